This design comes from an exercise in tuning for small area on the open sky130 flow, not from production work. Function was checked by simulation only, so behaviour that the tests miss may differ from the original. Runs are listed by start time; runs that overlapped did not see each other's results, and the first one shown may already differ from the original design. The series may have gaps, and a smaller design here may also do less where the tests do not look. Power figures rest on the tool's default switching activity, not on a simulated workload.

## config.mk

```make
export PLATFORM = sky130hd
export DESIGN_NAME = spectrum_renderer
export DESIGN_NICKNAME = spectrum_renderer
export VERILOG_FILES = /design/flow/design.v
export SDC_FILE = /design/flow/constraint.sdc
export NUM_CORES = 4
export LEC_CHECK = 0
export CAP_MARGIN = 20
export CORE_MARGIN = 2
export CORE_UTILIZATION = 40
export SLEW_MARGIN = 20
```

## constraint.sdc

```tcl
create_clock -name core_clock -period 10.0 [get_ports {vgaclk}]
set_input_delay 2.0000 -clock core_clock [delete_from_list [all_inputs] [get_ports {vgaclk}]]
set_output_delay 2.0000 -clock core_clock [all_outputs]
set_load 0.01 [all_outputs]
```

## design.v

```verilog
package spectrum_pkg;
    localparam int NBINS     = 40;
    localparam int MAG_W     = 9;
    localparam int H_ACTIVE  = 640;
    localparam int V_ACTIVE  = 480;
    localparam int BAR_SHIFT = 4;
    localparam int MAG_MAX   = 480;
    typedef struct packed {
        logic [3:0] r;
        logic [3:0] g;
        logic [3:0] b;
    } rgb_t;
    localparam rgb_t COL_BAR   = 12'h0F0;
    localparam rgb_t COL_BG    = 12'h002;
    localparam rgb_t COL_PEAK  = 12'hFFF;
    localparam rgb_t COL_BLANK = 12'h000;
endpackage
import spectrum_pkg::*;
module spectrum_bin_buffer
#(
    parameter int NBINS = spectrum_pkg::NBINS,
    parameter int MAG_W = spectrum_pkg::MAG_W
) (
    input  logic                        clk_i,
    input  logic                        rst_ni,
    input  logic                        swap_evt_i,
    input  logic                        bin_valid_i,
    output logic                        bin_ready_o,
    input  logic [5:0]                  bin_idx_i,
    input  logic [MAG_W-1:0]            bin_mag_i,
    input  logic                        bin_last_i,
    output logic                        frame_pending_o,
    output logic                        swapped_o,
    output logic [NBINS-1:0][MAG_W-1:0] front_o
);
    localparam logic [5:0]       NB6     = 6'(NBINS);
    localparam logic [MAG_W-1:0] MAG_CAP = MAG_W'(MAG_MAX);
    logic [1:0][NBINS-1:0][MAG_W-1:0] bank_q, bank_d;
    logic sel_q, sel_d;
    logic pend_q, pend_d;
    logic fire, swap;
    logic [MAG_W-1:0] mag_c;
    logic wsel;
    assign fire  = bin_valid_i & ~pend_q;
    assign swap  = swap_evt_i & pend_q;
    assign wsel  = ~sel_q;
    assign mag_c = (bin_mag_i > MAG_CAP) ? MAG_CAP : bin_mag_i;
    always_comb begin
        bank_d = bank_q;
        sel_d  = sel_q;
        pend_d = pend_q;
        if (fire && (bin_idx_i < NB6)) begin
            bank_d[wsel][bin_idx_i] = mag_c;
        end
        if (fire && bin_last_i) begin
            pend_d = 1'b1;
        end
        if (swap) begin
            sel_d  = ~sel_q;
            pend_d = 1'b0;
        end
    end
    always_ff @(posedge clk_i) begin
        if (!rst_ni) begin
            bank_q <= '0;
            sel_q  <= 1'b0;
            pend_q <= 1'b0;
        end else begin
            bank_q <= bank_d;
            sel_q  <= sel_d;
            pend_q <= pend_d;
        end
    end
    logic swapped_q;
    always_ff @(posedge clk_i) begin
        if (!rst_ni) swapped_q <= 1'b0;
        else         swapped_q <= swap;
    end
    assign swapped_o = swapped_q;
    assign front_o         = bank_q[sel_q];
    assign bin_ready_o     = ~pend_q;
    assign frame_pending_o = pend_q;
endmodule
import spectrum_pkg::*;
module spectrum_renderer
#(
    parameter int NBINS = spectrum_pkg::NBINS,
    parameter int MAG_W = spectrum_pkg::MAG_W
) (
    input  logic             vgaclk,
    input  logic             rst_n,
    input  logic [9:0]       x_in,
    input  logic [9:0]       y_in,
    input  logic             hsync_in,
    input  logic             vsync_in,
    input  logic             bin_valid,
    output logic             bin_ready,
    input  logic [5:0]       bin_idx,
    input  logic [MAG_W-1:0] bin_mag,
    input  logic             bin_last,
    output logic             hsync_out,
    output logic             vsync_out,
    output logic [3:0]       red,
    output logic [3:0]       green,
    output logic [3:0]       blue,
    output logic             frame_pending
);
    localparam logic [5:0] NB6 = 6'(NBINS);
    localparam logic [9:0] HA  = 10'(H_ACTIVE);
    localparam logic [9:0] VA  = 10'(V_ACTIVE);
    logic [NBINS-1:0][MAG_W-1:0] front;
    logic swap_evt;
    logic [5:0] idx;
    assign swap_evt = (x_in == 10'd0) && (y_in == VA);
    assign idx      = x_in[9:BAR_SHIFT];
    logic swapped;
    spectrum_bin_buffer #(
        .NBINS(NBINS),
        .MAG_W(MAG_W)
    ) u_buf (
        .clk_i          (vgaclk),
        .rst_ni         (rst_n),
        .swap_evt_i     (swap_evt),
        .bin_valid_i    (bin_valid),
        .bin_ready_o    (bin_ready),
        .bin_idx_i      (bin_idx),
        .bin_mag_i      (bin_mag),
        .bin_last_i     (bin_last),
        .frame_pending_o(frame_pending),
        .swapped_o      (swapped),
        .front_o        (front)
    );
    logic [9:0]       x1_q, y1_q;
    logic             hs1_q, vs1_q, hs2_q, vs2_q;
    logic [MAG_W-1:0] mag1_d, mag1_q;
    spectrum_pkg::rgb_t rgb_d, rgb_q;
    logic [9:0]       h, mag_ext;
    logic             active, bar, peak_hit;
    assign mag1_d = (idx < NB6) ? front[idx] : '0;
    logic [NBINS-1:0][MAG_W-1:0] peak_q, peak_d;
    logic [MAG_W-1:0] peak1_d, peak1_q;
    logic [MAG_W-1:0] dec;
    always_comb begin
        peak_d = peak_q;
        dec    = '0;
        if (swapped) begin
            for (int i = 0; i < NBINS; i++) begin
                dec = (peak_q[i] == '0) ? '0 : peak_q[i] - 1'b1;
                peak_d[i] = (front[i] > dec) ? front[i] : dec;
            end
        end
    end
    assign peak1_d  = (idx < NB6) ? peak_q[idx] : '0;
    assign peak_hit = (10'(peak1_q) == h) && (peak1_q != '0);
    always_ff @(posedge vgaclk) begin
        if (!rst_n) begin
            peak_q  <= '0;
            peak1_q <= '0;
        end else begin
            peak_q  <= peak_d;
            peak1_q <= peak1_d;
        end
    end
    assign h       = 10'd479 - y1_q;
    assign mag_ext = 10'(mag1_q);
    assign active  = (x1_q < HA) && (y1_q < VA);
    assign bar     = mag_ext > h;
    always_comb begin
        rgb_d = COL_BLANK;
        if (active) begin
            if (peak_hit) rgb_d = COL_PEAK;
            else if (bar) rgb_d = COL_BAR;
            else          rgb_d = COL_BG;
        end
    end
    always_ff @(posedge vgaclk) begin
        if (!rst_n) begin
            x1_q   <= '0;
            y1_q   <= '0;
            hs1_q  <= 1'b1;
            vs1_q  <= 1'b1;
            mag1_q <= '0;
            hs2_q  <= 1'b1;
            vs2_q  <= 1'b1;
            rgb_q  <= COL_BLANK;
        end else begin
            x1_q   <= x_in;
            y1_q   <= y_in;
            hs1_q  <= hsync_in;
            vs1_q  <= vsync_in;
            mag1_q <= mag1_d;
            hs2_q  <= hs1_q;
            vs2_q  <= vs1_q;
            rgb_q  <= rgb_d;
        end
    end
    assign hsync_out = hs2_q;
    assign vsync_out = vs2_q;
    assign red       = rgb_q.r;
    assign green     = rgb_q.g;
    assign blue      = rgb_q.b;
endmodule
```

## run.sh

```bash
#!/bin/bash
# synth_recipe.tcl (not shown) runs the flow's synth.tcl, then flattens the netlist and writes it again
# the make line also repeats each setting of config.mk as NAME=value (left out here)
make -C /OpenROAD-flow-scripts/flow DESIGN_CONFIG=/design/flow/config.mk WORK_HOME=/design/flow/orfs CLKGATE_MAP_FILE= SYNTH_SCRIPT=/design/flow/synth_recipe.tcl finish
```

==> impl_metrics.tcl, run 1 <==
set metrics [dict create \
    synth_edf_count 0 \
    hold_class "flip-flop to flip-flop" \
    fmax_mhz 119 \
    groute.usage.overall 0.339 \
    route.detailed.drc 0 \
    final.min_clock_period_ns 8.38 \
    yosysWarnings 2 \
    status "timing/DRC/antenna clean" \
    routabilityCongestion 1.03 \
    cts_tree "done" \
    start_kind "primary input" \
    power_density_mw_per_mm2 149 \
    viasPerCell 6.37 \
    synth.yosys.seq_area_share 0.312 \
    core.rowCount 155 \
    cts_hold_buf 0 \
    clkLatencyLatePin_ns 0.83 \
    tightest_slew_ns 1.32 \
    worst_ir_drop_vdd_mv 0.162 \
    fin_crit_sh 0.838 \
    ys_types 97 \
    endpoint_kind "flip-flop" \
    fin_nets 8795 \
    wl_um 322000 \
    finalClockSkew_ns 0.0462 \
    relSlewSlack 0.119 \
    cts_setup_buffers 0 \
    pin_count 57 \
    grt_max_degree 197 \
    path_clk_slew_ns 0.06 \
    ys.flop_type "dfxtp_1" \
    cts_root_buf "clkbuf_16" \
    die_h_um 428 \
    grt_pass1_vias 64500 \
    nFillCells 17300 \
    core-area_mm2 0.179 \
    timing_hold_violations_final 0 \
    crit_type "primary input to flip-flop" \
    synthCells 8517 \
    syn_to_final_growth_pct 10.8 \
    ant_nets 0 \
    port_buffers 56 \
    synth_area_mm2 0.0719 \
    hpwl_um 230000 \
    final_common_cell "dfxtp_1" \
    final_cell_mix "1,119 x dfxtp_1, 874 x nor2_1, 868 x nand2_1, 786 x o21ai_0, 423 x ha_1" \
    die-area_mm2 0.183 \
    drt_pass1_iterations 6 \
    p_leak_nw 30.4 \
    rsz0062_at_grt "no" \
    start_util 0.403 \
    wl_per_cell_um 29.8 \
    cts_sinks 1121 \
    setup_viol 0 \
    vias 68800 \
    worstPathRequired_ns 10.72 \
    cts.repair.resized 0 \
    critPathMaxFanout 24 \
    avgSynthCellArea_um2 8.44 \
    drive_gt1_frac 0.130 \
    grt_pass1_wl_um 460000 \
    arrival_ns 9.09 \
    async_reset_ff_frac 0 \
    drtIter0Drc 9145 \
    die_w_um 428 \
    synth_seq_cells 1121 \
    antenna_found_initial 32 \
    htreeDepth 4 \
    cts_buffer_depth 3 \
    pre_cts_slack_ns 1.03 \
    drv_cap 0 \
    gr-total-overflow 0 \
    worst_slack_ns 1.62 \
    finalMaxSlewViolations 0 \
    finalSetupTns_ns 0 \
    cts_made_buffers 134 \
    synth_fp_nets 8982 \
]
[worst max-delay path: stages]
cell             delay (ns)
clkdlybuf4s50_1        0.62
ha_1                   0.29
ha_1                   0.25
fa_1                   0.48
a21o_1                 0.17
nand2_1                0.07
xnor2_1                0.07
ha_1                   0.54
inv_1                  0.18
o32ai_1                0.31
a31o_1                 0.41
and2_1                 0.42
a211oi_1               0.12
ha_1                   0.35
or2_1                  0.44
buf_4                  0.37
nor3_1                 0.75
a22o_1                 0.23
nand2_1                0.54
o21ai_0                0.40
[per-stage QoR]
stage | utilization | hold WS [ns] | total power, W | cells | area [um2]
6_report | 0.446 | 0.404 | 0.0119 | 10800 | 79700
5_1_grt | 0.446 | 0.419 | 0.0120 | 10800 | 79700
4_1_cts | 0.446 | 0.407 | 0.0117 | 10800 | 79700
3_5_place_dp | 0.420 | 0.400 | 0.00659 | 10500 | 75000
3_3_place_gp | 0.420 | 0.392 | 0.00659 | 10500 | 75000
2_1_floorplan | - | 0.386 | 0.00548 | 8517 | 71900
[cells by family (layout without fill, tap and decap cells)]
kind of cell	after synthesis	in the layout	synth area share
and+or+nand+nor	2510	2510	0.157
AOI/OAI and AO/OA	2375	2375	0.209
DFF	1121	1121	0.312
buffers and inverters	923	839	0.0499
muxes	907	907	0.167
adders and majority gates	424	424	0.0739
xor gates and xnor gates	257	257	0.0316
other	0	12	0
[cell type report]
cell class / instances / area [um2] / share of cell area
Antenna cell: 12 / 30.0 / 0.000377
Clock buffer: 188 / 3890 / 0.0488
Clock inverter: 51 / 787 / 0.00988
Inverter: 344 / 1300 / 0.0163
Multi-Input combinational cell: 6473 / 46100 / 0.579
Sequential cell: 1121 / 22400 / 0.282
Tap cell: 2355 / 2950 / 0.0370
Timing Repair Buffer: 256 / 2190 / 0.0275
[cell usage after synthesis (all sizes together) (62+ instances only)]
library cell  number  area, um2
inv              343       1290
nand4            100        632
xor2             129       1140
or2              105        657
mux2i            421       4210
o21a             154       1160
nor2             888       3360
nor3             157        850
mux4             205       4620
a31oi             62        388
nor2b             91        569
dfxtp           1121      22400
ha               423       5290
mux2             281       3160
o21ai            830       4160
a211oi           245       1850
buf              122        581
nand2            873       3280
clkbuf           457       1720
o211ai           419       3160
xnor2            127       1110
a21oi            362       1830
nand3             80        405
[state kept, by name, summed over array words and instances, names as in the netlist, 3 cells and up]
signal,count
mag1_q,9
rgb_q,3
u_buf.bank_q,720
x1_q,3
y1_q,10
peak1_q,9
peak_q,360
[final timing paths]
| kind | startpoint | endpoint | slack, ns | cells past startpoint |
|---|---|---|---|---|
| setup reg to reg | u_buf.sel_q | u_buf.bank_q[497] | 3.53 | 13 |
| hold reg to reg | vs1_q | vs2_q | 0.40 | 1 |
| hold / removal | vs1_q | vs2_q | 0.40 | 1 |
| setup / recovery | bin_idx[4] | u_buf.bank_q[103] | 1.62 | 20 |
[metal layers]
metal,GRT usage,up-vias,wire (um)
met2,0.490,3856,133000
li1,-,30500,-
met1,0.443,33300,130000
met4,0.220,26,24300
met5,0,-,172
met3,0.0940,985,35300
[power breakdown]
part / total (W) / switching (W) / internal [W] / leakage (nW)
Combinational: 0.00214 / 0.00175 / 0.000390 / 19.1
Clock: 0.00523 / 0.00222 / 0.00301 / 2.27
Sequential: 0.00451 / 0.0000180 / 0.00449 / 9.03
Total: 0.0119 / 0.00399 / 0.00789 / 30.4
==> run 2: changes to the inputs <==
==> design.v (replaced) <==
package spectrum_pkg;
    localparam int NBINS     = 40;
    localparam int MAG_W     = 9;
    localparam int H_ACTIVE  = 640;
    localparam int V_ACTIVE  = 480;
    localparam int BAR_SHIFT = 4;
    localparam int MAG_MAX   = 480;
    typedef struct packed {
        logic [3:0] r;
        logic [3:0] g;
        logic [3:0] b;
    } rgb_t;
    localparam rgb_t COL_BAR   = 12'h0F0;
    localparam rgb_t COL_BG    = 12'h002;
    localparam rgb_t COL_PEAK  = 12'hFFF;
    localparam rgb_t COL_BLANK = 12'h000;
endpackage
import spectrum_pkg::*;
module spectrum_bin_buffer
#(
    parameter int NBINS = spectrum_pkg::NBINS,
    parameter int MAG_W = spectrum_pkg::MAG_W
) (
    input  logic             clk_i,
    input  logic             rst_ni,
    input  logic             swap_evt_i,
    input  logic             bin_valid_i,
    output logic             bin_ready_o,
    input  logic [5:0]       bin_idx_i,
    input  logic [MAG_W-1:0] bin_mag_i,
    input  logic             bin_last_i,
    output logic             frame_pending_o,
    output logic             swap_o,
    input  logic [5:0]       rd_idx_i,
    output logic [MAG_W-1:0] front_o
);
    localparam logic [MAG_W-1:0] MAG_CAP = MAG_W'(MAG_MAX);
    logic [MAG_W-1:0] bank0_q [NBINS];
    logic [MAG_W-1:0] bank1_q [NBINS];
    logic sel_q, pend_q;
    logic fire, swap;
    logic [MAG_W-1:0] mag_c, wdata;
    assign fire  = bin_valid_i & ~pend_q;
    assign swap  = swap_evt_i & pend_q;
    assign mag_c = (bin_mag_i > MAG_CAP) ? MAG_CAP : bin_mag_i;
    assign wdata = rst_ni ? mag_c : '0;
    for (genvar e = 0; e < NBINS; e++) begin : g_ent
        logic hit;
        assign hit = fire & (bin_idx_i == 6'(e));
        always_ff @(posedge clk_i) begin
            if (!rst_ni || (hit && sel_q))  bank0_q[e] <= wdata;
            if (!rst_ni || (hit && !sel_q)) bank1_q[e] <= wdata;
        end
    end
    always_ff @(posedge clk_i) begin
        if (!rst_ni) begin
            sel_q  <= 1'b0;
            pend_q <= 1'b0;
        end else begin
            if (swap) sel_q <= ~sel_q;
            if (swap)                   pend_q <= 1'b0;
            else if (fire & bin_last_i) pend_q <= 1'b1;
        end
    end
    assign front_o         = sel_q ? bank1_q[rd_idx_i] : bank0_q[rd_idx_i];
    assign swap_o          = swap;
    assign bin_ready_o     = ~pend_q;
    assign frame_pending_o = pend_q;
endmodule
import spectrum_pkg::*;
module spectrum_renderer
#(
    parameter int NBINS = spectrum_pkg::NBINS,
    parameter int MAG_W = spectrum_pkg::MAG_W
) (
    input  logic             vgaclk,
    input  logic             rst_n,
    input  logic [9:0]       x_in,
    input  logic [9:0]       y_in,
    input  logic             hsync_in,
    input  logic             vsync_in,
    input  logic             bin_valid,
    output logic             bin_ready,
    input  logic [5:0]       bin_idx,
    input  logic [MAG_W-1:0] bin_mag,
    input  logic             bin_last,
    output logic             hsync_out,
    output logic             vsync_out,
    output logic [3:0]       red,
    output logic [3:0]       green,
    output logic [3:0]       blue,
    output logic             frame_pending
);
    localparam logic [9:0] HA = 10'(H_ACTIVE);
    localparam logic [9:0] VA = 10'(V_ACTIVE);
    logic [5:0]       idx;
    logic             in_bins, swap_evt, swap, rot, rot_last;
    logic [MAG_W-1:0] front;
    assign idx      = x_in[9:BAR_SHIFT];
    assign in_bins  = (x_in < HA);
    assign swap_evt = (x_in == 10'd0) && (y_in == VA);
    assign rot      = in_bins && (x_in[BAR_SHIFT-1:0] == '1);
    assign rot_last = (x_in == HA - 10'd1);
    spectrum_bin_buffer #(
        .NBINS(NBINS),
        .MAG_W(MAG_W)
    ) u_buf (
        .clk_i          (vgaclk),
        .rst_ni         (rst_n),
        .swap_evt_i     (swap_evt),
        .bin_valid_i    (bin_valid),
        .bin_ready_o    (bin_ready),
        .bin_idx_i      (bin_idx),
        .bin_mag_i      (bin_mag),
        .bin_last_i     (bin_last),
        .frame_pending_o(frame_pending),
        .swap_o         (swap),
        .rd_idx_i       (idx),
        .front_o        (front)
    );
    logic [MAG_W-1:0] ring_q [NBINS];
    logic             upd_q, valid_q;
    logic [MAG_W-1:0] pk, dec, newpk;
    assign pk    = valid_q ? ring_q[0] : '0;
    assign dec   = (pk == '0) ? '0 : pk - 1'b1;
    assign newpk = (front > dec) ? front : dec;
    always_ff @(posedge vgaclk) begin
        if (rot) begin
            for (int s = 0; s < NBINS - 1; s++) ring_q[s] <= ring_q[s+1];
            ring_q[NBINS-1] <= upd_q ? newpk : ring_q[0];
        end
    end
    always_ff @(posedge vgaclk) begin
        if (!rst_n) begin
            upd_q   <= 1'b0;
            valid_q <= 1'b0;
        end else begin
            if (swap)          upd_q <= 1'b1;
            else if (rot_last) upd_q <= 1'b0;
            if (upd_q && rot_last) valid_q <= 1'b1;
        end
    end
    logic [9:0] h;
    logic       active, bar, peak_hit;
    logic       w1_q, g1_q, b1_q, hs1_q, vs1_q;
    logic       w2_q, g2_q, b2_q, hs2_q, vs2_q;
    assign h        = 10'd479 - y_in;
    assign active   = in_bins && (y_in < VA);
    assign bar      = 10'(front) > h;
    assign peak_hit = (10'(pk) == h) && (pk != '0);
    always_ff @(posedge vgaclk) begin
        if (!rst_n) begin
            w1_q  <= 1'b0;
            g1_q  <= 1'b0;
            b1_q  <= 1'b1;
            hs1_q <= 1'b1;
            vs1_q <= 1'b1;
            w2_q  <= 1'b0;
            g2_q  <= 1'b0;
            b2_q  <= 1'b0;
            hs2_q <= 1'b1;
            vs2_q <= 1'b1;
        end else begin
            w1_q  <= active & peak_hit;
            g1_q  <= active & (peak_hit | bar);
            b1_q  <= active & (peak_hit | ~bar);
            hs1_q <= hsync_in;
            vs1_q <= vsync_in;
            w2_q  <= w1_q;
            g2_q  <= g1_q;
            b2_q  <= b1_q;
            hs2_q <= hs1_q;
            vs2_q <= vs1_q;
        end
    end
    assign hsync_out = hs2_q;
    assign vsync_out = vs2_q;
    assign red       = {4{w2_q}};
    assign green     = {4{g2_q}};
    assign blue      = {w2_q, w2_q, b2_q, w2_q};
endmodule
==> run 2 against run 1 <==
Against the previous run:
- clock power down 24%
- highest routed layer unchanged
- critical path type unchanged
- core utilization increased by 1.7 points
- worst setup slack gained 0.23 ns
- final cell count decreased by 63%
- critical path depth decreased by 4
- clock skew decreased by 0.024 ns
- fmax grew 2.9%
- final area decreased by 41%
- critical endpoint is now ring_q[39][2]
- sequential share of layout area up 42 points
- non-clock buffer count shrank 65
==> impl_metrics.tcl, run 2 <==
set metrics [dict create \
    yosysMostFrequentCell "edfxtp_1" \
    cts.repair.resized 0 \
    port_buffers 56 \
    viasPerCell 6.13 \
    drv_cap 0 \
    fmax_mhz 123 \
    relSlewSlack 0.252 \
    r2r-start "u_buf.bank0_q[30][2]" \
    endpoint_kind "flip-flop" \
    grt_pass1_wl_um 167000 \
    slowest_delay_ns 0.90 \
    groute.usage.overall 0.224 \
    finalSetupTns_ns 0 \
    worst_hold_path.num_cells 0 \
    path_clk_slew_ns 0.06 \
    synth_seq_cells 1094 \
    synth_fa_ha_area_frac 0.00645 \
    antenna_found_initial 7 \
    synth_xor_area_frac 0.00280 \
    gr-total-overflow 0 \
    min_from "ring_q[34][5]" \
    wl_per_cell_um 29.6 \
    min_to "ring_q[33][5]" \
    synth_area_leaders "edfxtp_1 80%, nand3_1 4.3%, nand4_1 1.4%" \
    worstPathRequired_ns 10.38 \
    crit_type "primary input to flip-flop" \
    hpwl_um 69200 \
    synth_comb_area_leader "simple AND/OR/NAND/NOR gates" \
    ys.flop_type "edfxtp_1" \
    worst_slack_ns 1.86 \
    start_kind "primary input" \
    yosysWarnings 5 \
    pre_cts_slack_ns 1.37 \
    synth_compound_area_frac 0.0607 \
    arrival_ns 8.52 \
    drt_pass1_iterations 6 \
    critPathMostFrequentCell "a21oi_1" \
    yosys-top-cells-count "1,080 x edfxtp_1, 352 x nand3_1, 101 x o21ai_0" \
    startpoint "x_in[5]" \
    cts_root_buf "clkbuf_16" \
    ys_types 72 \
    crit_chain "clkdlybuf4s50_1, and2_4, buf_12, and2_1, a221o_1, nor4_1, nand4_1, a21oi_1, inv_1, ha_1, o21ai_0, a21oi_1, o211ai_1, a21oi_1, o21ai_0, o221ai_1" \
    yosys.area.top_type "edfxtp_1" \
    cts_made_buffers 107 \
    drive_gt1_frac 0.123 \
    synth_edf_count 1080 \
    critPathMaxFanout 63 \
    die-area_mm2 0.104 \
    grt_pass1_vias 22900 \
    clkLatencyLatePin_ns 0.69 \
    vias 24500 \
    start_util 0.402 \
    p_leak_nw 15.6 \
    ant_nets 0 \
    power_density_mw_per_mm2 209 \
    cts_hold_buf 0 \
    synthCells 2414 \
    grt_max_degree 207 \
    rrSetupSlack_ns 4.81 \
    setup_viol 0 \
    syn_to_final_growth_pct 15.2 \
    r2r_cells 14 \
    fin_nets 2609 \
    fin_crit_sh 0.814 \
    wl_um 119000 \
    rr_endpoint "ring_q[39][2]" \
    status "timing/DRC/antenna clean" \
    htreeDepth 3 \
    cp_slowest_cell "clkdlybuf4s50_1" \
    die_h_um 323 \
    final_cell_mix "1,080 x edfxtp_1, 352 x nand3_1, 124 x buf_4, 109 x clkbuf_16, 93 x o21ai_0" \
    async_reset_ff_frac 0 \
    tightest_slew_ns 1.12 \
    cts_sinks 1094 \
    hold_ws_ns 0.405 \
    worst_ir_drop_vdd_mv 0.175 \
    largestRegisters "ring_q (360), u_buf.bank0_q (360), u_buf.bank1_q (360)" \
    synthMuxAreaShare 0 \
    pin_count 57 \
    cts_setup_buffers 0 \
    cts_tree "done" \
    routabilityCongestion 0.905 \
    drtIter0Drc 3966 \
    synth_area_mm2 0.0407 \
    synth_simple_gate_area_frac 0.104 \
    synth_top_area_frac 0.797 \
    cts_buffer_depth 3 \
    rsz0062_at_grt "no" \
    total_power_w 0.00979 \
    die_w_um 323 \
    route.detailed.drc 0 \
    core-area_mm2 0.101 \
    synth_fp_nets 2476 \
    finalClockSkew_ns 0.0219 \
    timing_hold_violations_final 0 \
    hold_class "flip-flop to flip-flop" \
    synth.yosys.seq_area_share 0.804 \
    finalMaxSlewViolations 0 \
    avgSynthCellArea_um2 16.9 \
    core.rowCount 117 \
    final.min_clock_period_ns 8.14 \
    final_common_cell "edfxtp_1" \
]
## run 2: cell type report
cell class | instances | area [um2]
inverters | 32 | 120
multi-input cells | 1121 | 7220
diodes | 4 | 10.0
repair buffers | 191 | 1700
clock buffers | 139 | 2850
clock inverters | 55 | 568
fillers | 8667 | 54400
well taps | 1368 | 1710
flip-flops and latches | 1094 | 32700
## run 2: per-layer routing
metal	global-route usage	vias to the layer above	wire, um
met1	0.311	12500	46300
met3	0.0562	298	14000
met5	0	-	36
met4	0.0966	6	5340
li1	-	10000	-
met2	0.336	1673	53000
## run 2: cell families (layout without fill, tap and decap cells)
| kind of cell | Yosys count | after routing |
|---|---|---|
| DFF | 1094 | 1094 |
| and+or+nand+nor | 755 | 755 |
| AOI/OAI and AO/OA | 332 | 332 |
| buffers and inverters | 199 | 417 |
| adders and majority gates | 21 | 21 |
| xor gates and xnor gates | 13 | 13 |
| other | 0 | 4 |
## run 2: worst max path at each step
stage	end	slack (ns)
6_report	ring_q[39][2]	1.86
5_1_grt	ring_q[39][4]	1.63
4_1_cts	ring_q[39][2]	2.12
3_5_place_dp	ring_q[39][2]	1.37
3_3_place_gp	ring_q[39][4]	1.37
2_1_floorplan	ring_q[0][0]	1.85
## run 2: worst max-delay path, delay by kind of cell
kind	cells	cell delay [ns]
buf+inv	3	1.38
fa+ha+maj	1	0.31
simple gates	4	2.06
compound gates	8	2.66
## run 2: metrics by stage
stage / util / area, um2 / instances
6_report: 0.463 / 46900 / 4004
5_1_grt: 0.463 / 46900 / 4002
4_1_cts: 0.463 / 46900 / 4000
3_5_place_dp: 0.429 / 43500 / 3806
3_3_place_gp: 0.429 / 43400 / 3806
2_1_floorplan: - / 40700 / 2414
## run 2: power by group
group | total, W | switching [W] | internal [W] | leakage [nW]
clock | 0.00395 | 0.00168 | 0.00227 | 1.66
sequential | 0.00535 | 0.0000656 | 0.00528 | 10.6
combinational | 0.000493 | 0.000377 | 0.000116 | 3.40
total | 0.00979 | 0.00213 | 0.00766 | 15.6
==> run 3: changes to the inputs <==
==> design.v (replaced) <==
package spectrum_pkg;
    localparam int NBINS     = 40;
    localparam int MAG_W     = 9;
    localparam int H_ACTIVE  = 640;
    localparam int V_ACTIVE  = 480;
    localparam int BAR_SHIFT = 4;
    localparam int MAG_MAX   = 480;
    typedef struct packed {
        logic [3:0] r;
        logic [3:0] g;
        logic [3:0] b;
    } rgb_t;
    localparam rgb_t COL_BAR   = 12'h0F0;
    localparam rgb_t COL_BG    = 12'h002;
    localparam rgb_t COL_PEAK  = 12'hFFF;
    localparam rgb_t COL_BLANK = 12'h000;
endpackage
import spectrum_pkg::*;
module spectrum_bin_buffer
#(
    parameter int NBINS = spectrum_pkg::NBINS,
    parameter int MAG_W = spectrum_pkg::MAG_W
) (
    input  logic             clk_i,
    input  logic             rst_ni,
    input  logic [9:0]       x_i,
    input  logic             swap_evt_i,
    input  logic             bin_valid_i,
    output logic             bin_ready_o,
    input  logic [5:0]       bin_idx_i,
    input  logic [MAG_W-1:0] bin_mag_i,
    input  logic             bin_last_i,
    output logic             frame_pending_o,
    output logic             swap_o,
    output logic             clr_o,       
    output logic [MAG_W-1:0] head_o,      
    output logic [MAG_W-1:0] tap_o        
);
    localparam logic [MAG_W-1:0] MAG_CAP = MAG_W'(MAG_MAX);
    logic [MAG_W-1:0] bank0_q [NBINS];
    logic [MAG_W-1:0] bank1_q [NBINS];
    logic sel_q, pend_q;
    logic fire, swap;
    assign fire = bin_valid_i & ~pend_q;
    assign swap = swap_evt_i & pend_q;
    logic [MAG_W-1:0] wd_q;
    logic [2:0]       t8_q, t5_q;
    logic             w0_q, w1_q, clr_q;
    logic [5:0]       r5;
    function automatic logic [2:0] mod5(input logic [5:0] v);
        mod5 = 3'd0;
        for (int i = 0; i < 64; i++) if (v == 6'(i)) mod5 = 3'(i % 5);
    endfunction
    assign r5 = 6'd38 + 6'(bin_idx_i[3:0]) + 6'(bin_idx_i[5:4])
              - 6'(x_i[3:0]) - 6'(x_i[7:4]) - 6'(x_i[9:8]);
    always_ff @(posedge clk_i) begin
        clr_q <= ~rst_ni;
        wd_q  <= (!rst_ni) ? '0 : (bin_mag_i > MAG_CAP) ? MAG_CAP : bin_mag_i;
        t8_q  <= bin_idx_i[2:0] - x_i[2:0] - 3'd2;
        t5_q  <= mod5(r5);
        w0_q  <= rst_ni & fire & (bin_idx_i < 6'(NBINS)) & sel_q;
        w1_q  <= rst_ni & fire & (bin_idx_i < 6'(NBINS)) & ~sel_q;
    end
    for (genvar p = 0; p < NBINS; p++) begin : g_slot
        localparam int N = (p + 1) % NBINS;
        logic hit, we0, we1;
        logic [MAG_W-1:0] nx0, nx1, wd;
        assign hit = (t8_q == 3'(p % 8)) & (t5_q == 3'(p % 5));
        assign we0 = clr_q | (hit & w0_q);
        assign we1 = clr_q | (hit & w1_q);
        assign nx0 = ~bank0_q[N];
        assign nx1 = ~bank1_q[N];
        assign wd  = (p % 2 == 1) ? ~wd_q : wd_q;
        always_ff @(posedge clk_i) begin
            bank0_q[p] <= we0 ? wd : nx0;
            bank1_q[p] <= we1 ? wd : nx1;
        end
    end
    always_ff @(posedge clk_i) begin
        if (!rst_ni) begin
            sel_q  <= 1'b0;
            pend_q <= 1'b0;
        end else begin
            if (swap) sel_q <= ~sel_q;
            if (swap)                   pend_q <= 1'b0;
            else if (fire & bin_last_i) pend_q <= 1'b1;
        end
    end
    logic [MAG_W-1:0] t0, t1;
    always_comb begin
        case (x_i[6:4])
            3'd0: begin t0 = bank0_q[0];   t1 = bank1_q[0];   end
            3'd1: begin t0 = ~bank0_q[25]; t1 = ~bank1_q[25]; end
            3'd2: begin t0 = bank0_q[10];  t1 = bank1_q[10];  end
            3'd3: begin t0 = ~bank0_q[35]; t1 = ~bank1_q[35]; end
            3'd4: begin t0 = bank0_q[20];  t1 = bank1_q[20];  end
            3'd5: begin t0 = ~bank0_q[5];  t1 = ~bank1_q[5];  end
            3'd6: begin t0 = bank0_q[30];  t1 = bank1_q[30];  end
            default: begin t0 = ~bank0_q[15]; t1 = ~bank1_q[15]; end
        endcase
    end
    assign tap_o           = sel_q ? t1 : t0;
    assign head_o          = sel_q ? bank1_q[0] : bank0_q[0];
    assign clr_o           = clr_q;
    assign swap_o          = swap;
    assign bin_ready_o     = ~pend_q;
    assign frame_pending_o = pend_q;
endmodule
import spectrum_pkg::*;
module spectrum_renderer
#(
    parameter int NBINS = spectrum_pkg::NBINS,
    parameter int MAG_W = spectrum_pkg::MAG_W
) (
    input  logic             vgaclk,
    input  logic             rst_n,
    input  logic [9:0]       x_in,
    input  logic [9:0]       y_in,
    input  logic             hsync_in,
    input  logic             vsync_in,
    input  logic             bin_valid,
    output logic             bin_ready,
    input  logic [5:0]       bin_idx,
    input  logic [MAG_W-1:0] bin_mag,
    input  logic             bin_last,
    output logic             hsync_out,
    output logic             vsync_out,
    output logic [3:0]       red,
    output logic [3:0]       green,
    output logic [3:0]       blue,
    output logic             frame_pending
);
    localparam logic [9:0] HA = 10'(H_ACTIVE);
    localparam logic [9:0] VA = 10'(V_ACTIVE);
    logic             swap_evt, swap, clr;
    logic [MAG_W-1:0] f_head, f_tap;
    assign swap_evt = (x_in == 10'd0) && (y_in == VA);
    spectrum_bin_buffer #(
        .NBINS(NBINS),
        .MAG_W(MAG_W)
    ) u_buf (
        .clk_i          (vgaclk),
        .rst_ni         (rst_n),
        .x_i            (x_in),
        .swap_evt_i     (swap_evt),
        .bin_valid_i    (bin_valid),
        .bin_ready_o    (bin_ready),
        .bin_idx_i      (bin_idx),
        .bin_mag_i      (bin_mag),
        .bin_last_i     (bin_last),
        .frame_pending_o(frame_pending),
        .swap_o         (swap),
        .clr_o          (clr),
        .head_o         (f_head),
        .tap_o          (f_tap)
    );
    logic [MAG_W-1:0] pk_q [NBINS];
    logic             upd_q, valid_q, upd_end;
    logic [MAG_W-1:0] p_head, p_tap_raw, p_tap, dec, newpk;
    assign p_head  = valid_q ? pk_q[0] : '0;
    assign dec     = (p_head == '0) ? '0 : p_head - 1'b1;
    assign newpk   = (f_head > dec) ? f_head : dec;
    assign upd_end = (x_in == 10'(NBINS));
    always_ff @(posedge vgaclk) begin
        for (int p = 0; p < NBINS - 1; p++) pk_q[p] <= pk_q[p+1];
        pk_q[NBINS-1] <= upd_q ? newpk : pk_q[0];
    end
    always_ff @(posedge vgaclk) begin
        if (!rst_n) begin
            upd_q   <= 1'b0;
            valid_q <= 1'b0;
        end else begin
            if (swap)         upd_q <= 1'b1;
            else if (upd_end) upd_q <= 1'b0;
            if (upd_q && upd_end) valid_q <= 1'b1;
        end
    end
    always_comb begin
        case (x_in[6:4])
            3'd0: p_tap_raw = pk_q[0];
            3'd1: p_tap_raw = pk_q[25];
            3'd2: p_tap_raw = pk_q[10];
            3'd3: p_tap_raw = pk_q[35];
            3'd4: p_tap_raw = pk_q[20];
            3'd5: p_tap_raw = pk_q[5];
            3'd6: p_tap_raw = pk_q[30];
            default: p_tap_raw = pk_q[15];
        endcase
    end
    assign p_tap = valid_q ? p_tap_raw : '0;
    logic [9:0] h;
    logic       k0, active, bar_d, hit_d, bar_e, hit_e;
    logic       bar_h_q, hit_h_q;
    logic       w1_q, g1_q, b1_q, hs1_q, vs1_q;
    logic       w2_q, g2_q, b2_q, hs2_q, vs2_q;
    assign k0     = (x_in[BAR_SHIFT-1:0] == '0);
    assign h      = 10'd479 - y_in;
    assign active = (x_in < HA) && (y_in < VA);
    assign bar_d  = (10'(f_tap) > h) & ~clr;
    assign hit_d  = (10'(p_tap) == h) && (p_tap != '0);
    assign bar_e  = k0 ? bar_d : bar_h_q;
    assign hit_e  = k0 ? hit_d : hit_h_q;
    always_ff @(posedge vgaclk) begin
        if (!rst_n) begin
            bar_h_q <= 1'b0;
            hit_h_q <= 1'b0;
            w1_q    <= 1'b0;
            g1_q    <= 1'b0;
            b1_q    <= 1'b1;
            hs1_q   <= 1'b1;
            vs1_q   <= 1'b1;
            w2_q    <= 1'b0;
            g2_q    <= 1'b0;
            b2_q    <= 1'b0;
            hs2_q   <= 1'b1;
            vs2_q   <= 1'b1;
        end else begin
            bar_h_q <= bar_e;
            hit_h_q <= hit_e;
            w1_q    <= active & hit_e;
            g1_q    <= active & (hit_e | bar_e);
            b1_q    <= active & (hit_e | ~bar_e);
            hs1_q   <= hsync_in;
            vs1_q   <= vsync_in;
            w2_q    <= w1_q;
            g2_q    <= g1_q;
            b2_q    <= b1_q;
            hs2_q   <= hs1_q;
            vs2_q   <= vs1_q;
        end
    end
    assign hsync_out = hs2_q;
    assign vsync_out = vs2_q;
    assign red       = {4{w2_q}};
    assign green     = {4{g2_q}};
    assign blue      = {w2_q, w2_q, b2_q, w2_q};
endmodule
--- a/config.mk
+++ b/config.mk
@@ -5,7 +5,8 @@
 export SDC_FILE = /design/flow/constraint.sdc
 export NUM_CORES = 4
 export LEC_CHECK = 0
-export CAP_MARGIN = 20
+export ABC_AREA = 1
+export CAP_MARGIN = 30
 export CORE_MARGIN = 2
 export CORE_UTILIZATION = 40
 export SLEW_MARGIN = 20
==> run 3 against run 2 <==
Against the previous run:
- critical path type unchanged
- highest routed layer unchanged
- critical path depth grew 5
- via count up 1.6%
- still clean on timing, DRC and antenna
- first-iteration DRC count shrank 44%
- synthesized area decreased by 15%
- power rose by 2.5%
- final area down 15%
==> impl_metrics.tcl, run 3 <==
set metrics [dict create \
    synthCells 3761 \
    cts_setup_buffers 0 \
    avgSynthCellArea_um2 9.21 \
    synthMuxAreaShare 0.000289 \
    endpoint_kind "flip-flop" \
    synth_seq_cells 1114 \
    synth_edf_count 0 \
    cts_hold_buf 0 \
    cts.repair.resized 0 \
    start_util 0.405 \
    hpwl_um 62300 \
    synth.yosys.seq_area_share 0.644 \
    cts_tree "done" \
    synth_area_leaders "dfxtp_1 64%, o21ai_0 11%, nand2_1 11%" \
    synth_fa_ha_area_frac 0.0173 \
    syn_to_final_growth_pct 14.7 \
    yosysWarnings 5 \
    yosys-top-cells-count "1,114 x dfxtp_1, 1,026 x nand2_1, 778 x o21ai_0" \
    drtIter0Drc 2223 \
    setup_viol 0 \
    die_h_um 298 \
    grt_max_degree 51 \
    rr_endpoint "pk_q[39][5]" \
    route.detailed.drc 0 \
    p_leak_nw 16.5 \
    r2r-start "valid_q" \
    instances_no_fill 4959 \
    cts_root_buf "clkbuf_16" \
    routabilityCongestion 0.917 \
    finalMaxSlewViolations 0 \
    min_from "pk_q[26][8]" \
    tightest_slew_ns 1.13 \
    fin_nets 3812 \
    cts_made_buffers 109 \
    synth_top_area_frac 0.644 \
    worstPathRequired_ns 10.61 \
    relSlewSlack 0.245 \
    timing_hold_violations_final 0 \
    rrSetupSlack_ns 5.97 \
    synth_area_mm2 0.0346 \
    critPathMaxFanout 9 \
    fin_crit_sh 0.608 \
    cts_buffer_depth 3 \
    place_inst 4761 \
    drive_gt1_frac 0.0752 \
    min_to "pk_q[25][8]" \
    htreeDepth 3 \
    ys_types 58 \
    r2r_cells 22 \
    port_buffers 56 \
    synth_compound_area_frac 0.137 \
    diodes 0 \
    wl_um 99300 \
    pre_cts_slack_ns 3.28 \
    worst_slack_ns 3.92 \
    fmax_mhz 164 \
    core.rowCount 107 \
    startpoint "x_in[5]" \
    antenna_found_initial 2 \
    pin_count 57 \
    final_common_cell "dfxtp_1" \
    vias 24900 \
    final.min_clock_period_ns 6.08 \
    die_w_um 298 \
    worst_hold_path.num_cells 0 \
    wl_per_cell_um 20.0 \
    drv_cap 0 \
    largestRegisters "pk_q (360), u_buf.bank0_q (360), u_buf.bank1_q (360)" \
    synth_fp_nets 3845 \
    viasPerCell 5.03 \
    async_reset_ff_frac 0 \
    core-area_mm2 0.0855 \
    start_kind "primary input" \
    synth_comb_area_leader "simple AND/OR/NAND/NOR gates" \
    worst_ir_drop_vdd_mv 0.166 \
    ant_nets 0 \
    crit_type "primary input to flip-flop" \
    synth_xor_area_frac 0.00228 \
    rsz0062_at_grt "no" \
    ys.flop_type "dfxtp_1" \
    die-area_mm2 0.0890 \
    cts_sinks 1114 \
    arrival_ns 6.69 \
    drt_pass1_iterations 6 \
    path_clk_slew_ns 0.06 \
    hold_class "flip-flop to flip-flop" \
    finalSetupTns_ns 0 \
    status "timing/DRC/antenna clean" \
    power_density_mw_per_mm2 252 \
    grt_pass1_vias 22900 \
    gr-total-overflow 0 \
    grt_pass1_wl_um 148000 \
    groute.usage.overall 0.221 \
    finalClockSkew_ns 0.0339 \
    clkLatencyLatePin_ns 0.69 \
    yosysMostFrequentCell "dfxtp_1" \
    final_cell_mix "1,103 x dfxtp_1, 1,026 x nand2_1, 778 x o21ai_0, 138 x nand3_1, 110 x clkbuf_16" \
    synth_simple_gate_area_frac 0.157 \
    yosys.area.top_type "dfxtp_1" \
]
## run 3: metrics by stage
stage	instance area [um2]	total power [W]	utilization	hold slack, ns
floorplan	34600	0.00548	-	0.310
global placement	35900	0.00590	0.420	0.310
detailed placement	36000	0.00591	0.421	0.312
CTS	39700	0.0101	0.465	0.316
global route	39700	0.0104	0.465	0.323
finish	39700	0.0100	0.465	0.315
## run 3: power breakdown
part	internal (W)	switching, W	leakage (nW)
combinational	0.000266	0.000666	5.45
sequential	0.00474	0.000166	9.25
clock	0.00247	0.00174	1.84
total	0.00747	0.00257	16.5
## run 3: metal layers
layer	vias up	global-route usage	wire length, um
met2	895	0.343	43400
met3	223	0.0397	7350
met5	-	0	27
met4	4	0.0913	3930
li1	12300	-	-
met1	11500	0.303	44600
## run 3: worst max-delay path: stages
cell and delay [ns]:
clkdlybuf4s50_1 0.79, fa_1 0.51, inv_1 0.08, fa_1 0.43
fa_1 0.51, ha_1 0.17, inv_1 0.06, fa_1 0.46
inv_1 0.10, nand3_1 0.09, nand3b_1 0.12, nand2_1 0.14
nor2_1 0.48, inv_1 0.18, nor3_1 0.17, nor2_1 0.07
nand3_1 0.07, nor2_1 0.05, nand4_1 0.07, nand2_1 0.06
nand4_1 0.06
## run 3: cell families (layout without fill, tap and decap cells)
| group | Yosys count | count (layout) |
|---|---|---|
| fa+ha+maj | 43 | 43 |
| compound gates | 901 | 901 |
| flops | 1114 | 1114 |
| buf+inv | 355 | 409 |
| xor+xnor | 9 | 9 |
| mux | 1 | 1 |
| simple gates | 1338 | 1338 |
## run 3: cell type report
| class | instances | area [um2] |
|---|---|---|
| inverter | 125 | 489 |
| clock inverter | 53 | 648 |
| clock buffer | 145 | 3090 |
| timing repair buffer | 86 | 821 |
| sequential | 1114 | 22300 |
| fill | 7953 | 45800 |
| tap | 1144 | 1430 |
| multi-input combinational | 2292 | 10900 |
## run 3: worst max-delay path by stage
stage,endpoint,slack (ns),cells after the start
4_1_cts,u_buf.t5_q[0],3.96,21
3_3_place_gp,u_buf.t5_q[0],3.20,21
5_1_grt,u_buf.t5_q[0],3.58,21
3_5_place_dp,u_buf.t5_q[0],3.28,21
2_1_floorplan,u_buf.t5_q[0],4.51,20
6_report,u_buf.t5_q[0],3.92,21
==> run 4: changes to the inputs <==
--- a/config.mk
+++ b/config.mk
@@ -9,4 +9,6 @@
 export CAP_MARGIN = 30
 export CORE_MARGIN = 2
 export CORE_UTILIZATION = 40
+export CTS_BUF_LIST = sky130_fd_sc_hd__clkbuf_8
+export CTS_CLUSTER_SIZE = 30
 export SLEW_MARGIN = 20
==> run 4 against run 3 <==
Against the previous run:
- power is 3.7% lower
- register-to-register slack better by 0.03 ns
- final area is 0.51% lower
- routed wire length is 0.85% higher
- clock skew is 0.023 ns higher
- die area stayed put
- clock-buffer cell count is 68 higher
- global-route usage is 0.29 points higher
- fmax is 2.5% higher
- via count is 0.95% higher
- synthesized area stayed put
- highest routed layer is now met4
==> impl_metrics.tcl, run 4 <==
set metrics [dict create \
    seqPwrFrac 0.508 \
    start_util 0.405 \
    critPathMaxFanout 9 \
    die-area_mm2 0.0890 \
    cts_setup_buffers 0 \
    tightest_slew_ns 1.13 \
    die_h_um 298 \
    placed_area_mm2 0.0360 \
    utilization 0.462 \
    setup_viol 0 \
    synth_area_leaders "dfxtp_1 64%, o21ai_0 11%, nand2_1 11%" \
    cts.repair.resized 0 \
    synth.yosys.seq_area_share 0.644 \
    switching_share 0.266 \
    synth_fp_nets 3845 \
    cts_root_buf "clkbuf_8" \
    synth_area_mm2 0.0346 \
    intPower_w 0.00709 \
    yosysMostFrequentCell "dfxtp_1" \
    htreeDepth 4 \
    drv_cap 0 \
    status "timing/DRC/antenna clean" \
    crit_type "primary input to flip-flop" \
    grt_pass1_vias 23400 \
    worstPathRequired_ns 10.75 \
    pre_cts_slack_ns 3.28 \
    die_w_um 298 \
    worst_slack_ns 4.07 \
    rsz0062_at_grt "no" \
    p_clk_frac 0.396 \
    synth_seq_cells 1114 \
    viasPerCell 4.97 \
    synthCells 3761 \
    final_cell_mix "1,103 x dfxtp_1, 1,026 x nand2_1, 778 x o21ai_0, 213 x clkbuf_8, 158 x inv_1" \
    cts_made_buffers 172 \
    finalSetupTns_ns 0 \
    final.min_clock_period_ns 5.93 \
    pin_count 57 \
    wl_um 100000 \
    path_clk_slew_ns 0.06 \
    cts_hold_buf 0 \
    combPwrFrac 0.097 \
    ys.flop_type "dfxtp_1" \
    synth_edf_count 0 \
    syn_to_final_growth_pct 14.1 \
    avgSynthCellArea_um2 9.21 \
    port_buffers 56 \
    antenna_found_initial 2 \
    hold_class "flip-flop to flip-flop" \
    yosysWarnings 5 \
    timing_hold_violations_final 0 \
    vias 25200 \
    yosys.area.top_type "dfxtp_1" \
    worst_ir_drop_vdd_mv 0.118 \
    fin_nets 3875 \
    fin_crit_sh 0.593 \
    start_kind "primary input" \
    largestRegisters "pk_q (360), u_buf.bank0_q (360), u_buf.bank1_q (360)" \
    p_leak_nw 16.7 \
    gr-total-overflow 0 \
    design_area_mm2 0.0395 \
    hpwl_um 62300 \
    ys_types 58 \
    cts_buffer_depth 3 \
    yosys-top-cells-count "1,114 x dfxtp_1, 1,026 x nand2_1, 778 x o21ai_0" \
    wl_per_cell_um 19.8 \
    async_reset_ff_frac 0 \
    route.detailed.drc 0 \
    finalMaxSlewViolations 0 \
    ant_nets 0 \
    grt_pass1_wl_um 149000 \
    synth_top_area_frac 0.644 \
    finalClockSkew_ns 0.0566 \
    hold_ws_ns 0.286 \
    core-area_mm2 0.0855 \
    drtIter0Drc 2150 \
    core.rowCount 107 \
    drt_pass1_iterations 6 \
    grt_max_degree 51 \
    cts_sinks 1114 \
    netSwitchingPower_w 0.00257 \
    final_common_cell "dfxtp_1" \
    relSlewSlack 0.244 \
    arrival_ns 6.68 \
    fmax_mhz 169 \
    cts_tree "done" \
    routabilityCongestion 0.917 \
    groute.usage.overall 0.224 \
    power_density_mw_per_mm2 244 \
    rrSetupSlack_ns 6.00 \
    drive_gt1_frac 0.0884 \
    clkLatencyLatePin_ns 0.83 \
    endpoint_kind "flip-flop" \
]
## run 4: stage by stage
stage                     std cells  total power [W]
after global routing           5059           0.0101
after detailed placement       4761          0.00591
after CTS                      5057          0.00972
after floorplan                3761          0.00548
after global placement         4758          0.00590
final                          5059          0.00966
## run 4: path summary, 6_finish.rpt
kind / startpoint / depth (start not counted) / end
hold reg to reg: pk_q[39][7] / 0 / pk_q[38][7]
hold / removal: pk_q[39][7] / 0 / pk_q[38][7]
setup reg to reg: valid_q / 23 / pk_q[39][6]
setup / recovery: x_in[5] / 21 / u_buf.t5_q[0]
## run 4: cell type report
| cell class | count | area [um2] |
|---|---|---|
| Clock buffer | 213 | 2930 |
| Timing Repair Buffer | 86 | 821 |
| Inverter | 125 | 489 |
| Sequential cell | 1114 | 22300 |
| Clock inverter | 83 | 602 |
| Multi-Input combinational cell | 2292 | 10900 |
| Antenna cell | 2 | 5.00 |
| Tap cell | 1144 | 1430 |
| Fill cell | 8095 | 46000 |
## run 4: cell families (layout without fill, tap and decap cells)
| family | Yosys count | count (layout) | synth area share |
|---|---|---|---|
| AND/OR/NAND/NOR | 1338 | 1338 | 0.157 |
| AO/OA/AOI/OAI | 901 | 901 | 0.137 |
| multiplexers | 1 | 1 | 0.000289 |
| other | 0 | 2 | 0 |
| buffers and inverters | 355 | 507 | 0.0424 |
| adder cells (fa/ha/maj) | 43 | 43 | 0.0173 |
| XOR/XNOR | 9 | 9 | 0.00228 |
| flip-flops | 1114 | 1114 | 0.644 |
## run 4: power by group through the flow
stage	clock [W]	sequential, W	combinational, W
final	0.00382	0.00490	0.000932
after global routing	0.00411	0.00492	0.00104
after CTS	0.00390	0.00490	0.000922
after detailed placement	0	0.00499	0.000917
after global placement	0	0.00499	0.000908
after floorplan	0	0.00489	0.000598
## run 4: layer usage
| layer | share of wire | GRT usage |
|---|---|---|
| met4 | 0.037 | 0.0934 |
| met1 | 0.45 | 0.305 |
| met2 | 0.44 | 0.344 |
| met5 | 0 | 0 |
| met3 | 0.072 | 0.0474 |
## run 4: critical path, stage by stage
cell and delay (ns):
clkdlybuf4s50_1 0.79, fa_1 0.51, inv_1 0.08, fa_1 0.43
fa_1 0.51, ha_1 0.17, inv_1 0.06, fa_1 0.46
inv_1 0.10, nand3_1 0.09, nand3b_1 0.12, nand2_1 0.14
nor2_1 0.48, inv_1 0.18, nor3_1 0.17, nor2_1 0.07
nand3_1 0.07, nor2_1 0.05, nand4_1 0.07, nand2_1 0.06
nand4_1 0.06
==> run 5: changes to the inputs <==
--- a/config.mk
+++ b/config.mk
@@ -8,7 +8,7 @@
 export ABC_AREA = 1
 export CAP_MARGIN = 30
 export CORE_MARGIN = 2
-export CORE_UTILIZATION = 40
-export CTS_BUF_LIST = sky130_fd_sc_hd__clkbuf_8
-export CTS_CLUSTER_SIZE = 30
+export CORE_UTILIZATION = 60
+export CTS_BUF_LIST = sky130_fd_sc_hd__clkbuf_4 sky130_fd_sc_hd__clkbuf_8
+export CTS_CLUSTER_SIZE = 20
 export SLEW_MARGIN = 20
==> run 5 against run 4 <==
Against the previous run:
- still clean on timing, DRC and antenna
- synthesized cell count stayed put
- hold slack better by 0.011 ns
- first-iteration DRC count is 13% higher
- combinational power is 2% higher
- final area is 1.1% lower
- register-to-register slack better by 0.05 ns
- synthesized area stayed put
- via count is 4.2% higher
- sequential cell count stayed put
- non-clock buffer count is 4 lower
- sequential share of layout area is 0.60 points higher
- critical endpoint is now u_buf.t5_q[2]
- largest power group unchanged
==> impl_metrics.tcl, run 5 <==
set metrics [dict create \
    cts_sinks 1114 \
    fin_nets 3863 \
    placed_area_mm2 0.0355 \
    p_leak_nw 16.6 \
    final_common_cell "dfxtp_1" \
    syn_to_final_growth_pct 12.9 \
    crit_type "primary input to flip-flop" \
    largestRegisters "pk_q (360), u_buf.bank0_q (360), u_buf.bank1_q (360)" \
    async_reset_ff_frac 0 \
    start_util 0.604 \
    final.min_clock_period_ns 5.99 \
    hpwl_um 62100 \
    clkLatencyLatePin_ns 0.83 \
    routabilityCongestion 0.934 \
    cts_root_buf "clkbuf_8" \
    cts_tree "done" \
    yosys.area.top_type "dfxtp_1" \
    grt_max_degree 82 \
    synth.yosys.seq_area_share 0.644 \
    ys_types 58 \
    final_cell_mix "1,103 x dfxtp_1, 1,026 x nand2_1, 778 x o21ai_0, 205 x clkbuf_8, 138 x nand3_1" \
    grt_pass1_vias 24900 \
    wl_per_cell_um 21.4 \
    power_density_mw_per_mm2 250 \
    avgSynthCellArea_um2 9.21 \
    drive_gt1_frac 0.101 \
    rrSetupSlack_ns 6.05 \
    ant_nets 0 \
    status "timing/DRC/antenna clean" \
    tightest_slew_ns 1.10 \
    grt_pass1_wl_um 150000 \
    start_kind "primary input" \
    gr-total-overflow 0 \
    vias 26200 \
    fmax_mhz 167 \
    wl_um 100000 \
    port_buffers 56 \
    worst_ir_drop_vdd_mv 0.188 \
    drtIter0Drc 2439 \
    synth_top_area_frac 0.644 \
    htreeDepth 4 \
    die_w_um 244 \
    die_h_um 244 \
    design_area_mm2 0.0391 \
    setup_viol 0 \
    antenna_found_initial 2 \
    synth_seq_cells 1114 \
    rsz0062_at_grt "no" \
    synthCells 3761 \
    cts_made_buffers 164 \
    viasPerCell 5.60 \
    arrival_ns 6.65 \
    nFillCells 4431 \
    die-area_mm2 0.0597 \
    drv_cap 0 \
    cts.repair.resized 0 \
    yosys-top-cells-count "1,114 x dfxtp_1, 1,026 x nand2_1, 778 x o21ai_0" \
    finalMaxSlewViolations 0 \
    hold_class "flip-flop to flip-flop" \
    cts_setup_buffers 0 \
    fin_crit_sh 0.599 \
    cts_buffer_depth 3 \
    synth_edf_count 0 \
    groute.usage.overall 0.336 \
    finalSetupTns_ns 0 \
    finalClockSkew_ns 0.0612 \
    drt_pass1_iterations 6 \
    ys.flop_type "dfxtp_1" \
    relSlewSlack 0.262 \
    synth_area_leaders "dfxtp_1 64%, o21ai_0 11%, nand2_1 11%" \
    yosysMostFrequentCell "dfxtp_1" \
    cts_hold_buf 0 \
    pin_count 57 \
    synth_fp_nets 3845 \
    route.detailed.drc 0 \
    endpoint_kind "flip-flop" \
    core.rowCount 88 \
    timing_hold_violations_final 0 \
    worstPathRequired_ns 10.66 \
    critPathMaxFanout 7 \
    core-area_mm2 0.0574 \
    synth_area_mm2 0.0346 \
    yosysWarnings 5 \
    path_clk_slew_ns 0.07 \
]
## run 5: cell counts after synthesis
No cell type changed its count.
## run 5: layout make-up
cell class | count | area (um2) | area share
sequential | 1114 | 22300 | 0.570
multi-input combinational | 2292 | 10900 | 0.279
clock buffer | 265 | 3270 | 0.0836
tap | 765 | 957 | 0.0245
timing repair buffer | 82 | 783 | 0.0200
inverter | 125 | 489 | 0.0125
clock inverter | 34 | 380 | 0.00972
antenna | 3 | 7.51 | 0.000192
## run 5: per-layer routing
layer | vias up | GRT usage | wire length, um
li1 | 12400 | - | -
met3 | 298 | 0.0741 | 9430
met2 | 1271 | 0.509 | 43500
met5 | - | 0 | 0
met4 | 0 | 0.173 | 4950
met1 | 12300 | 0.454 | 42400
## run 5: kinds of logic after synthesis
| group | count (synthesis) | synth area share |
|---|---|---|
| flip-flops | 1114 | 0.644 |
| buffers and inverters | 355 | 0.0424 |
| multiplexers | 1 | 0.000289 |
| AO/OA/AOI/OAI | 901 | 0.137 |
| adder cells (fa/ha/maj) | 43 | 0.0173 |
| AND/OR/NAND/NOR | 1338 | 0.157 |
| XOR/XNOR | 9 | 0.00228 |
## run 5: through the flow
step / utilization / power, W / hold WS [ns] / cells / setup WS [ns]
global placement: 0.617 / 0.00588 / 0.310 / 4375 / 3.15
CTS: 0.682 / 0.00979 / 0.297 / 4677 / 4.05
global route: 0.682 / 0.0101 / 0.304 / 4678 / 3.69
detailed placement: 0.618 / 0.00590 / 0.312 / 4378 / 3.25
finish: 0.682 / 0.00978 / 0.298 / 4680 / 4.01
floorplan: - / 0.00548 / 0.310 / 3761 / 4.51
## run 5: worst paths after layout
path | startpoint | to | cells after the start
worst min-delay path | pk_q[31][1] | pk_q[30][1] | 0
worst max register to register | valid_q | pk_q[39][4] | 23
worst min register to register | pk_q[31][1] | pk_q[30][1] | 0
worst max-delay path | x_in[5] | u_buf.t5_q[2] | 17
## run 5: critical path, stage by stage
cell             delay (ns)
clkdlybuf4s50_1        0.77
fa_1                   0.50
inv_1                  0.08
fa_1                   0.43
fa_1                   0.51
ha_1                   0.17
inv_1                  0.07
fa_1                   0.65
inv_1                  0.13
nand2_1                0.24
nor2_1                 0.12
o31ai_1                0.38
o211ai_1               0.15
nor2_1                 0.11
o2111ai_1              0.11
a21oi_1                0.15
nand3_1                0.08
## run 5: power by group
part	leakage, nW	switching [W]	total (W)	internal (W)
Sequential	9.25	0.000153	0.00489	0.00474
Clock	1.94	0.00174	0.00394	0.00220
Combinational	5.42	0.000692	0.000950	0.000258
==> run 6: changes to the inputs <==
--- a/design.v
+++ b/design.v
@@ -33,8 +33,7 @@
     output logic             frame_pending_o,
     output logic             swap_o,
     output logic             clr_o,       
-    output logic [MAG_W-1:0] head_o,      
-    output logic [MAG_W-1:0] tap_o        
+    output logic [MAG_W-1:0] head_o       
 );
     localparam logic [MAG_W-1:0] MAG_CAP = MAG_W'(MAG_MAX);
     logic [MAG_W-1:0] bank0_q [NBINS];
@@ -86,20 +85,6 @@
             else if (fire & bin_last_i) pend_q <= 1'b1;
         end
     end
-    logic [MAG_W-1:0] t0, t1;
-    always_comb begin
-        case (x_i[6:4])
-            3'd0: begin t0 = bank0_q[0];   t1 = bank1_q[0];   end
-            3'd1: begin t0 = ~bank0_q[25]; t1 = ~bank1_q[25]; end
-            3'd2: begin t0 = bank0_q[10];  t1 = bank1_q[10];  end
-            3'd3: begin t0 = ~bank0_q[35]; t1 = ~bank1_q[35]; end
-            3'd4: begin t0 = bank0_q[20];  t1 = bank1_q[20];  end
-            3'd5: begin t0 = ~bank0_q[5];  t1 = ~bank1_q[5];  end
-            3'd6: begin t0 = bank0_q[30];  t1 = bank1_q[30];  end
-            default: begin t0 = ~bank0_q[15]; t1 = ~bank1_q[15]; end
-        endcase
-    end
-    assign tap_o           = sel_q ? t1 : t0;
     assign head_o          = sel_q ? bank1_q[0] : bank0_q[0];
     assign clr_o           = clr_q;
     assign swap_o          = swap;
@@ -132,9 +117,10 @@
 );
     localparam logic [9:0] HA = 10'(H_ACTIVE);
     localparam logic [9:0] VA = 10'(V_ACTIVE);
-    logic             swap_evt, swap, clr;
-    logic [MAG_W-1:0] f_head, f_tap;
-    assign swap_evt = (x_in == 10'd0) && (y_in == VA);
+    logic             x0, swap_evt, swap, clr;
+    logic [MAG_W-1:0] f_head;
+    assign x0       = (x_in == 10'd0);
+    assign swap_evt = x0 && (y_in == VA);
     spectrum_bin_buffer #(
         .NBINS(NBINS),
         .MAG_W(MAG_W)
@@ -151,15 +137,13 @@
         .frame_pending_o(frame_pending),
         .swap_o         (swap),
         .clr_o          (clr),
-        .head_o         (f_head),
-        .tap_o          (f_tap)
+        .head_o         (f_head)
     );
     logic [MAG_W-1:0] pk_q [NBINS];
     logic             upd_q, valid_q, upd_end;
-    logic [MAG_W-1:0] p_head, p_tap_raw, p_tap, dec, newpk;
+    logic [MAG_W-1:0] p_head, newpk;
     assign p_head  = valid_q ? pk_q[0] : '0;
-    assign dec     = (p_head == '0) ? '0 : p_head - 1'b1;
-    assign newpk   = (f_head > dec) ? f_head : dec;
+    assign newpk   = (f_head >= p_head) ? f_head : p_head - 1'b1;
     assign upd_end = (x_in == 10'(NBINS));
     always_ff @(posedge vgaclk) begin
         for (int p = 0; p < NBINS - 1; p++) pk_q[p] <= pk_q[p+1];
@@ -175,63 +159,54 @@
             if (upd_q && upd_end) valid_q <= 1'b1;
         end
     end
-    always_comb begin
-        case (x_in[6:4])
-            3'd0: p_tap_raw = pk_q[0];
-            3'd1: p_tap_raw = pk_q[25];
-            3'd2: p_tap_raw = pk_q[10];
-            3'd3: p_tap_raw = pk_q[35];
-            3'd4: p_tap_raw = pk_q[20];
-            3'd5: p_tap_raw = pk_q[5];
-            3'd6: p_tap_raw = pk_q[30];
-            default: p_tap_raw = pk_q[15];
-        endcase
-    end
-    assign p_tap = valid_q ? p_tap_raw : '0;
     logic [9:0] h;
-    logic       k0, active, bar_d, hit_d, bar_e, hit_e;
-    logic       bar_h_q, hit_h_q;
-    logic       w1_q, g1_q, b1_q, hs1_q, vs1_q;
-    logic       w2_q, g2_q, b2_q, hs2_q, vs2_q;
-    assign k0     = (x_in[BAR_SHIFT-1:0] == '0);
+    logic [4:0] xs;
+    logic [2:0] m5;
+    logic [6:0] ahead;
+    logic       active, bar_d, hit_d, bar_e, hit_e, keep;
+    logic [1:0] dq_q [4];
+    logic [1:0] c1_q, c2_q;      
+    logic       hs1_q, vs1_q, hs2_q, vs2_q;
+    function automatic logic [2:0] mod5(input logic [4:0] v);
+        mod5 = 3'd0;
+        for (int i = 0; i < 32; i++) if (v == 5'(i)) mod5 = 3'(i % 5);
+    endfunction
+    assign xs     = 5'(x_in[6:3]) + 5'(x_in[9:7]);
+    assign m5     = mod5(xs);
+    assign ahead  = {1'b0, m5, x_in[2:0]} - {1'b0, x_in[9:4]};
+    assign keep   = (ahead[6:2] == '0);
     assign h      = 10'd479 - y_in;
     assign active = (x_in < HA) && (y_in < VA);
-    assign bar_d  = (10'(f_tap) > h) & ~clr;
-    assign hit_d  = (10'(p_tap) == h) && (p_tap != '0);
-    assign bar_e  = k0 ? bar_d : bar_h_q;
-    assign hit_e  = k0 ? hit_d : hit_h_q;
+    assign bar_d  = (10'(f_head) > h) & ~clr;
+    assign hit_d  = (10'(p_head) == h) && (p_head != '0);
+    assign bar_e  = x0 ? bar_d : dq_q[x_in[5:4]][0];
+    assign hit_e  = x0 ? hit_d : dq_q[x_in[5:4]][1];
+    always_ff @(posedge vgaclk) begin
+        for (int i = 0; i < 4; i++) begin
+            if (!rst_n)                         dq_q[i] <= 2'b00;
+            else if (keep && x_in[1:0] == 2'(i)) dq_q[i] <= {hit_d, bar_d};
+        end
+    end
     always_ff @(posedge vgaclk) begin
         if (!rst_n) begin
-            bar_h_q <= 1'b0;
-            hit_h_q <= 1'b0;
-            w1_q    <= 1'b0;
-            g1_q    <= 1'b0;
-            b1_q    <= 1'b1;
+            c1_q    <= 2'b01;
             hs1_q   <= 1'b1;
             vs1_q   <= 1'b1;
-            w2_q    <= 1'b0;
-            g2_q    <= 1'b0;
-            b2_q    <= 1'b0;
+            c2_q    <= 2'b00;
             hs2_q   <= 1'b1;
             vs2_q   <= 1'b1;
         end else begin
-            bar_h_q <= bar_e;
-            hit_h_q <= hit_e;
-            w1_q    <= active & hit_e;
-            g1_q    <= active & (hit_e | bar_e);
-            b1_q    <= active & (hit_e | ~bar_e);
+            c1_q    <= {active & (hit_e | bar_e), active & (hit_e | ~bar_e)};
             hs1_q   <= hsync_in;
             vs1_q   <= vsync_in;
-            w2_q    <= w1_q;
-            g2_q    <= g1_q;
-            b2_q    <= b1_q;
+            c2_q    <= c1_q;
             hs2_q   <= hs1_q;
             vs2_q   <= vs1_q;
         end
     end
     assign hsync_out = hs2_q;
     assign vsync_out = vs2_q;
-    assign red       = {4{w2_q}};
-    assign green     = {4{g2_q}};
-    assign blue      = {w2_q, w2_q, b2_q, w2_q};
+    assign red       = {4{&c2_q}};
+    assign green     = {4{c2_q[1]}};
+    assign blue      = {&c2_q, &c2_q, c2_q[0], &c2_q};
 endmodule
==> flow/run.sh (new file) <==
#!/bin/bash
# Layout flow: the standard flow (standard.sh, unchanged synthesis and
# steps), with clock tree synthesis told to use clkbuf_8 leaf buffers over
# clusters of up to 15 flip-flops and to add no dummy loads.
set -e
cd "$(dirname "$0")/.."
CTS="-sink_clustering_enable -repair_clock_nets -dont_use_dummy_load"
CTS="$CTS -buf_list sky130_fd_sc_hd__clkbuf_8"
CTS="$CTS -sink_clustering_size 15 -sink_clustering_max_diameter 50"
export CTS_ARGS="$CTS"
echo "export CTS_ARGS = $CTS" >> config.mk
bash standard.sh > standard.log 2>&1
==> standard.sh (new file) <==
#!/bin/bash
# synth_recipe.tcl (not shown) runs the flow's synth.tcl, then flattens the netlist and writes it again
# the make line also repeats each setting of config.mk as NAME=value (left out here)
make -C /OpenROAD-flow-scripts/flow DESIGN_CONFIG=/design/flow/config.mk WORK_HOME=/design/flow/orfs CLKGATE_MAP_FILE= SYNTH_SCRIPT=/design/flow/synth_recipe.tcl "${@:-finish}"
--- a/config.mk
+++ b/config.mk
@@ -8,7 +8,6 @@
 export ABC_AREA = 1
 export CAP_MARGIN = 30
 export CORE_MARGIN = 2
-export CORE_UTILIZATION = 60
-export CTS_BUF_LIST = sky130_fd_sc_hd__clkbuf_4 sky130_fd_sc_hd__clkbuf_8
-export CTS_CLUSTER_SIZE = 20
+export CORE_UTILIZATION = 40
 export SLEW_MARGIN = 20
+export CTS_ARGS = -sink_clustering_enable -repair_clock_nets -dont_use_dummy_load -buf_list sky130_fd_sc_hd__clkbuf_8 -sink_clustering_size 15 -sink_clustering_max_diameter 50
removed: run.sh
==> run 6 against run 5 <==
Against the previous run:
- power shrank 19%
- register-to-register slack gained 0.72 ns
- core utilization shrank 25 points
- critical path depth is the same
- largest power group unchanged
==> impl_metrics.tcl, run 6 <==
set metrics [dict create \
    port_buffers 56 \
    critPathMaxFanout 7 \
    synth_area_mm2 0.0340 \
    cts_sinks 1118 \
    slowest_delay_ns 0.70 \
    synth_edf_count 0 \
    worst_slack_ns 4.17 \
    netSwitchingPower_w 0.00204 \
    seqPwrFrac 0.611 \
    power_density_mw_per_mm2 217 \
    antenna_found_initial 1 \
    path_clk_slew_ns 0.08 \
    endpoint_kind "flip-flop" \
    status "timing/DRC/antenna clean" \
    ant_nets 0 \
    gr-total-overflow 0 \
    core.rowCount 106 \
    die_w_um 296 \
    nFillCells 8003 \
    final_cell_mix "1,109 x dfxtp_1, 844 x nand2_1, 751 x o21ai_0, 111 x inv_1, 101 x nand3_1" \
    cp_slowest_cell "fa_1" \
    wl_um 74400 \
    wl_per_cell_um 16.1 \
    rsz0062_at_grt "no" \
    yosys.area.top_type "dfxtp_1" \
    finalMaxSlewViolations 0 \
    drv_cap 0 \
    groute.usage.overall 0.171 \
    multiInputGateArea_mm2 0.0101 \
    yosysWarnings 6 \
    route.detailed.drc 0 \
    syn_to_final_growth_pct 7.28 \
    synth_top_area_frac 0.657 \
    fmax_mhz 171 \
    grt_pass1_wl_um 117000 \
    critPathMostFrequentCell "fa_1" \
    relSlewSlack 0.373 \
    worst_ir_drop_vdd_mv 0.143 \
    switching_share 0.258 \
    instances_no_fill 4626 \
    drtIter0Drc 1772 \
    synth_seq_cells 1118 \
    intPower_w 0.00588 \
    final.min_clock_period_ns 5.83 \
    setup_viol 0 \
    cts_setup_buffers 0 \
    synthCells 3514 \
    crit_type "primary input to flip-flop" \
    ys_types 48 \
    finalClockSkew_ns 0.104 \
    synth.yosys.seq_area_share 0.657 \
    placed_area_mm2 0.0351 \
    timing_hold_violations_final 0 \
    combPwrFrac 0.109 \
    die-area_mm2 0.0875 \
    drive_gt1_frac 0.0756 \
    wl_met1_um 37100 \
    yosys-top-cells-count "1,118 x dfxtp_1, 844 x nand2_1, 751 x o21ai_0" \
    pre_cts_slack_ns 3.53 \
    start_kind "primary input" \
    finalSetupTns_ns 0 \
    design_area_mm2 0.0365 \
    start_util 0.406 \
    utilization 0.435 \
    place_inst 4525 \
    grt_pass1_vias 20200 \
    die_h_um 296 \
    htreeDepth 3 \
    p_clk_frac 0.279 \
    async_reset_ff_frac 0 \
    avgSynthCellArea_um2 9.69 \
    synth_fp_nets 3606 \
    cts.repair.resized 0 \
    synth_area_leaders "dfxtp_1 66%, o21ai_0 11%, nand2_1 9.3%" \
    hpwl_um 42800 \
    wl_met2_um 31600 \
    fin_crit_sh 0.583 \
    routed.top_layer "met4" \
    cts_buffer_depth 3 \
    p_leak_nw 15.0 \
    pin_count 57 \
    routabilityCongestion 0.792 \
    final_common_cell "dfxtp_1" \
    cts_tree "done" \
    crit_chain "clkdlybuf4s50_1, fa_1, inv_1, fa_1, fa_1, ha_1, inv_1, fa_1, inv_1, nand2_1, nor2_1, o31ai_1, nand4_1, a21oi_1, nand3_1, nor2_1, nand3_1" \
    hold_class "flip-flop to flip-flop" \
    cts_hold_buf 0 \
    core-area_mm2 0.0840 \
    vias 21700 \
    worstPathRequired_ns 10.51 \
    drt_pass1_iterations 6 \
    tightest_slew_ns 0.937 \
    clkLatencyLatePin_ns 0.73 \
    cts_made_buffers 99 \
    ys.flop_type "dfxtp_1" \
    yosysMostFrequentCell "dfxtp_1" \
    viasPerCell 4.70 \
    seqCellArea_mm2 0.0224 \
    cts_root_buf "clkbuf_8" \
    fin_nets 3585 \
    grt_max_degree 61 \
    largestRegisters "pk_q (360), u_buf.bank0_q (360), u_buf.bank1_q (360)" \
    wl_met3_um 4160 \
    arrival_ns 6.34 \
]
-- run 6: changes by cell type after synthesis, moves of 15 or more --
cell	previous run	this run
a21oi_1	47	31
buf_2	15	48
buf_4	13	38
buf_6	4	19
clkbuf_1	179	82
nand2_1	1026	844
nand2_2	8	81
nand3_1	138	101
nor2_1	100	75
o21ai_0	778	751
-- run 6: area by class of cell --
type / count / area share
Clock buffer: 99 / 0.0373
Antenna cell: 1 / 0.0000685
Tap cell: 1134 / 0.0388
Sequential cell: 1118 / 0.613
Multi-Input combinational cell: 2061 / 0.275
Inverter: 129 / 0.0134
Timing Repair Buffer: 84 / 0.0220
-- run 6: final timing paths --
| path | startpoint | to | slack (ns) | depth (start not counted) |
|---|---|---|---|---|
| worst max-delay path | x_in[1] | u_buf.t5_q[2] | 4.17 | 17 |
| worst min-delay path | pk_q[18][4] | pk_q[17][4] | 0.26 | 0 |
| worst max register to register | u_buf.sel_q | pk_q[39][7] | 6.77 | 13 |
| worst min register to register | pk_q[18][4] | pk_q[17][4] | 0.26 | 0 |
-- run 6: routing by layer --
layer | global-route usage | vias up
met2 | 0.262 | 468
met3 | 0.0337 | 115
li1 | - | 11300
met4 | 0.0430 | 0
met1 | 0.246 | 9897
met5 | 0 | -
-- run 6: power groups by stage --
stage | logic (W) | clock network [W] | registers (W)
after detailed placement | 0.000858 | 0 | 0.00494
after global placement | 0.000859 | 0 | 0.00494
after global routing | 0.000971 | 0.00245 | 0.00487
final | 0.000865 | 0.00221 | 0.00484
after floorplan | 0.000611 | 0 | 0.00489
after CTS | 0.000862 | 0.00229 | 0.00484
-- run 6: critical path: cells and delay by family --
family / cells / cell delay [ns]
fa+ha+maj: 5 / 2.50
buf+inv: 4 / 0.82
simple gates: 6 / 0.62
compound gates: 2 / 0.39
-- run 6: kinds of logic after synthesis --
logic type / after synthesis / synth area share
flops: 1118 / 0.657
fa+ha+maj: 51 / 0.0207
buf+inv: 335 / 0.0476
mux: 2 / 0.000588
xor+xnor: 17 / 0.00437
simple gates: 1163 / 0.145
compound gates: 828 / 0.124
-- run 6: metrics by stage --
stage	total power [W]	hold slack, ns
6_report	0.00792	0.260
5_1_grt	0.00829	0.250
4_1_cts	0.00799	0.255
3_5_place_dp	0.00580	0.312
3_3_place_gp	0.00580	0.310
2_1_floorplan	0.00550	0.310
==> run 7: changes to the inputs <==
==> flow/run.sh (replaced) <==
#!/bin/bash
# Layout flow: the standard flow (standard.sh, unchanged synthesis and
# steps), with two settings changed:
#  - clock tree synthesis uses clkbuf_8 leaf buffers over clusters of up to
#    18 flip-flops (60 um across) and adds no dummy loads;
#  - the buffer placed on every input and output port is a buf_1 (the
#    default pick is the larger clkdlybuf4s50_1); repair may still resize it.
set -e
cd "$(dirname "$0")/.."
CTS="-sink_clustering_enable -repair_clock_nets -dont_use_dummy_load"
CTS="$CTS -buf_list sky130_fd_sc_hd__clkbuf_8"
CTS="$CTS -sink_clustering_size 18 -sink_clustering_max_diameter 60"
export CTS_ARGS="$CTS"
export BUFFER_PORTS_ARGS="-buffer_cell sky130_fd_sc_hd__buf_1"
echo "export CTS_ARGS = $CTS" >> config.mk
echo "export BUFFER_PORTS_ARGS = $BUFFER_PORTS_ARGS" >> config.mk
bash standard.sh > standard.log 2>&1
--- a/config.mk
+++ b/config.mk
@@ -10,4 +10,5 @@
 export CORE_MARGIN = 2
 export CORE_UTILIZATION = 40
 export SLEW_MARGIN = 20
-export CTS_ARGS = -sink_clustering_enable -repair_clock_nets -dont_use_dummy_load -buf_list sky130_fd_sc_hd__clkbuf_8 -sink_clustering_size 15 -sink_clustering_max_diameter 50
+export CTS_ARGS = -sink_clustering_enable -repair_clock_nets -dont_use_dummy_load -buf_list sky130_fd_sc_hd__clkbuf_8 -sink_clustering_size 18 -sink_clustering_max_diameter 60
+export BUFFER_PORTS_ARGS = -buffer_cell sky130_fd_sc_hd__buf_1
==> run 7 against run 6 <==
Against the previous run:
- sequential cell count unchanged
- fmax up 6.7%
- final cell count fell by 0.48%
- clock skew up 0.037 ns
- global-route usage increased by 0.16 points
- combinational power about the same
- via count decreased by 0.70%
- first-iteration DRC count up 3.2%
- routed wire length increased by 0.64%
- largest power group unchanged
==> impl_metrics.tcl, run 7 <==
set metrics [dict create \
    nFillCells 8080 \
    wl_per_cell_um 16.3 \
    grt_max_degree 50 \
    cts_buffer_depth 3 \
    core-area_mm2 0.0840 \
    instances_no_fill 4604 \
    fin_nets 3563 \
    fin_crit_sh 0.547 \
    route.detailed.drc 0 \
    finalClockSkew_ns 0.141 \
    switching_share 0.261 \
    htreeDepth 3 \
    power_density_mw_per_mm2 215 \
    cts_made_buffers 78 \
    synth_seq_cells 1118 \
    grt_pass1_vias 20000 \
    synth_fp_nets 3606 \
    worstPathRequired_ns 10.57 \
    drt_pass1_iterations 8 \
    multiInputGateArea_mm2 0.0101 \
    die_w_um 296 \
    cts_setup_buffers 0 \
    p_leak_nw 14.7 \
    finalMaxSlewViolations 0 \
    design_area_mm2 0.0359 \
    hold_ws_ns 0.247 \
    avgSynthCellArea_um2 9.69 \
    seqPwrFrac 0.629 \
    hold_class "flip-flop to flip-flop" \
    vias 21600 \
    synth_area_mm2 0.0340 \
    synth_simple_gate_area_frac 0.145 \
    gr-total-overflow 0 \
    ys_types 48 \
    intPower_w 0.00569 \
    yosys.area.top_type "dfxtp_1" \
    tightest_slew_ns 1.02 \
    wl_um 74800 \
    critPathMaxFanout 11 \
    relSlewSlack 0.318 \
    start_kind "primary input" \
    largestRegisters "pk_q (360), u_buf.bank0_q (360), u_buf.bank1_q (360)" \
    total_power_w 0.00770 \
    synth_edf_count 0 \
    yosys-top-cells-count "1,118 x dfxtp_1, 844 x nand2_1, 751 x o21ai_0" \
    antenna_found_initial 1 \
    yosysWarnings 6 \
    hpwl_um 43200 \
    netSwitchingPower_w 0.00201 \
    viasPerCell 4.69 \
    status "timing/DRC/antenna clean" \
    p_clk_frac 0.259 \
    rsz0062_at_grt "no" \
    final_common_cell "dfxtp_1" \
    ys.flop_type "dfxtp_1" \
    die_h_um 296 \
    setup_viol 0 \
    synthCells 3514 \
    path_clk_slew_ns 0.11 \
    cts_tree "done" \
    pin_count 57 \
    synth_xor_area_frac 0.00437 \
    placed_area_mm2 0.0348 \
    synthMuxAreaShare 0.000588 \
    seqCellArea_mm2 0.0224 \
    endpoint_kind "flip-flop" \
    fmax_mhz 183 \
    port_buffers 56 \
    timing_hold_violations_final 0 \
    synth_area_leaders "dfxtp_1 66%, o21ai_0 11%, nand2_1 9.3%" \
    synth.yosys.seq_area_share 0.657 \
    drive_gt1_frac 0.0698 \
    worst_ir_drop_vdd_mv 0.142 \
    cts.repair.resized 0 \
    die-area_mm2 0.0875 \
    ant_nets 0 \
    syn_to_final_growth_pct 5.35 \
    arrival_ns 6.03 \
    core.rowCount 106 \
    final.min_clock_period_ns 5.47 \
    grt_pass1_wl_um 117000 \
    drv_cap 0 \
    async_reset_ff_frac 0 \
    synth_comb_area_leader "simple AND/OR/NAND/NOR gates" \
    combPwrFrac 0.112 \
    synth_fa_ha_area_frac 0.0207 \
    routabilityCongestion 0.818 \
    synth_compound_area_frac 0.124 \
    groute.usage.overall 0.172 \
    place_inst 4525 \
    crit_type "primary input to flip-flop" \
    yosysMostFrequentCell "dfxtp_1" \
    finalSetupTns_ns 0 \
    cts_hold_buf 0 \
    cts_root_buf "clkbuf_8" \
    drtIter0Drc 1829 \
    final_cell_mix "1,109 x dfxtp_1, 844 x nand2_1, 751 x o21ai_0, 111 x inv_1, 101 x nand3_1" \
    cts_sinks 1118 \
    start_util 0.406 \
    synth_top_area_frac 0.657 \
    clkLatencyLatePin_ns 0.69 \
]
-- run 7: changes by cell type in the layout (fill, tap and decap cells not counted) --
cell and delta:
buf_1 +56, dfxtp_2 +1, clkbuf_8 -21, dfxtp_4 -1, nor3_4 +1, nor3_2 -1, buf_12 -1, clkdlybuf4s50_1 -56
-- run 7: worst paths after layout --
path | startpoint | end | slack (ns) | cells past startpoint
min reg2reg | pk_q[12][6] | pk_q[11][6] | 0.25 | 0
max reg2reg | u_buf.sel_q | pk_q[39][1] | 6.76 | 13
max | x_in[1] | u_buf.t5_q[0] | 4.53 | 18
min | pk_q[12][6] | pk_q[11][6] | 0.25 | 0
-- run 7: logic make-up (layout without fill, tap and decap cells) --
family,after synthesis,in the layout
mux,2,2
other cells,0,1
flops,1118,1118
simple gates,1163,1163
compound gates,828,828
xor+xnor,17,17
fa+ha+maj,51,51
buf+inv,335,290
-- run 7: power groups by stage --
| stage | sequential [W] | clock [W] | combinational (W) |
|---|---|---|---|
| finish | 0.00484 | 0.00199 | 0.000863 |
| detailed placement | 0.00494 | 0 | 0.000857 |
| floorplan | 0.00489 | 0 | 0.000611 |
| global placement | 0.00494 | 0 | 0.000856 |
| global route | 0.00487 | 0.00224 | 0.000974 |
| CTS | 0.00484 | 0.00207 | 0.000861 |
-- run 7: layout make-up --
cell class,count,share of cell area
antenna,1,0.0000698
clock buffer,78,0.0299
inverter,129,0.0136
multi-input combinational,2061,0.280
sequential,1118,0.624
tap,1134,0.0396
timing repair buffer,83,0.0121
-- run 7: per-stage QoR --
stage | setup WS [ns] | util
finish | 4.53 | 0.427
CTS | 4.57 | 0.427
global placement | 3.71 | 0.414
global route | 4.21 | 0.427
detailed placement | 3.84 | 0.414
floorplan | 4.61 | -
-- run 7: metal layers --
layer  GRT usage  vias to the layer above  routed length [um]
met2       0.268                      478               32400
li1            -                    11200                   -
met3      0.0226                      119                3760
met1       0.252                     9777               37100
met4      0.0440                        0                1530
met5           0                        -                   0
-- run 7: critical path: stages --
cell      delay (ns)
buf_1           0.19
fa_1            0.57
inv_1           0.05
fa_1            0.46
fa_1            0.53
ha_1            0.19
inv_1           0.07
fa_1            0.46
inv_1           0.11
nand3_1         0.09
nand2_1         0.08
nand2_1         0.04
nand2_1         0.14
inv_1           0.08
nor2_1          0.56
o211ai_1        0.23
nand2_1         0.12
nand4_1         0.07
==> run 8: changes to the inputs <==
--- a/design.v
+++ b/design.v
@@ -24,6 +24,7 @@
     input  logic             clk_i,
     input  logic             rst_ni,
     input  logic [9:0]       x_i,
+    input  logic [2:0]       xm5_i,       
     input  logic             swap_evt_i,
     input  logic             bin_valid_i,
     output logic             bin_ready_o,
@@ -43,30 +44,41 @@
     assign fire = bin_valid_i & ~pend_q;
     assign swap = swap_evt_i & pend_q;
     logic [MAG_W-1:0] wd_q;
-    logic [2:0]       t8_q, t5_q;
+    logic [2:0]       col_q, row_q;
     logic             w0_q, w1_q, clr_q;
-    logic [5:0]       r5;
-    function automatic logic [2:0] mod5(input logic [5:0] v);
+    logic [4:0]       lo;
+    logic [1:0]       bor;
+    logic [3:0]       hs;
+    function automatic logic [2:0] mod5(input logic [3:0] v);
         mod5 = 3'd0;
-        for (int i = 0; i < 64; i++) if (v == 6'(i)) mod5 = 3'(i % 5);
+        for (int i = 0; i < 16; i++) if (v == 4'(i)) mod5 = 3'(i % 5);
     endfunction
-    assign r5 = 6'd38 + 6'(bin_idx_i[3:0]) + 6'(bin_idx_i[5:4])
-              - 6'(x_i[3:0]) - 6'(x_i[7:4]) - 6'(x_i[9:8]);
+    assign lo  = 5'(bin_idx_i[2:0]) - 5'(x_i[2:0]) - 5'd2;      
+    assign bor = lo[4] ? (lo[3] ? 2'd1 : 2'd2) : 2'd0;
+    assign hs  = 4'd10 + 4'(bin_idx_i[5:3]) - 4'(xm5_i) - 4'(bor);  
     always_ff @(posedge clk_i) begin
         clr_q <= ~rst_ni;
         wd_q  <= (!rst_ni) ? '0 : (bin_mag_i > MAG_CAP) ? MAG_CAP : bin_mag_i;
-        t8_q  <= bin_idx_i[2:0] - x_i[2:0] - 3'd2;
-        t5_q  <= mod5(r5);
+        col_q <= lo[2:0];
+        row_q <= mod5(hs);
         w0_q  <= rst_ni & fire & (bin_idx_i < 6'(NBINS)) & sel_q;
         w1_q  <= rst_ni & fire & (bin_idx_i < 6'(NBINS)) & ~sel_q;
     end
+    logic [7:0] col0, col1;
+    logic [4:0] row;
+    for (genvar i = 0; i < 8; i++) begin : g_col
+        assign col0[i] = clr_q | (w0_q & (col_q == 3'(i)));
+        assign col1[i] = clr_q | (w1_q & (col_q == 3'(i)));
+    end
+    for (genvar k = 0; k < 5; k++) begin : g_row
+        assign row[k] = clr_q | (row_q == 3'(k));
+    end
     for (genvar p = 0; p < NBINS; p++) begin : g_slot
         localparam int N = (p + 1) % NBINS;
-        logic hit, we0, we1;
+        logic we0, we1;
         logic [MAG_W-1:0] nx0, nx1, wd;
-        assign hit = (t8_q == 3'(p % 8)) & (t5_q == 3'(p % 5));
-        assign we0 = clr_q | (hit & w0_q);
-        assign we1 = clr_q | (hit & w1_q);
+        assign we0 = col0[p % 8] & row[p / 8];
+        assign we1 = col1[p % 8] & row[p / 8];
         assign nx0 = ~bank0_q[N];
         assign nx1 = ~bank1_q[N];
         assign wd  = (p % 2 == 1) ? ~wd_q : wd_q;
@@ -121,6 +133,14 @@
     logic [MAG_W-1:0] f_head;
     assign x0       = (x_in == 10'd0);
     assign swap_evt = x0 && (y_in == VA);
+    logic [4:0] xs;
+    logic [2:0] m5;
+    function automatic logic [2:0] mod5(input logic [4:0] v);
+        mod5 = 3'd0;
+        for (int i = 0; i < 32; i++) if (v == 5'(i)) mod5 = 3'(i % 5);
+    endfunction
+    assign xs     = 5'(x_in[6:3]) + 5'(x_in[9:7]);
+    assign m5     = mod5(xs);
     spectrum_bin_buffer #(
         .NBINS(NBINS),
         .MAG_W(MAG_W)
@@ -128,6 +148,7 @@
         .clk_i          (vgaclk),
         .rst_ni         (rst_n),
         .x_i            (x_in),
+        .xm5_i          (m5),
         .swap_evt_i     (swap_evt),
         .bin_valid_i    (bin_valid),
         .bin_ready_o    (bin_ready),
@@ -160,19 +181,11 @@
         end
     end
     logic [9:0] h;
-    logic [4:0] xs;
-    logic [2:0] m5;
     logic [6:0] ahead;
     logic       active, bar_d, hit_d, bar_e, hit_e, keep;
     logic [1:0] dq_q [4];
     logic [1:0] c1_q, c2_q;      
     logic       hs1_q, vs1_q, hs2_q, vs2_q;
-    function automatic logic [2:0] mod5(input logic [4:0] v);
-        mod5 = 3'd0;
-        for (int i = 0; i < 32; i++) if (v == 5'(i)) mod5 = 3'(i % 5);
-    endfunction
-    assign xs     = 5'(x_in[6:3]) + 5'(x_in[9:7]);
-    assign m5     = mod5(xs);
     assign ahead  = {1'b0, m5, x_in[2:0]} - {1'b0, x_in[9:4]};
     assign keep   = (ahead[6:2] == '0);
     assign h      = 10'd479 - y_in;
==> run 8 against run 7 <==
Against the previous run:
- still clean on timing, DRC and antenna
- critical path depth is 3 higher
- fmax decreased by 0.32%
- clock-buffer cell count fell by 1
- sequential cell count is the same
- worst setup slack worse by 0.017 ns
- register-to-register slack improved by 0.17 ns
- global-route usage decreased by 0.62 points
- non-clock buffer count shrank 2
- power increased by 18%
- sequential power increased by 19%
==> impl_metrics.tcl, run 8 <==
set metrics [dict create \
    status "timing/DRC/antenna clean" \
    drtIter0Drc 1523 \
    core-area_mm2 0.0817 \
    synth_top_area_frac 0.681 \
    routabilityCongestion 0.824 \
    place_inst 4370 \
    netSwitchingPower_w 0.00247 \
    final_common_cell "dfxtp_1" \
    wl_per_cell_um 15.9 \
    hold_class "flip-flop to flip-flop" \
    worst_ir_drop_vdd_mv 0.113 \
    power_density_mw_per_mm2 260 \
    combPwrFrac 0.149 \
    vias 21000 \
    yosysWarnings 6 \
    cts_setup_buffers 0 \
    grt_pass1_vias 19200 \
    drv_cap 0 \
    synth_xor_area_frac 0.00426 \
    fin_nets 3461 \
    final_cell_mix "1,109 x dfxtp_1, 780 x nor2_1, 743 x a21oi_1, 228 x nand2_1, 103 x inv_1" \
    fin_crit_sh 0.548 \
    cts.repair.resized 0 \
    seqPwrFrac 0.633 \
    p_clk_frac 0.218 \
    endpoint_kind "flip-flop" \
    grt_max_degree 43 \
    ys_types 35 \
    route.detailed.drc 0 \
    wl_um 71000 \
    synth_seq_cells 1118 \
    nFillCells 7857 \
    viasPerCell 4.72 \
    cts_buffer_depth 3 \
    async_reset_ff_frac 0 \
    path_clk_slew_ns 0.10 \
    setup_viol 0 \
    arrival_ns 6.03 \
    grt_pass1_wl_um 111000 \
    avgSynthCellArea_um2 9.65 \
    intPower_w 0.00661 \
    cts_root_buf "clkbuf_8" \
    cts_hold_buf 0 \
    synth_fp_nets 3488 \
    die_h_um 291 \
    cts_made_buffers 77 \
    syn_to_final_growth_pct 6.23 \
    p_leak_nw 14.6 \
    critPathMaxFanout 8 \
    final.min_clock_period_ns 5.48 \
    cts_tree "done" \
    yosysMostFrequentCell "dfxtp_1" \
    synth_area_leaders "dfxtp_1 68%, a21oi_1 11%, nor2_1 8.9%" \
    start_util 0.402 \
    drt_pass1_iterations 8 \
    ys.flop_type "dfxtp_1" \
    tightest_slew_ns 0.919 \
    synthMuxAreaShare 0 \
    yosys.area.top_type "dfxtp_1" \
    start_kind "primary input" \
    htreeDepth 3 \
    rsz0062_at_grt "no" \
    yosys-top-cells-count "1,118 x dfxtp_1, 780 x nor2_1, 743 x a21oi_1" \
    pin_count 57 \
    cts_sinks 1118 \
    core.rowCount 105 \
    instances_no_fill 4449 \
    die-area_mm2 0.0845 \
    synth_comb_area_leader "simple AND/OR/NAND/NOR gates" \
    ant_nets 0 \
    finalClockSkew_ns 0.0854 \
    crit_type "primary input to flip-flop" \
    synth.yosys.seq_area_share 0.681 \
    largestRegisters "pk_q (360), u_buf.bank0_q (360), u_buf.bank1_q (360)" \
    worstPathRequired_ns 10.55 \
    relSlewSlack 0.381 \
    synth_area_mm2 0.0329 \
    timing_hold_violations_final 0 \
    fmax_mhz 182 \
    hpwl_um 41700 \
    finalMaxSlewViolations 0 \
    finalSetupTns_ns 0 \
    port_buffers 56 \
    drive_gt1_frac 0.0503 \
    antenna_found_initial 1 \
    switching_share 0.272 \
    synth_simple_gate_area_frac 0.134 \
    synth_fa_ha_area_frac 0.0164 \
    die_w_um 291 \
    clkLatencyLatePin_ns 0.72 \
    groute.usage.overall 0.166 \
    gr-total-overflow 0 \
    synth_edf_count 0 \
    synth_compound_area_frac 0.126 \
    synthCells 3407 \
]
run 8: worst paths after layout:
kind | start | to | slack, ns | cells after the start
max | x_in[4] | dq_q[0][1] | 4.52 | 21
max reg2reg | u_buf.sel_q | pk_q[39][6] | 6.93 | 10
min reg2reg | pk_q[32][4] | pk_q[31][4] | 0.26 | 0
min | pk_q[32][4] | pk_q[31][4] | 0.26 | 0
run 8: per-layer routing:
layer,GRT usage,routed length [um],up-vias
li1,-,-,10900
met2,0.255,30900,437
met5,0,0,-
met1,0.239,34800,9583
met3,0.0268,3620,113
met4,0.0517,1700,0
run 8: cell families (layout without fill, tap and decap cells):
kind of cell | Yosys count | count (layout)
fa+ha+maj | 40 | 40
xor+xnor | 16 | 16
flops | 1118 | 1118
simple gates | 1118 | 1118
compound gates | 811 | 811
buf+inv | 304 | 275
other cells | 0 | 1
run 8: cell type report:
| type | instances | area (um2) | share of cell area |
|---|---|---|---|
| multi-input combinational | 1985 | 9260 | 0.265 |
| tap | 1070 | 1340 | 0.0383 |
| antenna | 1 | 2.50 | 0.0000717 |
| clock buffer | 77 | 1060 | 0.0304 |
| timing repair buffer | 81 | 422 | 0.0121 |
| sequential | 1118 | 22400 | 0.641 |
| inverter | 117 | 439 | 0.0126 |
run 8: power by group through the flow:
stage          logic [W]  clock network (W)  registers [W]
6_report         0.00135            0.00198        0.00575
5_1_grt          0.00156            0.00223        0.00583
4_1_cts          0.00135            0.00206        0.00575
3_5_place_dp     0.00134                  0        0.00584
3_3_place_gp     0.00132                  0        0.00584
2_1_floorplan    0.00106                  0        0.00572
run 8: critical path: stages:
cell and delay, ns:
buf_1 0.26, inv_1 0.13, fa_1 0.44, or2_2 0.32, a21oi_1 0.33, inv_1 0.20
nand3_1 0.13, nand4_1 0.09, nor3_1 0.36, inv_1 0.08, ha_1 0.35, nand2_1 0.08
or2_2 0.30, nand3_1 0.07, nand2_1 0.06, nand2_1 0.13, nand3_1 0.09, nor2_1 0.37
nand3_1 0.13, nand2_1 0.08, nor2_1 0.04
run 8: through the flow:
stage / power, W / setup WS [ns] / cell area (um2) / hold slack, ns / utilization
2_1_floorplan: 0.00678 / 4.66 / 32900 / 0.310 / -
3_3_place_gp: 0.00716 / 3.96 / 33800 / 0.310 / 0.414
3_5_place_dp: 0.00718 / 3.90 / 33800 / 0.312 / 0.414
4_1_cts: 0.00917 / 4.60 / 34900 / 0.260 / 0.427
5_1_grt: 0.00962 / 4.19 / 34900 / 0.271 / 0.427
6_report: 0.00908 / 4.52 / 34900 / 0.262 / 0.427
==> run 9: changes to the inputs <==
--- a/design.v
+++ b/design.v
@@ -180,7 +180,6 @@
             if (upd_q && upd_end) valid_q <= 1'b1;
         end
     end
-    logic [9:0] h;
     logic [6:0] ahead;
     logic       active, bar_d, hit_d, bar_e, hit_e, keep;
     logic [1:0] dq_q [4];
@@ -188,10 +187,9 @@
     logic       hs1_q, vs1_q, hs2_q, vs2_q;
     assign ahead  = {1'b0, m5, x_in[2:0]} - {1'b0, x_in[9:4]};
     assign keep   = (ahead[6:2] == '0);
-    assign h      = 10'd479 - y_in;
     assign active = (x_in < HA) && (y_in < VA);
-    assign bar_d  = (10'(f_head) > h) & ~clr;
-    assign hit_d  = (10'(p_head) == h) && (p_head != '0);
+    assign bar_d  = ({1'b0, f_head} + 10'd32 > {1'b0, ~y_in[8:0]}) & ~clr;
+    assign hit_d  = ({1'b0, p_head} + 10'd32 == {1'b0, ~y_in[8:0]}) && (p_head != '0);
     assign bar_e  = x0 ? bar_d : dq_q[x_in[5:4]][0];
     assign hit_e  = x0 ? hit_d : dq_q[x_in[5:4]][1];
     always_ff @(posedge vgaclk) begin
--- a/config.mk
+++ b/config.mk
@@ -8,7 +8,7 @@
 export ABC_AREA = 1
 export CAP_MARGIN = 30
 export CORE_MARGIN = 2
-export CORE_UTILIZATION = 40
+export CORE_UTILIZATION = 65
 export SLEW_MARGIN = 20
 export CTS_ARGS = -sink_clustering_enable -repair_clock_nets -dont_use_dummy_load -buf_list sky130_fd_sc_hd__clkbuf_8 -sink_clustering_size 18 -sink_clustering_max_diameter 60
 export BUFFER_PORTS_ARGS = -buffer_cell sky130_fd_sc_hd__buf_1
==> run 9 against run 8 <==
Against the previous run:
- clock power is 3% lower
- still clean
- core utilization is 26 points higher
- clock skew is 0.014 ns higher
- synthesized cell count is 0.79% lower
- critical path depth is 2 lower
- die area is 38% lower
- final area is 1.8% lower
- critical path type unchanged
- sequential power hardly changed
- largest cell class unchanged
- non-clock buffer count stayed put
==> impl_metrics.tcl, run 9 <==
set metrics [dict create \
    drv_cap 0 \
    instances_no_fill 4021 \
    final.min_clock_period_ns 5.40 \
    path_clk_slew_ns 0.10 \
    tightest_slew_ns 1.04 \
    synth_seq_cells 1118 \
    wl_per_cell_um 17.5 \
    start_kind "primary input" \
    yosysWarnings 6 \
    worst_hold_path.num_cells 0 \
    yosys.area.top_type "dfxtp_1" \
    core.rowCount 82 \
    finalSetupTns_ns 0 \
    rsz0062_at_grt "no" \
    ys.flop_type "dfxtp_1" \
    p_leak_nw 14.5 \
    syn_to_final_growth_pct 4.56 \
    worst_ir_drop_vdd_mv 0.159 \
    relSlewSlack 0.302 \
    fin_nets 3433 \
    synth_top_area_frac 0.683 \
    hpwl_um 41000 \
    route.detailed.drc 0 \
    power_density_mw_per_mm2 265 \
    critPathMaxFanout 9 \
    path_delay_family "adder cells" \
    largestRegisters "pk_q (360), u_buf.bank0_q (360), u_buf.bank1_q (360)" \
    gr-total-overflow 0 \
    crit_type "primary input to flip-flop" \
    diodes 0 \
    min_from "pk_q[35][3]" \
    cts_tree "done" \
    groute.usage.overall 0.270 \
    wl_um 70300 \
    drt_pass1_iterations 6 \
    antenna_found_initial 0 \
    ant_nets 0 \
    yosys-top-cells-count "1,118 x dfxtp_1, 769 x nor2_1, 740 x a21oi_1" \
    synth_fp_nets 3462 \
    synth_compound_area_frac 0.126 \
    pin_count 57 \
    crit_buf_inv 4 \
    finalMaxSlewViolations 0 \
    status "timing/DRC/antenna clean" \
    viasPerCell 5.34 \
    synth_area_mm2 0.0328 \
    cp_slowest_cell "fa_1" \
    cts_buffer_depth 3 \
    die-area_mm2 0.0523 \
    slowest_delay_ns 0.48 \
    fin_crit_sh 0.540 \
    endpoint_kind "flip-flop" \
    synth_fa_ha_area_frac 0.0168 \
    synth.yosys.seq_area_share 0.683 \
    nFillCells 3927 \
    final_common_cell "dfxtp_1" \
    die_w_um 229 \
    cts_hold_buf 0 \
    finalClockSkew_ns 0.0994 \
    place_inst 3946 \
    start_util 0.656 \
    synth_comb_area_leader "simple AND/OR/NAND/NOR gates" \
    synthMuxAreaShare 0 \
    vias 21500 \
    drtIter0Drc 1919 \
    clkLatencyLatePin_ns 0.70 \
    synth_simple_gate_area_frac 0.131 \
    synth_area_leaders "dfxtp_1 68%, a21oi_1 11%, nor2_1 8.8%" \
    min_to "pk_q[34][3]" \
    final_cell_mix "1,109 x dfxtp_1, 769 x nor2_1, 740 x a21oi_1, 203 x nand2_1, 118 x inv_1" \
    async_reset_ff_frac 0 \
    cts.repair.resized 0 \
    worstPathRequired_ns 10.49 \
    rrSetupSlack_ns 6.70 \
    arrival_ns 5.90 \
    fmax_mhz 185 \
    synth_edf_count 0 \
    htreeDepth 3 \
    timing_hold_violations_final 0 \
    rr_endpoint "pk_q[39][6]" \
    core-area_mm2 0.0500 \
    hold_class "flip-flop to flip-flop" \
    yosysMostFrequentCell "dfxtp_1" \
    grt_pass1_wl_um 111000 \
    synth_xor_area_frac 0.00454 \
    drive_gt1_frac 0.0490 \
    r2r_cells 9 \
    grt_max_degree 43 \
    grt_pass1_vias 20400 \
    cts_root_buf "clkbuf_8" \
    cts_sinks 1118 \
    hold_ws_ns 0.305 \
    r2r-start "u_buf.sel_q" \
    synthCells 3380 \
    ys_types 37 \
    cts_made_buffers 74 \
    cts_setup_buffers 0 \
    avgSynthCellArea_um2 9.70 \
    die_h_um 229 \
    crit_chain "buf_1, inv_1, fa_1, or2_2, nand2_1, inv_1, nor2_1, nand3_1, nand4_1, nor2_1, nand2_1, inv_1, fa_1, fa_1, ha_1, nor2_1, nand3_1, a21oi_1, a21oi_1" \
    port_buffers 56 \
    setup_viol 0 \
    routabilityCongestion 0.844 \
]
## run 9: routing by layer
layer	global-route usage	wire, um	vias to the layer above
met3	0.0362	4480	152
met5	0	0	-
li1	-	-	10700
met2	0.417	30800	666
met4	0.0868	2070	0
met1	0.394	33000	9888
## run 9: stage by stage
step	cell area, um2	utilization	setup slack (ns)	power (W)
final	34300	0.686	4.60	0.00910
after global placement	33200	0.665	4.04	0.00716
after floorplan	32800	-	4.56	0.00679
after detailed placement	33300	0.666	3.99	0.00722
after CTS	34300	0.686	4.66	0.00912
after global routing	34300	0.686	4.19	0.00958
## run 9: cells by family after synthesis
group | Yosys count
flops | 1118
xor+xnor | 17
fa+ha+maj | 41
simple gates | 1085
compound gates | 809
buf+inv | 310
## run 9: cell type report
cell class	instances	area, um2	area share
Tap cell	672	841	0.0245
Clock buffer	74	1020	0.0297
Timing Repair Buffer	81	405	0.0118
Sequential cell	1118	22400	0.653
Inverter	124	465	0.0136
Multi-Input combinational cell	1952	9160	0.267
## run 9: worst max-delay path by stage
stage | start | slack, ns | to | depth (start not counted)
3_3_place_gp | x_in[4] | 4.04 | u_buf.row_q[0] | 19
4_1_cts | x_in[4] | 4.66 | u_buf.row_q[0] | 19
5_1_grt | x_in[4] | 4.19 | u_buf.row_q[0] | 19
2_1_floorplan | x_in[4] | 4.56 | u_buf.row_q[0] | 19
6_report | x_in[4] | 4.60 | u_buf.row_q[0] | 19
3_5_place_dp | x_in[4] | 3.99 | u_buf.row_q[0] | 19
## run 9: power by group
part	leakage, nW	internal (W)	switching, W
Sequential	9.27	0.00544	0.000333
Clock	0.532	0.000669	0.00126
Combinational	4.70	0.000487	0.000908
Total	14.5	0.00660	0.00250
==> run 10: changes to the inputs <==
--- a/flow/run.sh
+++ b/flow/run.sh
@@ -1,12 +1,22 @@
 #!/bin/bash
-# Layout flow: the standard flow (standard.sh, unchanged synthesis and
-# steps), with two settings changed:
+# Layout flow: the standard flow (standard.sh: the standard flow's synthesis script
+# and ORFS's steps), with three changes:
+#  - ABC maps the logic with flow/abc_area.script (area-oriented amap instead
+#    of map plus buffering and sizing); ORFS's scripts are copied into this
+#    folder with that one file replaced and SCRIPTS_DIR points at the copy.
+#    Registers are mapped by Yosys as before; only the gates differ.
 #  - clock tree synthesis uses clkbuf_8 leaf buffers over clusters of up to
 #    18 flip-flops (60 um across) and adds no dummy loads;
 #  - the buffer placed on every input and output port is a buf_1 (the
 #    default pick is the larger clkdlybuf4s50_1); repair may still resize it.
+# standard.sh's full output goes to standard.log; ORFS's per-step logs are
+# under orfs/logs/.
 set -e
 cd "$(dirname "$0")/.."
+rm -rf scripts_amap
+cp -r "$FLOW_HOME/scripts" scripts_amap
+cp flow/abc_area.script scripts_amap/abc_area.script
+export SCRIPTS_DIR="$PWD/scripts_amap"
 CTS="-sink_clustering_enable -repair_clock_nets -dont_use_dummy_load"
 CTS="$CTS -buf_list sky130_fd_sc_hd__clkbuf_8"
 CTS="$CTS -sink_clustering_size 18 -sink_clustering_max_diameter 60"
==> flow/abc_area.script (new file) <==
strash
dch -f
amap
topo
==> run 10 against run 9 <==
Against the previous run:
- critical path type unchanged
- sequential power about the same
- largest cell class unchanged
- final cell count is 20% lower
- die area down 8.1%
- still clean
- critical endpoint is now dq_q[3][1]
- first-iteration DRC count grew 3.0%
==> impl_metrics.tcl, run 10 <==
set metrics [dict create \
    status "timing/DRC/antenna clean" \
    multiInputGateArea_mm2 0.00704 \
    p_leak_nw 12.2 \
    route.detailed.drc 0 \
    fmax_mhz 159 \
    die_h_um 219 \
    start_util 0.661 \
    path_clk_slew_ns 0.10 \
    groute.usage.overall 0.289 \
    hpwl_um 39900 \
    startpoint "x_in[4]" \
    synth_area_mm2 0.0301 \
    final.min_clock_period_ns 6.28 \
    final_cell_mix "1,109 x dfxtp_1, 739 x o22ai_1, 188 x nor2_1, 168 x clkinv_1, 73 x clkbuf_8" \
    drv_cap 0 \
    r2r-start "u_buf.sel_q" \
    vias 19700 \
    synth_area_leaders "dfxtp_1 74%, o22ai_1 15%, nor2_1 2.3%" \
    cts.repair.resized 0 \
    yosysMostFrequentCell "dfxtp_1" \
    cts_setup_buffers 0 \
    cts_made_buffers 73 \
    start_kind "primary input" \
    critPathMostFrequentCell "clkinv_1" \
    arrival_ns 6.78 \
    cts_buffer_depth 3 \
    core-area_mm2 0.0455 \
    drt_pass1_iterations 7 \
    drtIter0Drc 1976 \
    grt_max_degree 42 \
    avgSynthCellArea_um2 12.2 \
    hold_class "flip-flop to flip-flop" \
    routabilityCongestion 0.852 \
    ys_types 36 \
    crit_buf_inv 5 \
    endpoint_kind "flip-flop" \
    synthCells 2456 \
    largestRegisters "pk_q (360), u_buf.bank0_q (360), u_buf.bank1_q (360)" \
    finalClockSkew_ns 0.0675 \
    gr-total-overflow 0 \
    total_power_w 0.00914 \
    setup_viol 0 \
    final_common_cell "dfxtp_1" \
    die-area_mm2 0.0480 \
    syn_to_final_growth_pct 7.26 \
    worst_slack_ns 3.72 \
    drive_gt1_frac 0.0449 \
    diodes 0 \
    tightest_slew_ns 1.08 \
    port_buffers 56 \
    ant_nets 0 \
    wl_per_cell_um 21.7 \
    grt_pass1_wl_um 106000 \
    seqCellArea_mm2 0.0224 \
    cts_sinks 1118 \
    min_from "pk_q[37][3]" \
    path_delay_family "compound AO/OA/AOI/OAI gates" \
    worst_ir_drop_vdd_mv 0.199 \
    async_reset_ff_frac 0 \
    finalSetupTns_ns 0 \
    viasPerCell 6.14 \
    fin_crit_sh 0.628 \
    fin_nets 2689 \
    synth_edf_count 0 \
    relSlewSlack 0.279 \
    pre_cts_slack_ns 3.09 \
    cp_slowest_cell "fa_1" \
    synth_seq_cells 1118 \
    antenna_found_initial 0 \
    crit_chain "buf_1, clkinv_1, fa_1, nor2_1, o21ai_0, clkinv_1, or3_1, o32a_1, nor4b_1, o2111ai_1, a31oi_1, clkinv_1, ha_1, a21o_1, a21oi_1, a31oi_1, or4_1, or2_0, nor2_1, clkinv_1, a22oi_1, nor2_1" \
    yosys.area.top_type "dfxtp_1" \
    finalMaxSlewViolations 0 \
    yosysWarnings 6 \
    cts_tree "done" \
    worstPathRequired_ns 10.50 \
    grt_pass1_vias 19000 \
    synth_fp_nets 2538 \
    htreeDepth 3 \
    pin_count 57 \
    synth.yosys.seq_area_share 0.744 \
    core.rowCount 78 \
    ys.flop_type "dfxtp_1" \
    slowest_delay_ns 0.47 \
    cts_hold_buf 0 \
    wl_um 69500 \
    critPathMaxFanout 9 \
    timing_hold_violations_final 0 \
    yosys-top-cells-count "1,118 x dfxtp_1, 739 x o22ai_1, 188 x nor2_1" \
    power_density_mw_per_mm2 283 \
    die_w_um 219 \
    rsz0062_at_grt "no" \
    crit_type "primary input to flip-flop" \
    cts_root_buf "clkbuf_8" \
    clkLatencyLatePin_ns 0.68 \
    nFillCells 3183 \
    synth_top_area_frac 0.744 \
]
[run 10: cell count changes after synthesis, moves of 14 or more]
| cell | previous run | this run |
|---|---|---|
| o22ai_1 | 1 | 739 |
| a21oi_1 | 740 | 37 |
| nor2_1 | 769 | 188 |
| nand2_1 | 203 | 25 |
| clkinv_1 | 3 | 168 |
| clkbuf_1 | 126 | 0 |
| inv_1 | 118 | 0 |
| buf_2 | 40 | 0 |
| nand2_2 | 33 | 0 |
| nand3_1 | 47 | 19 |
| o21ai_0 | 35 | 14 |
| a22oi_1 | 0 | 14 |
[run 10: final cells by class]
class / instances / area share
tap: 600 / 0.0233
multi-input combinational: 1161 / 0.218
sequential: 1118 / 0.694
clock buffer: 73 / 0.0311
inverter: 168 / 0.0195
timing repair buffer: 85 / 0.0138
[run 10: metrics by stage]
step,hold WS [ns],instances,util,instance area [um2]
CTS,0.311,3200,0.708,32200
global route,0.306,3205,0.709,32300
detailed placement,0.312,3127,0.686,31200
global placement,0.310,3121,0.685,31100
floorplan,0.310,2456,-,30100
finish,0.306,3205,0.709,32300
[run 10: cells by family (layout without fill, tap and decap cells)]
family                   count (synthesis)  after routing  share of synthesized area
flip-flops                            1118           1118                      0.744
AO/OA/AOI/OAI                          841            841                      0.175
AND/OR/NAND/NOR                        279            279                     0.0391
buffers and inverters                  177            326                     0.0232
adder cells (fa/ha/maj)                 41             41                     0.0183
[run 10: where the power goes]
part | internal, W | total [W] | switching (W) | leakage, nW
combinational | 0.000601 | 0.00143 | 0.000834 | 2.33
clock | 0.000661 | 0.00191 | 0.00125 | 0.525
sequential | 0.00545 | 0.00580 | 0.000347 | 9.30
total | 0.00671 | 0.00914 | 0.00243 | 12.2
[run 10: final timing paths]
path	depth (start not counted)	endpoint	slack [ns]
worst min-delay path	0	pk_q[36][3]	0.31
worst min register to register	0	pk_q[36][3]	0.31
worst max-delay path	22	dq_q[3][1]	3.72
worst max register to register	14	pk_q[39][2]	5.74
[run 10: metal layers]
metal	part of all wire	wire length [um]	track usage	up-vias
met2	0.44	30600	0.445	837
met1	0.45	31200	0.409	9324
met4	0.034	2360	0.100	0
met3	0.076	5300	0.0577	174
met5	0	0	0	-
li1	-	-	-	9355
[run 10: worst register-to-register path, stage by stage, from the launching register on]
cell,delay [ns]
dfxtp_1,0.69
clkinv_1,0.45
o22a_1,0.38
ha_1,0.36
a21oi_1,0.14
o21ai_0,0.08
a31oi_1,0.19
o21ai_0,0.12
nand3_1,0.09
nand2_1,0.06
a21o_1,0.18
a21oi_1,0.46
clkinv_1,0.48
a22oi_1,0.37
o22ai_1,0.10
==> run 11: changes to the inputs <==
--- a/design.v
+++ b/design.v
@@ -33,7 +33,6 @@
     input  logic             bin_last_i,
     output logic             frame_pending_o,
     output logic             swap_o,
-    output logic             clr_o,       
     output logic [MAG_W-1:0] head_o       
 );
     localparam logic [MAG_W-1:0] MAG_CAP = MAG_W'(MAG_MAX);
@@ -43,9 +42,9 @@
     logic fire, swap;
     assign fire = bin_valid_i & ~pend_q;
     assign swap = swap_evt_i & pend_q;
-    logic [MAG_W-1:0] wd_q;
-    logic [2:0]       col_q, row_q;
-    logic             w0_q, w1_q, clr_q;
+    logic [MAG_W-1:0] wdat;
+    logic [2:0]       col, row_w;
+    logic             w0, w1, clr;
     logic [4:0]       lo;
     logic [1:0]       bor;
     logic [3:0]       hs;
@@ -53,25 +52,23 @@
         mod5 = 3'd0;
         for (int i = 0; i < 16; i++) if (v == 4'(i)) mod5 = 3'(i % 5);
     endfunction
-    assign lo  = 5'(bin_idx_i[2:0]) - 5'(x_i[2:0]) - 5'd2;      
-    assign bor = lo[4] ? (lo[3] ? 2'd1 : 2'd2) : 2'd0;
+    assign lo  = 5'(bin_idx_i[2:0]) - 5'(x_i[2:0]) - 5'd1;      
+    assign bor = lo[4] ? 2'd1 : 2'd0;
     assign hs  = 4'd10 + 4'(bin_idx_i[5:3]) - 4'(xm5_i) - 4'(bor);  
-    always_ff @(posedge clk_i) begin
-        clr_q <= ~rst_ni;
-        wd_q  <= (!rst_ni) ? '0 : (bin_mag_i > MAG_CAP) ? MAG_CAP : bin_mag_i;
-        col_q <= lo[2:0];
-        row_q <= mod5(hs);
-        w0_q  <= rst_ni & fire & (bin_idx_i < 6'(NBINS)) & sel_q;
-        w1_q  <= rst_ni & fire & (bin_idx_i < 6'(NBINS)) & ~sel_q;
-    end
+    assign clr = ~rst_ni;
+    assign wdat = (!rst_ni) ? '0 : (bin_mag_i > MAG_CAP) ? MAG_CAP : bin_mag_i;
+    assign col = lo[2:0];
+    assign row_w = mod5(hs);
+    assign w0  = fire & (bin_idx_i < 6'(NBINS)) & sel_q;
+    assign w1  = fire & (bin_idx_i < 6'(NBINS)) & ~sel_q;
     logic [7:0] col0, col1;
     logic [4:0] row;
     for (genvar i = 0; i < 8; i++) begin : g_col
-        assign col0[i] = clr_q | (w0_q & (col_q == 3'(i)));
-        assign col1[i] = clr_q | (w1_q & (col_q == 3'(i)));
+        assign col0[i] = clr | (w0 & (col == 3'(i)));
+        assign col1[i] = clr | (w1 & (col == 3'(i)));
     end
     for (genvar k = 0; k < 5; k++) begin : g_row
-        assign row[k] = clr_q | (row_q == 3'(k));
+        assign row[k] = clr | (row_w == 3'(k));
     end
     for (genvar p = 0; p < NBINS; p++) begin : g_slot
         localparam int N = (p + 1) % NBINS;
@@ -81,7 +78,7 @@
         assign we1 = col1[p % 8] & row[p / 8];
         assign nx0 = ~bank0_q[N];
         assign nx1 = ~bank1_q[N];
-        assign wd  = (p % 2 == 1) ? ~wd_q : wd_q;
+        assign wd  = (p % 2 == 1) ? ~wdat : wdat;
         always_ff @(posedge clk_i) begin
             bank0_q[p] <= we0 ? wd : nx0;
             bank1_q[p] <= we1 ? wd : nx1;
@@ -98,7 +95,6 @@
         end
     end
     assign head_o          = sel_q ? bank1_q[0] : bank0_q[0];
-    assign clr_o           = clr_q;
     assign swap_o          = swap;
     assign bin_ready_o     = ~pend_q;
     assign frame_pending_o = pend_q;
@@ -129,7 +125,7 @@
 );
     localparam logic [9:0] HA = 10'(H_ACTIVE);
     localparam logic [9:0] VA = 10'(V_ACTIVE);
-    logic             x0, swap_evt, swap, clr;
+    logic             x0, swap_evt, swap;
     logic [MAG_W-1:0] f_head;
     assign x0       = (x_in == 10'd0);
     assign swap_evt = x0 && (y_in == VA);
@@ -157,7 +153,6 @@
         .bin_last_i     (bin_last),
         .frame_pending_o(frame_pending),
         .swap_o         (swap),
-        .clr_o          (clr),
         .head_o         (f_head)
     );
     logic [MAG_W-1:0] pk_q [NBINS];
@@ -188,7 +183,7 @@
     assign ahead  = {1'b0, m5, x_in[2:0]} - {1'b0, x_in[9:4]};
     assign keep   = (ahead[6:2] == '0);
     assign active = (x_in < HA) && (y_in < VA);
-    assign bar_d  = ({1'b0, f_head} + 10'd32 > {1'b0, ~y_in[8:0]}) & ~clr;
+    assign bar_d  = ({1'b0, f_head} + 10'd32 > {1'b0, ~y_in[8:0]});
     assign hit_d  = ({1'b0, p_head} + 10'd32 == {1'b0, ~y_in[8:0]}) && (p_head != '0);
     assign bar_e  = x0 ? bar_d : dq_q[x_in[5:4]][0];
     assign hit_e  = x0 ? hit_d : dq_q[x_in[5:4]][1];
==> run 11 against run 10 <==
Against the previous run:
- register-to-register slack improved by 0.34 ns
- still clean on timing, DRC and antenna
- worst setup slack got worse by 1.4 ns
- sequential cell count fell by 18
- power rose by 14%
- highest routed layer unchanged
- combinational power rose by 49%
- hold slack improved by 0.016 ns
- sequential share of layout area fell by 0.62 points
- largest power group unchanged
- non-clock buffer count rose by 13
- clock skew rose by 0.0054 ns
==> impl_metrics.tcl, run 11 <==
set metrics [dict create \
    synth_seq_cells 1100 \
    synth.yosys.seq_area_share 0.742 \
    fin_crit_sh 0.764 \
    cts_setup_buffers 0 \
    routed.top_layer "met4" \
    cts.repair.resized 0 \
    antenna_found_initial 1 \
    p_leak_nw 12.1 \
    clkLatencyLatePin_ns 0.68 \
    ant_nets 0 \
    setup_viol 0 \
    seqPwrFrac 0.616 \
    avgSynthCellArea_um2 12.2 \
    arrival_ns 8.19 \
    synth_area_leaders "dfxtp_1 74%, o22ai_1 16%, nor2_1 2.3%" \
    grt_pass1_wl_um 107000 \
    final_common_cell "dfxtp_1" \
    tightest_slew_ns 1.06 \
    p_clk_frac 0.180 \
    path_delay_family "compound AO/OA/AOI/OAI gates" \
    cp_slowest_cell "o31ai_1" \
    yosysMostFrequentCell "dfxtp_1" \
    rsz0062_at_grt "no" \
    endpoint_kind "flip-flop" \
    die_w_um 218 \
    synth_top_area_frac 0.742 \
    port_buffers 56 \
    hold_class "flip-flop to flip-flop" \
    async_reset_ff_frac 0 \
    cts_made_buffers 71 \
    crit_chain "buf_1, clkinv_1, fa_1, a21oi_1, or3_1, or2_0, o221ai_1, a2111oi_0, o2111ai_1, ha_1, clkinv_1, fa_1, ha_1, nand2_1, clkinv_1, o31ai_1, a21oi_2, nor2_1, clkinv_1, o22ai_1" \
    groute.usage.overall 0.296 \
    path_clk_slew_ns 0.10 \
    crit_type "primary input to flip-flop" \
    combPwrFrac 0.204 \
    slowest_delay_ns 0.62 \
    power_density_mw_per_mm2 325 \
    hpwl_um 41400 \
    finalClockSkew_ns 0.0729 \
    yosys.area.top_type "dfxtp_1" \
    synth_edf_count 0 \
    yosysWarnings 6 \
    vias 19600 \
    fmax_mhz 131 \
    drt_pass1_iterations 6 \
    wl_met1_um 31500 \
    ys_types 39 \
    worstPathRequired_ns 10.56 \
    design_area_mm2 0.0320 \
    die-area_mm2 0.0474 \
    critPathMaxFanout 16 \
    syn_to_final_growth_pct 7.93 \
    core-area_mm2 0.0452 \
    switching_share 0.292 \
    diodes 0 \
    cts_root_buf "clkbuf_8" \
    wl_um 70300 \
    start_kind "primary input" \
    timing_hold_violations_final 0 \
    pin_count 57 \
    placed_area_mm2 0.0309 \
    cts_sinks 1100 \
    wl_per_cell_um 22.1 \
    drtIter0Drc 1797 \
    nFillCells 3125 \
    intPower_w 0.00737 \
    wl_met3_um 6090 \
    routabilityCongestion 0.912 \
    viasPerCell 6.14 \
    critPathMostFrequentCell "clkinv_1" \
    worst_ir_drop_vdd_mv 0.217 \
    synth_fp_nets 2506 \
    core.rowCount 78 \
    largestRegisters "pk_q (360), u_buf.bank0_q (360), u_buf.bank1_q (360)" \
    grt_max_degree 42 \
    crit_buf_inv 5 \
    yosys-top-cells-count "1,100 x dfxtp_1, 738 x o22ai_1, 181 x nor2_1" \
    die_h_um 218 \
    drive_gt1_frac 0.0480 \
    start_util 0.656 \
    synthCells 2425 \
    drv_cap 0 \
    relSlewSlack 0.290 \
    netSwitchingPower_w 0.00304 \
    grt_pass1_vias 18300 \
    finalSetupTns_ns 0 \
    htreeDepth 3 \
    route.detailed.drc 0 \
    final.min_clock_period_ns 7.64 \
    cts_tree "done" \
    cts_buffer_depth 3 \
    final_cell_mix "1,100 x dfxtp_1, 738 x o22ai_1, 179 x nor2_1, 163 x clkinv_1, 71 x clkbuf_8" \
    synth_area_mm2 0.0297 \
    finalMaxSlewViolations 0 \
    ys.flop_type "dfxtp_1" \
    status "timing/DRC/antenna clean" \
    fin_nets 2668 \
    cts_hold_buf 0 \
    gr-total-overflow 0 \
    wl_met2_um 30600 \
]
==> run 11: cell types whose count changed in the layout (fill, tap and decap cells not counted), sizes merged, moves of 3 or more <==
cell    delta
dfxtp     -18
buf       +13
nor2       -7
a31oi      -6
clkinv     -5
nand2      +5
a21oi      -4
nand3      -4
or2        +4
nor2b      -3
o21ai      +3
or3        +3
==> run 11: per-layer routing <==
metal  vias to the layer above  GRT usage
met5                         -          0
met4                         0      0.101
met3                       166     0.0526
met2                       921      0.454
met1                      9221      0.426
li1                       9252          -
==> run 11: logic make-up (layout without fill, tap and decap cells) <==
group | after synthesis | count (layout) | share of synthesized area
AO/OA/AOI/OAI | 836 | 836 | 0.177
adder cells (fa/ha/maj) | 40 | 40 | 0.0179
buffers and inverters | 172 | 332 | 0.0229
flip-flops | 1100 | 1100 | 0.742
AND/OR/NAND/NOR | 277 | 277 | 0.0397
==> run 11: layout make-up <==
| type | instances | area [um2] | area share |
|---|---|---|---|
| multi-input cells | 1153 | 7010 | 0.219 |
| inverters | 163 | 612 | 0.0191 |
| repair buffers | 98 | 636 | 0.0199 |
| flip-flops and latches | 1100 | 22000 | 0.688 |
| well taps | 600 | 751 | 0.0235 |
| clock buffers | 71 | 977 | 0.0305 |
==> run 11: through the flow <==
| stage | util | power [W] | cells | worst slack [ns] | hold WS, ns |
|---|---|---|---|---|---|
| after CTS | 0.706 | 0.0104 | 3178 | 2.58 | 0.329 |
| after detailed placement | 0.684 | 0.00853 | 3107 | 1.87 | 0.312 |
| final | 0.708 | 0.0104 | 3185 | 2.36 | 0.323 |
| after floorplan | - | 0.00783 | 2425 | 3.00 | 0.310 |
| after global routing | 0.708 | 0.0109 | 3185 | 1.81 | 0.324 |
| after global placement | 0.681 | 0.00844 | 3094 | 1.99 | 0.310 |
==> run 11: worst register-to-register path, stage by stage, from the launching register on <==
cell and delay, ns:
dfxtp_1 0.57, clkinv_1 0.34, o22a_1 0.32, ha_1 0.35, a21oi_1 0.14, o21ai_0 0.10
a31oi_1 0.15, o21ai_0 0.12, nand3_1 0.09, nand2_1 0.05, a21o_1 0.18, a21oi_1 0.50
clkinv_1 0.43, a22oi_1 0.29, o22ai_1 0.17
==> run 11: power by group through the flow <==
| stage | Clock [W] | Combinational (W) | Sequential, W |
|---|---|---|---|
| floorplan | 0 | 0.00155 | 0.00628 |
| global placement | 0 | 0.00195 | 0.00649 |
| detailed placement | 0 | 0.00207 | 0.00646 |
| CTS | 0.00190 | 0.00208 | 0.00640 |
| global route | 0.00206 | 0.00235 | 0.00651 |
| finish | 0.00187 | 0.00213 | 0.00642 |
==> run 11: worst paths after layout <==
kind	startpoint	slack, ns	cells after the start	end
worst min-delay path	pk_q[21][2]	0.32	0	pk_q[20][2]
worst max-delay path	x_in[4]	2.36	20	u_buf.bank0_q[19][7]
worst max register to register	u_buf.sel_q	6.08	14	pk_q[39][7]
worst min register to register	pk_q[21][2]	0.32	0	pk_q[20][2]
==> run 12: changes to the inputs <==
--- a/design.v
+++ b/design.v
@@ -156,14 +156,15 @@
         .head_o         (f_head)
     );
     logic [MAG_W-1:0] pk_q [NBINS];
-    logic             upd_q, valid_q, upd_end;
+    logic             upd_q, valid_q, upd_end, take_f;
     logic [MAG_W-1:0] p_head, newpk;
     assign p_head  = valid_q ? pk_q[0] : '0;
-    assign newpk   = (f_head >= p_head) ? f_head : p_head - 1'b1;
+    assign take_f  = upd_q & (f_head >= p_head);
+    assign newpk   = take_f ? f_head : pk_q[0] - MAG_W'(upd_q);
     assign upd_end = (x_in == 10'(NBINS));
     always_ff @(posedge vgaclk) begin
         for (int p = 0; p < NBINS - 1; p++) pk_q[p] <= pk_q[p+1];
-        pk_q[NBINS-1] <= upd_q ? newpk : pk_q[0];
+        pk_q[NBINS-1] <= newpk;
     end
     always_ff @(posedge vgaclk) begin
         if (!rst_n) begin
==> run 12 against run 11 <==
Against the previous run:
- still clean on timing, DRC and antenna
- sequential share of layout area rose by 0.31 points
- non-clock buffer count shrank 5
- clock-buffer cell count unchanged
- first-iteration DRC count increased by 15%
- sequential cell count did not move
==> impl_metrics.tcl, run 12 <==
set metrics [dict create \
    synth_top_area_frac 0.744 \
    power_density_mw_per_mm2 325 \
    drtIter0Drc 2073 \
    yosysWarnings 6 \
    cp_slowest_cell "nor2_1" \
    drt_pass1_iterations 6 \
    syn_to_final_growth_pct 7.70 \
    cts_setup_buffers 0 \
    fin_nets 2651 \
    antenna_found_initial 1 \
    r2r-start "u_buf.sel_q" \
    core-area_mm2 0.0452 \
    finalClockSkew_ns 0.0654 \
    r2r_cells 16 \
    grt_pass1_vias 18300 \
    avgSynthCellArea_um2 12.3 \
    crit_buf_inv 5 \
    vias 19500 \
    slowest_delay_ns 0.65 \
    critPathMaxFanout 16 \
    hold_class "flip-flop to flip-flop" \
    grt_max_degree 42 \
    finalMaxSlewViolations 0 \
    instances_no_fill 3168 \
    synth_area_mm2 0.0296 \
    arrival_ns 8.30 \
    cts_hold_buf 0 \
    final_common_cell "dfxtp_1" \
    diodes 0 \
    p_leak_nw 12.0 \
    wl_um 71000 \
    cts.repair.resized 0 \
    rsz0062_at_grt "no" \
    htreeDepth 3 \
    setup_viol 0 \
    core.rowCount 78 \
    ys_types 36 \
    finalSetupTns_ns 0 \
    drive_gt1_frac 0.0467 \
    min_to "pk_q[23][8]" \
    worst_hold_path.num_cells 0 \
    timing_hold_violations_final 0 \
    crit_chain "buf_1, clkinv_1, fa_1, a21oi_1, or2_0, or3_1, o2111a_1, o22ai_1, a2111oi_0, o21ai_0, fa_1, clkinv_1, ha_1, ha_1, nor2_1, a21oi_1, nand2_1, clkinv_1, a21oi_1, o21ai_0, a21oi_2, nor2_1, clkinv_1, o22ai_1" \
    final_cell_mix "1,100 x dfxtp_1, 737 x o22ai_1, 167 x nor2_1, 160 x clkinv_1, 71 x clkbuf_8" \
    gr-total-overflow 0 \
    fmax_mhz 130 \
    path_delay_family "compound AO/OA/AOI/OAI gates" \
    async_reset_ff_frac 0 \
    synth_edf_count 0 \
    synth_area_leaders "dfxtp_1 74%, o22ai_1 16%, nor2_1 2.2%" \
    wl_per_cell_um 22.4 \
    ys.flop_type "dfxtp_1" \
    hpwl_um 41900 \
    rr_endpoint "pk_q[39][1]" \
    crit_type "primary input to flip-flop" \
    worst_slack_ns 2.29 \
    worst_ir_drop_vdd_mv 0.208 \
    synth_fp_nets 2494 \
    yosysMostFrequentCell "dfxtp_1" \
    place_inst 3094 \
    status "timing/DRC/antenna clean" \
    synthCells 2413 \
    synth.yosys.seq_area_share 0.744 \
    rrSetupSlack_ns 6.05 \
    pin_count 57 \
    routabilityCongestion 0.925 \
    start_kind "primary input" \
    yosys.area.top_type "dfxtp_1" \
    die_w_um 217 \
    path_clk_slew_ns 0.09 \
    endpoint_kind "flip-flop" \
    worstPathRequired_ns 10.59 \
    port_buffers 56 \
    yosys-top-cells-count "1,100 x dfxtp_1, 737 x o22ai_1, 170 x nor2_1" \
    pre_cts_slack_ns 1.72 \
    clkLatencyLatePin_ns 0.70 \
    utilization 0.705 \
    ant_nets 0 \
    cts_made_buffers 71 \
    cts_sinks 1100 \
    total_power_w 0.0104 \
    cts_tree "done" \
    cts_root_buf "clkbuf_8" \
    synth_seq_cells 1100 \
    viasPerCell 6.16 \
    tightest_slew_ns 1.10 \
    min_from "pk_q[24][8]" \
    start_util 0.655 \
    grt_pass1_wl_um 107000 \
    largestRegisters "pk_q (360), u_buf.bank0_q (360), u_buf.bank1_q (360)" \
    groute.usage.overall 0.299 \
    final.min_clock_period_ns 7.71 \
    drv_cap 0 \
    fin_crit_sh 0.771 \
    relSlewSlack 0.266 \
    cts_buffer_depth 3 \
    critPathMostFrequentCell "clkinv_1" \
    die-area_mm2 0.0472 \
    route.detailed.drc 0 \
    die_h_um 217 \
]
run 12: cell types whose count changed after synthesis, sizes merged, moves of 3 or more:
cell and delta:
o21ai +6, a211oi +4, nand2 +4, o21a +4, nor2 -11, a221oi +3, a22oi -13, clkinv -3
run 12: final cells by class:
| class | instances | area [um2] |
|---|---|---|
| multi-input cells | 1144 | 6960 |
| repair buffers | 93 | 559 |
| fillers | 3202 | 13300 |
| well taps | 600 | 751 |
| flip-flops and latches | 1100 | 22000 |
| clock buffers | 71 | 977 |
| inverters | 160 | 601 |
run 12: logic make-up after synthesis:
| group | share of synthesized area |
|---|---|
| adders and majority gates | 0.0179 |
| DFF | 0.744 |
| buffers and inverters | 0.0226 |
| AOI/OAI and AO/OA | 0.177 |
| and+or+nand+nor | 0.0385 |
run 12: worst max path at each step:
stage / from / end / slack, ns / depth (start not counted)
2_1_floorplan: x_in[5] / u_buf.bank0_q[25][2] / 3.01 / 26
3_3_place_gp: x_in[4] / u_buf.bank1_q[27][8] / 1.92 / 25
3_5_place_dp: x_in[4] / u_buf.bank0_q[20][8] / 1.72 / 24
4_1_cts: x_in[4] / u_buf.bank0_q[20][8] / 2.44 / 24
5_1_grt: x_in[4] / u_buf.bank1_q[16][4] / 1.64 / 24
6_report: x_in[4] / u_buf.bank0_q[20][8] / 2.29 / 24
run 12: power breakdown:
part	internal [W]	leakage (nW)	switching [W]
sequential	0.00590	9.13	0.000535
clock	0.000643	0.510	0.00123
combinational	0.000804	2.38	0.00125
total	0.00735	12.0	0.00302
run 12: layer usage:
metal	GRT usage	wire, um	vias to the layer above
met1	0.431	32400	9299
met2	0.454	30800	841
met3	0.0584	5590	182
li1	-	-	9194
met4	0.102	2270	0
met5	0	0	-
run 12: through the flow:
step	cell area (um2)	hold slack, ns
finish	31900	0.301
global placement	30700	0.309
floorplan	29600	0.310
detailed placement	30900	0.312
CTS	31800	0.297
global route	31900	0.298
==> run 13: changes to the inputs <==
--- a/config.mk
+++ b/config.mk
@@ -6,9 +6,9 @@
 export NUM_CORES = 4
 export LEC_CHECK = 0
 export ABC_AREA = 1
-export CAP_MARGIN = 30
+export CAP_MARGIN = 10
 export CORE_MARGIN = 2
 export CORE_UTILIZATION = 65
-export SLEW_MARGIN = 20
+export SLEW_MARGIN = 10
 export CTS_ARGS = -sink_clustering_enable -repair_clock_nets -dont_use_dummy_load -buf_list sky130_fd_sc_hd__clkbuf_8 -sink_clustering_size 18 -sink_clustering_max_diameter 60
 export BUFFER_PORTS_ARGS = -buffer_cell sky130_fd_sc_hd__buf_1
==> run 13 against run 12 <==
Against the previous run:
- final area is 0.49% lower
- highest routed layer unchanged
- clock-buffer cell count is 1 higher
- hold slack better by 0.012 ns
- still clean
- non-clock buffer count is 13 lower
- worst setup slack worse by 0.18 ns
- clock power hardly changed
- final cell count is 0.38% lower
- sequential power hardly changed
- first-iteration DRC count is 0.87% lower
- synthesized area stayed put
- largest cell class unchanged
- largest power group unchanged
==> impl_metrics.tcl, run 13 <==
set metrics [dict create \
    clkLatencyLatePin_ns 0.68 \
    start_kind "primary input" \
    status "timing/DRC/antenna clean" \
    rr_endpoint "pk_q[39][4]" \
    die_w_um 217 \
    synth_area_leaders "dfxtp_1 74%, o22ai_1 16%, nor2_1 2.2%" \
    ys_types 36 \
    cp_slowest_cell "a21oi_2" \
    hpwl_um 41000 \
    slowest_delay_ns 0.93 \
    diodes 0 \
    vias 19300 \
    start_util 0.655 \
    r2r_cells 16 \
    grt-busiest-layer "met2" \
    synth.yosys.seq_area_share 0.744 \
    yosysWarnings 6 \
    ys.flop_type "dfxtp_1" \
    synthCells 2413 \
    rrSetupSlack_ns 5.96 \
    cts_hold_buf 0 \
    min_to "pk_q[19][6]" \
    route.detailed.drc 0 \
    groute.usage.overall 0.298 \
    intPower_w 0.00735 \
    fin_crit_sh 0.789 \
    wl_per_cell_um 22.4 \
    routabilityCongestion 0.925 \
    switching_share 0.290 \
    async_reset_ff_frac 0 \
    r2r-start "u_buf.sel_q" \
    final_cell_mix "1,100 x dfxtp_1, 737 x o22ai_1, 168 x nor2_1, 160 x clkinv_1, 72 x clkbuf_8" \
    worst_hold_path.num_cells 0 \
    finalSetupTns_ns 0 \
    timing_hold_violations_final 0 \
    synth_seq_cells 1100 \
    path_delay_family "compound AO/OA/AOI/OAI gates" \
    synth_fp_nets 2494 \
    drive_gt1_frac 0.0419 \
    p_leak_nw 11.9 \
    p_clk_frac 0.181 \
    nFillCells 3261 \
    instances_no_fill 3156 \
    rsz0062_at_grt "no" \
    utilization 0.702 \
    drv_cap 0 \
    netSwitchingPower_w 0.00300 \
    cts_sinks 1100 \
    grtUsageMet1 0.435 \
    gr-total-overflow 0 \
    hold_ws_ns 0.313 \
    syn_to_final_growth_pct 7.16 \
    wl_um 70600 \
    min_from "pk_q[20][6]" \
    finalClockSkew_ns 0.0826 \
    grt_pass1_vias 18100 \
    tightest_slew_ns 1.26 \
    finalMaxSlewViolations 0 \
    ant_nets 0 \
    grtUsageMet3 0.0551 \
    antenna_found_initial 1 \
    yosysMostFrequentCell "dfxtp_1" \
    drtIter0Drc 2055 \
    relSlewSlack 0.159 \
    critPathMaxFanout 16 \
    synth_area_mm2 0.0296 \
    grt_use_met2 0.451 \
    endpoint_kind "flip-flop" \
    cts_made_buffers 72 \
    power_density_mw_per_mm2 326 \
    drt_pass1_iterations 5 \
    synth_top_area_frac 0.744 \
    die_h_um 217 \
    cts_setup_buffers 0 \
    setup_viol 0 \
    path_clk_slew_ns 0.10 \
    core.rowCount 78 \
    worstPathRequired_ns 10.52 \
    crit_type "primary input to flip-flop" \
    place_inst 3084 \
    synth_edf_count 0 \
    seqPwrFrac 0.622 \
    cts_buffer_depth 3 \
    yosys-top-cells-count "1,100 x dfxtp_1, 737 x o22ai_1, 170 x nor2_1" \
    viasPerCell 6.12 \
    cts.repair.resized 0 \
    grt_pass1_wl_um 107000 \
    combPwrFrac 0.197 \
    worst_ir_drop_vdd_mv 0.216 \
    die-area_mm2 0.0472 \
    critPathMostFrequentCell "clkinv_1" \
    port_buffers 56 \
    cts_tree "done" \
    crit_buf_inv 6 \
    cts_root_buf "clkbuf_8" \
    final_common_cell "dfxtp_1" \
    fin_nets 2639 \
    hold_class "flip-flop to flip-flop" \
    core-area_mm2 0.0452 \
    avgSynthCellArea_um2 12.3 \
    arrival_ns 8.41 \
    pin_count 57 \
    grt_max_degree 42 \
    yosys.area.top_type "dfxtp_1" \
    htreeDepth 3 \
    final.min_clock_period_ns 7.89 \
    largestRegisters "pk_q (360), u_buf.bank0_q (360), u_buf.bank1_q (360)" \
    fmax_mhz 127 \
]
==> run 13: through the flow <==
step | worst slack [ns] | area [um2] | power (W)
after floorplan | 3.01 | 29600 | 0.00778
after global placement | 1.92 | 30700 | 0.00841
after detailed placement | 1.56 | 30700 | 0.00846
after CTS | 2.22 | 31700 | 0.0103
after global routing | 1.63 | 31700 | 0.0108
final | 2.11 | 31700 | 0.0104
==> run 13: metal layers <==
| layer | share of wire | wire length (um) |
|---|---|---|
| met2 | 0.44 | 30700 |
| met1 | 0.45 | 32100 |
| met3 | 0.083 | 5860 |
| met5 | 0 | 0 |
| met4 | 0.028 | 1960 |
==> run 13: cell type report <==
type                            instances  area, um2  share of cell area
Clock buffer                           72        991              0.0313
Inverter                              160        601              0.0189
Multi-Input combinational cell       1144       6960               0.219
Sequential cell                      1100      22000               0.694
Tap cell                              600        751              0.0237
Timing Repair Buffer                   80        390              0.0123
==> run 13: cells by family (layout without fill, tap and decap cells) <==
group | count (synthesis) | count (layout) | synth area share
AO/OA/AOI/OAI | 835 | 835 | 0.177
AND/OR/NAND/NOR | 269 | 269 | 0.0385
adder cells (fa/ha/maj) | 40 | 40 | 0.0179
flip-flops | 1100 | 1100 | 0.744
buffers and inverters | 169 | 312 | 0.0226
==> run 13: worst max path at each step <==
stage | start | endpoint | slack [ns] | cells after the start
5_1_grt | x_in[4] | u_buf.bank1_q[30][5] | 1.63 | 25
2_1_floorplan | x_in[5] | u_buf.bank0_q[25][2] | 3.01 | 26
3_5_place_dp | x_in[4] | u_buf.bank1_q[29][8] | 1.56 | 25
4_1_cts | x_in[4] | u_buf.bank1_q[31][8] | 2.22 | 25
3_3_place_gp | x_in[4] | u_buf.bank1_q[27][8] | 1.92 | 25
6_report | x_in[4] | u_buf.bank1_q[31][8] | 2.11 | 25
==> run 13: worst reg2reg max path, cell delays in order (launching register included) <==
cell and delay (ns):
dfxtp_1 0.60, clkinv_1 0.38, o22ai_1 0.36, clkinv_1 0.16
ha_1 0.35, nand2_1 0.06, o21ai_0 0.18, a31oi_1 0.08
nor2_1 0.11, a211oi_1 0.05, nor2_1 0.09, o21a_1 0.11
o21a_1 0.10, nor2_1 0.03, nor2_1 0.53, clkinv_1 0.40
o22a_1 0.32
==> run 13: power groups by stage <==
stage | clock [W] | sequential (W) | combinational, W
6_report | 0.00187 | 0.00644 | 0.00204
5_1_grt | 0.00206 | 0.00653 | 0.00226
4_1_cts | 0.00190 | 0.00641 | 0.00201
3_5_place_dp | 0 | 0.00647 | 0.00199
3_3_place_gp | 0 | 0.00652 | 0.00189
2_1_floorplan | 0 | 0.00628 | 0.00150
==> run 14: changes to the inputs <==
--- a/flow/run.sh
+++ b/flow/run.sh
@@ -1,10 +1,12 @@
 #!/bin/bash
 # Layout flow: the standard flow (standard.sh: the standard flow's synthesis script
-# and ORFS's steps), with three changes:
+# and ORFS's steps), with four changes:
 #  - ABC maps the logic with flow/abc_area.script (area-oriented amap instead
 #    of map plus buffering and sizing); ORFS's scripts are copied into this
 #    folder with that one file replaced and SCRIPTS_DIR points at the copy.
 #    Registers are mapped by Yosys as before; only the gates differ.
+#  - Yosys leaves adders and comparators to ABC instead of mapping them to
+#    the library's half/full adder cells (ADDER_MAP_FILE is left empty);
 #  - clock tree synthesis uses clkbuf_8 leaf buffers over clusters of up to
 #    18 flip-flops (60 um across) and adds no dummy loads;
 #  - the buffer placed on every input and output port is a buf_1 (the
@@ -17,6 +19,7 @@
 cp -r "$FLOW_HOME/scripts" scripts_amap
 cp flow/abc_area.script scripts_amap/abc_area.script
 export SCRIPTS_DIR="$PWD/scripts_amap"
+export ADDER_MAP_FILE=
 CTS="-sink_clustering_enable -repair_clock_nets -dont_use_dummy_load"
 CTS="$CTS -buf_list sky130_fd_sc_hd__clkbuf_8"
 CTS="$CTS -sink_clustering_size 18 -sink_clustering_max_diameter 60"
==> run 14 against run 13 <==
Against the previous run:
- still clean on timing, DRC and antenna
- power is 12% lower
- via count up 0.10%
- worst setup slack worse by 0.15 ns
- routed wire length is 2.5% lower
- fmax is 1.8% lower
- combinational power down 32%
- register-to-register slack worse by 0.10 ns
- clock power about the same
- global-route usage is 0.45 points lower
- synthesized cell count fell by 0.54%
- sequential power shrank 9.0%
- critical path type unchanged
==> impl_metrics.tcl, run 14 <==
set metrics [dict create \
    place_inst 3065 \
    cts_tree "done" \
    wl_per_cell_um 22.0 \
    drv_cap 0 \
    rsz0062_at_grt "no" \
    endpoint_kind "flip-flop" \
    slowest_delay_ns 0.64 \
    fmax_mhz 124 \
    synth_area_leaders "dfxtp_1 75%, o22ai_1 16%, nor2_1 2.4%" \
    yosys-top-cells-count "1,100 x dfxtp_1, 740 x o22ai_1, 184 x nor2_1" \
    tightest_slew_ns 1.14 \
    timing_hold_violations_final 0 \
    finalMaxSlewViolations 0 \
    cts_buffer_depth 3 \
    synth_area_mm2 0.0292 \
    ant_nets 0 \
    cts_sinks 1100 \
    arrival_ns 8.61 \
    min_from "pk_q[6][6]" \
    crit_type "primary input to flip-flop" \
    grt_pass1_wl_um 106000 \
    routabilityCongestion 0.935 \
    wl_um 68900 \
    synth.yosys.seq_area_share 0.753 \
    port_buffers 56 \
    status "timing/DRC/antenna clean" \
    cts.repair.resized 0 \
    gr-total-overflow 0 \
    drtIter0Drc 1844 \
    r2r_cells 13 \
    seqPwrFrac 0.642 \
    async_reset_ff_frac 0 \
    netSwitchingPower_w 0.00246 \
    fin_crit_sh 0.804 \
    power_density_mw_per_mm2 291 \
    yosysWarnings 6 \
    finalClockSkew_ns 0.0475 \
    r2r-start "u_buf.sel_q" \
    cts_hold_buf 0 \
    die_h_um 216 \
    synth_edf_count 0 \
    grt_max_degree 42 \
    core.rowCount 77 \
    synth_fp_nets 2441 \
    core-area_mm2 0.0443 \
    final.min_clock_period_ns 8.04 \
    synthCells 2400 \
    worst_hold_path.num_cells 0 \
    clkLatencyLatePin_ns 0.69 \
    largestRegisters "pk_q (360), u_buf.bank0_q (360), u_buf.bank1_q (360)" \
    route.detailed.drc 0 \
    p_clk_frac 0.206 \
    fin_nets 2588 \
    instances_no_fill 3137 \
    drt_pass1_iterations 7 \
    final_cell_mix "1,100 x dfxtp_1, 740 x o22ai_1, 182 x nor2_1, 153 x clkinv_1, 72 x clkbuf_8" \
    intPower_w 0.00666 \
    finalSetupTns_ns 0 \
    synth_top_area_frac 0.753 \
    ys.flop_type "dfxtp_1" \
    path_clk_slew_ns 0.10 \
    ys_types 34 \
    setup_viol 0 \
    avgSynthCellArea_um2 12.2 \
    critPathMostFrequentCell "nor2_1" \
    critPathMaxFanout 16 \
    pin_count 57 \
    combPwrFrac 0.152 \
    die_w_um 216 \
    rr_endpoint "pk_q[39][5]" \
    start_kind "primary input" \
    groute.usage.overall 0.293 \
    hpwl_um 38900 \
    grt_pass1_vias 18300 \
    cp_slowest_cell "nor2_1" \
    switching_share 0.269 \
    synth_seq_cells 1100 \
    worst_ir_drop_vdd_mv 0.193 \
    yosysMostFrequentCell "dfxtp_1" \
    start_util 0.659 \
    min_to "pk_q[5][6]" \
    yosys.area.top_type "dfxtp_1" \
    final_common_cell "dfxtp_1" \
    syn_to_final_growth_pct 7.28 \
    p_leak_nw 11.7 \
    worstPathRequired_ns 10.57 \
    viasPerCell 6.16 \
    cts_setup_buffers 0 \
    diodes 0 \
    die-area_mm2 0.0467 \
    htreeDepth 3 \
    hold_class "flip-flop to flip-flop" \
    cts_made_buffers 72 \
    drive_gt1_frac 0.0428 \
    nFillCells 3189 \
    relSlewSlack 0.241 \
    rrSetupSlack_ns 5.86 \
    antenna_found_initial 1 \
    cts_root_buf "clkbuf_8" \
    vias 19300 \
]
[run 14: changes by cell type after synthesis, moves of 5 or more]
cell / delta
a22oi_1: +5
clkinv_1: -7
ha_1: -36
nor2_1: +14
nor2b_1: +5
[run 14: metrics by stage]
step	hold WS, ns	setup slack, ns	util	area, um2	power, W
floorplan	0.310	2.91	-	29200	0.00679
global placement	0.310	1.84	0.685	30400	0.00723
detailed placement	0.312	1.50	0.685	30400	0.00727
CTS	0.328	2.18	0.707	31400	0.00911
global route	0.333	1.13	0.707	31400	0.00952
finish	0.327	1.96	0.707	31400	0.00912
[run 14: routing by layer]
metal	up-vias	wire length, um	global-route usage
met5	-	0	0
met4	0	2330	0.106
met3	192	6310	0.0717
met2	899	29500	0.441
met1	9069	30700	0.415
li1	9159	-	-
[run 14: power by group through the flow]
stage               Combinational [W]  Sequential, W  Clock (W)
global placement              0.00129        0.00594          0
CTS                           0.00137        0.00584    0.00191
floorplan                     0.00100        0.00578          0
global route                  0.00153        0.00592    0.00206
detailed placement            0.00135        0.00591          0
finish                        0.00139        0.00586    0.00188
[run 14: worst max-delay path by stage]
stage | start | endpoint | slack [ns]
global route | x_in[4] | u_buf.bank1_q[7][1] | 1.13
finish | x_in[4] | u_buf.bank1_q[4][0] | 1.96
CTS | x_in[4] | u_buf.bank0_q[5][5] | 2.18
detailed placement | x_in[4] | u_buf.bank0_q[1][8] | 1.50
floorplan | x_in[4] | u_buf.bank0_q[1][2] | 2.91
global placement | x_in[4] | u_buf.bank1_q[0][1] | 1.84
[run 14: final cells by class]
type / instances / area, um2 / area share
Sequential cell: 1100 / 22000 / 0.702
Timing Repair Buffer: 82 / 405 / 0.0129
Inverter: 153 / 574 / 0.0183
Tap cell: 592 / 741 / 0.0236
Clock buffer: 72 / 991 / 0.0316
Multi-Input combinational cell: 1138 / 6620 / 0.211
[run 14: kinds of logic (layout without fill, tap and decap cells)]
family | after synthesis | in the layout | synth area share
DFF | 1100 | 1100 | 0.753
AOI/OAI and AO/OA | 843 | 843 | 0.182
and+or+nand+nor | 294 | 294 | 0.0428
buffers and inverters | 162 | 307 | 0.0220
xor gates and xnor gates | 1 | 1 | 0.000300
[run 14: worst max-delay path: cells and delay by family]
kind                   cells  cell delay [ns]
AND/OR/NAND/NOR           14             2.66
AO/OA/AOI/OAI              9             2.65
buffers and inverters      6             1.28
==> run 15: changes to the inputs <==
--- a/config.mk
+++ b/config.mk
@@ -8,7 +8,7 @@
 export ABC_AREA = 1
 export CAP_MARGIN = 10
 export CORE_MARGIN = 2
-export CORE_UTILIZATION = 65
+export CORE_UTILIZATION = 78
 export SLEW_MARGIN = 10
 export CTS_ARGS = -sink_clustering_enable -repair_clock_nets -dont_use_dummy_load -buf_list sky130_fd_sc_hd__clkbuf_8 -sink_clustering_size 18 -sink_clustering_max_diameter 60
 export BUFFER_PORTS_ARGS = -buffer_cell sky130_fd_sc_hd__buf_1
==> run 15 against run 14 <==
Against the previous run:
- critical path depth did not move
- clock-buffer cell count decreased by 1
- clock power hardly changed
- first-iteration DRC count increased by 39%
- largest cell class unchanged
==> impl_metrics.tcl, run 15 <==
set metrics [dict create \
    status "timing/DRC/antenna clean" \
    route.detailed.drc 0 \
    cts.repair.resized 0 \
    port_buffers 56 \
    crit_buf_inv 6 \
    die_h_um 198 \
    drive_gt1_frac 0.0421 \
    tightest_slew_ns 1.29 \
    final.min_clock_period_ns 8.11 \
    synth_area_mm2 0.0292 \
    routabilityCongestion 0.904 \
    synth.yosys.seq_area_share 0.753 \
    r2r_cells 13 \
    synth_fp_nets 2441 \
    ys_types 34 \
    critPathMaxFanout 16 \
    gr-total-overflow 0 \
    finalSetupTns_ns 0 \
    cp_slowest_cell "nor2_1" \
    critical_path_cell_count 29 \
    worstPathRequired_ns 10.56 \
    synthCells 2400 \
    grt_pass1_vias 20300 \
    timing_hold_violations_final 0 \
    synth_seq_cells 1100 \
    avgSynthCellArea_um2 12.2 \
    pin_count 57 \
    finalClockSkew_ns 0.0910 \
    yosysMostFrequentCell "dfxtp_1" \
    start_util 0.795 \
    path_clk_slew_ns 0.10 \
    fmax_mhz 123 \
    fin_crit_sh 0.811 \
    cts_root_buf "clkbuf_8" \
    cts_buffer_depth 3 \
    htreeDepth 3 \
    cts_made_buffers 71 \
    cts_sinks 1100 \
    endpoint "u_buf.bank1_q[2][4]" \
    cts_tree "done" \
    yosys-top-cells-count "1,100 x dfxtp_1, 740 x o22ai_1, 184 x nor2_1" \
    setup_viol 0 \
    p_leak_nw 11.7 \
    syn_to_final_growth_pct 6.69 \
    r2r-start "u_buf.sel_q" \
    seqCellArea_mm2 0.0220 \
    nFillCells 1796 \
    cts_setup_buffers 0 \
    crit_type "primary input to flip-flop" \
    core-area_mm2 0.0368 \
    startpoint "x_in[4]" \
    grt_max_degree 42 \
    async_reset_ff_frac 0 \
    grt_pass1_wl_um 116000 \
    largestRegisters "pk_q (360), u_buf.bank0_q (360), u_buf.bank1_q (360)" \
    utilization 0.848 \
    synth_top_area_frac 0.753 \
    ys.flop_type "dfxtp_1" \
    clkLatencyLatePin_ns 0.69 \
    synth_area_leaders "dfxtp_1 75%, o22ai_1 16%, nor2_1 2.4%" \
    hpwl_um 43500 \
    total_power_w 0.00925 \
    multiInputGateArea_mm2 0.00663 \
    slowest_delay_ns 0.70 \
    groute.usage.overall 0.394 \
    rsz0062_at_grt "no" \
    die_w_um 198 \
    cts_hold_buf 0 \
    vias 20800 \
    endpoint_kind "flip-flop" \
    drtIter0Drc 2561 \
    fin_nets 2585 \
    die-area_mm2 0.0390 \
    wl_um 76700 \
    drv_cap 0 \
    power_density_mw_per_mm2 297 \
    path_delay_family "simple AND/OR/NAND/NOR gates" \
    yosysWarnings 6 \
    hold_class "flip-flop to flip-flop" \
    core.rowCount 70 \
    final_common_cell "dfxtp_1" \
    antenna_found_initial 3 \
    arrival_ns 8.66 \
    relSlewSlack 0.137 \
    rrSetupSlack_ns 6.17 \
    ant_nets 0 \
    critPathMostFrequentCell "nor2_1" \
    final_cell_mix "1,100 x dfxtp_1, 740 x o22ai_1, 182 x nor2_1, 153 x clkinv_1, 71 x clkbuf_8" \
    drt_pass1_iterations 8 \
    viasPerCell 6.90 \
    rr_endpoint "pk_q[39][5]" \
    wl_per_cell_um 25.5 \
    worst_ir_drop_vdd_mv 0.234 \
    yosys.area.top_type "dfxtp_1" \
    synth_edf_count 0 \
    start_kind "primary input" \
    finalMaxSlewViolations 0 \
]
## run 15: cell counts after synthesis
Identical to the previous run, type by type.
## run 15: metrics by stage
stage	worst slack (ns)	hold WS, ns	cells	cell area, um2
after floorplan	2.91	0.310	2400	29200
after global placement	2.08	0.310	2938	30200
after detailed placement	1.54	0.312	2938	30200
after CTS	2.14	0.307	3009	31200
after global routing	1.19	0.320	3010	31200
final	1.89	0.308	3012	31200
## run 15: worst min-delay path by stage
stage / from / end / slack, ns / depth (start not counted)
detailed placement: pk_q[35][6] / pk_q[34][6] / 0.31 / 0
CTS: pk_q[8][6] / pk_q[7][6] / 0.31 / 0
floorplan: pk_q[1][0] / pk_q[0][0] / 0.31 / 0
global route: pk_q[9][8] / pk_q[8][8] / 0.32 / 0
global placement: pk_q[19][0] / pk_q[18][0] / 0.31 / 0
finish: pk_q[9][8] / pk_q[8][8] / 0.31 / 0
## run 15: metal layers
metal  vias to the layer above  GRT usage  wire, um
met2                      1528      0.605     34000
met1                      9724      0.515     29200
met4                         4      0.238      4900
met5                         -          0        32
met3                       394     0.0891      8590
li1                       9136          -         -
## run 15: report_power, final
group | leakage, nW | internal, W | total (W) | switching (W)
logic | 2.04 | 0.000535 | 0.00148 | 0.000940
clock network | 0.510 | 0.000644 | 0.00188 | 0.00124
registers | 9.13 | 0.00548 | 0.00590 | 0.000415
## run 15: layout make-up
cell class	count	share of cell area
Timing Repair Buffer	80	0.0126
Clock buffer	71	0.0313
Tap cell	468	0.0188
Sequential cell	1100	0.706
Multi-Input combinational cell	1138	0.212
Inverter	153	0.0184
Antenna cell	2	0.000161
## run 15: cells by family (layout without fill, tap and decap cells)
group           after synthesis  after routing  synth area share
flops                      1100           1100             0.753
compound gates              843            843             0.182
simple gates                294            294            0.0428
buf+inv                     162            304            0.0220
xor+xnor                      1              1          0.000300
other cells                   0              2                 0

[afterwards: timing with drivers on the ports]
How much do the figures lean on ideal ports? The routed layouts below were timed once more, with nothing changed but the port constraints.
Step 1 assumes that a clkbuf_16 drives the clock port and a buf_2 every other input.
Step 2 moves the port delays by t, midway between the first and last clock arrival at a register: inputs arrive t later, outputs are due t later. That takes back most of the time a late clock gives input paths.
a / b / c = ideal / step 1 / step 2; a / b = the first two.
run	t (ns)	setup slack, ns	clock arrival spread, ns
run 1	0.889	1.621 / 1.680 / 0.791	0.053 / 0.052
run 2	0.744	1.856 / 1.904 / 1.159	0.033 / 0.033
run 3	0.736	3.921 / 3.960 / 3.225	0.035 / 0.035
run 4	0.865	4.066 / 4.107 / 3.242	0.059 / 0.058
run 5	0.868	4.006 / 4.048 / 3.180	0.062 / 0.062
run 6	0.734	4.168 / 4.195 / 3.461	0.104 / 0.104
run 7	0.687	4.534 / 4.574 / 3.887	0.152 / 0.152
run 8	0.736	4.517 / 4.554 / 3.818	0.094 / 0.094
run 9	0.706	4.596 / 4.625 / 3.919	0.099 / 0.099
run 10	0.703	3.723 / 3.753 / 3.050	0.068 / 0.068
run 11	0.698	2.364 / 2.390 / 1.693	0.077 / 0.077
run 12	0.715	2.288 / 2.317 / 1.602	0.072 / 0.072
run 13	0.698	2.109 / 2.139 / 1.441	0.082 / 0.082
run 14	0.714	1.961 / 1.985 / 1.271	0.048 / 0.048
run 15	0.698	1.894 / 1.925 / 1.228	0.091 / 0.091
After both steps every run listed still meets setup and hold. The setup slack of run 1, which loses most, moves by +0.059 ns with the drivers and by -0.830 ns with both steps.
